Context: an optimization exercise on an open-source flow, tuned for small area and a short achievable clock period. The choices shown serve that exercise and are no tape-out recipe.
RTL that was checked went through simulation tests only; none was proved equivalent to the original.
Runs are listed by start time; runs that overlapped did not see each other's results, and the first one shown may already differ from the original design.
Not every run is shown, and edits may drop behaviour that the tests do not exercise.
Function not checked in runs 2 to 4: the RTL went through the layout flow alone.
Power and IR drop assume default switching activity.

--- flow/design.v ---
package param_rr_scheduler_pkg;
  localparam int DISPATCH_W   = 32;
  localparam int DEST_LSB_DEF = 2;
  function automatic int clog2(input int v);
    int r;
    begin
      r = 0;
      while ((1 << r) < v) r = r + 1;
      clog2 = r;
    end
  endfunction
endpackage
module sched_fifo_sync
#(
  parameter int DATA_W = 32,
  parameter int DEPTH  = 16
) (
  input  logic                  i_clk,
  input  logic                  i_rst,
  input  logic                  i_wr_en,
  input  logic [DATA_W-1:0]     i_wr_data,
  input  logic                  i_rd_en,
  output logic [DATA_W-1:0]     o_rd_data,
  output logic [param_rr_scheduler_pkg::clog2(DEPTH):0] o_count,
  output logic                  o_full,
  output logic                  o_empty
);
  localparam int AW = param_rr_scheduler_pkg::clog2(DEPTH);
  logic [DATA_W-1:0] mem [DEPTH];
  logic [AW-1:0]     wr_ptr;
  logic [AW-1:0]     rd_ptr;
  logic [AW:0]       count;
  logic              do_wr;
  logic              do_rd;
  assign o_full    = (count == (AW+1)'(DEPTH));
  assign o_empty   = (count == '0);
  assign o_count   = count;
  assign o_rd_data = mem[rd_ptr];
  assign do_wr     = i_wr_en && !o_full;
  assign do_rd     = i_rd_en && !o_empty;
  always_ff @(posedge i_clk) begin
    if (i_rst) begin
      wr_ptr <= '0;
      rd_ptr <= '0;
      count  <= '0;
    end else begin
      if (do_wr) wr_ptr <= wr_ptr + 1'b1;
      if (do_rd) rd_ptr <= rd_ptr + 1'b1;
      case ({do_wr, do_rd})
        2'b10:   count <= count + 1'b1;
        2'b01:   count <= count - 1'b1;
        default: count <= count;
      endcase
    end
  end
  always_ff @(posedge i_clk) begin
    if (do_wr && !i_rst) mem[wr_ptr] <= i_wr_data;
  end
endmodule
module param_rr_scheduler
#(
  parameter int NUM_PORTS  = 4,
  parameter int DATA_W     = param_rr_scheduler_pkg::DISPATCH_W,
  parameter int FIFO_DEPTH = 16,
  parameter int NUM_OUT    = 4,
  parameter int DEST_LSB   = param_rr_scheduler_pkg::DEST_LSB_DEF
) (
  input  logic                                      i_clk,
  input  logic                                      i_rst,
  input  logic [NUM_PORTS*DATA_W-1:0]               i_wr_data,
  input  logic [NUM_PORTS-1:0]                      i_wr_en,
  output logic [NUM_PORTS-1:0]                      o_full,
  output logic [NUM_PORTS*(param_rr_scheduler_pkg::clog2(FIFO_DEPTH)+1)-1:0] o_level,
  input  logic                                      i_mode,
  output logic                                      o_cb_valid,
  input  logic                                      i_cb_ready,
  output logic [DATA_W-1:0]                         o_cb_data,
  output logic [param_rr_scheduler_pkg::clog2(NUM_OUT)-1:0]                 o_cb_sel,
  output logic [param_rr_scheduler_pkg::clog2(NUM_PORTS)-1:0]               o_cb_src
);
  localparam int LW    = param_rr_scheduler_pkg::clog2(FIFO_DEPTH) + 1;
  localparam int SEL_W = param_rr_scheduler_pkg::clog2(NUM_OUT);
  localparam int SRC_W = param_rr_scheduler_pkg::clog2(NUM_PORTS);
  logic [DATA_W-1:0]    head [NUM_PORTS];
  logic [LW-1:0]        cnt  [NUM_PORTS];
  logic [NUM_PORTS-1:0] req;
  logic [NUM_PORTS-1:0] pop;
  logic [NUM_PORTS-1:0] empty;
  logic [SRC_W-1:0]     rr_ptr;
  logic [SRC_W-1:0]     gnt_idx;
  logic                 gnt_vld;
  logic                 loadable;
  logic                 grant;
  logic [DATA_W-1:0]    gnt_data;
  for (genvar k = 0; k < NUM_PORTS; k++) begin : g_q
    sched_fifo_sync #(
      .DATA_W(DATA_W),
      .DEPTH (FIFO_DEPTH)
    ) u_fifo (
      .i_clk    (i_clk),
      .i_rst    (i_rst),
      .i_wr_en  (i_wr_en[k]),
      .i_wr_data(i_wr_data[k*DATA_W +: DATA_W]),
      .i_rd_en  (pop[k]),
      .o_rd_data(head[k]),
      .o_count  (cnt[k]),
      .o_full   (o_full[k]),
      .o_empty  (empty[k])
    );
    assign req[k] = !empty[k];
    assign o_level[k*LW +: LW] = cnt[k];
    assign pop[k] = grant && (gnt_idx == SRC_W'(k));
  end
  assign loadable = !o_cb_valid || i_cb_ready;
  assign grant    = loadable && gnt_vld;
  always_comb begin : p_arb
    int idx;
    gnt_vld = 1'b0;
    gnt_idx = '0;
    idx     = 0;
    for (int i = NUM_PORTS-1; i >= 0; i--) begin
      idx = i_mode ? i : (int'(rr_ptr) + i) % NUM_PORTS;
      if (req[idx]) begin
        gnt_vld = 1'b1;
        gnt_idx = SRC_W'(idx);
      end
    end
  end
  always_comb begin
    gnt_data = '0;
    for (int i = 0; i < NUM_PORTS; i++) begin
      if (gnt_idx == SRC_W'(i)) gnt_data = head[i];
    end
  end
  always_ff @(posedge i_clk) begin
    if (i_rst) begin
      o_cb_valid <= 1'b0;
      o_cb_data  <= '0;
      o_cb_sel   <= '0;
      o_cb_src   <= '0;
      rr_ptr     <= '0;
    end else if (loadable) begin
      o_cb_valid <= gnt_vld;
      if (gnt_vld) begin
        o_cb_data <= gnt_data;
        o_cb_sel  <= gnt_data[DEST_LSB +: SEL_W];
        o_cb_src  <= gnt_idx;
        rr_ptr    <= (gnt_idx == SRC_W'(NUM_PORTS-1)) ?
                     '0 : gnt_idx + 1'b1;
      end
    end
  end
endmodule
--- flow/run.sh ---
#!/bin/bash
# synth_recipe.tcl (not shown) runs the flow's synth.tcl, then flattens the netlist and writes it again
# the make line also repeats each setting of config.mk as NAME=value (left out here)
make -C /OpenROAD-flow-scripts/flow DESIGN_CONFIG=/design/flow/config.mk WORK_HOME=/design/flow/orfs CLKGATE_MAP_FILE= SYNTH_SCRIPT=/design/flow/synth_recipe.tcl finish
--- flow/config.mk ---
export PLATFORM = sky130hd
export DESIGN_NAME = param_rr_scheduler
export DESIGN_NICKNAME = param_rr_scheduler
export VERILOG_FILES = /design/flow/design.v
export SDC_FILE = /design/flow/constraint.sdc
export NUM_CORES = 4
export LEC_CHECK = 0
export CAP_MARGIN = 20
export CORE_MARGIN = 2
export CORE_UTILIZATION = 40
export SLEW_MARGIN = 20
--- flow/constraint.sdc ---
create_clock -name core_clock -period 4.5 [get_ports {i_clk}]
set_input_delay 0.9000 -clock core_clock [delete_from_list [all_inputs] [get_ports {i_clk}]]
set_output_delay 0.9000 -clock core_clock [all_outputs]
set_load 0.01 [all_outputs]
==> results of run 1 <==
[cell families after synthesis]
logic type / Yosys count / share of synthesized area (%)
adder cells (fa/ha/maj): 45 / 0.709
multiplexers: 793 / 14.2
buffers and inverters: 276 / 1.53
XOR/XNOR: 37 / 0.389
flip-flops: 2153 / 76.4
AO/OA/AOI/OAI: 459 / 3.83
AND/OR/NAND/NOR: 536 / 3.03
[flip-flops by register name (all words and copies together), names as in the netlist, named ones only]
register           count
o_cb_data             32
g_q.u_fifo.count      20
rr_ptr                 2
g_q.u_fifo.mem      2048
o_cb_valid             1
g_q.u_fifo.rd_ptr     16
o_cb_src               2
g_q.u_fifo.wr_ptr     16
[final timing paths]
check | startpoint | to | slack (ns)
setup / recovery | g_q[0].u_fifo.count[0]$_SDFFE_PP0P_ | g_q[3].u_fifo.count[3]$_SDFFE_PP0P_ | 0.41
hold / removal | o_cb_data[23]$_SDFFE_PP0N_ | o_cb_data[23]$_SDFFE_PP0N_ | 0.45
setup reg to reg | g_q[0].u_fifo.count[0]$_SDFFE_PP0P_ | g_q[3].u_fifo.count[3]$_SDFFE_PP0P_ | 0.41
hold reg to reg | o_cb_data[23]$_SDFFE_PP0N_ | o_cb_data[23]$_SDFFE_PP0N_ | 0.45
[final cells by class]
cell class / count / share of cell area (%)
flip-flops and latches: 2153 / 65.4
inverters: 36 / 0.139
multi-input cells: 1870 / 19.5
diodes: 10 / 0.0257
well taps: 2788 / 3.58
clock inverters: 115 / 1.20
repair buffers: 410 / 4.25
clock buffers: 280 / 5.96
[repair_timing]
| action | CTS | global route |
|---|---|---|
| hold buffers | 0 | 0 |
| setup endpoints to repair | 0 | 2 |
| resized for setup | 0 | 1 |
[cell usage after synthesis, types with 6 or more instances]
cell,number,area [sq um]
edfxtp_1,2048,61500
mux2i_1,478,4780
mux4_2,306,6890
nor2_1,175,657
a22oi_1,171,1280
nand2_1,122,458
dfxtp_1,105,2100
clkbuf_1,96,360
buf_2,93,465
nand3_1,83,415
a21oi_1,72,360
o21ai_0,51,255
ha_1,40,500
nand4_1,35,219
inv_1,34,128
o22ai_1,33,206
nor2b_1,31,194
buf_4,30,225
xor2_1,25,219
a211oi_1,24,180
buf_1,20,75.1
o211ai_1,20,150
and3_1,18,113
a31oi_1,15,93.8
nor3_1,15,75.1
a221oi_1,14,123
xnor2_1,12,105
a311oi_1,11,96.3
and2_1,11,68.8
or3_1,9,56.3
mux2_2,8,90.1
nand2b_1,8,50.1
nand3b_1,8,60.1
a32o_1,7,70.1
a2111oi_0,6,52.6
[report_power, final]
part           internal, W  switching [W]  total, W
clock               0.0103        0.00752    0.0178
sequential          0.0224       0.000664    0.0231
combinational      0.00590        0.00934    0.0152
total               0.0386         0.0175    0.0562
[per-stage QoR]
| step | instance area (sq um) | cells | hold WS (ns) | setup WS, ns |
|---|---|---|---|---|
| 2_1_floorplan | 83300 | 4299 | 0.467 | 0.508 |
| 3_3_place_gp | 90400 | 7256 | 0.437 | -0.0595 |
| 3_5_place_dp | 90400 | 7256 | 0.441 | -0.0512 |
| 4_1_cts | 97300 | 7651 | 0.426 | 0.299 |
| 5_1_grt | 97300 | 7656 | 0.468 | 0.0740 |
| 6_report | 97400 | 7662 | 0.450 | 0.411 |
[worst register-to-register path: cells and delay by family, from the launching register on]
kind	cells	cell delay, ns
flip-flops	1	0.38
buffers and inverters	2	0.23
AO/OA/AOI/OAI	5	0.97
XOR/XNOR	1	0.17
adder cells (fa/ha/maj)	3	0.82
AND/OR/NAND/NOR	5	1.40
[per-layer routing]
layer / wire [um] / vias to the layer above / global-route usage (%)
li1: - / 18300 / -
met1: 91000 / 22600 / 28.1
met2: 110000 / 1509 / 34.5
met3: 15400 / 351 / 3.93
met4: 7000 / 28 / 6.56
met5: 174 / - / 0
==> results_dict.tcl, run 1 <==
set metrics [dict create \
    dr.pass1.iters 8 \
    ys_seq_area_share_pct 76.4 \
    dp_hpwl_um 141000 \
    routed_via_density 5.59 \
    antenna_found_initial 38 \
    port_buffers 196 \
    clkLatencyLatePin_ns 0.84 \
    syn_area_sq_mm 0.0833 \
    setup_viol 0 \
    drv_cap 0 \
    cpMostUsedCell "ha_1" \
    final_cell_mix "edfxtp_1 (2048), mux2i_1 (478), mux4_2 (306), clkbuf_16 (220), clkdlybuf4s50_1 (195)" \
    wire_per_inst_um 29.2 \
    hp-class "reg -> reg" \
    finalPower_w 0.0562 \
    tritoncts "built" \
    crit_family "simple AND/OR/NAND/NOR gates" \
    critPathLaunchType "register" \
    postCtsSetupBuffers 0 \
    die_w_um 460 \
    synth-seq-cells 2153 \
    overflow 0 \
    drive_above_1_share_pct 19.2 \
    multiInputGateArea_sq_mm 0.0190 \
    fmax_ghz 0.245 \
    async_flop_share_pct 0 \
    cpMaxStageDelayCell "nor4_1" \
    routed-via-count 42800 \
    yosys_most_used_dff "edfxtp_1" \
    fin_setup_tns_ns 0 \
    worst_slew_pin_slew_ns 1.02 \
    cp_num_buf_inv 2 \
    n_fill_cell 17200 \
    path_clk_slew_ns 0.06 \
    drtIter0Drc 4487 \
    nets 4867 \
    relSlewSlack_pct 32.3 \
    root_buffer "clkbuf_16" \
    hold_viol_final 0 \
    grt_pass1_vias 42400 \
    slew_viol_final 0 \
    rr_worst_depth 16 \
    ys.warnings.count 4 \
    gp_congestion 0.845 \
    core_sq_mm 0.207 \
    synth_edf_count 2048 \
    critPathArrivalTime_ns 4.78 \
    synth_nets 4479 \
    power_density_mw_per_mm2 577 \
    layout_min_cycle_time_ns 4.09 \
    cts_made_buffers 216 \
    p_leak_nw 29.8 \
    fin_crit_sh_pct 90.9 \
    start_util_pct 40.2 \
    max_stage_delay_ns 0.50 \
    path_depth 16 \
    h-tree-depth 4 \
    syn_area_per_cell_sq_um 19.4 \
    crit_path_max_fanout 6 \
    cp-end-kind "register" \
    ir_drop_v 0.000636 \
    cts.sinks 2153 \
    grt_first_pass_wirelength_um 318000 \
    criticalPathCategory "reg -> reg" \
    die_y_um 460 \
    synthCells 4299 \
    cp.required_ns 5.19 \
    grt_usage_pct 20.9 \
    clock_path_buffers 3 \
    worstPathCellList "nor4_1 > nand2b_1 > a211o_1 > o21a_1 > inv_1 > ha_1 > and3_1 > ha_1 > buf_4 > ha_1 > a21o_1 > a21oi_1 > xor2_1 > nor2_1 > a21oi_1 > nor2_1" \
    areaGrowthSynthToFinish_pct 16.9 \
    final_common_cell "edfxtp_1" \
    finClkSkew_ns 0.0302 \
    rows 167 \
    final_core_util_pct 47.0 \
    status "no timing/DRC/antenna violations" \
    grt_max_degree 78 \
    seqCellArea_sq_mm 0.0636 \
    drt_wl_total_um 223000 \
    ios 197 \
    drc 0 \
    ant_nets 0 \
    ys_types 64 \
    whs_path_depth 2 \
    dieArea_sq_mm 0.212 \
    rsz0062_at_grt "false" \
]
==> run 2, diff against run 1 <==
--- a/flow/design.v
+++ b/flow/design.v
@@ -31,30 +31,30 @@
   logic [AW-1:0]     rd_ptr;
   logic [AW:0]       count;
   logic              do_wr;
-  logic              do_rd;
-  assign o_full    = (count == (AW+1)'(DEPTH));
+  assign o_full    = count[AW];
   assign o_empty   = (count == '0);
   assign o_count   = count;
-  assign o_rd_data = mem[rd_ptr];
-  assign do_wr     = i_wr_en && !o_full;
-  assign do_rd     = i_rd_en && !o_empty;
+  assign do_wr     = i_wr_en && !count[AW];
+  always_comb begin
+    o_rd_data = '0;
+    for (int i = 0; i < DEPTH; i++)
+      if (rd_ptr == AW'(i)) o_rd_data = o_rd_data | mem[i];
+  end
   always_ff @(posedge i_clk) begin
     if (i_rst) begin
       wr_ptr <= '0;
       rd_ptr <= '0;
       count  <= '0;
     end else begin
-      if (do_wr) wr_ptr <= wr_ptr + 1'b1;
-      if (do_rd) rd_ptr <= rd_ptr + 1'b1;
-      case ({do_wr, do_rd})
-        2'b10:   count <= count + 1'b1;
-        2'b01:   count <= count - 1'b1;
-        default: count <= count;
-      endcase
+      if (do_wr)   wr_ptr <= wr_ptr + 1'b1;
+      if (i_rd_en) rd_ptr <= rd_ptr + 1'b1;
+      if (do_wr && !i_rd_en)      count <= count + 1'b1;
+      else if (!do_wr && i_rd_en) count <= count - 1'b1;
     end
   end
   always_ff @(posedge i_clk) begin
-    if (do_wr && !i_rst) mem[wr_ptr] <= i_wr_data;
+    for (int i = 0; i < DEPTH; i++)
+      if (do_wr && wr_ptr == AW'(i)) mem[i] <= i_wr_data;
   end
 endmodule
 module param_rr_scheduler
@@ -87,10 +87,12 @@
   logic [NUM_PORTS-1:0] pop;
   logic [NUM_PORTS-1:0] empty;
   logic [SRC_W-1:0]     rr_ptr;
+  logic [NUM_PORTS-1:0] gnt_rr;
+  logic [NUM_PORTS-1:0] gnt_sp;
+  logic [NUM_PORTS-1:0] gnt;
   logic [SRC_W-1:0]     gnt_idx;
   logic                 gnt_vld;
   logic                 loadable;
-  logic                 grant;
   logic [DATA_W-1:0]    gnt_data;
   for (genvar k = 0; k < NUM_PORTS; k++) begin : g_q
     sched_fifo_sync #(
@@ -109,45 +111,51 @@
     );
     assign req[k] = !empty[k];
     assign o_level[k*LW +: LW] = cnt[k];
-    assign pop[k] = grant && (gnt_idx == SRC_W'(k));
+    assign pop[k] = loadable && gnt[k];
   end
   assign loadable = !o_cb_valid || i_cb_ready;
-  assign grant    = loadable && gnt_vld;
+  assign gnt_vld  = |req;
   always_comb begin : p_arb
+    logic [NUM_PORTS-1:0] seen;
     int idx;
-    gnt_vld = 1'b0;
-    gnt_idx = '0;
-    idx     = 0;
-    for (int i = NUM_PORTS-1; i >= 0; i--) begin
-      idx = i_mode ? i : (int'(rr_ptr) + i) % NUM_PORTS;
-      if (req[idx]) begin
-        gnt_vld = 1'b1;
-        gnt_idx = SRC_W'(idx);
-      end
+    gnt_rr = '0;
+    gnt_sp = '0;
+    seen   = '0;
+    for (int i = 0; i < NUM_PORTS; i++) begin
+      if (req[i] && !(|seen)) gnt_sp[i] = 1'b1;
+      seen = seen | {{(NUM_PORTS-1){1'b0}}, req[i]};
+    end
+    seen = '0;
+    for (int i = 0; i < NUM_PORTS; i++) begin
+      idx = (int'(rr_ptr) + i) % NUM_PORTS;
+      if (req[idx] && !(|seen)) gnt_rr[idx] = 1'b1;
+      seen = seen | {{(NUM_PORTS-1){1'b0}}, req[idx]};
     end
   end
+  assign gnt = i_mode ? gnt_sp : gnt_rr;
   always_comb begin
+    gnt_idx  = '0;
     gnt_data = '0;
     for (int i = 0; i < NUM_PORTS; i++) begin
-      if (gnt_idx == SRC_W'(i)) gnt_data = head[i];
+      if (gnt[i]) gnt_idx = gnt_idx | SRC_W'(i);
+      if (gnt[i]) gnt_data = gnt_data | head[i];
+    end
+  end
+  assign o_cb_sel = o_cb_data[DEST_LSB +: SEL_W];
+  always_ff @(posedge i_clk) begin
+    if (i_rst) begin
+      o_cb_valid <= 1'b0;
+      rr_ptr     <= '0;
+    end else if (loadable) begin
+      o_cb_valid <= gnt_vld;
+      if (gnt_vld)
+        rr_ptr <= (gnt_idx == SRC_W'(NUM_PORTS-1)) ? '0 : gnt_idx + 1'b1;
     end
   end
   always_ff @(posedge i_clk) begin
-    if (i_rst) begin
-      o_cb_valid <= 1'b0;
-      o_cb_data  <= '0;
-      o_cb_sel   <= '0;
-      o_cb_src   <= '0;
-      rr_ptr     <= '0;
-    end else if (loadable) begin
-      o_cb_valid <= gnt_vld;
-      if (gnt_vld) begin
-        o_cb_data <= gnt_data;
-        o_cb_sel  <= gnt_data[DEST_LSB +: SEL_W];
-        o_cb_src  <= gnt_idx;
-        rr_ptr    <= (gnt_idx == SRC_W'(NUM_PORTS-1)) ?
-                     '0 : gnt_idx + 1'b1;
-      end
+    if (loadable) begin
+      o_cb_data <= gnt_data;
+      o_cb_src  <= gnt_idx;
     end
   end
 endmodule
--- a/flow/config.mk
+++ b/flow/config.mk
@@ -7,5 +7,5 @@
 export LEC_CHECK = 0
 export CAP_MARGIN = 20
 export CORE_MARGIN = 2
-export CORE_UTILIZATION = 40
+export CORE_UTILIZATION = 55
 export SLEW_MARGIN = 20
==> run 2 against run 1 <==
  * Worst setup slack got worse by 0.12 ns
  * Via count rose by 4.6%
  * Largest power group unchanged
  * Critical endpoint is now g_q[3].u_fifo.count[4]$_SDFFE_PP0P_
  * Critical path depth did not move
==> results_dict.tcl, run 2 <==
set metrics [dict create \
    syn_area_sq_mm 0.0787 \
    grt_pass1_vias 42800 \
    relSlewSlack_pct 20.0 \
    finClkSkew_ns 0.0223 \
    final_cell_mix "edfxtp_1 (2082), a22oi_1 (379), a221oi_1 (324), a22o_1 (323), clkbuf_16 (214)" \
    largest-register "g_q.u_fifo.mem" \
    power_density_mw_per_mm2 526 \
    clkPwrFrac_pct 34.5 \
    rows 138 \
    hp-class "reg -> reg" \
    ant_nets 0 \
    ctsResizeCount 0 \
    worst_slew_pin_slew_ns 1.19 \
    multiInputGateArea_sq_mm 0.0143 \
    cts.sinks 2137 \
    dr.pass1.iters 6 \
    layout_min_cycle_time_ns 4.21 \
    syn_area_per_cell_sq_um 18.2 \
    async_flop_share_pct 0 \
    cp_num_buf_inv 2 \
    ys_types 58 \
    seqCellArea_sq_mm 0.0636 \
    largest_reg_flops 2048 \
    place_area_sq_mm 0.0842 \
    drive_above_1_share_pct 13.1 \
    cp.required_ns 5.24 \
    synth-seq-cells 2137 \
    critPathLaunchType "register" \
    core_sq_mm 0.142 \
    dieArea_sq_mm 0.146 \
    ys_seq_area_share_pct 80.8 \
    port_buffers 196 \
    wire_per_inst_um 34.6 \
    gp_congestion 0.876 \
    ys.warnings.count 5 \
    synth_common_cells "edfxtp_1 (2082), a22oi_1 (379), a22o_1 (326)" \
    clock_path_buffers 3 \
    ir_drop_v 0.000454 \
    criticalPathCategory "reg -> reg" \
    cp-end-kind "register" \
    hold_viol_final 0 \
    die_w_um 382 \
    die_y_um 382 \
    setup_viol 0 \
    switching_share_pct 27.0 \
    grt_first_pass_wirelength_um 325000 \
    crit_path_max_fanout 6 \
    worstPathCellList "or4_1 > nor4_1 > o211ai_1 > o41ai_1 > buf_4 > nand2_1 > a22o_2 > nand2b_1 > ha_1 > inv_1 > ha_1 > a21o_1 > a21oi_1 > xnor2_1 > or3_1 > a21oi_1" \
    power.share.sequential_pct 48.9 \
    areaGrowthSynthToFinish_pct 15.0 \
    cpMaxStageDelayCell "or4_1" \
    crit_family "simple AND/OR/NAND/NOR gates" \
    root_buffer "clkbuf_16" \
    rsz0062_at_grt "false" \
    slew_viol_final 0 \
    synth_edf_count 2082 \
    n_fill_cell 9847 \
    ys_top_cells_by_area "edfxtp_1 (79%), a22o_1 (3.6%), a22oi_1 (3.6%)" \
    h-tree-depth 4 \
    final_area_sq_mm 0.0905 \
    cts_made_buffers 207 \
    fmax_ghz 0.238 \
    antenna_found_initial 17 \
    final_core_util_pct 63.9 \
    fin_setup_tns_ns 0 \
    start_util_pct 55.5 \
    grt_max_degree 44 \
    power.share.combinational_pct 16.6 \
    netlist.area_leader.share_pct 79.4 \
    final_common_cell "edfxtp_1" \
    fin_crit_sh_pct 93.4 \
    tritoncts "built" \
    dp_hpwl_um 135000 \
    largestRegisters "g_q.u_fifo.mem x2048, o_cb_data x32, g_q.u_fifo.count x20" \
    finalPower_w 0.0476 \
    synthCells 4319 \
    p_leak_nw 28.5 \
    drc 0 \
    path_clk_slew_ns 0.06 \
    yosys_most_used_dff "edfxtp_1" \
    routed_via_density 6.70 \
    switchingPower_w 0.0129 \
    drtIter0Drc 5476 \
    critPathArrivalTime_ns 4.95 \
    routed-via-count 44800 \
    clkLatencyLatePin_ns 0.82 \
    internal-power_w 0.0347 \
    drv_cap 0 \
    nets 4821 \
    grt_usage_pct 31.6 \
    post-synth-top-count-cell "edfxtp_1" \
    postCtsSetupBuffers 0 \
    synth_nets 4514 \
    cts_hold_buf 0 \
    drt_wl_total_um 231000 \
    overflow 0 \
    synth_largest_area_cell "edfxtp_1" \
    max_stage_delay_ns 0.62 \
    status "no timing/DRC/antenna violations" \
    ios 197 \
]
[run 2: cell count changes in the layout (fill, tap and decap cells not counted), sizes merged, moves of 34 or more]
cell | previous run | this run
nand3 | 83 | 25
mux2i | 478 | 6
a31oi | 15 | 100
a22o | 5 | 326
nor2 | 176 | 131
a221oi | 14 | 324
mux4 | 307 | 3
dfxtp | 105 | 55
nand2 | 122 | 37
and3 | 18 | 117
edfxtp | 2048 | 2082
a22oi | 171 | 379
[run 2: layer usage]
| metal | share of wire [%] | GRT usage (%) |
|---|---|---|
| met1 | 40 | 44.0 |
| met2 | 47 | 49.9 |
| met3 | 10 | 7.92 |
| met4 | 2.8 | 8.88 |
| met5 | 0.037 | 0 |
[run 2: path summary, 6_finish.rpt]
check                                        from                                    to  slack (ns)  cells past startpoint
max           g_q[0].u_fifo.count[0]$_SDFFE_PP0P_   g_q[3].u_fifo.count[4]$_SDFFE_PP0P_        0.29                     16
min reg2reg  g_q[3].u_fifo.rd_ptr[1]$_SDFFE_PP0P_  g_q[3].u_fifo.rd_ptr[1]$_SDFFE_PP0P_        0.55                      2
min          g_q[3].u_fifo.rd_ptr[1]$_SDFFE_PP0P_  g_q[3].u_fifo.rd_ptr[1]$_SDFFE_PP0P_        0.55                      2
max reg2reg   g_q[0].u_fifo.count[0]$_SDFFE_PP0P_   g_q[3].u_fifo.count[4]$_SDFFE_PP0P_        0.29                     16
[run 2: metrics by stage]
stage          hold WS (ns)  setup WS, ns  std cells
6_report              0.545         0.295       6681
5_1_grt               0.573        0.0451       6679
4_1_cts               0.541         0.369       6679
3_5_place_dp          0.532         0.406       6307
3_3_place_gp          0.525         0.361       6307
2_1_floorplan         0.492         0.165       4319
[run 2: worst reg2reg max path, cell delays in order, from the launching register on]
cell	delay [ns]
dfxtp_1	0.38
or4_1	0.62
nor4_1	0.60
o211ai_1	0.19
o41ai_1	0.14
buf_4	0.20
nand2_1	0.05
a22o_2	0.26
nand2b_1	0.16
ha_1	0.22
inv_1	0.13
ha_1	0.28
a21o_1	0.18
a21oi_1	0.18
xnor2_1	0.09
or3_1	0.30
a21oi_1	0.15
[run 2: cells by family after synthesis]
group | share of synthesized area, %
simple gates | 3.48
compound gates | 12.5
mux | 0.162
fa+ha+maj | 0.976
buf+inv | 1.74
flops | 80.8
xor+xnor | 0.323
[run 2: final cells by class]
cell class                 instances  area share (%)
antenna                            2         0.00553
clock buffer                     259            6.10
inverter                          29           0.120
sequential                      2137            70.3
multi-input combinational       1838            15.8
clock inverter                   113           0.894
timing repair buffer             413            4.24
tap                             1890            2.61
[run 2: power by group through the flow]
stage	registers, W	clock network, W	logic (W)
after CTS	0.0233	0.0166	0.00778
after global routing	0.0233	0.0173	0.00827
after floorplan	0.0236	0	0.00356
after global placement	0.0237	0	0.00777
final	0.0233	0.0164	0.00788
after detailed placement	0.0237	0	0.00776
==> run 3, diff against run 2 <==
--- a/flow/design.v
+++ b/flow/design.v
@@ -23,38 +23,60 @@
   output logic [DATA_W-1:0]     o_rd_data,
   output logic [param_rr_scheduler_pkg::clog2(DEPTH):0] o_count,
   output logic                  o_full,
-  output logic                  o_empty
+  output logic                  o_nempty
 );
   localparam int AW = param_rr_scheduler_pkg::clog2(DEPTH);
+  localparam int JW = DEPTH / 2;
   logic [DATA_W-1:0] mem [DEPTH];
-  logic [AW-1:0]     wr_ptr;
-  logic [AW-1:0]     rd_ptr;
+  logic [JW-1:0]     wr_ptr;
+  logic [JW-1:0]     rd_ptr;
   logic [AW:0]       count;
+  logic [AW:0]       count_inc;
+  logic [AW:0]       count_dec;
+  logic              nempty;
   logic              do_wr;
+  logic [DEPTH-1:0]  wr_sel;
+  logic [DEPTH-1:0]  rd_sel;
+  function automatic logic [DEPTH-1:0] jdec(input logic [JW-1:0] p);
+    logic [DEPTH-1:0] s;
+    s[0]  = !p[0] && !p[JW-1];
+    s[JW] =  p[0] &&  p[JW-1];
+    for (int i = 1; i < JW; i++) begin
+      s[i]      =  p[i-1] && !p[i];
+      s[JW + i] = !p[i-1] &&  p[i];
+    end
+    jdec = s;
+  endfunction
   assign o_full    = count[AW];
-  assign o_empty   = (count == '0);
+  assign o_nempty  = nempty;
   assign o_count   = count;
   assign do_wr     = i_wr_en && !count[AW];
+  assign wr_sel    = jdec(wr_ptr);
+  assign rd_sel    = jdec(rd_ptr);
+  assign count_inc = count + 1'b1;
+  assign count_dec = count - 1'b1;
   always_comb begin
     o_rd_data = '0;
     for (int i = 0; i < DEPTH; i++)
-      if (rd_ptr == AW'(i)) o_rd_data = o_rd_data | mem[i];
+      o_rd_data = o_rd_data | (mem[i] & {DATA_W{rd_sel[i]}});
   end
   always_ff @(posedge i_clk) begin
     if (i_rst) begin
       wr_ptr <= '0;
       rd_ptr <= '0;
       count  <= '0;
+      nempty <= 1'b0;
     end else begin
-      if (do_wr)   wr_ptr <= wr_ptr + 1'b1;
-      if (i_rd_en) rd_ptr <= rd_ptr + 1'b1;
-      if (do_wr && !i_rd_en)      count <= count + 1'b1;
-      else if (!do_wr && i_rd_en) count <= count - 1'b1;
+      if (do_wr)   wr_ptr <= {wr_ptr[JW-2:0], !wr_ptr[JW-1]};
+      if (i_rd_en) rd_ptr <= {rd_ptr[JW-2:0], !rd_ptr[JW-1]};
+      if (do_wr && !i_rd_en)      count <= count_inc;
+      else if (!do_wr && i_rd_en) count <= count_dec;
+      nempty <= do_wr || (nempty && !(i_rd_en && count == (AW+1)'(1)));
     end
   end
   always_ff @(posedge i_clk) begin
     for (int i = 0; i < DEPTH; i++)
-      if (do_wr && wr_ptr == AW'(i)) mem[i] <= i_wr_data;
+      if (do_wr && wr_sel[i]) mem[i] <= i_wr_data;
   end
 endmodule
 module param_rr_scheduler
@@ -85,8 +107,7 @@
   logic [LW-1:0]        cnt  [NUM_PORTS];
   logic [NUM_PORTS-1:0] req;
   logic [NUM_PORTS-1:0] pop;
-  logic [NUM_PORTS-1:0] empty;
-  logic [SRC_W-1:0]     rr_ptr;
+  logic [NUM_PORTS-1:0] rr_oh;      
   logic [NUM_PORTS-1:0] gnt_rr;
   logic [NUM_PORTS-1:0] gnt_sp;
   logic [NUM_PORTS-1:0] gnt;
@@ -107,29 +128,32 @@
       .o_rd_data(head[k]),
       .o_count  (cnt[k]),
       .o_full   (o_full[k]),
-      .o_empty  (empty[k])
+      .o_nempty (req[k])
     );
-    assign req[k] = !empty[k];
     assign o_level[k*LW +: LW] = cnt[k];
     assign pop[k] = loadable && gnt[k];
   end
   assign loadable = !o_cb_valid || i_cb_ready;
   assign gnt_vld  = |req;
   always_comb begin : p_arb
-    logic [NUM_PORTS-1:0] seen;
-    int idx;
+    logic blocked;
+    int   idx;
+    gnt_sp  = '0;
+    blocked = 1'b0;
+    for (int i = 0; i < NUM_PORTS; i++) begin
+      gnt_sp[i] = req[i] && !blocked;
+      blocked   = blocked || req[i];
+    end
     gnt_rr = '0;
-    gnt_sp = '0;
-    seen   = '0;
-    for (int i = 0; i < NUM_PORTS; i++) begin
-      if (req[i] && !(|seen)) gnt_sp[i] = 1'b1;
-      seen = seen | {{(NUM_PORTS-1){1'b0}}, req[i]};
-    end
-    seen = '0;
-    for (int i = 0; i < NUM_PORTS; i++) begin
-      idx = (int'(rr_ptr) + i) % NUM_PORTS;
-      if (req[idx] && !(|seen)) gnt_rr[idx] = 1'b1;
-      seen = seen | {{(NUM_PORTS-1){1'b0}}, req[idx]};
+    for (int k = 0; k < NUM_PORTS; k++) begin
+      for (int d = 0; d < NUM_PORTS; d++) begin
+        blocked = 1'b0;
+        for (int e = 1; e <= d; e++)
+          blocked = blocked || req[(k - e + NUM_PORTS) % NUM_PORTS];
+        gnt_rr[k] = gnt_rr[k] ||
+                    (rr_oh[(k - d + NUM_PORTS) % NUM_PORTS] && !blocked);
+      end
+      gnt_rr[k] = gnt_rr[k] && req[k];
     end
   end
   assign gnt = i_mode ? gnt_sp : gnt_rr;
@@ -137,19 +161,18 @@
     gnt_idx  = '0;
     gnt_data = '0;
     for (int i = 0; i < NUM_PORTS; i++) begin
-      if (gnt[i]) gnt_idx = gnt_idx | SRC_W'(i);
-      if (gnt[i]) gnt_data = gnt_data | head[i];
+      gnt_idx  = gnt_idx  | (SRC_W'(i) & {SRC_W{gnt[i]}});
+      gnt_data = gnt_data | (head[i]   & {DATA_W{gnt[i]}});
     end
   end
   assign o_cb_sel = o_cb_data[DEST_LSB +: SEL_W];
   always_ff @(posedge i_clk) begin
     if (i_rst) begin
       o_cb_valid <= 1'b0;
-      rr_ptr     <= '0;
+      rr_oh      <= NUM_PORTS'(1);
     end else if (loadable) begin
       o_cb_valid <= gnt_vld;
-      if (gnt_vld)
-        rr_ptr <= (gnt_idx == SRC_W'(NUM_PORTS-1)) ? '0 : gnt_idx + 1'b1;
+      if (gnt_vld) rr_oh <= {gnt[NUM_PORTS-2:0], gnt[NUM_PORTS-1]};
     end
   end
   always_ff @(posedge i_clk) begin
==> run 3 against run 2 <==
  * Highest routed layer unchanged
  * Still clean on timing, DRC and antenna
  * Final area up 2.8%
  * Clock power up 3%
  * Area after synthesis up 2.5%
==> results_dict.tcl, run 3 <==
set metrics [dict create \
    yosys.area_share.simple_pct 3.27 \
    yosys_most_used_dff "edfxtp_1" \
    dp_hpwl_um 158000 \
    clkPwrFrac_pct 38.0 \
    rsz0062_at_grt "false" \
    rr_worst_depth 8 \
    dieArea_sq_mm 0.150 \
    ios 197 \
    drc 0 \
    overflow 0 \
    power.share.sequential_pct 53.2 \
    routed_via_density 6.99 \
    dr.pass1.iters 6 \
    cts.sinks 2175 \
    fin_setup_tns_ns 0 \
    reg2reg_from "g_q[1].u_fifo.rd_ptr[0]$_SDFFE_PP0P_" \
    finClkSkew_ns 0.0272 \
    cp-endpoint "o_cb_data[18]$_DFFE_PP_" \
    ant_nets 0 \
    crit_start "g_q[1].u_fifo.rd_ptr[0]$_SDFFE_PP0P_" \
    worst_r2r_endpoint "o_cb_data[18]$_DFFE_PP_" \
    drt_wl_total_um 262000 \
    synth-seq-cells 2175 \
    synth_edf_count 2082 \
    cts_made_buffers 212 \
    ctsResizeCount 0 \
    worst_slew_pin_slew_ns 1.25 \
    cts_hold_buf 0 \
    rows 140 \
    synth_comb_area_leader "compound AO/OA/AOI/OAI gates" \
    r2r_setup_slack_ns 0.78 \
    relSlewSlack_pct 15.9 \
    root_buffer "clkbuf_16" \
    grt_first_pass_wirelength_um 365000 \
    largest_reg_flops 2048 \
    path_clk_slew_ns 0.06 \
    setup_viol 0 \
    drv_cap 0 \
    drive_above_1_share_pct 13.8 \
    power_density_mw_per_mm2 477 \
    antenna_found_initial 18 \
    drtIter0Drc 6833 \
    core_sq_mm 0.146 \
    power.share.combinational_pct 8.8 \
    h-tree-depth 4 \
    p_leak_nw 29.7 \
    fin_crit_sh_pct 82.6 \
    netlist.area_leader.share_pct 77.5 \
    grt_usage_pct 34.6 \
    routed-via-count 49500 \
    hold_viol_final 0 \
    layout_min_cycle_time_ns 3.72 \
    critPathLaunchType "register" \
    internal-power_w 0.0338 \
    synth_common_cells "edfxtp_1 (2082), a22oi_1 (610), a221oi_1 (204)" \
    gp_congestion 0.857 \
    fmax_ghz 0.269 \
    criticalPathCategory "reg -> reg" \
    hp-class "reg -> reg" \
    die_y_um 387 \
    async_flop_share_pct 0 \
    clkLatencyLatePin_ns 0.85 \
    ys_types 65 \
    crit_path_max_fanout 20 \
    tritoncts "built" \
    slew_viol_final 0 \
    switching_share_pct 23.9 \
    muxShareOfSynthArea_pct 0.434 \
    start_util_pct 55.4 \
    cp-end-kind "register" \
    yosys.area_share.adder_pct 0.248 \
    synth_compound_area_share_pct 14.1 \
    postCtsSetupBuffers 0 \
    synthCells 4598 \
    syn_area_sq_mm 0.0807 \
    status "no timing/DRC/antenna violations" \
    whs_ns 0.495 \
    final_cell_mix "edfxtp_1 (2082), a22oi_1 (610), buf_4 (259), clkbuf_16 (214), a221oi_1 (204)" \
    synth_nets 4750 \
    port_buffers 196 \
    placed_cells 6674 \
    synth-xor-area-share_pct 0.174 \
    ys_top_cells_by_area "edfxtp_1 (78%), a22oi_1 (5.7%), dfxtp_1 (2.3%)" \
    die_w_um 387 \
    critPathArrivalTime_ns 4.25 \
    final_common_cell "edfxtp_1" \
    clock_path_buffers 3 \
    synth_largest_area_cell "edfxtp_1" \
    syn_area_per_cell_sq_um 17.5 \
    ir_drop_v 0.000329 \
    cp.required_ns 5.03 \
    stdcell_count 7077 \
    largest-register "g_q.u_fifo.mem" \
    switchingPower_w 0.0106 \
    ys_seq_area_share_pct 79.8 \
    post-synth-top-count-cell "edfxtp_1" \
    wire_per_inst_um 37.0 \
    nets 5123 \
    grt_pass1_vias 46600 \
    areaGrowthSynthToFinish_pct 15.4 \
    ys.warnings.count 5 \
    grt_max_degree 67 \
]
## run 3: final cells by class
| class | instances | area, sq um |
|---|---|---|
| clock buffers | 269 | 5590 |
| inverters | 47 | 176 |
| multi-input cells | 2059 | 15200 |
| repair buffers | 476 | 4330 |
| fillers | 10200 | 52500 |
| flip-flops and latches | 2175 | 64400 |
| well taps | 1917 | 2400 |
| clock inverters | 126 | 893 |
| diodes | 8 | 20.0 |
## run 3: cell families (layout without fill, tap and decap cells)
family                     count (synthesis)  count (layout)
other                                      0               8
and+or+nand+nor                          516             516
AOI/OAI and AO/OA                       1476            1476
buffers and inverters                    364             918
DFF                                     2175            2175
adders and majority gates                 16              16
xor gates and xnor gates                  16              16
muxes                                     35              35
## run 3: worst min path at each step
stage | from | endpoint | slack, ns | cells after the start
floorplan | rr_oh[2]$_SDFFE_PP0P_ | rr_oh[2]$_SDFFE_PP0P_ | 0.45 | 2
global placement | rr_oh[3]$_SDFFE_PP0P_ | rr_oh[3]$_SDFFE_PP0P_ | 0.47 | 2
detailed placement | rr_oh[3]$_SDFFE_PP0P_ | rr_oh[3]$_SDFFE_PP0P_ | 0.48 | 2
CTS | rr_oh[3]$_SDFFE_PP0P_ | rr_oh[3]$_SDFFE_PP0P_ | 0.48 | 2
global route | rr_oh[3]$_SDFFE_PP0P_ | rr_oh[3]$_SDFFE_PP0P_ | 0.51 | 2
finish | rr_oh[3]$_SDFFE_PP0P_ | rr_oh[3]$_SDFFE_PP0P_ | 0.49 | 2
## run 3: metrics by stage
stage	util (%)	setup WS, ns	area [sq um]	total power (W)
2_1_floorplan	-	0.297	80700	0.0254
3_3_place_gp	59.4	0.317	86500	0.0278
3_5_place_dp	59.5	0.463	86500	0.0278
4_1_cts	63.9	0.882	93000	0.0444
5_1_grt	63.9	0.806	93000	0.0454
6_report	63.9	0.785	93000	0.0444
## run 3: routing by layer
metal | vias up | global-route usage [%] | share of wire (%)
met1 | 25800 | 50.6 | 40
met4 | 16 | 9.65 | 2.8
li1 | 20000 | - | -
met2 | 3162 | 52.9 | 46
met5 | - | 0 | 0.036
met3 | 440 | 7.68 | 11
## run 3: power by group through the flow
stage / Clock (W) / Combinational [W] / Sequential (W)
final: 0.0169 / 0.00389 / 0.0236
after global routing: 0.0177 / 0.00405 / 0.0237
after CTS: 0.0169 / 0.00383 / 0.0236
after detailed placement: 0 / 0.00381 / 0.0240
after global placement: 0 / 0.00378 / 0.0240
after floorplan: 0 / 0.00165 / 0.0238
## run 3: worst max-delay path, cell delays in order (launching register included)
cell and delay, ns:
dfxtp_1 0.61, buf_4 0.31, buf_4 0.30, inv_2 0.06, buf_4 0.25, a221oi_1 0.40, o22ai_1 0.22, o21ai_0 0.99
o2111ai_1 0.25
==> run 4, diff against run 3 <==
--- a/flow/config.mk
+++ b/flow/config.mk
@@ -8,4 +8,5 @@
 export CAP_MARGIN = 20
 export CORE_MARGIN = 2
 export CORE_UTILIZATION = 55
+export SETUP_SLACK_MARGIN = 2.2
 export SLEW_MARGIN = 20
==> run 4 against run 3 <==
  * Clock power grew 2%
  * Die area is the same
  * Cell count grew 5.7%
  * Final area grew 8.6%
  * Core utilization grew 5.5 points
  * Routed wire length grew 6.2%
  * Power grew 2.8%
==> results_dict.tcl, run 4 <==
set metrics [dict create \
    nets 5521 \
    drc 0 \
    port_buffers 196 \
    synthCells 4598 \
    setup_viol 0 \
    fmax_ghz 0.382 \
    grt_pass1_vias 48600 \
    async_flop_share_pct 0 \
    final_common_cell "edfxtp_1" \
    dp_hpwl_um 157000 \
    ys_types 65 \
    finClkSkew_ns 0.0242 \
    cpMaxStageDelayCell "o31a_4" \
    clkLatencyLatePin_ns 0.84 \
    ant_nets 0 \
    cts.sinks 2175 \
    finalPower_w 0.0456 \
    netlist.area_leader.share_pct 77.5 \
    stdcell_count 7483 \
    critPathArrivalTime_ns 3.19 \
    cp.required_ns 5.07 \
    cpMostUsedCell "buf_12" \
    rows 140 \
    synth_common_cells "edfxtp_1 (2082), a22oi_1 (610), a221oi_1 (204)" \
    cp-end-kind "register" \
    largest-register "g_q.u_fifo.mem" \
    cts_made_buffers 212 \
    worst_slew_pin_slew_ns 1.15 \
    wire_per_inst_um 37.1 \
    synth_edf_count 2082 \
    hold_viol_final 0 \
    die_w_um 387 \
    grt_usage_pct 36.3 \
    power_density_mw_per_mm2 451 \
    worstPathCellList "buf_12 > buf_12 > nor2b_4 > buf_12 > a22oi_2 > nand4_1 > o31a_4 > or4_4" \
    layout_min_cycle_time_ns 2.62 \
    fin_setup_tns_ns 0 \
    status "no timing/DRC/antenna violations" \
    grt_first_pass_wirelength_um 381000 \
    slew_viol_final 0 \
    ys.warnings.count 5 \
    dr.pass1.iters 8 \
    drv_cap 0 \
    core_sq_mm 0.146 \
    relSlewSlack_pct 22.4 \
    yosys.area_share.simple_pct 3.27 \
    areaGrowthSynthToFinish_pct 25.3 \
    routed-via-count 52100 \
    antenna_found_initial 24 \
    fin_crit_sh_pct 58.2 \
    crit_path_max_fanout 5 \
    hp-class "reg -> reg" \
    max_stage_delay_ns 0.48 \
    ys_seq_area_share_pct 79.8 \
    criticalPathCategory "reg -> reg" \
    synth_comb_area_leader "compound AO/OA/AOI/OAI gates" \
    ios 197 \
    synth_largest_area_cell "edfxtp_1" \
    root_buffer "clkbuf_16" \
    yosys.area_share.adder_pct 0.248 \
    start_util_pct 55.4 \
    dieArea_sq_mm 0.150 \
    path_clk_slew_ns 0.06 \
    post-synth-top-count-cell "edfxtp_1" \
    synth_nets 4750 \
    synth-seq-cells 2175 \
    yosys_most_used_dff "edfxtp_1" \
    overflow 0 \
    die_y_um 387 \
    syn_area_per_cell_sq_um 17.5 \
    drtIter0Drc 7973 \
    pre_cts_slack_ns 0.554 \
    synth-xor-area-share_pct 0.174 \
    drt_wl_total_um 278000 \
    final_area_sq_mm 0.101 \
    grt_max_degree 68 \
    cts_hold_buf 0 \
    routed_via_density 6.96 \
    clock_path_buffers 3 \
    p_leak_nw 33.0 \
    rsz0062_at_grt "true" \
    h-tree-depth 4 \
    drive_above_1_share_pct 28.3 \
    placed_cells 6646 \
    muxShareOfSynthArea_pct 0.434 \
    fin_ws_ns 1.88 \
    final_cell_mix "edfxtp_1 (2082), a22oi_1 (550), buf_4 (441), clkbuf_16 (221), a221oi_1 (135)" \
    place_area_sq_mm 0.0867 \
    gp_congestion 0.848 \
    ys_top_cells_by_area "edfxtp_1 (78%), a22oi_1 (5.7%), dfxtp_1 (2.3%)" \
    syn_area_sq_mm 0.0807 \
    ir_drop_v 0.000365 \
    critPathLaunchType "register" \
    tritoncts "built" \
    synth_compound_area_share_pct 14.1 \
    largest_reg_flops 2048 \
]
run 4: changes by cell type in the layout (fill, tap and decap cells not counted), sizes merged, moves of 10 or more:
cell,before,now
clkinv,110,100
clkdlybuf4s50,195,132
clkinvlp,1,18
clkbuf,269,292
inv,51,36
buf,281,725
run 4: worst max-delay path: cells and delay by family, from the launching register on:
family | cells | cell delay (ns)
and+or+nand+nor | 3 | 0.93
DFF | 1 | 0.39
AOI/OAI and AO/OA | 2 | 0.64
buffers and inverters | 3 | 0.39
run 4: worst paths after layout:
check                                             from                      to  slack [ns]  depth (start not counted)
hold reg to reg                  rr_oh[2]$_SDFFE_PP0P_   rr_oh[2]$_SDFFE_PP0P_        0.51                          2
setup reg to reg  g_q[1].u_fifo.rd_ptr[5]$_SDFFE_PP0P_  o_cb_data[1]$_DFFE_PP_        1.88                          8
hold / removal                   rr_oh[2]$_SDFFE_PP0P_   rr_oh[2]$_SDFFE_PP0P_        0.51                          2
setup / recovery  g_q[1].u_fifo.rd_ptr[5]$_SDFFE_PP0P_  o_cb_data[1]$_DFFE_PP_        1.88                          8
run 4: logic make-up after synthesis:
kind of cell	count (synthesis)
compound gates	1476
xor+xnor	16
fa+ha+maj	16
buf+inv	364
flops	2175
mux	35
simple gates	516
run 4: repair_timing:
item / 4_1_cts / 5_1_grt
endpoints found under the setup margin: 430 / 566
pin swaps: 179 / 146
setup buffers: 315 / 92
cloned: 14 / 5
resized for setup: 933 / 173
run 4: metrics by stage:
| step | hold slack, ns | util, % |
|---|---|---|
| 6_report | 0.509 | 69.4 |
| 5_1_grt | 0.518 | 69.4 |
| 3_3_place_gp | 0.494 | 59.5 |
| 2_1_floorplan | 0.450 | - |
| 4_1_cts | 0.500 | 68.3 |
| 3_5_place_dp | 0.492 | 59.5 |
run 4: cell type report:
cell class                      instances  area [sq um]
Timing Repair Buffer                  873          9040
Antenna cell                            8          20.0
Sequential cell                      2175         64600
Fill cell                            9452         44500
Inverter                               47           308
Multi-Input combinational cell       2060         17900
Clock buffer                          285          5850
Tap cell                             1917          2400
Clock inverter                        118           881
run 4: where the power goes:
part           switching, W  internal, W  leakage [nW]
registers          0.000532       0.0230          19.7
clock network       0.00757      0.00973          3.32
logic               0.00296      0.00176          10.0
total                0.0111       0.0345          33.0
run 4: per-layer routing:
layer	global-route usage, %	routed length, um
met1	52.0	104000
met2	54.7	127000
met3	9.15	37100
met4	12.6	9820
met5	0	163
==> run 5, diff against run 4 <==
--- a/flow/design.v
+++ b/flow/design.v
@@ -158,11 +158,11 @@
   end
   assign gnt = i_mode ? gnt_sp : gnt_rr;
   always_comb begin
-    gnt_idx  = '0;
-    gnt_data = '0;
+    gnt_idx  = o_cb_src  & {SRC_W{!loadable}};
+    gnt_data = o_cb_data & {DATA_W{!loadable}};
     for (int i = 0; i < NUM_PORTS; i++) begin
-      gnt_idx  = gnt_idx  | (SRC_W'(i) & {SRC_W{gnt[i]}});
-      gnt_data = gnt_data | (head[i]   & {DATA_W{gnt[i]}});
+      gnt_idx  = gnt_idx  | (SRC_W'(i) & {SRC_W{pop[i]}});
+      gnt_data = gnt_data | (head[i]   & {DATA_W{pop[i]}});
     end
   end
   assign o_cb_sel = o_cb_data[DEST_LSB +: SEL_W];
@@ -176,9 +176,7 @@
     end
   end
   always_ff @(posedge i_clk) begin
-    if (loadable) begin
-      o_cb_data <= gnt_data;
-      o_cb_src  <= gnt_idx;
-    end
+    o_cb_data <= gnt_data;
+    o_cb_src  <= gnt_idx;
   end
 endmodule
--- a/flow/config.mk
+++ b/flow/config.mk
@@ -8,5 +8,5 @@
 export CAP_MARGIN = 20
 export CORE_MARGIN = 2
 export CORE_UTILIZATION = 55
-export SETUP_SLACK_MARGIN = 2.2
+export SETUP_SLACK_MARGIN = 2.0
 export SLEW_MARGIN = 20
==> run 5 against run 4 <==
  * Still clean on timing, DRC and antenna
  * Register-to-register slack better by 0.02 ns
  * Worst setup slack better by 0.022 ns
  * Sequential power about the same
  * Core utilization shrank 3.6 points
  * Power fell by 0.84%
  * Critical path type unchanged
==> results_dict.tcl, run 5 <==
set metrics [dict create \
    status "no timing/DRC/antenna violations" \
    start_util_pct 55.2 \
    dp_hpwl_um 157000 \
    largest_reg_flops 2048 \
    grt_max_degree 42 \
    critPathArrivalTime_ns 3.32 \
    fin_crit_sh_pct 57.7 \
    die_y_um 386 \
    grt_usage_pct 35.2 \
    drtIter0Drc 7120 \
    final_common_cell "edfxtp_1" \
    routed-via-count 50200 \
    antenna_found_initial 20 \
    ys.warnings.count 5 \
    fmax_ghz 0.385 \
    rows 140 \
    hp-class "reg -> reg" \
    drc 0 \
    overflow 0 \
    ir_drop_v 0.000344 \
    largest-register "g_q.u_fifo.mem" \
    nets 5301 \
    reg2reg_from "g_q[1].u_fifo.rd_ptr[6]$_SDFFE_PP0P_" \
    syn_area_sq_mm 0.0801 \
    wire_per_inst_um 36.4 \
    ys_top_cells_by_area "edfxtp_1 (77%), a22oi_1 (5.8%), dfxtp_1 (3.2%)" \
    synthCells 4663 \
    finClkSkew_ns 0.0242 \
    setup_viol 0 \
    async_flop_share_pct 0 \
    gp_congestion 0.860 \
    final_core_util_pct 65.8 \
    core_sq_mm 0.145 \
    dieArea_sq_mm 0.149 \
    ios 197 \
    fin_setup_tns_ns 0 \
    dr.pass1.iters 6 \
    cp-endpoint "o_cb_data[24]$_DFF_P_" \
    cp.required_ns 5.22 \
    cts_hold_buf 0 \
    root_buffer "clkbuf_16" \
    grt_pass1_vias 47300 \
    worst_slew_pin_slew_ns 0.958 \
    ys_seq_area_share_pct 79.9 \
    syn_area_per_cell_sq_um 17.2 \
    slew_viol_final 0 \
    cts_made_buffers 213 \
    synth_largest_area_cell "edfxtp_1" \
    crit_start "g_q[1].u_fifo.rd_ptr[6]$_SDFFE_PP0P_" \
    path_clk_slew_ns 0.06 \
    clock_path_buffers 3 \
    ant_nets 0 \
    place_area_sq_mm 0.0862 \
    criticalPathCategory "reg -> reg" \
    relSlewSlack_pct 36.0 \
    grt_first_pass_wirelength_um 365000 \
    worst_r2r_endpoint "o_cb_data[24]$_DFF_P_" \
    netlist.area_leader.share_pct 76.8 \
    hold_viol_final 0 \
    r2r_setup_slack_ns 1.90 \
    power_density_mw_per_mm2 474 \
    layout_min_cycle_time_ns 2.60 \
    yosys_most_used_dff "edfxtp_1" \
    drive_above_1_share_pct 19.2 \
    areaGrowthSynthToFinish_pct 19.1 \
    die_w_um 386 \
    cts.sinks 2175 \
    port_buffers 196 \
    drv_cap 0 \
    rr_worst_depth 6 \
    final_area_sq_mm 0.0954 \
    critPathLaunchType "register" \
    finalPower_w 0.0452 \
    rsz0062_at_grt "true" \
    synth-seq-cells 2175 \
    tritoncts "built" \
    p_leak_nw 30.7 \
    synth_nets 4815 \
    synth_edf_count 2048 \
    h-tree-depth 4 \
    synth_common_cells "edfxtp_1 (2048), a22oi_1 (616), clkbuf_1 (246)" \
    final_cell_mix "edfxtp_1 (2048), a22oi_1 (611), buf_4 (316), a221oi_1 (221), clkbuf_16 (220)" \
    ys_types 67 \
    post-synth-top-count-cell "edfxtp_1" \
    drt_wl_total_um 264000 \
    routed_via_density 6.92 \
    crit_path_max_fanout 11 \
    cp-end-kind "register" \
    clkLatencyLatePin_ns 0.85 \
]
run 5: critical path, stage by stage (launching register included):
cell and delay, ns:
dfxtp_4 0.49, clkinvlp_4 0.18, a221oi_1 0.28, nor2_1 0.10, or4_4 0.65, a22o_1 0.25, or4_1 0.49
run 5: kinds of logic (layout without fill, tap and decap cells):
logic type | Yosys count | after routing | share of synthesized area [%]
compound gates | 1520 | 1520 | 14.3
xor+xnor | 16 | 16 | 0.175
fa+ha+maj | 16 | 16 | 0.250
buf+inv | 372 | 1045 | 1.84
flops | 2175 | 2175 | 79.9
mux | 4 | 4 | 0.0500
other cells | 0 | 6 | 0
simple gates | 560 | 560 | 3.42
run 5: how the worst min path moves through the flow:
stage	slack, ns	start	depth (start not counted)	end
6_report	0.48	o_cb_data[9]$_DFF_P_	1	o_cb_data[9]$_DFF_P_
5_1_grt	0.52	o_cb_data[9]$_DFF_P_	1	o_cb_data[9]$_DFF_P_
4_1_cts	0.47	o_cb_data[9]$_DFF_P_	1	o_cb_data[9]$_DFF_P_
3_5_place_dp	0.46	o_cb_data[9]$_DFF_P_	1	o_cb_data[9]$_DFF_P_
3_3_place_gp	0.45	o_cb_data[9]$_DFF_P_	1	o_cb_data[9]$_DFF_P_
2_1_floorplan	0.44	rr_oh[2]$_SDFFE_PP0P_	2	rr_oh[2]$_SDFFE_PP0P_
run 5: area by class of cell:
class | count | area [sq um]
diodes | 6 | 15.0
fillers | 10100 | 49700
repair buffers | 593 | 5600
multi-input cells | 2116 | 16000
clock inverters | 104 | 867
inverters | 49 | 272
flip-flops and latches | 2175 | 64300
well taps | 1917 | 2400
repair inverters | 1 | 5.00
clock buffers | 298 | 5970
run 5: metrics by stage:
step | setup WS (ns) | instances | hold slack (ns)
4_1_cts | 1.85 | 7187 | 0.470
5_1_grt | 1.84 | 7256 | 0.517
6_report | 1.90 | 7259 | 0.478
2_1_floorplan | 1.60 | 4663 | 0.445
3_5_place_dp | 0.701 | 6730 | 0.463
3_3_place_gp | 0.684 | 6729 | 0.450
run 5: routing by layer:
layer | global-route usage [%] | share of wire (%)
met2 | 53.9 | 46
met5 | 0 | 0.039
met4 | 11.0 | 3.3
met3 | 8.61 | 12
met1 | 50.4 | 39
run 5: power by group:
part	internal [W]	leakage, nW	switching (W)
Clock	0.00997	3.36	0.00748
Sequential	0.0230	19.6	0.000677
Combinational	0.00140	7.70	0.00269
Total	0.0344	30.7	0.0109
run 5: timing repair:
item / 4_1_cts / 5_1_grt
setup buffers: 55 / 62
gates cloned: 0 / 4
endpoints found under the setup margin: 427 / 461
resized for setup: 361 / 102
pin swaps: 35 / 43
==> run 6, diff against run 5 <==
--- a/flow/config.mk
+++ b/flow/config.mk
@@ -8,5 +8,5 @@
 export CAP_MARGIN = 20
 export CORE_MARGIN = 2
 export CORE_UTILIZATION = 55
-export SETUP_SLACK_MARGIN = 2.0
+export SETUP_SLACK_MARGIN = 2.25
 export SLEW_MARGIN = 20
==> run 6 against run 5 <==
  * Still clean
  * Cell count rose by 2.9%
  * Clock-buffer cell count fell by 5
  * Die area stayed put
  * Sequential power barely moved
  * Critical endpoint is now o_cb_data[1]$_DFF_P_
  * Largest power group unchanged
==> results_dict.tcl, run 6 <==
set metrics [dict create \
    ys_top_cells_by_area "edfxtp_1 (77%), a22oi_1 (5.8%), dfxtp_1 (3.2%)" \
    post-synth-top-count-cell "edfxtp_1" \
    ios 197 \
    port_buffers 196 \
    hold_viol_final 0 \
    routed_via_density 6.91 \
    final_core_util_pct 68.3 \
    cp-end-kind "register" \
    ys.warnings.count 5 \
    async_flop_share_pct 0 \
    criticalPathCategory "reg -> reg" \
    worst_slew_pin_slew_ns 0.818 \
    synth_largest_area_cell "edfxtp_1" \
    largest-register "g_q.u_fifo.mem" \
    cpMaxStageDelayCell "nand4_1" \
    yosys.area_share.adder_pct 0.250 \
    cp.required_ns 5.20 \
    syn_area_sq_mm 0.0801 \
    tritoncts "built" \
    drv_cap 0 \
    drtIter0Drc 7190 \
    critPathArrivalTime_ns 3.33 \
    synth_common_cells "edfxtp_1 (2048), a22oi_1 (616), clkbuf_1 (246)" \
    final_area_sq_mm 0.0990 \
    synth-seq-cells 2175 \
    clock_path_buffers 3 \
    synth_nets 4815 \
    finClkSkew_ns 0.0234 \
    grt_first_pass_wirelength_um 372000 \
    drive_above_1_share_pct 26.8 \
    dr.pass1.iters 7 \
    dp_hpwl_um 153000 \
    wire_per_inst_um 36.1 \
    slew_viol_final 0 \
    path_clk_slew_ns 0.06 \
    grt_usage_pct 35.8 \
    final_common_cell "edfxtp_1" \
    drc 0 \
    h-tree-depth 4 \
    largest_reg_flops 2048 \
    overflow 0 \
    clkLatencyLatePin_ns 0.83 \
    final_cell_mix "edfxtp_1 (2048), a22oi_1 (568), buf_4 (418), clkbuf_16 (226), a221oi_1 (181)" \
    rsz0062_at_grt "true" \
    place_area_sq_mm 0.0862 \
    worstPathCellList "buf_8 > clkinvlp_4 > buf_12 > a22o_1 > a222oi_1 > nand4_1 > a222oi_1 > nand2_1" \
    cts_made_buffers 212 \
    start_util_pct 55.2 \
    root_buffer "clkbuf_16" \
    max_stage_delay_ns 0.69 \
    muxShareOfSynthArea_pct 0.0500 \
    netlist.area_leader.share_pct 76.8 \
    die_w_um 386 \
    fin_crit_sh_pct 58.4 \
    status "no timing/DRC/antenna violations" \
    areaGrowthSynthToFinish_pct 23.6 \
    drt_wl_total_um 270000 \
    ant_nets 0 \
    syn_area_per_cell_sq_um 17.2 \
    whs_ns 0.476 \
    power_density_mw_per_mm2 458 \
    grt_max_degree 50 \
    synth_compound_area_share_pct 14.3 \
    crit_path_max_fanout 4 \
    hp-class "reg -> reg" \
    nets 5518 \
    cts.sinks 2175 \
    die_y_um 386 \
    n_fill_cell 9653 \
    synth-xor-area-share_pct 0.175 \
    fin_setup_tns_ns 0 \
    pre_cts_slack_ns 0.658 \
    relSlewSlack_pct 45.5 \
    dieArea_sq_mm 0.149 \
    critPathLaunchType "register" \
    yosys.area_share.simple_pct 3.42 \
    synthCells 4663 \
    synth_edf_count 2048 \
    synth_comb_area_leader "compound AO/OA/AOI/OAI gates" \
    ir_drop_v 0.000358 \
    cpMostUsedCell "a222oi_1" \
    antenna_found_initial 19 \
    fin_ws_ns 1.87 \
    core_sq_mm 0.145 \
    routed-via-count 51600 \
    cts_hold_buf 0 \
    gp_congestion 0.850 \
    p_leak_nw 32.2 \
    layout_min_cycle_time_ns 2.63 \
    setup_viol 0 \
    ys_types 67 \
    yosys_most_used_dff "edfxtp_1" \
    fmax_ghz 0.380 \
    ys_seq_area_share_pct 79.9 \
    grt_pass1_vias 48700 \
    rows 140 \
]
==> run 6: cells by family after synthesis <==
kind of cell | after synthesis
AND/OR/NAND/NOR | 560
multiplexers | 4
adder cells (fa/ha/maj) | 16
flip-flops | 2175
buffers and inverters | 372
XOR/XNOR | 16
AO/OA/AOI/OAI | 1520
==> run 6: final cells by class <==
type | count | area [sq um] | area share, %
Inverter | 49 | 308 | 0.311
Clock inverter | 98 | 641 | 0.647
Timing Repair Buffer | 812 | 8270 | 8.35
Clock buffer | 293 | 5880 | 5.94
Antenna cell | 7 | 17.5 | 0.0177
Sequential cell | 2175 | 64300 | 65.0
Tap cell | 1917 | 2400 | 2.42
Multi-Input combinational cell | 2116 | 17200 | 17.3
==> run 6: layer usage <==
metal	global-route usage, %	routed length, um	vias up
met2	55.6	126000	3461
met5	0	126	-
met4	11.3	8470	18
met3	7.72	32700	452
li1	-	-	20900
met1	51.1	103000	26800
==> run 6: power by group <==
| part | internal, W | switching [W] | leakage (nW) |
|---|---|---|---|
| Combinational | 0.00186 | 0.00300 | 9.34 |
| Sequential | 0.0230 | 0.000600 | 19.6 |
| Clock | 0.00947 | 0.00742 | 3.24 |
==> run 6: final timing paths <==
kind                                                           start                    end  slack [ns]  cells after the start
worst min-delay path                           rr_oh[2]$_SDFFE_PP0P_  rr_oh[2]$_SDFFE_PP0P_        0.48                      2
worst max-delay path            g_q[3].u_fifo.rd_ptr[6]$_SDFFE_PP0P_   o_cb_data[1]$_DFF_P_        1.87                      8
worst max register to register  g_q[3].u_fifo.rd_ptr[6]$_SDFFE_PP0P_   o_cb_data[1]$_DFF_P_        1.87                      8
worst min register to register                 rr_oh[2]$_SDFFE_PP0P_  rr_oh[2]$_SDFFE_PP0P_        0.48                      2
==> run 6: worst max-delay path, delay by kind of cell, from the launching register on <==
kind	cells	cell delay (ns)
simple gates	2	0.77
buf+inv	3	0.39
compound gates	3	1.01
flops	1	0.34
==> run 6: through the flow <==
step / power [W] / instances
5_1_grt: 0.0465 / 7465
6_report: 0.0454 / 7467
3_5_place_dp: 0.0279 / 6725
3_3_place_gp: 0.0279 / 6722
2_1_floorplan: 0.0255 / 4663
4_1_cts: 0.0451 / 7364
==> run 6: what timing repair did <==
action	in CTS	in global routing
gates cloned	7	7
gates resized for setup	853	247
pin swaps	107	143
setup buffers	241	89
setup endpoints to repair	1074	337
==> run 7, diff against run 6 <==
--- a/flow/config.mk
+++ b/flow/config.mk
@@ -7,6 +7,6 @@
 export LEC_CHECK = 0
 export CAP_MARGIN = 20
 export CORE_MARGIN = 2
-export CORE_UTILIZATION = 55
+export CORE_UTILIZATION = 70
 export SETUP_SLACK_MARGIN = 2.25
 export SLEW_MARGIN = 20
==> run 7 against run 6 <==
  * Largest power group unchanged
  * Critical path depth grew 1
  * Combinational power shrank 2%
  * First-iteration DRC count grew 43%
  * Clock skew grew 0.0036 ns
  * Global-route usage grew 9.4 points
  * Sequential cell count is the same
  * Synthesized cell count is the same
  * Maximum frequency grew 3.1%
  * Cell count shrank 5.2%
  * Core utilization grew 18 points
  * Non-clock buffer count grew 18
  * Highest routed layer unchanged
==> results_dict.tcl, run 7 <==
set metrics [dict create \
    path_depth 9 \
    cp-end-kind "register" \
    grt_usage_pct 45.2 \
    ios 197 \
    final_cell_mix "edfxtp_1 (2048), a22oi_1 (581), buf_4 (443), clkbuf_16 (216), nand2_1 (169)" \
    crit_family "compound AO/OA/AOI/OAI gates" \
    cp-endpoint "o_cb_data[17]$_DFF_P_" \
    syn_area_sq_mm 0.0801 \
    routed-via-count 54200 \
    yosys_most_used_dff "edfxtp_1" \
    worst_r2r_endpoint "o_cb_data[17]$_DFF_P_" \
    cpMostUsedCell "buf_12" \
    multiInputGateArea_sq_mm 0.0173 \
    switching_share_pct 24.4 \
    power.share.combinational_pct 10.5 \
    synth_edf_count 2048 \
    critPathArrivalTime_ns 3.20 \
    p_leak_nw 32.2 \
    synth-xor-area-share_pct 0.175 \
    synth_compound_area_share_pct 14.3 \
    power.share.sequential_pct 52.2 \
    port_buffers 196 \
    rsz0062_at_grt "true" \
    reg2reg_from "g_q[0].u_fifo.rd_ptr[5]$_SDFFE_PP0P_" \
    final_area_sq_mm 0.0986 \
    largest_reg_flops 2048 \
    ys_seq_area_share_pct 79.9 \
    cts_made_buffers 204 \
    crit_path_max_fanout 6 \
    internal-power_w 0.0343 \
    overflow 0 \
    async_flop_share_pct 0 \
    synth_nets 4815 \
    seqCellArea_sq_mm 0.0644 \
    synth-seq-cells 2175 \
    ant_nets 0 \
    largest-register "g_q.u_fifo.mem" \
    worstPathCellList "buf_12 > buf_12 > buf_6 > nor2b_4 > buf_12 > a222oi_1 > nand4_1 > a22oi_2 > nand4_1" \
    grt_first_pass_wirelength_um 371000 \
    die_y_um 342 \
    ir_drop_v 0.000492 \
    drtIter0Drc 10300 \
    fin_crit_sh_pct 56.6 \
    yosys.area_share.simple_pct 3.42 \
    cts_hold_buf 0 \
    yosys.area_share.adder_pct 0.250 \
    place_area_sq_mm 0.0855 \
    ys_types 67 \
    finClkSkew_ns 0.0270 \
    max_stage_delay_ns 0.54 \
    ys_top_cells_by_area "edfxtp_1 (77%), a22oi_1 (5.8%), dfxtp_1 (3.2%)" \
    h-tree-depth 4 \
    synthCells 4663 \
    dp_hpwl_um 148000 \
    root_buffer "clkbuf_16" \
    drt_wl_total_um 274000 \
    status "no timing/DRC/antenna violations" \
    setup_viol 0 \
    clkLatencyLatePin_ns 0.83 \
    routed_via_density 7.66 \
    areaGrowthSynthToFinish_pct 23.1 \
    drive_above_1_share_pct 27.0 \
    fin_setup_tns_ns 0 \
    rr_worst_depth 9 \
    clkPwrFrac_pct 37.3 \
    slew_viol_final 0 \
    muxShareOfSynthArea_pct 0.0500 \
    n_fill_cell 4736 \
    layout_min_cycle_time_ns 2.55 \
    hold_viol_final 0 \
    nets 5529 \
    post-synth-top-count-cell "edfxtp_1" \
    ys.warnings.count 5 \
    antenna_found_initial 24 \
    critPathLaunchType "register" \
    core_sq_mm 0.114 \
    path_clk_slew_ns 0.06 \
    grt_pass1_vias 51000 \
    relSlewSlack_pct 22.6 \
    synth_common_cells "edfxtp_1 (2048), a22oi_1 (616), clkbuf_1 (246)" \
    worst_slew_pin_slew_ns 1.16 \
    synth_comb_area_leader "compound AO/OA/AOI/OAI gates" \
    final_common_cell "edfxtp_1" \
    dieArea_sq_mm 0.117 \
    syn_area_per_cell_sq_um 17.2 \
    grt_max_degree 78 \
    r2r_setup_slack_ns 1.95 \
    dr.pass1.iters 8 \
    fmax_ghz 0.392 \
    cts.sinks 2175 \
    criticalPathCategory "reg -> reg" \
    start_util_pct 70.3 \
    cp_num_buf_inv 4 \
    clock_path_buffers 3 \
    cpMaxStageDelayCell "nand4_1" \
    wire_per_inst_um 38.7 \
    drv_cap 0 \
    gp_congestion 0.884 \
    die_w_um 342 \
    crit_start "g_q[0].u_fifo.rd_ptr[5]$_SDFFE_PP0P_" \
    cp.required_ns 5.15 \
    drc 0 \
    hp-class "reg -> reg" \
    synth_largest_area_cell "edfxtp_1" \
    switchingPower_w 0.0111 \
    rows 124 \
    power_density_mw_per_mm2 460 \
    tritoncts "built" \
    netlist.area_leader.share_pct 76.8 \
]
## run 7: changes by cell type in the layout (fill, tap and decap cells not counted), sizes merged
cell / change
dlygate4sd2: -1
bufinv: +2
diode: +4
clkinv: -26
clkinvlp: +10
inv: +1
and3: +1
clkbuf: +4
buf: +20
## run 7: stage by stage
step	utilization, %	instances	worst slack, ns	power [W]	hold slack (ns)
2_1_floorplan	-	4663	1.85	0.0255	0.445
3_3_place_gp	75.1	6304	0.833	0.0277	0.459
3_5_place_dp	75.1	6304	0.817	0.0277	0.466
4_1_cts	84.6	6944	2.07	0.0446	0.480
5_1_grt	86.6	7073	1.98	0.0461	0.507
6_report	86.6	7077	1.95	0.0454	0.479
## run 7: tightest hold or removal path, delay by kind of cell (launching register included)
kind	cells	cell delay, ns
compound gates	1	0.06
flops	1	0.33
simple gates	1	0.06
## run 7: routing by layer
| layer | wire [um] | up-vias | GRT usage [%] | share of wire [%] |
|---|---|---|---|---|
| met3 | 47500 | 1112 | 15.4 | 17 |
| li1 | - | 20900 | - | - |
| met2 | 123000 | 5662 | 66.7 | 45 |
| met1 | 85100 | 26500 | 60.5 | 31 |
| met5 | 375 | - | 1.14 | 0.14 |
| met4 | 17300 | 32 | 23.6 | 6.3 |
## run 7: worst min path at each step
stage / start / end / cells after the start
after floorplan: rr_oh[2]$_SDFFE_PP0P_ / rr_oh[2]$_SDFFE_PP0P_ / 2
final: o_cb_data[15]$_DFF_P_ / o_cb_data[15]$_DFF_P_ / 2
after global routing: rr_oh[2]$_SDFFE_PP0P_ / rr_oh[2]$_SDFFE_PP0P_ / 2
after global placement: o_cb_src[1]$_DFF_P_ / o_cb_src[1]$_DFF_P_ / 2
after CTS: o_cb_data[21]$_DFF_P_ / o_cb_data[21]$_DFF_P_ / 2
after detailed placement: o_cb_src[1]$_DFF_P_ / o_cb_src[1]$_DFF_P_ / 2
## run 7: final cells by class
class	count	share of cell area, %
inverter	49	0.326
clock buffer	298	5.93
tap	1512	1.92
antenna	11	0.0279
clock inverter	85	0.667
timing repair buffer	830	8.37
sequential	2175	65.3
multi-input combinational	2117	17.5
## run 7: cells by family (layout without fill, tap and decap cells)
family	after synthesis	count (layout)
simple gates	560	561
xor+xnor	16	16
mux	4	4
buf+inv	372	1262
compound gates	1520	1520
fa+ha+maj	16	16
other cells	0	11
flops	2175	2175
## run 7: what timing repair did
action | CTS | global route
endpoints found under the setup margin | 870 | 339
gates cloned | 11 | 5
gates resized for setup | 830 | 242
setup buffers | 246 | 117
pin swaps | 115 | 138
## run 7: power groups by stage
stage	clock network, W	logic, W	registers [W]
3_3_place_gp	0	0.00375	0.0239
5_1_grt	0.0176	0.00487	0.0237
2_1_floorplan	0	0.00181	0.0237
6_report	0.0169	0.00475	0.0237
4_1_cts	0.0167	0.00430	0.0236
3_5_place_dp	0	0.00381	0.0239
==> run 8, diff against run 7 <==
--- a/flow/design.v
+++ b/flow/design.v
@@ -26,56 +26,73 @@
   output logic                  o_nempty
 );
   localparam int AW = param_rr_scheduler_pkg::clog2(DEPTH);
-  localparam int JW = DEPTH / 2;
-  logic [DATA_W-1:0] mem [DEPTH];
-  logic [JW-1:0]     wr_ptr;
-  logic [JW-1:0]     rd_ptr;
+  localparam int BD = DEPTH - 1;    
+  logic [DATA_W-1:0] mem [BD];
+  logic [DATA_W-1:0] head;
+  logic [DATA_W-1:0] mem_rd;
+  logic [3:0]        wr_ptr;
+  logic [3:0]        rd_ptr;
   logic [AW:0]       count;
   logic [AW:0]       count_inc;
   logic [AW:0]       count_dec;
   logic              nempty;
+  logic              one;
   logic              do_wr;
-  logic [DEPTH-1:0]  wr_sel;
-  logic [DEPTH-1:0]  rd_sel;
-  function automatic logic [DEPTH-1:0] jdec(input logic [JW-1:0] p);
-    logic [DEPTH-1:0] s;
-    s[0]  = !p[0] && !p[JW-1];
-    s[JW] =  p[0] &&  p[JW-1];
-    for (int i = 1; i < JW; i++) begin
-      s[i]      =  p[i-1] && !p[i];
-      s[JW + i] = !p[i-1] &&  p[i];
+  logic              ld_mem;
+  logic              ld_wr;
+  logic              hold;
+  logic [BD-1:0]     wr_sel;
+  logic [BD-1:0]     rd_sel;
+  function automatic logic [3:0] lfsr_next(input logic [3:0] p);
+    lfsr_next = {p[2:0], p[3] ^ p[2]};
+  endfunction
+  function automatic logic [BD-1:0] lfsr_dec(input logic [3:0] p);
+    logic [3:0] s;
+    s = 4'd1;
+    for (int i = 0; i < BD; i++) begin
+      lfsr_dec[i] = (p == s);
+      s = lfsr_next(s);
     end
-    jdec = s;
   endfunction
   assign o_full    = count[AW];
   assign o_nempty  = nempty;
   assign o_count   = count;
+  assign o_rd_data = head;
   assign do_wr     = i_wr_en && !count[AW];
-  assign wr_sel    = jdec(wr_ptr);
-  assign rd_sel    = jdec(rd_ptr);
+  assign one       = (count == (AW+1)'(1));
+  assign wr_sel    = lfsr_dec(wr_ptr);
+  assign rd_sel    = lfsr_dec(rd_ptr);
   assign count_inc = count + 1'b1;
   assign count_dec = count - 1'b1;
+  assign ld_mem = i_rd_en && !one;
+  assign ld_wr  = do_wr && (!nempty || (i_rd_en && one));
+  assign hold   = !(ld_mem || ld_wr);
   always_comb begin
-    o_rd_data = '0;
-    for (int i = 0; i < DEPTH; i++)
-      o_rd_data = o_rd_data | (mem[i] & {DATA_W{rd_sel[i]}});
+    mem_rd = '0;
+    for (int i = 0; i < BD; i++)
+      mem_rd = mem_rd | (mem[i] & {DATA_W{rd_sel[i]}});
+  end
+  always_ff @(posedge i_clk) begin
+    head <= (head      & {DATA_W{hold}})
+          | (mem_rd    & {DATA_W{ld_mem}})
+          | (i_wr_data & {DATA_W{ld_wr}});
   end
   always_ff @(posedge i_clk) begin
     if (i_rst) begin
-      wr_ptr <= '0;
-      rd_ptr <= '0;
+      wr_ptr <= 4'd1;
+      rd_ptr <= 4'd1;
       count  <= '0;
       nempty <= 1'b0;
     end else begin
-      if (do_wr)   wr_ptr <= {wr_ptr[JW-2:0], !wr_ptr[JW-1]};
-      if (i_rd_en) rd_ptr <= {rd_ptr[JW-2:0], !rd_ptr[JW-1]};
+      if (do_wr && !ld_wr) wr_ptr <= lfsr_next(wr_ptr);
+      if (ld_mem)          rd_ptr <= lfsr_next(rd_ptr);
       if (do_wr && !i_rd_en)      count <= count_inc;
       else if (!do_wr && i_rd_en) count <= count_dec;
-      nempty <= do_wr || (nempty && !(i_rd_en && count == (AW+1)'(1)));
+      nempty <= do_wr || (nempty && !(i_rd_en && one));
     end
   end
   always_ff @(posedge i_clk) begin
-    for (int i = 0; i < DEPTH; i++)
+    for (int i = 0; i < BD; i++)
       if (do_wr && wr_sel[i]) mem[i] <= i_wr_data;
   end
 endmodule
--- a/flow/config.mk
+++ b/flow/config.mk
@@ -7,6 +7,6 @@
 export LEC_CHECK = 0
 export CAP_MARGIN = 20
 export CORE_MARGIN = 2
-export CORE_UTILIZATION = 70
+export CORE_UTILIZATION = 55
 export SETUP_SLACK_MARGIN = 2.25
 export SLEW_MARGIN = 20
==> run 8 against run 7 <==
  * Still clean
  * Routed wire length down 2.3%
  * Die area up 30%
  * Core utilization fell by 20 points
  * Cell count is 8.7% higher
  * Power grew 12%
  * Area after synthesis increased by 2.7%
  * Register-to-register slack gained 0.11 ns
  * Maximum frequency up 1.5%
  * Clock-buffer cell count up 43
  * Via count down 2.2%
  * Critical endpoint is now g_q[1].u_fifo.mem[9][31]$_DFFE_PP_
  * Largest power group unchanged
==> results_dict.tcl, run 8 <==
set metrics [dict create \
    rows 141 \
    cpMaxStageDelayCell "and2_4" \
    synth_common_cells "edfxtp_1 (1920), a22oi_1 (332), a21oi_1 (248)" \
    path_clk_slew_ns 0.06 \
    synth_nets 5332 \
    internal-power_w 0.0364 \
    fin_ws_ns 1.99 \
    fin_setup_tns_ns 0 \
    fmax_ghz 0.398 \
    netlist.area_leader.share_pct 70.1 \
    r2r_setup_slack_ns 2.06 \
    drt_wl_total_um 267000 \
    ys_seq_area_share_pct 75.5 \
    start_util_pct 55.5 \
    ys_types 78 \
    clock_path_buffers 3 \
    reg2reg_from "g_q[1].u_fifo.count[4]$_SDFFE_PP0P_" \
    multiInputGateArea_sq_mm 0.0195 \
    synthCells 5148 \
    holdCritStartpoint "g_q[0].u_fifo.head[27]$_DFF_P_" \
    layout_min_cycle_time_ns 2.51 \
    power_density_mw_per_mm2 517 \
    overflow 0 \
    areaGrowthSynthToFinish_pct 19.5 \
    finClkSkew_ns 0.0263 \
    dr.pass1.iters 10 \
    grtUsageMet3_pct 8.14 \
    ys.warnings.count 5 \
    syn_area_per_cell_sq_um 16.0 \
    relSlewSlack_pct 27.5 \
    grtUsageMet1_pct 49.4 \
    routed_via_density 6.89 \
    async_flop_share_pct 0 \
    yosys_most_used_dff "edfxtp_1" \
    worstPathCellList "clkdlybuf4s50_1 > nand2b_2 > clkinv_2 > and3_1 > and2_4" \
    worst_r2r_endpoint "g_q[1].u_fifo.mem[9][31]$_DFFE_PP_" \
    ir_drop_v 0.000371 \
    synth-seq-cells 2143 \
    power.share.combinational_pct 17.5 \
    cts.sinks 2143 \
    cts_made_buffers 211 \
    grt_max_degree 61 \
    antenna_found_initial 18 \
    switching_share_pct 28.3 \
    cp.required_ns 4.94 \
    drtIter0Drc 7809 \
    synth_edf_count 1920 \
    n_fill_cell 10200 \
    gp_congestion 0.884 \
    worst_slew_pin_slew_ns 1.09 \
    synth_largest_area_cell "edfxtp_1" \
    final_cell_mix "edfxtp_1 (1920), a22oi_1 (310), nand2_1 (243), a21oi_1 (234), clkbuf_16 (225)" \
    ys_top_cells_by_area "edfxtp_1 (70%), dfxtp_1 (5.4%), a22oi_1 (3.0%)" \
    clkPwrFrac_pct 33.6 \
    rsz0062_at_grt "true" \
    dieArea_sq_mm 0.153 \
    hold_viol_final 0 \
    grt_usage_pct 34.1 \
    drv_cap 0 \
    wire_per_inst_um 34.8 \
    criticalPathCategory "in -> reg" \
    nets 5752 \
    port_buffers 196 \
    final_common_cell "edfxtp_1" \
    p_leak_nw 31.8 \
    clkLatencyLatePin_ns 0.84 \
    placed_cells 7027 \
    ant_nets 0 \
    power.share.sequential_pct 48.9 \
    post-synth-top-count-cell "edfxtp_1" \
    pre_cts_slack_ns 0.823 \
    grt_pass1_vias 49200 \
    met2_usage_pct 50.9 \
    crit_path_max_fanout 32 \
    grt.busiest_layer "met2" \
    stdcell_count 7692 \
    drive_above_1_share_pct 19.8 \
    fin_crit_sh_pct 55.8 \
    switchingPower_w 0.0144 \
    largest_reg_flops 1920 \
    ios 197 \
    die_y_um 391 \
    tritoncts "built" \
    syn_area_sq_mm 0.0823 \
    dp_hpwl_um 139000 \
    largest-register "g_q.u_fifo.mem" \
    core_sq_mm 0.148 \
    cp-end-kind "register" \
    max_stage_delay_ns 0.73 \
    slew_viol_final 0 \
    hp-class "reg -> reg" \
    drc 0 \
    h-tree-depth 4 \
    grt_first_pass_wirelength_um 371000 \
    setup_viol 0 \
    holdPathEnd "o_cb_data[27]$_DFF_P_" \
    status "no timing/DRC/antenna violations" \
    root_buffer "clkbuf_16" \
    largestRegisters "g_q.u_fifo.mem x1920, g_q.u_fifo.head x128, o_cb_data x32" \
    rr_worst_depth 4 \
    whs_path_depth 2 \
    critPathArrivalTime_ns 2.95 \
    seqCellArea_sq_mm 0.0624 \
    die_w_um 391 \
    routed-via-count 53000 \
    critPathLaunchType "primary input" \
]
## run 8: changes by cell type in the layout (fill, tap and decap cells not counted), sizes merged, moves of 119 or more
cell	change
a22oi	-285
buf	-232
a221o	+138
a21oi	+128
edfxtp	-128
a221oi	-121
mux2i	+119
## run 8: layout make-up
cell class,count,share of cell area (%)
Antenna cell,8,0.0204
Clock buffer,341,6.31
Clock inverter,58,0.456
Inverter,52,0.237
Multi-Input combinational cell,2559,19.8
Sequential cell,2143,63.5
Tap cell,1930,2.46
Timing Repair Buffer,601,7.26
## run 8: worst max-delay path: cells and delay by family
kind / cells / cell delay [ns]
buffers and inverters: 2 / 0.70
AND/OR/NAND/NOR: 3 / 1.30
## run 8: logic make-up (layout without fill, tap and decap cells)
kind of cell | Yosys count | count (layout) | synth area share, %
AOI/OAI and AO/OA | 1575 | 1575 | 14.5
xor gates and xnor gates | 16 | 16 | 0.170
adders and majority gates | 48 | 48 | 0.730
buffers and inverters | 451 | 1052 | 2.25
DFF | 2143 | 2143 | 75.5
muxes | 172 | 172 | 2.37
other | 0 | 8 | 0
and+or+nand+nor | 743 | 748 | 4.42
## run 8: what timing repair did
item | in CTS | in global routing
setup buffers | 144 | 93
gates resized for setup | 621 | 152
setup endpoints to repair | 1882 | 1176
pin swaps | 45 | 86
cloned | 9 | 12
hold buffers | 0 | 0
## run 8: through the flow
step	power (W)	hold slack (ns)	utilization, %	area [sq um]
after floorplan	0.0286	0.439	-	82600
after global placement	0.0324	0.463	58.8	87100
after detailed placement	0.0325	0.476	58.8	87100
after CTS	0.0502	0.471	65.2	96600
after global routing	0.0521	0.498	66.3	98300
final	0.0508	0.485	66.3	98300
## run 8: power groups by stage
stage	clock network, W	registers, W	logic (W)
6_report	0.0170	0.0248	0.00890
5_1_grt	0.0179	0.0249	0.00936
4_1_cts	0.0171	0.0247	0.00831
3_5_place_dp	0	0.0252	0.00727
3_3_place_gp	0	0.0252	0.00717
2_1_floorplan	0	0.0239	0.00461
## run 8: worst max-delay path by stage
stage	start	cells past startpoint	end
6_report	i_wr_en[1]	5	g_q[1].u_fifo.mem[9][31]$_DFFE_PP_
4_1_cts	g_q[3].u_fifo.count[4]$_SDFFE_PP0P_	2	o_full[3]
5_1_grt	i_wr_en[1]	5	g_q[1].u_fifo.mem[9][5]$_DFFE_PP_
3_3_place_gp	i_cb_ready	7	o_cb_data[17]$_DFF_P_
3_5_place_dp	i_cb_ready	7	o_cb_data[17]$_DFF_P_
2_1_floorplan	i_cb_ready	11	g_q[2].u_fifo.count[4]$_SDFFE_PP0P_
## run 8: routing by layer
| layer | share of wire, % | wire (um) |
|---|---|---|
| met1 | 39 | 106000 |
| met2 | 45 | 120000 |
| met3 | 12 | 31800 |
| met4 | 3.5 | 9270 |
| met5 | 0.053 | 142 |
==> run 9, diff against run 8 <==
==> flow/flow/run.sh (new file) <==
#!/bin/bash
# The standard ORFS layout (standard.sh, standard synthesis), with
# two changes to how the layout is built:
#  - clock tree: larger sink clusters and no dummy loads, so fewer leaf
#    buffers drive the registers (every register still gets its clock
#    through the same three buffer levels);
#  - port buffers: a plain buf_2 on every input and output port instead of
#    the delay cell buffer_ports picks by default.
# make's full output goes to flow_make.log here; ORFS keeps each step's log
# under orfs/logs/.
set -euo pipefail
export CTS_ARGS="-sink_clustering_enable -repair_clock_nets -dont_use_dummy_load -sink_clustering_size 24 -sink_clustering_max_diameter 150"
export BUFFER_PORTS_ARGS="-buffer_cell sky130_fd_sc_hd__buf_2"
bash standard.sh finish > flow_make.log 2>&1
==> flow/standard.sh (new file) <==
#!/bin/bash
# synth_recipe.tcl (not shown) runs the flow's synth.tcl, then flattens the netlist and writes it again
# the make line also repeats each setting of config.mk as NAME=value (left out here)
make -C /OpenROAD-flow-scripts/flow DESIGN_CONFIG=/design/flow/config.mk WORK_HOME=/design/flow/orfs CLKGATE_MAP_FILE= SYNTH_SCRIPT=/design/flow/synth_recipe.tcl "${@:-finish}"
--- a/flow/config.mk
+++ b/flow/config.mk
@@ -7,6 +7,6 @@
 export LEC_CHECK = 0
 export CAP_MARGIN = 20
 export CORE_MARGIN = 2
-export CORE_UTILIZATION = 55
+export CORE_UTILIZATION = 70
 export SETUP_SLACK_MARGIN = 2.25
 export SLEW_MARGIN = 20
removed: flow/run.sh
==> run 9 against run 8 <==
  * Still clean on timing, DRC and antenna
  * Worst setup slack improved by 0.014 ns
  * Area after synthesis did not move
  * Sequential power barely moved
  * Clock power fell by 43%
  * Sequential cell count did not move
==> results_dict.tcl, run 9 <==
set metrics [dict create \
    largest-register "g_q.u_fifo.mem" \
    ir_drop_v 0.000403 \
    gp_congestion 0.944 \
    hp-class "reg -> reg" \
    grtUsageMet1_pct 57.5 \
    syn_area_sq_mm 0.0823 \
    grt_pass1_vias 50100 \
    switchingPower_w 0.0128 \
    met2_usage_pct 60.4 \
    clkLatencyLatePin_ns 0.76 \
    grt_first_pass_wirelength_um 356000 \
    synth_largest_area_cell "edfxtp_1" \
    post-synth-top-count-cell "edfxtp_1" \
    power.share.combinational_pct 20.1 \
    drive_above_1_share_pct 20.1 \
    drv_cap 0 \
    fmax_ghz 0.400 \
    final_core_util_pct 79.8 \
    ys.warnings.count 5 \
    cts.sinks 2143 \
    routed_via_density 7.72 \
    n_fill_cell 6263 \
    dp_hpwl_um 130000 \
    drtIter0Drc 10700 \
    cp_num_buf_inv 3 \
    fin_setup_tns_ns 0 \
    worstPathCellList "inv_4 > buf_6 > ha_4 > buf_12 > a222oi_1 > mux2_4 > a21oi_1 > o31a_1 > a221o_1" \
    power.share.sequential_pct 57.5 \
    path_clk_slew_ns 0.10 \
    clock_path_buffers 3 \
    yosys_most_used_dff "edfxtp_1" \
    largest_reg_flops 1920 \
    h-tree-depth 3 \
    dieArea_sq_mm 0.120 \
    final_cell_mix "edfxtp_1 (1920), a22oi_1 (319), buf_4 (244), nand2_1 (243), a21oi_1 (229)" \
    routed-via-count 54200 \
    grtUsageMet3_pct 13.8 \
    syn_area_per_cell_sq_um 16.0 \
    cpMaxStageDelayCell "a222oi_1" \
    ios 197 \
    setup_viol 0 \
    overflow 0 \
    critPathLaunchType "register" \
    grt.busiest_layer "met2" \
    switching_share_pct 29.7 \
    synth_nets 5332 \
    die_y_um 347 \
    relSlewSlack_pct 35.7 \
    core_sq_mm 0.116 \
    synth_edf_count 1920 \
    die_w_um 347 \
    grt_usage_pct 41.3 \
    p_leak_nw 29.9 \
    ys_types 78 \
    hold_viol_final 0 \
    critPathArrivalTime_ns 3.11 \
    worst_slew_pin_slew_ns 0.959 \
    port_buffers 196 \
    cts_made_buffers 99 \
    rows 125 \
    antenna_found_initial 35 \
    drc 0 \
    async_flop_share_pct 0 \
    nets 5669 \
    rsz0062_at_grt "true" \
    max_stage_delay_ns 0.55 \
    finClkSkew_ns 0.0413 \
    criticalPathCategory "reg -> reg" \
    synth-seq-cells 2143 \
    final_common_cell "edfxtp_1" \
    areaGrowthSynthToFinish_pct 12.8 \
    start_util_pct 70.7 \
    internal-power_w 0.0303 \
    ys_seq_area_share_pct 75.5 \
    slew_viol_final 0 \
    multiInputGateArea_sq_mm 0.0197 \
    synth_common_cells "edfxtp_1 (1920), a22oi_1 (332), a21oi_1 (248)" \
    cp.required_ns 5.12 \
    crit_path_max_fanout 7 \
    fin_crit_sh_pct 55.5 \
    synthCells 5148 \
    clkPwrFrac_pct 22.5 \
    seqCellArea_sq_mm 0.0623 \
    wire_per_inst_um 36.9 \
    layout_min_cycle_time_ns 2.50 \
    ant_nets 0 \
    power_density_mw_per_mm2 465 \
    drt_wl_total_um 259000 \
    largestRegisters "g_q.u_fifo.mem x1920, g_q.u_fifo.head x128, o_cb_data x32" \
    tritoncts "built" \
    cp-end-kind "register" \
    crit_family "compound AO/OA/AOI/OAI gates" \
    grt_max_degree 61 \
    netlist.area_leader.share_pct 70.1 \
    dr.pass1.iters 10 \
    status "no timing/DRC/antenna violations" \
    root_buffer "clkbuf_16" \
    ys_top_cells_by_area "edfxtp_1 (70%), dfxtp_1 (5.4%), a22oi_1 (3.0%)" \
]
==> run 9: per-layer routing <==
metal	part of all wire [%]	wire length [um]	vias to the layer above
li1	-	-	21700
met4	5.1	13200	32
met5	0.078	201	-
met2	44	115000	4932
met1	34	87300	26800
met3	17	43200	779
==> run 9: per-stage QoR <==
stage               total power, W  hold slack, ns  setup WS, ns  area (sq um)  cells
global placement            0.0318           0.463          1.30         85100   6604
finish                      0.0431           0.504          2.00         92800   7023
global route                0.0440           0.513          2.02         92800   7017
floorplan                   0.0286           0.439          1.61         82600   5148
CTS                         0.0419           0.495          2.03         90600   6872
detailed placement          0.0319           0.468          1.27         85100   6604
==> run 9: kinds of logic after synthesis <==
kind of cell | Yosys count | share of synthesized area, %
mux | 172 | 2.37
compound gates | 1575 | 14.5
buf+inv | 451 | 2.25
fa+ha+maj | 48 | 0.730
xor+xnor | 16 | 0.170
flops | 2143 | 75.5
simple gates | 743 | 4.42
==> run 9: final cells by class <==
| cell class | instances | share of cell area [%] |
|---|---|---|
| diodes | 16 | 0.0431 |
| clock buffers | 99 | 2.67 |
| inverters | 52 | 0.249 |
| multi-input cells | 2580 | 21.3 |
| flip-flops and latches | 2143 | 67.2 |
| well taps | 1524 | 2.05 |
| repair buffers | 609 | 6.56 |
==> run 9: final timing paths <==
path,startpoint,end,slack (ns),cells after the start
max,g_q[2].u_fifo.rd_ptr[2]$_SDFFE_PP0P_,g_q[2].u_fifo.head[30]$_DFF_P_,2.00,9
min,g_q[0].u_fifo.head[22]$_DFF_P_,o_cb_data[22]$_DFF_P_,0.50,2
max reg2reg,g_q[2].u_fifo.rd_ptr[2]$_SDFFE_PP0P_,g_q[2].u_fifo.head[30]$_DFF_P_,2.00,9
min reg2reg,g_q[0].u_fifo.head[22]$_DFF_P_,o_cb_data[22]$_DFF_P_,0.50,2
==> run 9: repair_timing <==
action	CTS	global route
setup buffers	145	117
hold buffers	0	0
endpoints found under the hold margin	0	0
cloned	24	18
resized for setup	268	223
endpoints found under the setup margin	1886	1198
pin swaps	57	91
==> run 9: tightest hold or removal path, cell delays in order, from the launching register on <==
cell	delay, ns
dfxtp_1	0.35
a222oi_1	0.07
nand2_1	0.06
==> run 9: power groups by stage <==
| stage | clock (W) | sequential [W] | combinational, W |
|---|---|---|---|
| 2_1_floorplan | 0 | 0.0239 | 0.00461 |
| 3_3_place_gp | 0 | 0.0250 | 0.00673 |
| 3_5_place_dp | 0 | 0.0251 | 0.00687 |
| 4_1_cts | 0.00960 | 0.0246 | 0.00777 |
| 5_1_grt | 0.0103 | 0.0248 | 0.00896 |
| 6_report | 0.00969 | 0.0248 | 0.00866 |
==> run 10, diff against run 9 <==
--- a/flow/design.v
+++ b/flow/design.v
@@ -30,7 +30,7 @@
   logic [DATA_W-1:0] mem [BD];
   logic [DATA_W-1:0] head;
   logic [DATA_W-1:0] mem_rd;
-  logic [3:0]        wr_ptr;
+  logic [BD-1:0]     wr_ptr;     
   logic [3:0]        rd_ptr;
   logic [AW:0]       count;
   logic [AW:0]       count_inc;
@@ -60,7 +60,7 @@
   assign o_rd_data = head;
   assign do_wr     = i_wr_en && !count[AW];
   assign one       = (count == (AW+1)'(1));
-  assign wr_sel    = lfsr_dec(wr_ptr);
+  assign wr_sel    = wr_ptr;
   assign rd_sel    = lfsr_dec(rd_ptr);
   assign count_inc = count + 1'b1;
   assign count_dec = count - 1'b1;
@@ -79,12 +79,12 @@
   end
   always_ff @(posedge i_clk) begin
     if (i_rst) begin
-      wr_ptr <= 4'd1;
+      wr_ptr <= BD'(1);
       rd_ptr <= 4'd1;
       count  <= '0;
       nempty <= 1'b0;
     end else begin
-      if (do_wr && !ld_wr) wr_ptr <= lfsr_next(wr_ptr);
+      if (do_wr && !ld_wr) wr_ptr <= {wr_ptr[BD-2:0], wr_ptr[BD-1]};
       if (ld_mem)          rd_ptr <= lfsr_next(rd_ptr);
       if (do_wr && !i_rd_en)      count <= count_inc;
       else if (!do_wr && i_rd_en) count <= count_dec;
==> run 10 against run 9 <==
  * Synthesized cell count up 1.2%
  * Sequential cell count up 44
  * Die area up 1.7%
  * Sequential power about the same
  * Highest routed layer unchanged
  * Worst setup slack better by 0.094 ns
  * Critical path type unchanged
  * Final area up 1.3%
  * Routed wire length down 0.19%
  * Maximum frequency up 3.9%
  * Register-to-register slack better by 0.09 ns
  * Via count down 0.25%
  * Still clean
  * Non-clock buffer count down 39
==> results_dict.tcl, run 10 <==
set metrics [dict create \
    ys_types 85 \
    slew_viol_final 0 \
    synth_compound_area_share_pct 14.3 \
    final_common_cell "edfxtp_1" \
    placed_cells 6696 \
    die_y_um 350 \
    drv_cap 0 \
    grt_max_degree 65 \
    seqCellArea_sq_mm 0.0632 \
    nets 5652 \
    hold_viol_final 0 \
    antenna_found_initial 26 \
    drc 0 \
    largest_reg_flops 1920 \
    synthCells 5210 \
    ys.warnings.count 5 \
    finClkSkew_ns 0.0639 \
    dp_hpwl_um 127000 \
    dr.pass1.iters 10 \
    die_w_um 350 \
    p_leak_nw 30.3 \
    syn_area_sq_mm 0.0837 \
    dieArea_sq_mm 0.122 \
    yosys.area_share.adder_pct 0.478 \
    cpMaxStageDelayCell "a222oi_1" \
    n_fill_cell 6297 \
    grt_pass1_vias 50200 \
    ys_top_cells_by_area "edfxtp_1 (69%), dfxtp_1 (6.4%), a22oi_1 (2.6%)" \
    crit_family "compound AO/OA/AOI/OAI gates" \
    core_sq_mm 0.118 \
    synth_comb_area_leader "compound AO/OA/AOI/OAI gates" \
    yosys.area_share.simple_pct 4.27 \
    fin_ws_ns 2.10 \
    path_clk_slew_ns 0.10 \
    root_buffer "clkbuf_16" \
    largest-register "g_q.u_fifo.mem" \
    criticalPathCategory "reg -> reg" \
    async_flop_share_pct 0 \
    rsz0062_at_grt "true" \
    power_density_mw_per_mm2 463 \
    wire_per_inst_um 36.5 \
    relSlewSlack_pct 35.6 \
    worst_slew_pin_slew_ns 0.965 \
    cp.required_ns 5.07 \
    drive_above_1_share_pct 19.5 \
    cts_hold_buf 0 \
    ir_drop_v 0.000414 \
    rr_worst_depth 6 \
    muxShareOfSynthArea_pct 3.17 \
    start_util_pct 70.7 \
    crit_path_max_fanout 33 \
    fin_crit_sh_pct 53.4 \
    layout_min_cycle_time_ns 2.40 \
    synth_common_cells "edfxtp_1 (1920), nand2_1 (288), a22oi_1 (285)" \
    fmax_ghz 0.416 \
    synth_nets 5378 \
    synth-xor-area-share_pct 0.167 \
    cp-end-kind "register" \
    drt_wl_total_um 259000 \
    routed_via_density 7.61 \
    hp-class "reg -> reg" \
    stdcell_count 7099 \
    ios 197 \
    cp_num_buf_inv 1 \
    holdPathEnd "g_q[0].u_fifo.wr_ptr[14]$_SDFFE_PP0P_" \
    overflow 0 \
    max_stage_delay_ns 0.85 \
    synth_edf_count 1920 \
    gp_congestion 0.993 \
    final_cell_mix "edfxtp_1 (1920), nand2_1 (285), a22oi_1 (276), a21oi_1 (238), dfxtp_1 (202)" \
    critPathArrivalTime_ns 2.98 \
    critPathLaunchType "register" \
    cts.sinks 2187 \
    ant_nets 0 \
    holdCritStartpoint "g_q[0].u_fifo.wr_ptr[13]$_SDFFE_PP0P_" \
    whs_path_depth 2 \
    pre_cts_slack_ns 1.35 \
    areaGrowthSynthToFinish_pct 12.3 \
    worstPathCellList "nor2b_4 > o31ai_4 > a21boi_4 > buf_4 > a222oi_1 > nand2_1" \
    status "no timing/DRC/antenna violations" \
    fin_setup_tns_ns 0 \
    post-synth-top-count-cell "edfxtp_1" \
    worst_r2r_endpoint "o_cb_data[15]$_DFF_P_" \
    grt_first_pass_wirelength_um 356000 \
    h-tree-depth 3 \
    syn_area_per_cell_sq_um 16.1 \
    r2r_setup_slack_ns 2.10 \
    multiInputGateArea_sq_mm 0.0200 \
    synth_largest_area_cell "edfxtp_1" \
    rows 126 \
    largestRegisters "g_q.u_fifo.mem x1920, g_q.u_fifo.head x128, g_q.u_fifo.wr_ptr x60" \
    yosys_most_used_dff "edfxtp_1" \
    routed-via-count 54000 \
    synth-seq-cells 2187 \
    final_core_util_pct 79.4 \
    netlist.area_leader.share_pct 68.9 \
    setup_viol 0 \
    port_buffers 196 \
    clkLatencyLatePin_ns 0.75 \
    grt_usage_pct 40.9 \
    drtIter0Drc 10700 \
    tritoncts "built" \
    cts_made_buffers 101 \
    reg2reg_from "g_q[3].u_fifo.nempty$_SDFF_PP0_" \
    clock_path_buffers 3 \
    ys_seq_area_share_pct 75.3 \
]
[run 10: power breakdown]
group / internal (W) / total, W / switching [W] / leakage [nW]
Combinational: 0.00332 / 0.00853 / 0.00521 / 9.47
Clock: 0.00401 / 0.00994 / 0.00593 / 1.24
Sequential: 0.0233 / 0.0250 / 0.00173 / 19.6
Total: 0.0306 / 0.0435 / 0.0129 / 30.3
[run 10: metrics by stage]
stage          cell area [sq um]  total power, W  hold WS [ns]
2_1_floorplan              84100          0.0290         0.433
3_3_place_gp               86300          0.0321         0.456
3_5_place_dp               86300          0.0323         0.456
4_1_cts                    92100          0.0424         0.468
5_1_grt                    94000          0.0443         0.502
6_report                   94000          0.0435         0.468
[run 10: kinds of logic (layout without fill, tap and decap cells)]
group	count (synthesis)	after routing
flip-flops	2187	2187
AO/OA/AOI/OAI	1547	1547
AND/OR/NAND/NOR	737	753
buffers and inverters	462	718
multiplexers	229	229
adder cells (fa/ha/maj)	32	32
XOR/XNOR	16	16
other	0	17
[run 10: routing by layer]
metal / wire (um) / global-route usage [%]
met3: 40700 / 11.8
met2: 116000 / 60.3
met5: 350 / 0.196
met4: 13900 / 20.0
met1: 87800 / 56.7
[run 10: worst max path at each step]
stage	from	end	slack (ns)	cells after the start
global placement	i_cb_ready	g_q[3].u_fifo.head[25]$_DFF_P_	1.30	7
detailed placement	i_wr_en[1]	g_q[1].u_fifo.mem[6][6]$_DFFE_PP_	1.35	5
floorplan	i_cb_ready	g_q[2].u_fifo.count[4]$_SDFFE_PP0P_	1.56	11
CTS	g_q[3].u_fifo.nempty$_SDFF_PP0_	g_q[1].u_fifo.count[3]$_SDFFE_PP0P_	2.20	9
global route	g_q[0].u_fifo.nempty$_SDFF_PP0_	o_cb_data[20]$_DFF_P_	2.12	6
finish	g_q[3].u_fifo.nempty$_SDFF_PP0_	o_cb_data[15]$_DFF_P_	2.10	6
[run 10: final cells by class]
class,count,share of cell area (%)
Sequential cell,2187,67.2
Multi-Input combinational cell,2577,21.2
Antenna cell,17,0.0453
Clock buffer,101,2.69
Inverter,47,0.245
Timing Repair Buffer,570,6.43
Tap cell,1600,2.13
[run 10: repair_timing]
action,in CTS,in global routing
endpoints found under the hold margin,0,0
pin swaps,61,82
setup endpoints to repair,1749,256
gates cloned,20,18
resized for setup,223,184
setup buffers,158,89
[run 10: worst reg2reg max path: cells and delay by family, from the launching register on]
kind	cells	cell delay, ns
compound gates	3	1.32
simple gates	2	0.20
buf+inv	1	0.27
flops	1	0.45
==> run 11, diff against run 10 <==
--- a/flow/design.v
+++ b/flow/design.v
@@ -31,10 +31,12 @@
   logic [DATA_W-1:0] head;
   logic [DATA_W-1:0] mem_rd;
   logic [BD-1:0]     wr_ptr;     
-  logic [3:0]        rd_ptr;
+  logic [BD-1:0]     rd_ptr;     
   logic [AW:0]       count;
-  logic [AW:0]       count_inc;
-  logic [AW:0]       count_dec;
+  logic [AW:0]       count_inc;    
+  logic [AW:0]       count_dec;    
+  logic              cnt_up;
+  logic              cnt_dn;
   logic              nempty;
   logic              one;
   logic              do_wr;
@@ -43,17 +45,6 @@
   logic              hold;
   logic [BD-1:0]     wr_sel;
   logic [BD-1:0]     rd_sel;
-  function automatic logic [3:0] lfsr_next(input logic [3:0] p);
-    lfsr_next = {p[2:0], p[3] ^ p[2]};
-  endfunction
-  function automatic logic [BD-1:0] lfsr_dec(input logic [3:0] p);
-    logic [3:0] s;
-    s = 4'd1;
-    for (int i = 0; i < BD; i++) begin
-      lfsr_dec[i] = (p == s);
-      s = lfsr_next(s);
-    end
-  endfunction
   assign o_full    = count[AW];
   assign o_nempty  = nempty;
   assign o_count   = count;
@@ -61,9 +52,20 @@
   assign do_wr     = i_wr_en && !count[AW];
   assign one       = (count == (AW+1)'(1));
   assign wr_sel    = wr_ptr;
-  assign rd_sel    = lfsr_dec(rd_ptr);
-  assign count_inc = count + 1'b1;
-  assign count_dec = count - 1'b1;
+  assign rd_sel    = rd_ptr;
+  always_comb begin
+    logic ones, zeros;
+    ones  = 1'b1;
+    zeros = 1'b1;
+    for (int i = 0; i <= AW; i++) begin
+      count_inc[i] = ones;
+      count_dec[i] = zeros;
+      ones  = ones  &&  count[i];
+      zeros = zeros && !count[i];
+    end
+  end
+  assign cnt_up = do_wr && !i_rd_en;
+  assign cnt_dn = i_rd_en && !do_wr;
   assign ld_mem = i_rd_en && !one;
   assign ld_wr  = do_wr && (!nempty || (i_rd_en && one));
   assign hold   = !(ld_mem || ld_wr);
@@ -80,14 +82,14 @@
   always_ff @(posedge i_clk) begin
     if (i_rst) begin
       wr_ptr <= BD'(1);
-      rd_ptr <= 4'd1;
+      rd_ptr <= BD'(1);
       count  <= '0;
       nempty <= 1'b0;
     end else begin
       if (do_wr && !ld_wr) wr_ptr <= {wr_ptr[BD-2:0], wr_ptr[BD-1]};
-      if (ld_mem)          rd_ptr <= lfsr_next(rd_ptr);
-      if (do_wr && !i_rd_en)      count <= count_inc;
-      else if (!do_wr && i_rd_en) count <= count_dec;
+      if (ld_mem)          rd_ptr <= {rd_ptr[BD-2:0], rd_ptr[BD-1]};
+      count <= count ^ ((count_inc & {(AW+1){cnt_up}})
+                      | (count_dec & {(AW+1){cnt_dn}}));
       nempty <= do_wr || (nempty && !(i_rd_en && one));
     end
   end
--- a/flow/config.mk
+++ b/flow/config.mk
@@ -7,6 +7,6 @@
 export LEC_CHECK = 0
 export CAP_MARGIN = 20
 export CORE_MARGIN = 2
-export CORE_UTILIZATION = 70
+export CORE_UTILIZATION = 55
 export SETUP_SLACK_MARGIN = 2.25
 export SLEW_MARGIN = 20
==> run 11 against run 10 <==
  * Still clean on timing, DRC and antenna
  * Combinational power decreased by 64%
  * Die area increased by 22%
  * Clock skew shrank 0.022 ns
  * Worst setup slack better by 0.10 ns
  * Non-clock buffer count fell by 242
  * Power fell by 14%
  * Routed wire length is 8.2% lower
  * Clock power hardly changed
  * Final area fell by 7.1%
  * Worst hold slack lost 0.0029 ns
  * Clock-buffer cell count rose by 1
==> results_dict.tcl, run 11 <==
set metrics [dict create \
    status "no timing/DRC/antenna violations" \
    finClkSkew_ns 0.0424 \
    routed-via-count 46300 \
    cts_hold_buf 0 \
    ios 197 \
    cts.sinks 2231 \
    slew_viol_final 0 \
    netlist.area_leader.share_pct 71.4 \
    ys.warnings.count 5 \
    clock_path_buffers 3 \
    rows 140 \
    place_area_sq_mm 0.0839 \
    dr_wl_met3_um 23300 \
    final_common_cell "edfxtp_1" \
    syn_area_per_cell_sq_um 17.0 \
    critPathArrivalTime_ns 2.97 \
    async_flop_share_pct 0 \
    fmax_ghz 0.435 \
    fin_ws_ns 2.20 \
    overflow 0 \
    setup_viol 0 \
    synth-seq-cells 2231 \
    h-tree-depth 3 \
    path_clk_slew_ns 0.10 \
    yosys_most_used_dff "edfxtp_1" \
    tritoncts "built" \
    grt_max_degree 121 \
    core_sq_mm 0.146 \
    synth_nets 4892 \
    grt_first_pass_wirelength_um 333000 \
    synth_comb_area_leader "compound AO/OA/AOI/OAI gates" \
    post-synth-top-count-cell "edfxtp_1" \
    fin_crit_sh_pct 51.1 \
    cp.required_ns 5.17 \
    wire_per_inst_um 35.2 \
    die_y_um 387 \
    relSlewSlack_pct 19.2 \
    p_leak_nw 27.5 \
    routed-wl-met2_um 109000 \
    power_density_mw_per_mm2 427 \
    die_w_um 387 \
    clkLatencyLatePin_ns 0.76 \
    n_fill_cell 10900 \
    areaGrowthSynthToFinish_pct 8.19 \
    cts_made_buffers 102 \
    cp-end-kind "register" \
    drt_wl_total_um 238000 \
    muxShareOfSynthArea_pct 1.88 \
    dp_hpwl_um 126000 \
    largest-register "g_q.u_fifo.mem" \
    drc 0 \
    final_area_sq_mm 0.0873 \
    rsz0062_at_grt "true" \
    synth_largest_area_cell "edfxtp_1" \
    yosys.area_share.adder_pct 0.124 \
    dieArea_sq_mm 0.150 \
    synth_common_cells "edfxtp_1 (1920), a22oi_1 (718), dfxtp_1 (311)" \
    antenna_found_initial 34 \
    drive_above_1_share_pct 13.7 \
    hp-class "reg -> reg" \
    port_buffers 196 \
    wl_met1_um 97600 \
    crit_path_max_fanout 38 \
    gp_congestion 0.829 \
    nets 4976 \
    criticalPathCategory "reg -> reg" \
    dr.pass1.iters 8 \
    ys_seq_area_share_pct 79.1 \
    synth_compound_area_share_pct 12.2 \
    ir_drop_v 0.000305 \
    layout_min_cycle_time_ns 2.30 \
    largest_reg_flops 1920 \
    yosys.area_share.simple_pct 4.40 \
    ys_top_cells_by_area "edfxtp_1 (71%), dfxtp_1 (7.7%), a22oi_1 (6.7%)" \
    fin_setup_tns_ns 0 \
    final_cell_mix "edfxtp_1 (1920), a22oi_1 (718), dfxtp_1 (221), nand3_1 (219), buf_2 (176)" \
    highest_layer "met5" \
    ys_types 59 \
    start_util_pct 55.4 \
    synthCells 4748 \
    worst_slew_pin_slew_ns 1.21 \
    critPathLaunchType "register" \
    ant_nets 0 \
    syn_area_sq_mm 0.0807 \
    grt_usage_pct 31.0 \
    drtIter0Drc 5889 \
    synth_edf_count 1920 \
    pre_cts_slack_ns 1.04 \
    grt_pass1_vias 44100 \
    routed_via_density 6.85 \
    largestRegisters "g_q.u_fifo.mem x1920, g_q.u_fifo.head x128" \
    synth-xor-area-share_pct 0.217 \
    root_buffer "clkbuf_16" \
    drv_cap 0 \
    hold_viol_final 0 \
]
[run 11: cell count changes in the layout (fill, tap and decap cells not counted), sizes merged, moves of 83 or more]
| cell | before | now |
|---|---|---|
| a221o | 147 | 64 |
| a21oi | 254 | 44 |
| nand2 | 288 | 83 |
| a22o | 112 | 28 |
| nand4 | 13 | 103 |
| buf | 549 | 319 |
| a22oi | 285 | 718 |
| nand3 | 109 | 221 |
[run 11: area by class of cell]
class	count	area (sq um)	share of cell area (%)
Antenna cell	10	25.0	0.0287
Clock buffer	102	2550	2.92
Inverter	50	220	0.252
Multi-Input combinational cell	2119	15800	18.1
Sequential cell	2231	64100	73.3
Tap cell	1917	2400	2.75
Timing Repair Buffer	328	2300	2.63
[run 11: where the power goes]
group	internal (W)	leakage [nW]	switching, W
clock network	0.00405	1.26	0.00607
logic	0.00110	6.32	0.00195
registers	0.0231	20.0	0.00101
total	0.0283	27.5	0.00903
[run 11: what timing repair did]
action                                 CTS  global route
gates cloned                             4             4
pin swaps                                5             7
resized for setup                       97            46
endpoints found under the hold margin    0             0
setup endpoints to repair              538           311
setup buffers                           12            16
[run 11: metrics by stage]
step | hold WS, ns | std cells | power [W] | utilization [%]
2_1_floorplan | 0.432 | 4748 | 0.0256 | -
3_3_place_gp | 0.457 | 6609 | 0.0273 | 57.6
3_5_place_dp | 0.466 | 6609 | 0.0274 | 57.6
4_1_cts | 0.467 | 6727 | 0.0372 | 59.7
5_1_grt | 0.492 | 6750 | 0.0382 | 59.9
6_report | 0.465 | 6757 | 0.0373 | 59.9
[run 11: metal layers]
layer,vias up,GRT usage (%)
met2,2287,47.6
met4,32,10.2
met3,356,6.35
met5,-,0
li1,19500,-
met1,24100,44.8
[run 11: path summary, 6_finish.rpt]
check,startpoint,endpoint,slack [ns],cells past startpoint
worst max-delay path,g_q[1].u_fifo.nempty$_SDFF_PP0_,g_q[1].u_fifo.head[4]$_DFF_P_,2.20,6
worst min-delay path,g_q[1].u_fifo.wr_ptr[4]$_SDFFE_PP0P_,g_q[1].u_fifo.wr_ptr[5]$_SDFFE_PP0P_,0.47,2
worst max register to register,g_q[1].u_fifo.nempty$_SDFF_PP0_,g_q[1].u_fifo.head[4]$_DFF_P_,2.20,6
worst min register to register,g_q[1].u_fifo.wr_ptr[4]$_SDFFE_PP0P_,g_q[1].u_fifo.wr_ptr[5]$_SDFFE_PP0P_,0.47,2
[run 11: worst max-delay path, stage by stage, from the launching register on]
cell	delay [ns]
dfxtp_1	0.48
buf_4	0.53
and2_4	0.26
inv_2	0.06
a31oi_4	0.26
buf_6	0.40
mux2i_1	0.24
[run 11: cell families (layout without fill, tap and decap cells)]
group           Yosys count  in the layout
compound gates         1238           1240
xor+xnor                 20             20
fa+ha+maj                 8              8
buf+inv                 400            480
flops                  2231           2231
mux                     152            152
other cells               0             10
simple gates            699            699
==> run 12, diff against run 11 <==
--- a/flow/config.mk
+++ b/flow/config.mk
@@ -8,5 +8,5 @@
 export CAP_MARGIN = 20
 export CORE_MARGIN = 2
 export CORE_UTILIZATION = 55
-export SETUP_SLACK_MARGIN = 2.25
+export SETUP_SLACK_MARGIN = 2.45
 export SLEW_MARGIN = 20
==> run 12 against run 11 <==
  * Still clean
  * Synthesized cell count did not move
  * Sequential cell count is the same
  * Power up 1.8%
  * Critical endpoint is now o_full[3]
  * Largest cell class unchanged
==> results_dict.tcl, run 12 <==
set metrics [dict create \
    reg2reg_from "g_q[2].u_fifo.count[4]$_SDFF_PP0_" \
    grt_pass1_vias 44000 \
    root_buffer "clkbuf_16" \
    clkLatencyLatePin_ns 0.76 \
    tritoncts "built" \
    max_stage_delay_ns 0.47 \
    dp_hpwl_um 123000 \
    antenna_found_initial 26 \
    final_cell_mix "edfxtp_1 (1920), a22oi_1 (718), nand3_1 (219), dfxtp_1 (188), mux2i_1 (152)" \
    switching_share_pct 24.5 \
    crit_start "g_q[3].u_fifo.count[4]$_SDFF_PP0_" \
    holdCritStartpoint "g_q[1].u_fifo.wr_ptr[10]$_SDFFE_PP0P_" \
    cp_num_buf_inv 1 \
    fmax_ghz 0.445 \
    synth_largest_area_cell "edfxtp_1" \
    holdPathEnd "g_q[1].u_fifo.wr_ptr[11]$_SDFFE_PP0P_" \
    synth_edf_count 1920 \
    wire_per_inst_um 36.9 \
    port_buffers 196 \
    netlist.area_leader.share_pct 71.4 \
    layout_min_cycle_time_ns 2.25 \
    cpMaxStageDelayCell "dfxtp_4" \
    overflow 0 \
    power.share.sequential_pct 63.8 \
    path_clk_slew_ns 0.10 \
    power.share.combinational_pct 9.5 \
    whs_ns 0.481 \
    fin_setup_tns_ns 0 \
    fin_crit_sh_pct 49.9 \
    r2r_setup_slack_ns 2.31 \
    internal-power_w 0.0287 \
    syn_area_sq_mm 0.0807 \
    gp_congestion 0.827 \
    dr.pass1.iters 6 \
    worst_slew_pin_slew_ns 1.22 \
    crit_path_max_fanout 3 \
    largest-register "g_q.u_fifo.mem" \
    drv_cap 0 \
    largest_reg_flops 1920 \
    power_density_mw_per_mm2 426 \
    start_util_pct 55.4 \
    die_y_um 387 \
    routed_via_density 6.99 \
    ir_drop_v 0.000311 \
    clock_path_buffers 3 \
    hold_viol_final 0 \
    drt_wl_total_um 252000 \
    synthCells 4748 \
    cp.required_ns 3.60 \
    h-tree-depth 3 \
    critPathArrivalTime_ns 1.35 \
    ios 197 \
    synth_common_cells "edfxtp_1 (1920), a22oi_1 (718), dfxtp_1 (311)" \
    syn_area_per_cell_sq_um 17.0 \
    finClkSkew_ns 0.0335 \
    largestRegisters "g_q.u_fifo.mem x1920, g_q.u_fifo.head x128" \
    status "no timing/DRC/antenna violations" \
    dieArea_sq_mm 0.150 \
    slew_viol_final 0 \
    worst_r2r_endpoint "g_q[2].u_fifo.count[4]$_SDFF_PP0_" \
    areaGrowthSynthToFinish_pct 10.4 \
    synth_nets 4892 \
    rr_worst_depth 10 \
    crit_family "flip-flops" \
    switchingPower_w 0.00930 \
    cts_hold_buf 0 \
    async_flop_share_pct 0 \
    final_common_cell "edfxtp_1" \
    drive_above_1_share_pct 16.3 \
    synth-seq-cells 2231 \
    cts.sinks 2231 \
    ys_seq_area_share_pct 79.1 \
    grt_max_degree 72 \
    grt_first_pass_wirelength_um 337000 \
    rsz0062_at_grt "true" \
    grt_usage_pct 31.5 \
    clkPwrFrac_pct 26.7 \
    criticalPathCategory "reg -> out" \
    yosys_most_used_dff "edfxtp_1" \
    nets 5059 \
    whs_path_depth 2 \
    core_sq_mm 0.146 \
    setup_viol 0 \
    ant_nets 0 \
    drc 0 \
    ys.warnings.count 5 \
    hp-class "reg -> reg" \
    relSlewSlack_pct 18.9 \
    worstPathCellList "buf_6" \
    cp-end-kind "output port" \
    routed-via-count 47800 \
    ys_types 59 \
    rows 140 \
    die_w_um 387 \
    cts_made_buffers 102 \
    n_fill_cell 10700 \
    ys_top_cells_by_area "edfxtp_1 (71%), dfxtp_1 (7.7%), a22oi_1 (6.7%)" \
    drtIter0Drc 7493 \
    p_leak_nw 28.2 \
    critPathLaunchType "register" \
    post-synth-top-count-cell "edfxtp_1" \
]
==> run 12: worst reg2reg max path: stages, from the launching register on <==
cell,delay [ns]
dfxtp_4,0.38
buf_4,0.18
nor2b_4,0.26
buf_2,0.45
buf_4,0.20
ha_4,0.15
nand3_4,0.07
nor3_2,0.14
a21oi_2,0.06
xor2_1,0.14
nor2_1,0.06
==> run 12: what timing repair did <==
| action | CTS | global route |
|---|---|---|
| setup buffers | 48 | 47 |
| cloned | 14 | 39 |
| pin swaps | 19 | 73 |
| resized for setup | 290 | 119 |
| setup endpoints to repair | 846 | 1210 |
==> run 12: routing by layer <==
| metal | GRT usage, % | share of wire (%) | up-vias |
|---|---|---|---|
| li1 | - | - | 19700 |
| met1 | 45.7 | 40 | 24800 |
| met2 | 48.8 | 46 | 2871 |
| met3 | 6.59 | 11 | 407 |
| met4 | 9.02 | 3.3 | 24 |
| met5 | 0 | 0.056 | - |
==> run 12: worst max path at each step <==
stage | end | depth (start not counted)
6_report | o_full[3] | 1
5_1_grt | o_level[19] | 1
4_1_cts | o_level[19] | 1
3_5_place_dp | g_q[3].u_fifo.head[20]$_DFF_P_ | 8
3_3_place_gp | g_q[3].u_fifo.count[4]$_SDFF_PP0_ | 11
2_1_floorplan | g_q[3].u_fifo.count[3]$_SDFF_PP0_ | 11
==> run 12: cell families (layout without fill, tap and decap cells) <==
kind of cell / Yosys count / count (layout) / synth area share, %
flops: 2231 / 2231 / 79.1
compound gates: 1238 / 1243 / 12.2
simple gates: 699 / 730 / 4.40
buf+inv: 400 / 529 / 2.05
mux: 152 / 152 / 1.88
xor+xnor: 20 / 20 / 0.217
fa+ha+maj: 8 / 8 / 0.124
other cells: 0 / 9 / 0
==> run 12: per-stage QoR <==
stage	instance area, sq um	std cells	total power [W]	utilization, %	setup WS [ns]
after floorplan	81100	4748	0.0255	-	1.80
final	89100	6839	0.0380	61.2	2.25
after detailed placement	83600	6579	0.0273	57.4	1.31
after global routing	89100	6834	0.0388	61.2	2.24
after CTS	87800	6743	0.0376	60.2	2.25
after global placement	83500	6576	0.0273	57.3	1.30
==> run 12: area by class of cell <==
type / instances / area, sq um / share of cell area (%)
inverter: 50 / 206 / 0.232
antenna: 9 / 22.5 / 0.0253
timing repair buffer: 377 / 3430 / 3.85
multi-input combinational: 2153 / 16400 / 18.4
clock buffer: 102 / 2550 / 2.86
tap: 1917 / 2400 / 2.69
sequential: 2231 / 64100 / 71.9
==> run 12: power groups by stage <==
stage | Sequential, W | Clock [W] | Combinational [W]
after floorplan | 0.0239 | 0 | 0.00161
after detailed placement | 0.0246 | 0 | 0.00276
final | 0.0242 | 0.0101 | 0.00361
after global placement | 0.0246 | 0 | 0.00271
after CTS | 0.0242 | 0.0102 | 0.00322
after global routing | 0.0242 | 0.0108 | 0.00379
==> run 13, diff against run 12 <==
--- a/flow/design.v
+++ b/flow/design.v
@@ -38,7 +38,8 @@
   logic              cnt_up;
   logic              cnt_dn;
   logic              nempty;
-  logic              one;
+  logic              one;        
+  logic              full;       
   logic              do_wr;
   logic              ld_mem;
   logic              ld_wr;
@@ -49,8 +50,7 @@
   assign o_nempty  = nempty;
   assign o_count   = count;
   assign o_rd_data = head;
-  assign do_wr     = i_wr_en && !count[AW];
-  assign one       = (count == (AW+1)'(1));
+  assign do_wr     = i_wr_en && !full;
   assign wr_sel    = wr_ptr;
   assign rd_sel    = rd_ptr;
   always_comb begin
@@ -85,12 +85,19 @@
       rd_ptr <= BD'(1);
       count  <= '0;
       nempty <= 1'b0;
+      one    <= 1'b0;
+      full   <= 1'b0;
     end else begin
       if (do_wr && !ld_wr) wr_ptr <= {wr_ptr[BD-2:0], wr_ptr[BD-1]};
       if (ld_mem)          rd_ptr <= {rd_ptr[BD-2:0], rd_ptr[BD-1]};
       count <= count ^ ((count_inc & {(AW+1){cnt_up}})
                       | (count_dec & {(AW+1){cnt_dn}}));
       nempty <= do_wr || (nempty && !(i_rd_en && one));
+      one    <= (one && !cnt_up && !cnt_dn)
+             || (!nempty && cnt_up)
+             || (count == (AW+1)'(2) && cnt_dn);
+      full   <= (full && !cnt_dn)
+             || (count == (AW+1)'(DEPTH-1) && cnt_up);
     end
   end
   always_ff @(posedge i_clk) begin
==> flow/flow/run.sh (replaced) <==
#!/bin/bash
# The standard ORFS layout (standard.sh, standard synthesis), with
# three changes to how the layout is built:
#  - clock tree: larger sink clusters and no dummy loads, so fewer leaf
#    buffers drive the registers (every register still gets its clock
#    through the same three buffer levels);
#  - port buffers: a plain buf_2 on every input and output port instead of
#    the delay cell buffer_ports picks by default;
#  - pin placement: the crossbar output pins (o_cb_*) are kept together in
#    the middle of the top edge (flow/pre_io.tcl), so the output register
#    can sit next to them.
# make's full output goes to flow_make.log here; ORFS keeps each step's log
# under orfs/logs/.
set -euo pipefail
export CTS_ARGS="-sink_clustering_enable -repair_clock_nets -dont_use_dummy_load -sink_clustering_size 24 -sink_clustering_max_diameter 150"
export BUFFER_PORTS_ARGS="-buffer_cell sky130_fd_sc_hd__buf_2"
export PRE_IO_PLACEMENT_TCL="$PWD/flow/pre_io.tcl"
bash standard.sh finish > flow_make.log 2>&1
==> flow/flow/pre_io.tcl (new file) <==
# Keep the crossbar output pins together on the top edge, centred, so the
# output register sits next to them.
set die [[ord::get_db_block] getDieArea]
set w [expr {[$die xMax] / 1000.0}]
set lo [expr {round($w * 0.5 - 40)}]
set hi [expr {round($w * 0.5 + 40)}]
set_io_pin_constraint -pin_names [get_ports {o_cb_data* o_cb_sel* o_cb_src* o_cb_valid}] -region top:$lo-$hi
--- a/flow/config.mk
+++ b/flow/config.mk
@@ -8,5 +8,5 @@
 export CAP_MARGIN = 20
 export CORE_MARGIN = 2
 export CORE_UTILIZATION = 55
-export SETUP_SLACK_MARGIN = 2.45
+export SETUP_SLACK_MARGIN = 2.55
 export SLEW_MARGIN = 20
==> run 13 against run 12 <==
  * Clock-buffer cell count increased by 1
  * Sequential cell count up 8
  * Still clean on timing, DRC and antenna
  * Critical path type is now reg -> reg
  * Register-to-register slack worse by 0.05 ns
  * Area after synthesis fell by 0.31%
  * Synthesized cell count fell by 3.1%
==> results_dict.tcl, run 13 <==
set metrics [dict create \
    cpMaxStageDelayCell "dfxtp_2" \
    largestRegisters "g_q.u_fifo.mem x1920, g_q.u_fifo.head x128" \
    synth_largest_area_cell "edfxtp_1" \
    synth_nets 4743 \
    final_cell_mix "edfxtp_1 (1920), a22oi_1 (320), a22o_1 (239), a221oi_1 (239), dfxtp_1 (208)" \
    netlist.area_leader.share_pct 71.6 \
    cp-end-kind "register" \
    worstPathCellList "or2_4 > buf_12 > buf_4 > buf_6 > a221oi_4 > a21o_4 > nor2_4 > clkbuf_16 > a221o_1" \
    synth_common_cells "edfxtp_1 (1920), a22oi_1 (354), dfxtp_1 (319)" \
    drtIter0Drc 6041 \
    gp_congestion 0.808 \
    whs_path_depth 2 \
    port_buffers 196 \
    grt_usage_pct 31.9 \
    critPathArrivalTime_ns 2.87 \
    overflow 0 \
    syn_area_per_cell_sq_um 17.5 \
    cp_num_buf_inv 4 \
    drv_cap 0 \
    largest-register "g_q.u_fifo.mem" \
    finClkSkew_ns 0.0426 \
    syn_area_sq_mm 0.0805 \
    rr_worst_depth 9 \
    areaGrowthSynthToFinish_pct 12.0 \
    dieArea_sq_mm 0.149 \
    tritoncts "built" \
    largest_reg_flops 1920 \
    die_w_um 387 \
    switching_share_pct 23.1 \
    worst_r2r_endpoint "g_q[1].u_fifo.head[26]$_DFF_P_" \
    h-tree-depth 3 \
    cts.sinks 2239 \
    path_depth 9 \
    drt_wl_total_um 249000 \
    whs_ns 0.469 \
    post-synth-top-count-cell "edfxtp_1" \
    holdCritStartpoint "g_q[1].u_fifo.rd_ptr[13]$_SDFFE_PP0P_" \
    die_y_um 387 \
    start_util_pct 55.4 \
    routed_via_density 6.97 \
    critPathLaunchType "register" \
    power.share.combinational_pct 6.9 \
    status "no timing/DRC/antenna violations" \
    cts_made_buffers 103 \
    crit_path_max_fanout 8 \
    ios 197 \
    power_density_mw_per_mm2 406 \
    cts_hold_buf 0 \
    ys.warnings.count 5 \
    hold_viol_final 0 \
    fin_crit_sh_pct 49.8 \
    switchingPower_w 0.00846 \
    fmax_ghz 0.446 \
    grt_first_pass_wirelength_um 340000 \
    synth_edf_count 1920 \
    internal-power_w 0.0282 \
    drc 0 \
    relSlewSlack_pct 24.4 \
    dr.pass1.iters 9 \
    rsz0062_at_grt "true" \
    reg2reg_from "rr_oh[0]$_SDFFE_PP1P_" \
    crit_family "compound AO/OA/AOI/OAI gates" \
    holdPathEnd "g_q[1].u_fifo.rd_ptr[13]$_SDFFE_PP0P_" \
    ys_seq_area_share_pct 79.6 \
    r2r_setup_slack_ns 2.26 \
    final_common_cell "edfxtp_1" \
    max_stage_delay_ns 0.34 \
    antenna_found_initial 32 \
    synth-seq-cells 2239 \
    grt_max_degree 141 \
    power.share.sequential_pct 65.2 \
    clkLatencyLatePin_ns 0.74 \
    routed-via-count 47000 \
    nets 4966 \
    dp_hpwl_um 126000 \
    setup_viol 0 \
    ir_drop_v 0.000410 \
    synthCells 4599 \
    criticalPathCategory "reg -> reg" \
    ant_nets 0 \
    layout_min_cycle_time_ns 2.24 \
    hp-class "reg -> reg" \
    ys_top_cells_by_area "edfxtp_1 (72%), dfxtp_1 (7.9%), a22oi_1 (3.3%)" \
    core_sq_mm 0.145 \
    worst_slew_pin_slew_ns 1.13 \
    yosys_most_used_dff "edfxtp_1" \
    drive_above_1_share_pct 19.2 \
    grt_pass1_vias 44400 \
    fin_setup_tns_ns 0 \
    clkPwrFrac_pct 27.9 \
    async_flop_share_pct 0 \
    wire_per_inst_um 36.9 \
    p_leak_nw 28.5 \
    ys_types 68 \
    path_clk_slew_ns 0.10 \
    clock_path_buffers 3 \
    cp.required_ns 5.13 \
    root_buffer "clkbuf_16" \
    rows 140 \
    slew_viol_final 0 \
]
[run 13: cell types whose count changed after synthesis, sizes merged, moves of 65 or more]
cell | before | now
a32oi | 65 | 0
nand4 | 103 | 9
a31oi | 3 | 121
nand2 | 83 | 149
nand3 | 221 | 71
a22o | 28 | 241
and3 | 3 | 120
mux2i | 152 | 62
a22oi | 718 | 355
a221oi | 26 | 240
[run 13: worst max path at each step]
stage / startpoint / to / slack [ns]
2_1_floorplan: i_cb_ready / g_q[0].u_fifo.one$_SDFF_PP0_ / 1.55
3_3_place_gp: i_mode / g_q[3].u_fifo.count[4]$_SDFF_PP0_ / 1.18
3_5_place_dp: i_mode / g_q[3].u_fifo.count[4]$_SDFF_PP0_ / 1.17
4_1_cts: o_cb_src[1]$_DFF_P_ / o_cb_src[1] / 2.27
5_1_grt: g_q[1].u_fifo.nempty$_SDFF_PP0_ / g_q[3].u_fifo.count[4]$_SDFF_PP0_ / 2.21
6_report: rr_oh[0]$_SDFFE_PP1P_ / g_q[1].u_fifo.head[26]$_DFF_P_ / 2.26
[run 13: tightest hold or removal path, cell delays in order, from the launching register on]
cell and delay, ns:
dfxtp_2 0.33, nand2_1 0.05, a21oi_1 0.06
[run 13: cell type report]
| cell class | instances | area (sq um) |
|---|---|---|
| diodes | 6 | 15.0 |
| clock buffers | 103 | 2580 |
| fillers | 10600 | 55200 |
| inverters | 17 | 110 |
| multi-input cells | 2015 | 16200 |
| flip-flops and latches | 2239 | 64300 |
| well taps | 1917 | 2400 |
| repair buffers | 446 | 4590 |
[run 13: per-layer routing]
metal	GRT usage, %	share of wire, %	vias to the layer above
li1	-	-	19500
met1	44.2	39	24600
met2	50.5	47	2417
met3	6.45	9.8	432
met4	11.2	4.4	24
met5	0	0.062	-
[run 13: through the flow]
step | utilization (%) | setup WS (ns) | total power (W) | std cells | area [sq um]
floorplan | - | 1.55 | 0.0248 | 4599 | 81300
global placement | 57.5 | 1.18 | 0.0261 | 6441 | 83600
detailed placement | 57.5 | 1.17 | 0.0261 | 6441 | 83600
CTS | 60.7 | 2.27 | 0.0363 | 6639 | 88200
global route | 62.0 | 2.21 | 0.0374 | 6740 | 90200
finish | 62.0 | 2.26 | 0.0366 | 6743 | 90200
[run 13: cells by family (layout without fill, tap and decap cells)]
logic type / after synthesis / after routing / share of synthesized area [%]
xor+xnor: 20 / 20 / 0.218
flops: 2239 / 2239 / 79.6
simple gates: 552 / 572 / 3.45
compound gates: 1349 / 1353 / 13.8
buf+inv: 369 / 566 / 2.09
mux: 62 / 62 / 0.771
fa+ha+maj: 8 / 8 / 0.124
other cells: 0 / 6 / 0
[run 13: repair_timing]
action | CTS | global route
endpoints found under the hold margin | 0 | 0
resized for setup | 331 | 155
pin swaps | 41 | 126
endpoints found under the setup margin | 1196 | 774
setup buffers | 78 | 60
cloned | 17 | 37
[run 13: power by group through the flow]
stage	logic (W)	clock network, W	registers (W)
3_5_place_dp	0.00185	0	0.0243
6_report	0.00254	0.0102	0.0239
3_3_place_gp	0.00180	0	0.0243
2_1_floorplan	0.00109	0	0.0237
5_1_grt	0.00265	0.0109	0.0239
4_1_cts	0.00222	0.0103	0.0238
==> run 14, diff against run 13 <==
==> flow/flow/run.sh (replaced) <==
#!/bin/bash
# The standard ORFS layout (standard.sh, standard synthesis), with
# two changes to how the layout is built:
#  - clock tree: larger sink clusters and no dummy loads, so fewer leaf
#    buffers drive the registers (every register still gets its clock
#    through the same three buffer levels);
#  - port buffers: a plain buf_2 on every input and output port instead of
#    the delay cell buffer_ports picks by default.
# make's full output goes to flow_make.log here; ORFS keeps each step's log
# under orfs/logs/.
set -euo pipefail
export CTS_ARGS="-sink_clustering_enable -repair_clock_nets -dont_use_dummy_load -sink_clustering_size 24 -sink_clustering_max_diameter 150"
export BUFFER_PORTS_ARGS="-buffer_cell sky130_fd_sc_hd__buf_2"
bash standard.sh finish > flow_make.log 2>&1
removed: flow/flow/pre_io.tcl
==> run 14 against run 13 <==
  * Clock-buffer cell count did not move
  * Highest routed layer unchanged
  * Register-to-register slack got worse by 0.03 ns
  * Die area unchanged
  * Synthesized cell count did not move
  * First-iteration DRC count increased by 13%
  * Final area increased by 0.41%
  * Via count rose by 0.79%
  * Global-route usage decreased by 0.086 points
  * Non-clock buffer count fell by 11
  * Sequential share of layout area shrank 0.28 points
==> results_dict.tcl, run 14 <==
set metrics [dict create \
    crit_path_max_fanout 4 \
    clock_path_buffers 3 \
    hp-class "reg -> reg" \
    critPathLaunchType "register" \
    grt_usage_pct 31.8 \
    rows 140 \
    final_cell_mix "edfxtp_1 (1920), a22oi_1 (322), a22o_1 (239), a221oi_1 (237), dfxtp_1 (211)" \
    synth_edf_count 1920 \
    status "no timing/DRC/antenna violations" \
    largest-register "g_q.u_fifo.mem" \
    dp_hpwl_um 126000 \
    critPathArrivalTime_ns 2.95 \
    root_buffer "clkbuf_16" \
    cpMaxStageDelayCell "or4b_4" \
    dr.pass1.iters 8 \
    crit_family "simple AND/OR/NAND/NOR gates" \
    core_sq_mm 0.145 \
    drc 0 \
    holdCritStartpoint "g_q[1].u_fifo.wr_ptr[11]$_SDFFE_PP0P_" \
    fmax_ghz 0.441 \
    yosys_most_used_dff "edfxtp_1" \
    die_w_um 387 \
    multiInputGateArea_sq_mm 0.0168 \
    grt_max_degree 80 \
    synthCells 4599 \
    dieArea_sq_mm 0.149 \
    die_y_um 387 \
    layout_min_cycle_time_ns 2.27 \
    path_clk_slew_ns 0.10 \
    grt_pass1_vias 44000 \
    syn_area_per_cell_sq_um 17.5 \
    n_fill_cell 10400 \
    cts.sinks 2239 \
    drtIter0Drc 6825 \
    cp.required_ns 5.18 \
    finalPower_w 0.0366 \
    synth_largest_area_cell "edfxtp_1" \
    criticalPathCategory "reg -> reg" \
    ant_nets 0 \
    hold_viol_final 0 \
    rr_worst_depth 7 \
    largestRegisters "g_q.u_fifo.mem x1920, g_q.u_fifo.head x128" \
    holdPathEnd "g_q[1].u_fifo.wr_ptr[12]$_SDFFE_PP0P_" \
    ys_seq_area_share_pct 79.6 \
    routed-via-count 47400 \
    power_density_mw_per_mm2 405 \
    ios 197 \
    synth-seq-cells 2239 \
    gp_congestion 0.857 \
    h-tree-depth 3 \
    dr_wl_met3_um 26600 \
    relSlewSlack_pct 20.5 \
    seqCellArea_sq_mm 0.0643 \
    worst_r2r_endpoint "g_q[0].u_fifo.one$_SDFF_PP0_" \
    start_util_pct 55.4 \
    post-synth-top-count-cell "edfxtp_1" \
    setup_viol 0 \
    cts_made_buffers 103 \
    r2r_setup_slack_ns 2.23 \
    async_flop_share_pct 0 \
    slew_viol_final 0 \
    routed-wl-met2_um 116000 \
    overflow 0 \
    ys_types 68 \
    areaGrowthSynthToFinish_pct 12.5 \
    ys.warnings.count 5 \
    wl_met1_um 99600 \
    largest_reg_flops 1920 \
    fin_setup_tns_ns 0 \
    ir_drop_v 0.000334 \
    cp_num_buf_inv 0 \
    synth_nets 4743 \
    rsz0062_at_grt "true" \
    whs_path_depth 2 \
    netlist.area_leader.share_pct 71.6 \
    drv_cap 0 \
    worst_slew_pin_slew_ns 1.19 \
    cp-end-kind "register" \
    highest_layer "met5" \
    drt_wl_total_um 250000 \
    finClkSkew_ns 0.0482 \
    antenna_found_initial 36 \
    reg2reg_from "g_q[3].u_fifo.nempty$_SDFF_PP0_" \
    grt_first_pass_wirelength_um 338000 \
    drive_above_1_share_pct 20.6 \
    tritoncts "built" \
    wire_per_inst_um 37.1 \
    worstPathCellList "nor2_2 > o211ai_1 > a21oi_4 > ha_4 > or3b_4 > or4b_4 > a21oi_2" \
    p_leak_nw 28.4 \
    fin_crit_sh_pct 50.4 \
    port_buffers 196 \
    synth_common_cells "edfxtp_1 (1920), a22oi_1 (354), dfxtp_1 (319)" \
    ys_top_cells_by_area "edfxtp_1 (72%), dfxtp_1 (7.9%), a22oi_1 (3.3%)" \
    routed_via_density 7.03 \
    clkLatencyLatePin_ns 0.75 \
    syn_area_sq_mm 0.0805 \
    final_common_cell "edfxtp_1" \
    max_stage_delay_ns 0.49 \
    nets 4956 \
]
[run 14: cell count changes in the layout (fill, tap and decap cells not counted), sizes merged]
cell	delta
buf	-12
a2111o	+2
and2	-2
clkinvlp	+2
a211o	+1
a21oi	-1
clkbuf	+1
diode	+1
inv	-1
[run 14: worst max-delay path by stage]
stage	from	endpoint	slack (ns)	cells past startpoint
6_report	g_q[3].u_fifo.nempty$_SDFF_PP0_	g_q[0].u_fifo.one$_SDFF_PP0_	2.23	7
5_1_grt	g_q[1].u_fifo.nempty$_SDFF_PP0_	g_q[0].u_fifo.one$_SDFF_PP0_	2.20	7
4_1_cts	o_cb_src[0]$_DFF_P_	o_cb_src[0]	2.24	1
3_5_place_dp	i_mode	g_q[3].u_fifo.count[4]$_SDFF_PP0_	1.16	12
3_3_place_gp	i_mode	g_q[3].u_fifo.count[4]$_SDFF_PP0_	1.17	12
2_1_floorplan	i_cb_ready	g_q[0].u_fifo.one$_SDFF_PP0_	1.55	9
[run 14: metrics by stage]
stage,worst slack [ns],cell area (sq um),util [%],cells,hold slack (ns)
2_1_floorplan,1.55,81300,-,4599,0.428
6_report,2.23,90500,62.3,6734,0.483
3_3_place_gp,1.17,83600,57.5,6442,0.461
3_5_place_dp,1.16,83700,57.6,6444,0.471
4_1_cts,2.24,88300,60.7,6643,0.461
5_1_grt,2.20,90500,62.3,6731,0.482
[run 14: what timing repair did]
action,4_1_cts,5_1_grt
endpoints found under the setup margin,1311,610
gates cloned,20,34
resized for setup,318,258
pin swaps,41,138
setup buffers,76,50
hold buffers,0,0
[run 14: layout make-up]
| type | instances | area share (%) |
|---|---|---|
| timing repair inverter | 1 | 0.00829 |
| timing repair buffer | 435 | 4.83 |
| antenna | 7 | 0.0193 |
| inverter | 17 | 0.109 |
| tap | 1917 | 2.65 |
| clock buffer | 103 | 2.85 |
| sequential | 2239 | 71.0 |
| multi-input combinational | 2015 | 18.5 |
[run 14: worst reg2reg max path: stages, from the launching register on]
cell and delay, ns:
dfxtp_4 0.39, nor2_2 0.19, o211ai_1 0.20, a21oi_4 0.25
ha_4 0.17, or3b_4 0.39, or4b_4 0.49, a21oi_2 0.12
[run 14: report_power, final]
part	switching [W]	total [W]	internal (W)	leakage (nW)
combinational	0.00149	0.00260	0.00111	7.14
clock	0.00613	0.0102	0.00409	1.27
sequential	0.000828	0.0238	0.0230	20.0
total	0.00845	0.0366	0.0282	28.4
[run 14: logic make-up (layout without fill, tap and decap cells)]
| group | after synthesis | after routing | synth area share (%) |
|---|---|---|---|
| AOI/OAI and AO/OA | 1349 | 1355 | 13.8 |
| other | 0 | 7 | 0 |
| DFF | 2239 | 2239 | 79.6 |
| buffers and inverters | 369 | 556 | 2.09 |
| and+or+nand+nor | 552 | 570 | 3.45 |
| xor gates and xnor gates | 20 | 20 | 0.218 |
| muxes | 62 | 62 | 0.771 |
| adders and majority gates | 8 | 8 | 0.124 |
[run 14: per-layer routing]
metal / global-route usage (%) / vias up
li1: - / 19500
met1: 46.3 / 24800
met2: 49.3 / 2714
met3: 6.30 / 377
met4: 8.51 / 34
met5: 0 / -
==> run 15, diff against run 14 <==
==> flow/flow/run.sh (replaced) <==
#!/bin/bash
# The standard ORFS layout (standard.sh, standard synthesis), with
# three changes to how the layout is built:
#  - clock tree: larger sink clusters and no dummy loads, so fewer leaf
#    buffers drive the registers (every register still gets its clock
#    through the same three buffer levels);
#  - port buffers: a plain buf_2 on every input and output port instead of
#    the delay cell buffer_ports picks by default;
#  - pin placement: the crossbar output pins (o_cb_*) are kept together in
#    the middle of the top edge (flow/pre_io.tcl), so the output register
#    can sit next to them.
# make's full output goes to flow_make.log here; ORFS keeps each step's log
# under orfs/logs/.
set -euo pipefail
export CTS_ARGS="-sink_clustering_enable -repair_clock_nets -dont_use_dummy_load -sink_clustering_size 24 -sink_clustering_max_diameter 150"
export BUFFER_PORTS_ARGS="-buffer_cell sky130_fd_sc_hd__buf_2"
export PRE_IO_PLACEMENT_TCL="$PWD/flow/pre_io.tcl"
bash standard.sh finish > flow_make.log 2>&1
==> flow/flow/pre_io.tcl (new file) <==
# Keep the crossbar output pins together on the top edge, centred, so the
# output register sits next to them.
set die [[ord::get_db_block] getDieArea]
set w [expr {[$die xMax] / 1000.0}]
set lo [expr {round($w * 0.5 - 40)}]
set hi [expr {round($w * 0.5 + 40)}]
set_io_pin_constraint -pin_names [get_ports {o_cb_data* o_cb_sel* o_cb_src* o_cb_valid}] -region top:$lo-$hi
--- a/flow/config.mk
+++ b/flow/config.mk
@@ -5,8 +5,9 @@
 export SDC_FILE = /design/flow/constraint.sdc
 export NUM_CORES = 4
 export LEC_CHECK = 0
+export ABC_CLOCK_PERIOD_IN_PS = 2500
 export CAP_MARGIN = 20
 export CORE_MARGIN = 2
 export CORE_UTILIZATION = 55
-export SETUP_SLACK_MARGIN = 2.55
+export SETUP_SLACK_MARGIN = 2.45
 export SLEW_MARGIN = 20
==> run 15 against run 14 <==
  * Still clean
  * First-iteration DRC count down 2.6%
  * Combinational power down 9.2%
  * Area after synthesis unchanged
  * Die area unchanged
  * Routed wire length down 2.1%
  * Sequential cell count unchanged
  * Via count down 1.2%
  * Clock-buffer cell count unchanged
  * Core utilization down 1.2 points
  * Critical endpoint unchanged
  * Highest routed layer unchanged
==> results_dict.tcl, run 15 <==
set metrics [dict create \
    relSlewSlack_pct 22.7 \
    seqCellArea_sq_mm 0.0643 \
    drive_above_1_share_pct 17.3 \
    status "no timing/DRC/antenna violations" \
    routed-via-count 46800 \
    r2r_setup_slack_ns 2.28 \
    muxShareOfSynthArea_pct 0.771 \
    dp_hpwl_um 126000 \
    hp-class "reg -> reg" \
    synth_common_cells "edfxtp_1 (1920), a22oi_1 (354), dfxtp_1 (319)" \
    hold_viol_final 0 \
    criticalPathCategory "in -> reg" \
    synthCells 4599 \
    rows 140 \
    setup_viol 0 \
    dieArea_sq_mm 0.149 \
    slew_viol_final 0 \
    cts_made_buffers 103 \
    dr.pass1.iters 6 \
    areaGrowthSynthToFinish_pct 10.4 \
    drc 0 \
    ys_seq_area_share_pct 79.6 \
    crit_path_max_fanout 9 \
    tritoncts "built" \
    core_sq_mm 0.145 \
    fmax_ghz 0.448 \
    cts.sinks 2239 \
    ant_nets 0 \
    final_cell_mix "edfxtp_1 (1920), a22oi_1 (321), a22o_1 (239), a221oi_1 (238), dfxtp_1 (212)" \
    worst_slew_pin_slew_ns 1.16 \
    final_common_cell "edfxtp_1" \
    h-tree-depth 3 \
    synth_compound_area_share_pct 13.8 \
    largest_reg_flops 1920 \
    nets 4904 \
    gp_congestion 0.818 \
    antenna_found_initial 38 \
    synth_nets 4743 \
    netlist.area_leader.share_pct 71.6 \
    ir_drop_v 0.000301 \
    synth_largest_area_cell "edfxtp_1" \
    rsz0062_at_grt "true" \
    drt_wl_total_um 244000 \
    cp-end-kind "register" \
    drv_cap 0 \
    critPathArrivalTime_ns 2.90 \
    layout_min_cycle_time_ns 2.23 \
    grt_first_pass_wirelength_um 336000 \
    root_buffer "clkbuf_16" \
    syn_area_sq_mm 0.0805 \
    cp.required_ns 5.17 \
    syn_area_per_cell_sq_um 17.5 \
    overflow 0 \
    clock_path_buffers 3 \
    largestRegisters "g_q.u_fifo.mem x1920, g_q.u_fifo.head x128" \
    p_leak_nw 27.8 \
    critPathLaunchType "primary input" \
    fin_setup_tns_ns 0 \
    ys_types 68 \
    start_util_pct 55.4 \
    grt_max_degree 141 \
    n_fill_cell 10700 \
    finClkSkew_ns 0.0660 \
    fin_crit_sh_pct 49.6 \
    synth-xor-area-share_pct 0.218 \
    whs_ns 0.479 \
    multiInputGateArea_sq_mm 0.0158 \
    die_w_um 387 \
    grt_usage_pct 31.5 \
    path_clk_slew_ns 0.10 \
    synth-seq-cells 2239 \
    grt_pass1_vias 44000 \
    yosys.area_share.adder_pct 0.124 \
    ios 197 \
    routed_via_density 7.00 \
    async_flop_share_pct 0 \
    yosys.area_share.simple_pct 3.45 \
    power_density_mw_per_mm2 409 \
    clkLatencyLatePin_ns 0.75 \
    yosys_most_used_dff "edfxtp_1" \
    post-synth-top-count-cell "edfxtp_1" \
    cts_hold_buf 0 \
    ys.warnings.count 5 \
    drtIter0Drc 6649 \
    die_y_um 387 \
    synth_comb_area_leader "compound AO/OA/AOI/OAI gates" \
    synth_edf_count 1920 \
    largest-register "g_q.u_fifo.mem" \
    ys_top_cells_by_area "edfxtp_1 (72%), dfxtp_1 (7.9%), a22oi_1 (3.3%)" \
    port_buffers 196 \
    wire_per_inst_um 36.5 \
]
[run 15: cell counts after synthesis]
Identical to the previous run, type by type.
[run 15: cell type report]
cell class	instances	area share [%]
Multi-Input combinational cell	1996	17.8
Inverter	17	0.104
Sequential cell	2239	72.4
Tap cell	1917	2.70
Clock buffer	103	2.90
Timing Repair Buffer	403	4.03
Antenna cell	14	0.0394
[run 15: stage by stage]
| step | power, W | cells | worst slack (ns) | util, % | instance area [sq um] |
|---|---|---|---|---|---|
| detailed placement | 0.0261 | 6444 | 1.13 | 57.5 | 83600 |
| CTS | 0.0362 | 6610 | 2.26 | 60.2 | 87500 |
| finish | 0.0364 | 6689 | 2.27 | 61.1 | 88900 |
| global route | 0.0372 | 6684 | 2.20 | 61.1 | 88800 |
| floorplan | 0.0248 | 4599 | 1.55 | - | 81300 |
| global placement | 0.0261 | 6444 | 1.14 | 57.5 | 83600 |
[run 15: power by group]
part / internal (W) / total [W] / switching [W] / leakage (nW)
logic: 0.000984 / 0.00236 / 0.00138 / 6.49
registers: 0.0230 / 0.0239 / 0.000869 / 20.0
clock network: 0.00409 / 0.0102 / 0.00607 / 1.27
[run 15: what timing repair did]
item	in CTS	in global routing
setup buffers	60	38
resized for setup	256	92
endpoints found under the setup margin	1262	275
cloned	3	26
pin swaps	16	52
[run 15: layer usage]
| layer | wire length, um | vias to the layer above | track usage [%] |
|---|---|---|---|
| li1 | - | 19300 | - |
| met3 | 24000 | 409 | 5.71 |
| met1 | 96400 | 24500 | 44.9 |
| met2 | 114000 | 2545 | 49.3 |
| met4 | 9400 | 30 | 10.7 |
| met5 | 169 | - | 0 |
[run 15: logic make-up (layout without fill, tap and decap cells)]
family,count (synthesis),count (layout)
flip-flops,2239,2239
AO/OA/AOI/OAI,1349,1353
AND/OR/NAND/NOR,552,553
buffers and inverters,369,523
multiplexers,62,62
XOR/XNOR,20,20
adder cells (fa/ha/maj),8,8
other,0,14
[run 15: worst paths after layout]
path | from | depth (start not counted) | endpoint
max | i_cb_ready | 9 | g_q[0].u_fifo.one$_SDFF_PP0_
min | g_q[3].u_fifo.wr_ptr[9]$_SDFFE_PP0P_ | 2 | g_q[3].u_fifo.wr_ptr[10]$_SDFFE_PP0P_
max reg2reg | g_q[1].u_fifo.nempty$_SDFF_PP0_ | 8 | g_q[0].u_fifo.one$_SDFF_PP0_
min reg2reg | g_q[3].u_fifo.wr_ptr[9]$_SDFFE_PP0P_ | 2 | g_q[3].u_fifo.wr_ptr[10]$_SDFFE_PP0P_
[run 15: critical path, stage by stage]
cell and delay, ns:
buf_2 0.19, nand2b_4 0.24, o211ai_1 0.11, buf_4 0.16, a21oi_4 0.15, ha_4 0.15, or3b_4 0.40, or4b_4 0.48
a21oi_1 0.12
==> run 16, diff against run 15 <==
--- a/flow/design.v
+++ b/flow/design.v
@@ -38,8 +38,7 @@
   logic              cnt_up;
   logic              cnt_dn;
   logic              nempty;
-  logic              one;        
-  logic              full;       
+  logic              one;
   logic              do_wr;
   logic              ld_mem;
   logic              ld_wr;
@@ -50,7 +49,8 @@
   assign o_nempty  = nempty;
   assign o_count   = count;
   assign o_rd_data = head;
-  assign do_wr     = i_wr_en && !full;
+  assign do_wr     = i_wr_en && !count[AW];
+  assign one       = (count == (AW+1)'(1));
   assign wr_sel    = wr_ptr;
   assign rd_sel    = rd_ptr;
   always_comb begin
@@ -85,19 +85,12 @@
       rd_ptr <= BD'(1);
       count  <= '0;
       nempty <= 1'b0;
-      one    <= 1'b0;
-      full   <= 1'b0;
     end else begin
       if (do_wr && !ld_wr) wr_ptr <= {wr_ptr[BD-2:0], wr_ptr[BD-1]};
       if (ld_mem)          rd_ptr <= {rd_ptr[BD-2:0], rd_ptr[BD-1]};
       count <= count ^ ((count_inc & {(AW+1){cnt_up}})
                       | (count_dec & {(AW+1){cnt_dn}}));
       nempty <= do_wr || (nempty && !(i_rd_en && one));
-      one    <= (one && !cnt_up && !cnt_dn)
-             || (!nempty && cnt_up)
-             || (count == (AW+1)'(2) && cnt_dn);
-      full   <= (full && !cnt_dn)
-             || (count == (AW+1)'(DEPTH-1) && cnt_up);
     end
   end
   always_ff @(posedge i_clk) begin
--- a/flow/config.mk
+++ b/flow/config.mk
@@ -5,7 +5,6 @@
 export SDC_FILE = /design/flow/constraint.sdc
 export NUM_CORES = 4
 export LEC_CHECK = 0
-export ABC_CLOCK_PERIOD_IN_PS = 2500
 export CAP_MARGIN = 20
 export CORE_MARGIN = 2
 export CORE_UTILIZATION = 55
==> run 16 against run 15 <==
  * Power rose by 5.2%
  * Worst setup slack lost 0.050 ns
  * Combinational power grew 53%
  * Routed wire length grew 3.6%
  * Sequential share of layout area fell by 0.72 points
  * Worst hold slack lost 0.036 ns
  * Highest routed layer unchanged
  * Critical endpoint is now o_cb_data[25]
==> results_dict.tcl, run 16 <==
set metrics [dict create \
    antenna_found_initial 30 \
    worstPathCellList "buf_6" \
    cpMaxStageDelayCell "dfxtp_4" \
    yosys.area_share.simple_pct 4.40 \
    largestRegisters "g_q.u_fifo.mem x1920, g_q.u_fifo.head x128" \
    fin_setup_tns_ns 0 \
    h-tree-depth 3 \
    hp-class "reg -> reg" \
    areaGrowthSynthToFinish_pct 10.9 \
    n_fill_cell 10700 \
    core_sq_mm 0.146 \
    muxShareOfSynthArea_pct 1.88 \
    largest-register "g_q.u_fifo.mem" \
    synth_nets 4892 \
    rows 140 \
    p_leak_nw 28.4 \
    routed-wl-met2_um 117000 \
    grt_pass1_vias 44800 \
    wire_per_inst_um 36.9 \
    ys_types 59 \
    clkPwrFrac_pct 26.5 \
    slew_viol_final 0 \
    power.share.sequential_pct 64.1 \
    cp-end-kind "output port" \
    ys_top_cells_by_area "edfxtp_1 (71%), dfxtp_1 (7.7%), a22oi_1 (6.7%)" \
    hold_viol_final 0 \
    synth_compound_area_share_pct 12.2 \
    drive_above_1_share_pct 17.0 \
    root_buffer "clkbuf_16" \
    port_buffers 196 \
    power_density_mw_per_mm2 427 \
    highest_layer "met5" \
    overflow 0 \
    critPathArrivalTime_ns 1.38 \
    rsz0062_at_grt "true" \
    synthCells 4748 \
    ios 197 \
    switching_share_pct 24.8 \
    die_w_um 387 \
    syn_area_sq_mm 0.0807 \
    final_cell_mix "edfxtp_1 (1920), a22oi_1 (718), nand3_1 (217), dfxtp_1 (188), mux2i_1 (150)" \
    clkLatencyLatePin_ns 0.79 \
    setup_viol 0 \
    tritoncts "built" \
    routed_via_density 6.99 \
    nets 5071 \
    dieArea_sq_mm 0.150 \
    synth-seq-cells 2231 \
    worst_slew_pin_slew_ns 1.25 \
    internal-power_w 0.0288 \
    ys.warnings.count 5 \
    dp_hpwl_um 124000 \
    drc 0 \
    die_y_um 387 \
    place_area_sq_mm 0.0836 \
    max_stage_delay_ns 0.46 \
    final_area_sq_mm 0.0895 \
    crit_family "flip-flops" \
    critPathLaunchType "register" \
    fin_crit_sh_pct 50.7 \
    synth-xor-area-share_pct 0.217 \
    ant_nets 0 \
    power.share.combinational_pct 9.4 \
    yosys_most_used_dff "edfxtp_1" \
    cp_num_buf_inv 1 \
    cts_made_buffers 102 \
    drtIter0Drc 6859 \
    criticalPathCategory "reg -> out" \
    crit_path_max_fanout 2 \
    path_clk_slew_ns 0.10 \
    relSlewSlack_pct 16.9 \
    layout_min_cycle_time_ns 2.28 \
    status "no timing/DRC/antenna violations" \
    largest_reg_flops 1920 \
    netlist.area_leader.share_pct 71.4 \
    ys_seq_area_share_pct 79.1 \
    gp_congestion 0.940 \
    start_util_pct 55.4 \
    drt_wl_total_um 253000 \
    grt_max_degree 72 \
    final_common_cell "edfxtp_1" \
    grt_first_pass_wirelength_um 346000 \
    switchingPower_w 0.00947 \
    finClkSkew_ns 0.0764 \
    dr_wl_met3_um 26100 \
    cp.required_ns 3.60 \
    ir_drop_v 0.000335 \
    fmax_ghz 0.438 \
    dr.pass1.iters 8 \
    finalPower_w 0.0383 \
    cts.sinks 2231 \
    clock_path_buffers 3 \
    synth_largest_area_cell "edfxtp_1" \
    routed-via-count 47900 \
    async_flop_share_pct 0 \
    drv_cap 0 \
    wl_met1_um 99300 \
    synth_comb_area_leader "compound AO/OA/AOI/OAI gates" \
    syn_area_per_cell_sq_um 17.0 \
    post-synth-top-count-cell "edfxtp_1" \
    synth_edf_count 1920 \
    yosys.area_share.adder_pct 0.124 \
    grt_usage_pct 32.6 \
    synth_common_cells "edfxtp_1 (1920), a22oi_1 (718), dfxtp_1 (311)" \
    cts_hold_buf 0 \
]
[run 16: cell type report]
type	count	area, sq um	share of cell area, %
inverters	50	211	0.236
multi-input cells	2147	16400	18.3
diodes	13	32.5	0.0363
clock buffers	102	2550	2.85
repair buffers	395	3760	4.20
flip-flops and latches	2231	64200	71.7
well taps	1917	2400	2.68
[run 16: repair_timing]
action	CTS	global route
endpoints found under the setup margin	1306	1245
pin swaps	31	59
cloned	35	19
gates resized for setup	296	162
hold endpoints to repair	0	0
setup buffers	52	49
[run 16: logic make-up (layout without fill, tap and decap cells)]
logic type      after synthesis  count (layout)
other cells                   0              13
compound gates             1238            1240
fa+ha+maj                     8               8
flops                      2231            2231
buf+inv                     400             547
simple gates                699             727
mux                         152             152
xor+xnor                     20              20
[run 16: power by group through the flow]
stage / combinational [W] / sequential, W / clock, W
2_1_floorplan: 0.00161 / 0.0239 / 0
3_3_place_gp: 0.00259 / 0.0248 / 0
3_5_place_dp: 0.00265 / 0.0248 / 0
4_1_cts: 0.00314 / 0.0244 / 0.0102
5_1_grt: 0.00380 / 0.0245 / 0.0109
6_report: 0.00361 / 0.0245 / 0.0101
[run 16: path summary, 6_finish.rpt]
check                                            start                                   end  slack (ns)  cells past startpoint
hold reg to reg   g_q[3].u_fifo.rd_ptr[6]$_SDFFE_PP0P_  g_q[3].u_fifo.rd_ptr[7]$_SDFFE_PP0P_        0.44                      2
setup reg to reg                 rr_oh[0]$_SDFFE_PP1P_        g_q[3].u_fifo.head[13]$_DFF_P_        2.31                      9
hold / removal    g_q[3].u_fifo.rd_ptr[6]$_SDFFE_PP0P_  g_q[3].u_fifo.rd_ptr[7]$_SDFFE_PP0P_        0.44                      2
setup / recovery                 o_cb_data[25]$_DFF_P_                         o_cb_data[25]        2.22                      1
[run 16: per-stage QoR]
stage          hold WS [ns]  utilization, %  instances  setup slack (ns)
2_1_floorplan         0.432               -       4748              1.80
3_3_place_gp          0.461            57.3       6582              1.25
3_5_place_dp          0.462            57.4       6584              1.27
4_1_cts               0.427            60.4       6773              2.23
5_1_grt               0.469            61.4       6846              2.19
6_report              0.443            61.4       6855              2.22
[run 16: layer usage]
metal  vias up  track usage [%]
li1      19700                -
met1     24900             46.4
met2      2733             50.3
met3       508             6.41
met4        24             11.9
met5         -                0
==> run 17, diff against run 16 <==
--- a/flow/design.v
+++ b/flow/design.v
@@ -35,22 +35,24 @@
   logic [AW:0]       count;
   logic [AW:0]       count_inc;    
   logic [AW:0]       count_dec;    
-  logic              cnt_up;
-  logic              cnt_dn;
+  logic [AW:0]       count_p1;
+  logic [AW:0]       count_m1;
   logic              nempty;
-  logic              one;
+  logic              one;        
+  logic              full;       
   logic              do_wr;
   logic              ld_mem;
   logic              ld_wr;
-  logic              hold;
+  logic              sel_wr;
+  logic              sel_mem;
+  logic              sel_head;
   logic [BD-1:0]     wr_sel;
   logic [BD-1:0]     rd_sel;
   assign o_full    = count[AW];
   assign o_nempty  = nempty;
   assign o_count   = count;
   assign o_rd_data = head;
-  assign do_wr     = i_wr_en && !count[AW];
-  assign one       = (count == (AW+1)'(1));
+  assign do_wr     = i_wr_en && !full;
   assign wr_sel    = wr_ptr;
   assign rd_sel    = rd_ptr;
   always_comb begin
@@ -64,20 +66,22 @@
       zeros = zeros && !count[i];
     end
   end
-  assign cnt_up = do_wr && !i_rd_en;
-  assign cnt_dn = i_rd_en && !do_wr;
+  assign count_p1 = count ^ count_inc;
+  assign count_m1 = count ^ count_dec;
   assign ld_mem = i_rd_en && !one;
   assign ld_wr  = do_wr && (!nempty || (i_rd_en && one));
-  assign hold   = !(ld_mem || ld_wr);
+  assign sel_wr   = i_rd_en ? one : !nempty;
+  assign sel_mem  = i_rd_en && !one;
+  assign sel_head = !i_rd_en && nempty;
   always_comb begin
     mem_rd = '0;
     for (int i = 0; i < BD; i++)
       mem_rd = mem_rd | (mem[i] & {DATA_W{rd_sel[i]}});
   end
   always_ff @(posedge i_clk) begin
-    head <= (head      & {DATA_W{hold}})
-          | (mem_rd    & {DATA_W{ld_mem}})
-          | (i_wr_data & {DATA_W{ld_wr}});
+    head <= (head      & {DATA_W{sel_head}})
+          | (mem_rd    & {DATA_W{sel_mem}})
+          | (i_wr_data & {DATA_W{sel_wr}});
   end
   always_ff @(posedge i_clk) begin
     if (i_rst) begin
@@ -85,11 +89,20 @@
       rd_ptr <= BD'(1);
       count  <= '0;
       nempty <= 1'b0;
+      one    <= 1'b0;
+      full   <= 1'b0;
     end else begin
       if (do_wr && !ld_wr) wr_ptr <= {wr_ptr[BD-2:0], wr_ptr[BD-1]};
       if (ld_mem)          rd_ptr <= {rd_ptr[BD-2:0], rd_ptr[BD-1]};
-      count <= count ^ ((count_inc & {(AW+1){cnt_up}})
-                      | (count_dec & {(AW+1){cnt_dn}}));
+      if (i_rd_en) begin
+        count <= do_wr ? count : count_m1;
+        one   <= do_wr ? one   : (count == (AW+1)'(2));
+        full  <= 1'b0;    
+      end else begin
+        count <= do_wr ? count_p1 : count;
+        one   <= do_wr ? !nempty  : one;
+        full  <= do_wr ? (count == (AW+1)'(DEPTH-1)) : full;
+      end
       nempty <= do_wr || (nempty && !(i_rd_en && one));
     end
   end
--- a/flow/config.mk
+++ b/flow/config.mk
@@ -8,5 +8,5 @@
 export CAP_MARGIN = 20
 export CORE_MARGIN = 2
 export CORE_UTILIZATION = 55
-export SETUP_SLACK_MARGIN = 2.45
+export SETUP_SLACK_MARGIN = 2.5
 export SLEW_MARGIN = 20
==> run 17 against run 16 <==
  * Critical path depth increased by 7
  * Sequential power decreased by 4%
  * Sequential share of layout area decreased by 0.53 points
  * Power decreased by 4.5%
  * Combinational power decreased by 24%
==> results_dict.tcl, run 17 <==
set metrics [dict create \
    cp.required_ns 5.15 \
    seqCellArea_sq_mm 0.0643 \
    synth_largest_area_cell "edfxtp_1" \
    post-synth-top-count-cell "edfxtp_1" \
    cts_made_buffers 103 \
    path_clk_slew_ns 0.11 \
    rr_worst_depth 8 \
    finalPower_w 0.0365 \
    synthCells 4761 \
    layout_min_cycle_time_ns 2.23 \
    largest_reg_flops 1920 \
    routed-via-count 48700 \
    grt_pass1_vias 44700 \
    start_util_pct 55.5 \
    grt_max_degree 91 \
    cpMaxStageDelayCell "dfxtp_4" \
    place_area_sq_mm 0.0842 \
    root_buffer "clkbuf_16" \
    rsz0062_at_grt "true" \
    yosys_most_used_dff "edfxtp_1" \
    fmax_ghz 0.448 \
    drive_above_1_share_pct 17.2 \
    synth-seq-cells 2239 \
    ant_nets 0 \
    largestRegisters "g_q.u_fifo.mem x1920, g_q.u_fifo.head x128" \
    core_sq_mm 0.146 \
    tritoncts "built" \
    max_stage_delay_ns 0.39 \
    slew_viol_final 0 \
    fin_setup_tns_ns 0 \
    ys.warnings.count 5 \
    ios 197 \
    n_fill_cell 10700 \
    routed_via_density 7.08 \
    drc 0 \
    holdCritStartpoint "o_cb_src[0]$_DFF_P_" \
    ys_top_cells_by_area "edfxtp_1 (71%), dfxtp_1 (7.9%), a22oi_1 (4.1%)" \
    nets 5083 \
    async_flop_share_pct 0 \
    cpMostUsedCell "buf_6" \
    hold_viol_final 0 \
    ys_types 68 \
    fin_crit_sh_pct 49.6 \
    h-tree-depth 3 \
    final_cell_mix "edfxtp_1 (1920), a22oi_1 (448), dfxtp_1 (208), a22o_1 (160), a221oi_1 (160)" \
    syn_area_sq_mm 0.0811 \
    final_common_cell "edfxtp_1" \
    worstPathCellList "and2b_2 > buf_6 > buf_6 > o211a_4 > o21ai_4 > buf_12 > mux2i_4 > mux2_4" \
    areaGrowthSynthToFinish_pct 11.4 \
    hp-class "reg -> reg" \
    ir_drop_v 0.000367 \
    cp-end-kind "register" \
    fin_ws_ns 2.27 \
    p_leak_nw 28.7 \
    dr.pass1.iters 7 \
    rows 140 \
    critPathLaunchType "register" \
    drtIter0Drc 7155 \
    crit_start "g_q[1].u_fifo.nempty$_SDFF_PP0_" \
    dp_hpwl_um 128000 \
    antenna_found_initial 31 \
    drt_wl_total_um 257000 \
    syn_area_per_cell_sq_um 17.0 \
    synth_common_cells "edfxtp_1 (1920), a22oi_1 (448), dfxtp_1 (319)" \
    gp_congestion 0.876 \
    grt_usage_pct 32.2 \
    crit_path_max_fanout 5 \
    clkLatencyLatePin_ns 0.74 \
    cp-endpoint "g_q[2].u_fifo.count[4]$_SDFFE_PP0P_" \
    status "no timing/DRC/antenna violations" \
    synth_nets 4897 \
    critPathArrivalTime_ns 2.88 \
    r2r_setup_slack_ns 2.27 \
    worst_slew_pin_slew_ns 1.19 \
    relSlewSlack_pct 20.6 \
    drv_cap 0 \
    port_buffers 196 \
    final_area_sq_mm 0.0903 \
    multiInputGateArea_sq_mm 0.0170 \
    clock_path_buffers 3 \
    die_y_um 388 \
    die_w_um 388 \
    pre_cts_slack_ns 1.30 \
    overflow 0 \
    netlist.area_leader.share_pct 71.1 \
    power_density_mw_per_mm2 404 \
    reg2reg_from "g_q[1].u_fifo.nempty$_SDFF_PP0_" \
    setup_viol 0 \
    grt_first_pass_wirelength_um 345000 \
    cts.sinks 2239 \
    finClkSkew_ns 0.0377 \
    largest-register "g_q.u_fifo.mem" \
    criticalPathCategory "reg -> reg" \
    worst_r2r_endpoint "g_q[2].u_fifo.count[4]$_SDFFE_PP0P_" \
    synth_edf_count 1920 \
    wire_per_inst_um 37.3 \
    dieArea_sq_mm 0.151 \
    ys_seq_area_share_pct 79.0 \
]
run 17: cell types whose count changed after synthesis, sizes merged, moves of 35 or more:
| cell | delta |
|---|---|
| o21a | -63 |
| nand4 | -35 |
| a22oi | -270 |
| nand2 | +57 |
| a31oi | +66 |
| nand3 | -137 |
| inv | -41 |
| a22o | +132 |
| and3 | +130 |
| a221oi | +134 |
| mux2i | -66 |
run 17: repair_timing:
action                     in CTS  in global routing
hold buffers                    0                  0
resized for setup             301                120
setup endpoints to repair     559               2101
pin swaps                      39                 55
hold endpoints to repair        0                  0
setup buffers                  73                 44
gates cloned                   32                 42
run 17: metrics by stage:
| step | hold WS (ns) | std cells | utilization [%] |
|---|---|---|---|
| 4_1_cts | 0.475 | 6776 | 60.9 |
| 2_1_floorplan | 0.437 | 4761 | - |
| 5_1_grt | 0.489 | 6873 | 61.8 |
| 3_3_place_gp | 0.446 | 6566 | 57.6 |
| 6_report | 0.475 | 6884 | 61.8 |
| 3_5_place_dp | 0.448 | 6568 | 57.6 |
run 17: per-layer routing:
layer | up-vias | part of all wire [%] | GRT usage [%]
met5 | - | 0.076 | 0
met4 | 20 | 4.3 | 12.1
met3 | 453 | 9.8 | 5.09
met2 | 2816 | 47 | 50.8
met1 | 25400 | 39 | 45.8
li1 | 20000 | - | -
run 17: cell type report:
class,count,share of cell area [%]
Multi-Input combinational cell,2189,18.8
Antenna cell,22,0.0609
Timing Repair Buffer,405,4.45
Inverter,9,0.0374
Tap cell,1917,2.66
Clock buffer,103,2.85
Sequential cell,2239,71.1
run 17: kinds of logic after synthesis:
group,Yosys count,share of synthesized area [%]
xor+xnor,7,0.0756
mux,99,1.24
simple gates,717,4.65
buf+inv,384,1.92
compound gates,1315,13.2
flops,2239,79.0
run 17: worst min-delay path by stage:
stage / to / slack [ns] / cells past startpoint
2_1_floorplan: o_cb_data[10]$_DFF_P_ / 0.44 / 2
3_3_place_gp: o_cb_src[0]$_DFF_P_ / 0.45 / 1
3_5_place_dp: o_cb_src[0]$_DFF_P_ / 0.45 / 1
4_1_cts: o_cb_src[0]$_DFF_P_ / 0.47 / 1
5_1_grt: o_cb_src[0]$_DFF_P_ / 0.49 / 1
6_report: o_cb_src[0]$_DFF_P_ / 0.47 / 1
run 17: power by group:
group / total, W / switching (W) / internal, W
Combinational: 0.00273 / 0.00162 / 0.00112
Clock: 0.0102 / 0.00613 / 0.00409
Sequential: 0.0236 / 0.000661 / 0.0229
Total: 0.0365 / 0.00841 / 0.0281
run 17: critical path, delay by kind of cell (launching register included):
| kind | cells | cell delay (ns) |
|---|---|---|
| mux | 2 | 0.57 |
| compound gates | 2 | 0.49 |
| buf+inv | 3 | 0.42 |
| flops | 1 | 0.39 |
| simple gates | 1 | 0.26 |
==> run 18, diff against run 17 <==
==> flow/design.v: back to that of run 11 <==
--- a/flow/config.mk
+++ b/flow/config.mk
@@ -7,6 +7,6 @@
 export LEC_CHECK = 0
 export CAP_MARGIN = 20
 export CORE_MARGIN = 2
-export CORE_UTILIZATION = 55
-export SETUP_SLACK_MARGIN = 2.5
+export CORE_UTILIZATION = 65
+export SETUP_SLACK_MARGIN = 2.45
 export SLEW_MARGIN = 20
==> run 18 against run 17 <==
  * Global-route usage is 3.8 points higher
  * Sequential cell count decreased by 8
  * Via count fell by 2.4%
  * Core utilization grew 10 points
  * Non-clock buffer count shrank 32
  * Final area fell by 1.7%
  * Die area shrank 16%
  * Still clean
  * Power grew 3.9%
  * Cell count decreased by 4.8%
  * Clock power is essentially flat
  * Synthesized cell count is 0.27% lower
==> results_dict.tcl, run 18 <==
set metrics [dict create \
    critPathArrivalTime_ns 2.61 \
    dr.pass1.iters 6 \
    placed_cells 6283 \
    drtIter0Drc 7761 \
    drt_wl_total_um 240000 \
    r2r_setup_slack_ns 2.25 \
    overflow 0 \
    h-tree-depth 3 \
    rows 129 \
    synth_compound_area_share_pct 12.2 \
    synth_edf_count 1920 \
    yosys.area_share.simple_pct 4.40 \
    post-synth-top-count-cell "edfxtp_1" \
    criticalPathCategory "reg -> reg" \
    ios 197 \
    yosys_most_used_dff "edfxtp_1" \
    grt.busiest_layer "met2" \
    largest-register "g_q.u_fifo.mem" \
    grtUsageMet3_pct 8.75 \
    nets 5046 \
    areaGrowthSynthToFinish_pct 10.0 \
    layout_min_cycle_time_ns 2.25 \
    crit_path_max_fanout 16 \
    worstPathCellList "buf_4 > nor2b_4 > clkbuf_4 > and2_2" \
    root_buffer "clkbuf_16" \
    cpMaxStageDelayCell "and2_2" \
    grtUsageMet1_pct 50.4 \
    hp-class "reg -> reg" \
    dieArea_sq_mm 0.127 \
    clkPwrFrac_pct 26.4 \
    p_leak_nw 28.2 \
    routed-via-count 47500 \
    ant_nets 0 \
    power_density_mw_per_mm2 427 \
    cp-end-kind "register" \
    critPathLaunchType "register" \
    wire_per_inst_um 36.7 \
    switchingPower_w 0.00918 \
    power.share.combinational_pct 9.3 \
    synth_comb_area_leader "compound AO/OA/AOI/OAI gates" \
    cp-endpoint "g_q[0].u_fifo.mem[9][0]$_DFFE_PP_" \
    routed_via_density 7.25 \
    grt_first_pass_wirelength_um 324000 \
    cts_made_buffers 102 \
    relSlewSlack_pct 18.8 \
    fin_setup_tns_ns 0 \
    whs_ns 0.492 \
    clock_path_buffers 3 \
    final_cell_mix "edfxtp_1 (1920), a22oi_1 (718), nand3_1 (217), dfxtp_1 (193), mux2i_1 (147)" \
    worst_r2r_endpoint "g_q[0].u_fifo.mem[9][0]$_DFFE_PP_" \
    grt_pass1_vias 44700 \
    max_stage_delay_ns 0.69 \
    status "no timing/DRC/antenna violations" \
    hold_viol_final 0 \
    syn_area_per_cell_sq_um 17.0 \
    drv_cap 0 \
    largestRegisters "g_q.u_fifo.mem x1920, g_q.u_fifo.head x128" \
    finClkSkew_ns 0.0437 \
    switching_share_pct 24.2 \
    core_sq_mm 0.123 \
    reg2reg_from "g_q[0].u_fifo.count[4]$_SDFF_PP0_" \
    grt_max_degree 99 \
    crit_start "g_q[0].u_fifo.count[4]$_SDFF_PP0_" \
    n_fill_cell 7837 \
    drc 0 \
    path_depth 4 \
    fmax_ghz 0.445 \
    cts.sinks 2231 \
    ys.warnings.count 5 \
    synth-seq-cells 2231 \
    clkLatencyLatePin_ns 0.75 \
    met2_usage_pct 55.0 \
    grt_usage_pct 36.1 \
    drive_above_1_share_pct 15.9 \
    ys_top_cells_by_area "edfxtp_1 (71%), dfxtp_1 (7.7%), a22oi_1 (6.7%)" \
    ys_types 59 \
    ir_drop_v 0.000345 \
    synth_largest_area_cell "edfxtp_1" \
    tritoncts "built" \
    path_clk_slew_ns 0.10 \
    synth_nets 4892 \
    antenna_found_initial 31 \
    die_y_um 356 \
    port_buffers 196 \
    syn_area_sq_mm 0.0807 \
    setup_viol 0 \
    async_flop_share_pct 0 \
    fin_crit_sh_pct 50.0 \
    cp_num_buf_inv 2 \
    ys_seq_area_share_pct 79.1 \
    start_util_pct 65.4 \
    largest_reg_flops 1920 \
    netlist.area_leader.share_pct 71.4 \
    synth_common_cells "edfxtp_1 (1920), a22oi_1 (718), dfxtp_1 (311)" \
    rsz0062_at_grt "true" \
    synth-xor-area-share_pct 0.217 \
    slew_viol_final 0 \
    internal-power_w 0.0288 \
    crit_family "simple AND/OR/NAND/NOR gates" \
    die_w_um 356 \
    gp_congestion 0.881 \
    synthCells 4748 \
    rr_worst_depth 4 \
    yosys.area_share.adder_pct 0.124 \
    worst_slew_pin_slew_ns 1.22 \
    final_core_util_pct 71.9 \
    cp.required_ns 4.87 \
    stdcell_count 6553 \
    dp_hpwl_um 117000 \
    final_common_cell "edfxtp_1" \
    muxShareOfSynthArea_pct 1.88 \
    power.share.sequential_pct 64.3 \
]
[run 18: changes by cell type in the layout (fill, tap and decap cells not counted), sizes merged, moves of 130 or more]
cell | before | now
and3 | 133 | 3
a221oi | 160 | 26
a22o | 160 | 28
nand3 | 84 | 221
a22oi | 448 | 718
[run 18: how the worst min path moves through the flow]
stage / from / end / cells after the start
global placement: g_q[1].u_fifo.wr_ptr[2]$_SDFFE_PP0P_ / g_q[1].u_fifo.wr_ptr[3]$_SDFFE_PP0P_ / 2
detailed placement: g_q[1].u_fifo.wr_ptr[12]$_SDFFE_PP0P_ / g_q[1].u_fifo.wr_ptr[13]$_SDFFE_PP0P_ / 2
CTS: g_q[1].u_fifo.wr_ptr[12]$_SDFFE_PP0P_ / g_q[1].u_fifo.wr_ptr[13]$_SDFFE_PP0P_ / 2
global route: g_q[1].u_fifo.wr_ptr[13]$_SDFFE_PP0P_ / g_q[1].u_fifo.wr_ptr[14]$_SDFFE_PP0P_ / 2
finish: g_q[1].u_fifo.wr_ptr[10]$_SDFFE_PP0P_ / g_q[1].u_fifo.wr_ptr[11]$_SDFFE_PP0P_ / 2
floorplan: g_q[3].u_fifo.head[0]$_DFF_P_ / g_q[3].u_fifo.head[0]$_DFF_P_ / 2
[run 18: logic make-up (layout without fill, tap and decap cells)]
group | after synthesis | after routing
other | 0 | 16
DFF | 2231 | 2231
muxes | 152 | 152
AOI/OAI and AO/OA | 1238 | 1241
buffers and inverters | 400 | 525
and+or+nand+nor | 699 | 723
xor gates and xnor gates | 20 | 20
adders and majority gates | 8 | 8
[run 18: repair_timing]
item,CTS,global route
pin swaps,19,71
resized for setup,285,123
setup buffers,56,40
cloned,17,39
endpoints found under the setup margin,597,1447
hold buffers,0,0
[run 18: final cells by class]
type                    instances  area (sq um)  area share [%]
diodes                         16          40.0          0.0451
clock buffers                 102          2550            2.87
inverters                      50           206           0.232
multi-input cells            2144         16200            18.3
flip-flops and latches       2231         64100            72.2
well taps                    1637          2050            2.31
repair buffers                373          3600            4.05
[run 18: metrics by stage]
stage / cell area [sq um] / total power, W / setup WS, ns
3_3_place_gp: 83100 / 0.0272 / 1.27
6_report: 88800 / 0.0379 / 2.25
2_1_floorplan: 81100 / 0.0255 / 1.80
4_1_cts: 87400 / 0.0374 / 2.26
3_5_place_dp: 83100 / 0.0273 / 1.26
5_1_grt: 88800 / 0.0388 / 2.20
[run 18: tightest hold or removal path: stages (launching register included)]
cell and delay (ns):
dfxtp_1 0.33, nand3_1 0.07, a21oi_1 0.06
[run 18: power by group through the flow]
stage / Sequential (W) / Combinational, W / Clock (W)
CTS: 0.0243 / 0.00313 / 0.00999
detailed placement: 0.0247 / 0.00259 / 0
global route: 0.0244 / 0.00371 / 0.0107
finish: 0.0244 / 0.00354 / 0.0100
floorplan: 0.0239 / 0.00161 / 0
global placement: 0.0247 / 0.00252 / 0
[run 18: per-layer routing]
metal	share of wire (%)	vias to the layer above
met4	5.2	32
li1	-	19700
met2	45	3225
met5	0.077	-
met1	37	24100
met3	13	553
==> run 19, diff against run 18 <==
--- a/flow/design.v
+++ b/flow/design.v
@@ -35,22 +35,24 @@
   logic [AW:0]       count;
   logic [AW:0]       count_inc;    
   logic [AW:0]       count_dec;    
-  logic              cnt_up;
-  logic              cnt_dn;
+  logic [AW:0]       count_p1;
+  logic [AW:0]       count_m1;
   logic              nempty;
-  logic              one;
+  logic              one;        
+  logic              full;       
   logic              do_wr;
   logic              ld_mem;
   logic              ld_wr;
-  logic              hold;
+  logic              sel_wr;
+  logic              sel_mem;
+  logic              sel_head;
   logic [BD-1:0]     wr_sel;
   logic [BD-1:0]     rd_sel;
   assign o_full    = count[AW];
   assign o_nempty  = nempty;
   assign o_count   = count;
   assign o_rd_data = head;
-  assign do_wr     = i_wr_en && !count[AW];
-  assign one       = (count == (AW+1)'(1));
+  assign do_wr     = i_wr_en && !full;
   assign wr_sel    = wr_ptr;
   assign rd_sel    = rd_ptr;
   always_comb begin
@@ -64,20 +66,22 @@
       zeros = zeros && !count[i];
     end
   end
-  assign cnt_up = do_wr && !i_rd_en;
-  assign cnt_dn = i_rd_en && !do_wr;
+  assign count_p1 = count ^ count_inc;
+  assign count_m1 = count ^ count_dec;
   assign ld_mem = i_rd_en && !one;
   assign ld_wr  = do_wr && (!nempty || (i_rd_en && one));
-  assign hold   = !(ld_mem || ld_wr);
+  assign sel_wr   = i_rd_en ? one : !nempty;
+  assign sel_mem  = i_rd_en && !one;
+  assign sel_head = !i_rd_en && nempty;
   always_comb begin
     mem_rd = '0;
     for (int i = 0; i < BD; i++)
       mem_rd = mem_rd | (mem[i] & {DATA_W{rd_sel[i]}});
   end
   always_ff @(posedge i_clk) begin
-    head <= (head      & {DATA_W{hold}})
-          | (mem_rd    & {DATA_W{ld_mem}})
-          | (i_wr_data & {DATA_W{ld_wr}});
+    head <= (head      & {DATA_W{sel_head}})
+          | (mem_rd    & {DATA_W{sel_mem}})
+          | (i_wr_data & {DATA_W{sel_wr}});
   end
   always_ff @(posedge i_clk) begin
     if (i_rst) begin
@@ -85,11 +89,20 @@
       rd_ptr <= BD'(1);
       count  <= '0;
       nempty <= 1'b0;
+      one    <= 1'b0;
+      full   <= 1'b0;
     end else begin
       if (do_wr && !ld_wr) wr_ptr <= {wr_ptr[BD-2:0], wr_ptr[BD-1]};
       if (ld_mem)          rd_ptr <= {rd_ptr[BD-2:0], rd_ptr[BD-1]};
-      count <= count ^ ((count_inc & {(AW+1){cnt_up}})
-                      | (count_dec & {(AW+1){cnt_dn}}));
+      if (i_rd_en) begin
+        count <= do_wr ? count : count_m1;
+        one   <= do_wr ? one   : (count == (AW+1)'(2));
+        full  <= 1'b0;    
+      end else begin
+        count <= do_wr ? count_p1 : count;
+        one   <= do_wr ? !nempty  : one;
+        full  <= do_wr ? (count == (AW+1)'(DEPTH-1)) : full;
+      end
       nempty <= do_wr || (nempty && !(i_rd_en && one));
     end
   end
@@ -126,9 +139,8 @@
   logic [LW-1:0]        cnt  [NUM_PORTS];
   logic [NUM_PORTS-1:0] req;
   logic [NUM_PORTS-1:0] pop;
-  logic [NUM_PORTS-1:0] rr_oh;      
-  logic [NUM_PORTS-1:0] gnt_rr;
-  logic [NUM_PORTS-1:0] gnt_sp;
+  logic [NUM_PORTS*NUM_PORTS-1:0] rr_ahead;
+  logic [NUM_PORTS*NUM_PORTS-1:0] rr_ahead_nx;
   logic [NUM_PORTS-1:0] gnt;
   logic [SRC_W-1:0]     gnt_idx;
   logic                 gnt_vld;
@@ -156,26 +168,27 @@
   assign gnt_vld  = |req;
   always_comb begin : p_arb
     logic blocked;
-    int   idx;
-    gnt_sp  = '0;
-    blocked = 1'b0;
-    for (int i = 0; i < NUM_PORTS; i++) begin
-      gnt_sp[i] = req[i] && !blocked;
-      blocked   = blocked || req[i];
-    end
-    gnt_rr = '0;
     for (int k = 0; k < NUM_PORTS; k++) begin
-      for (int d = 0; d < NUM_PORTS; d++) begin
-        blocked = 1'b0;
-        for (int e = 1; e <= d; e++)
-          blocked = blocked || req[(k - e + NUM_PORTS) % NUM_PORTS];
-        gnt_rr[k] = gnt_rr[k] ||
-                    (rr_oh[(k - d + NUM_PORTS) % NUM_PORTS] && !blocked);
+      blocked = 1'b0;
+      for (int j = 0; j < NUM_PORTS; j++)
+        if (j != k)
+          blocked = blocked ||
+                    (req[j] && (i_mode ? (j < k) : rr_ahead[k*NUM_PORTS + j]));
+      gnt[k] = req[k] && !blocked;
+    end
+  end
+  always_comb begin : p_rr_next
+    for (int k = 0; k < NUM_PORTS; k++) begin
+      for (int j = 0; j < NUM_PORTS; j++) begin
+        rr_ahead_nx[k*NUM_PORTS + j] = 1'b0;
+        for (int g = 0; g < NUM_PORTS; g++)
+          if (j != k &&
+              ((j - g - 1 + 2*NUM_PORTS) % NUM_PORTS) <
+              ((k - g - 1 + 2*NUM_PORTS) % NUM_PORTS))
+            rr_ahead_nx[k*NUM_PORTS + j] = rr_ahead_nx[k*NUM_PORTS + j] || gnt[g];
       end
-      gnt_rr[k] = gnt_rr[k] && req[k];
-    end
-  end
-  assign gnt = i_mode ? gnt_sp : gnt_rr;
+    end
+  end
   always_comb begin
     gnt_idx  = o_cb_src  & {SRC_W{!loadable}};
     gnt_data = o_cb_data & {DATA_W{!loadable}};
@@ -188,10 +201,12 @@
   always_ff @(posedge i_clk) begin
     if (i_rst) begin
       o_cb_valid <= 1'b0;
-      rr_oh      <= NUM_PORTS'(1);
+      for (int k = 0; k < NUM_PORTS; k++)
+        for (int j = 0; j < NUM_PORTS; j++)
+          rr_ahead[k*NUM_PORTS + j] <= (j < k);
     end else if (loadable) begin
       o_cb_valid <= gnt_vld;
-      if (gnt_vld) rr_oh <= {gnt[NUM_PORTS-2:0], gnt[NUM_PORTS-1]};
+      if (gnt_vld) rr_ahead <= rr_ahead_nx;
     end
   end
   always_ff @(posedge i_clk) begin
--- a/flow/config.mk
+++ b/flow/config.mk
@@ -7,6 +7,6 @@
 export LEC_CHECK = 0
 export CAP_MARGIN = 20
 export CORE_MARGIN = 2
-export CORE_UTILIZATION = 65
-export SETUP_SLACK_MARGIN = 2.45
+export CORE_UTILIZATION = 55
+export SETUP_SLACK_MARGIN = 2.5
 export SLEW_MARGIN = 20
==> run 19 against run 18 <==
  * Still clean on timing, DRC and antenna
  * Worst hold slack worse by 0.026 ns
  * Critical path depth down 3
  * Clock power about the same
  * Largest cell class unchanged
  * Largest power group unchanged
  * Highest routed layer unchanged
==> results_dict.tcl, run 19 <==
set metrics [dict create \
    wire_per_inst_um 35.6 \
    ys_top_cells_by_area "edfxtp_1 (72%), dfxtp_1 (8.1%), a221oi_1 (2.8%)" \
    path_clk_slew_ns 0.10 \
    reg2reg_from "g_q[2].u_fifo.nempty$_SDFF_PP0_" \
    power_density_mw_per_mm2 414 \
    cp-end-kind "output port" \
    fmax_ghz 0.448 \
    whs_path_depth 2 \
    routed-via-count 46200 \
    cpMaxStageDelayCell "dfxtp_4" \
    path_depth 1 \
    critPathArrivalTime_ns 1.33 \
    ios 197 \
    final_common_cell "edfxtp_1" \
    synth_largest_area_cell "edfxtp_1" \
    nets 4845 \
    areaGrowthSynthToFinish_pct 9.08 \
    drv_cap 0 \
    cp.required_ns 3.60 \
    crit_family "flip-flops" \
    worstPathCellList "buf_6" \
    antenna_found_initial 40 \
    worst_slew_pin_slew_ns 1.16 \
    drc 0 \
    ys.warnings.count 5 \
    routed_via_density 6.95 \
    slew_viol_final 0 \
    fin_setup_tns_ns 0 \
    status "no timing/DRC/antenna violations" \
    netlist.area_leader.share_pct 71.6 \
    cts_hold_buf 0 \
    setup_viol 0 \
    yosys_most_used_dff "edfxtp_1" \
    synthCells 4597 \
    largest-register "g_q.u_fifo.mem" \
    grt_pass1_vias 43400 \
    syn_area_sq_mm 0.0806 \
    synth-seq-cells 2247 \
    drtIter0Drc 6419 \
    syn_area_per_cell_sq_um 17.5 \
    async_flop_share_pct 0 \
    holdPathEnd "g_q[3].u_fifo.rd_ptr[14]$_SDFFE_PP0P_" \
    cp_num_buf_inv 1 \
    rr_worst_depth 5 \
    r2r_setup_slack_ns 2.31 \
    criticalPathCategory "reg -> out" \
    root_buffer "clkbuf_16" \
    clkLatencyLatePin_ns 0.77 \
    ys_seq_area_share_pct 79.7 \
    post-synth-top-count-cell "edfxtp_1" \
    synth_common_cells "edfxtp_1 (1920), dfxtp_1 (327), a22oi_1 (289)" \
    ys_types 62 \
    ant_nets 0 \
    port_buffers 196 \
    start_util_pct 55.4 \
    dp_hpwl_um 127000 \
    p_leak_nw 27.5 \
    crit_path_max_fanout 3 \
    critPathLaunchType "register" \
    relSlewSlack_pct 22.5 \
    grt_usage_pct 30.7 \
    drt_wl_total_um 236000 \
    finClkSkew_ns 0.0574 \
    overflow 0 \
    h-tree-depth 3 \
    max_stage_delay_ns 0.45 \
    finalPower_w 0.0364 \
    worst_r2r_endpoint "o_cb_data[9]$_DFF_P_" \
    tritoncts "built" \
    ir_drop_v 0.000307 \
    cts.sinks 2247 \
    clock_path_buffers 3 \
    largestRegisters "g_q.u_fifo.mem x1920, g_q.u_fifo.head x128" \
    holdCritStartpoint "g_q[3].u_fifo.rd_ptr[14]$_SDFFE_PP0P_" \
    core_sq_mm 0.146 \
    cts_made_buffers 103 \
    hp-class "reg -> reg" \
    grt_first_pass_wirelength_um 329000 \
    synth_nets 4733 \
    gp_congestion 0.860 \
    drive_above_1_share_pct 15.1 \
    die_y_um 387 \
    die_w_um 387 \
    final_cell_mix "edfxtp_1 (1920), a22oi_1 (288), a22o_1 (256), a221oi_1 (249), dfxtp_1 (220)" \
    layout_min_cycle_time_ns 2.23 \
    dr.pass1.iters 10 \
    hold_viol_final 0 \
    rsz0062_at_grt "true" \
    dieArea_sq_mm 0.150 \
    fin_crit_sh_pct 49.6 \
    grt_max_degree 90 \
    largest_reg_flops 1920 \
    rows 140 \
    synth_edf_count 1920 \
]
## run 19: cell count changes in the layout (fill, tap and decap cells not counted), sizes merged, moves of 64 or more
cell    change
nand4      -98
a32oi      -64
a31oi     +130
and3      +126
nand2     +117
nand3     -214
a221o      +64
a221oi    +230
a22oi     -427
a22o      +228
mux2i      -97
## run 19: area by class of cell
type	instances	area [sq um]
flip-flops and latches	2247	64500
fillers	10700	57700
multi-input cells	1997	15400
repair buffers	351	3010
clock buffers	103	2580
well taps	1917	2400
diodes	16	40.0
inverters	9	33.8
## run 19: timing repair
item / 4_1_cts / 5_1_grt
cloned: 9 / 18
setup buffers: 58 / 11
endpoints found under the setup margin: 1335 / 709
resized for setup: 264 / 51
pin swaps: 27 / 30
## run 19: how the worst max path moves through the flow
| stage | from | endpoint | slack (ns) |
|---|---|---|---|
| after detailed placement | i_mode | g_q[2].u_fifo.head[13]$_DFF_P_ | 1.16 |
| final | g_q[3].u_fifo.count[4]$_SDFFE_PP0P_ | o_full[3] | 2.27 |
| after CTS | g_q[3].u_fifo.count[4]$_SDFFE_PP0P_ | o_level[19] | 2.26 |
| after global routing | g_q[3].u_fifo.count[4]$_SDFFE_PP0P_ | o_full[3] | 2.25 |
| after floorplan | i_mode | g_q[2].u_fifo.head[22]$_DFF_P_ | 2.21 |
| after global placement | i_mode | g_q[2].u_fifo.head[15]$_DFF_P_ | 1.18 |
## run 19: cell families (layout without fill, tap and decap cells)
| kind of cell | after synthesis | after routing | synth area share, % |
|---|---|---|---|
| flip-flops | 2247 | 2247 | 79.7 |
| AO/OA/AOI/OAI | 1346 | 1351 | 13.9 |
| AND/OR/NAND/NOR | 553 | 570 | 3.50 |
| buffers and inverters | 375 | 463 | 2.03 |
| multiplexers | 59 | 59 | 0.739 |
| XOR/XNOR | 17 | 17 | 0.185 |
| other | 0 | 16 | 0 |
## run 19: metrics by stage
stage | hold slack (ns) | worst slack [ns] | area, sq um | instances | utilization [%]
after CTS | 0.456 | 2.26 | 87400 | 6595 | 60.1
after floorplan | 0.423 | 2.21 | 81200 | 4597 | -
after detailed placement | 0.444 | 1.16 | 83300 | 6425 | 57.3
after global placement | 0.439 | 1.18 | 83300 | 6425 | 57.3
final | 0.466 | 2.27 | 87900 | 6640 | 60.4
after global routing | 0.480 | 2.25 | 87900 | 6633 | 60.4
## run 19: where the power goes
group          switching [W]  internal, W  leakage (nW)
Clock                0.00607      0.00409          1.27
Combinational        0.00141     0.000971          6.15
Sequential          0.000797       0.0231          20.1
Total                0.00828       0.0281          27.5
## run 19: metal layers
metal | vias to the layer above | part of all wire (%) | routed length [um] | track usage, %
met4 | 34 | 3.7 | 8860 | 10.5
met1 | 24000 | 40 | 94000 | 43.8
li1 | 19300 | - | - | -
met2 | 2468 | 47 | 110000 | 47.8
met5 | - | 0.096 | 227 | 0
met3 | 381 | 9.7 | 23000 | 5.71
==> run 20, diff against run 19 <==
--- a/flow/config.mk
+++ b/flow/config.mk
@@ -8,5 +8,5 @@
 export CAP_MARGIN = 20
 export CORE_MARGIN = 2
 export CORE_UTILIZATION = 55
-export SETUP_SLACK_MARGIN = 2.5
+export SETUP_SLACK_MARGIN = 2.6
 export SLEW_MARGIN = 20
==> run 20 against run 19 <==
  * Clock skew grew 0.0065 ns
  * Worst hold slack improved by 0.0014 ns
  * Combinational power up 12%
  * Register-to-register slack better by 0.04 ns
  * Largest power group unchanged
==> results_dict.tcl, run 20 <==
set metrics [dict create \
    async_flop_share_pct 0 \
    grt_first_pass_wirelength_um 343000 \
    fin_crit_sh_pct 49.3 \
    netlist.area_leader.share_pct 71.6 \
    synth-xor-area-share_pct 0.185 \
    drt_wl_total_um 253000 \
    critPathLaunchType "register" \
    switchingPower_w 0.00846 \
    ys.warnings.count 5 \
    die_w_um 387 \
    drv_cap 0 \
    cts.sinks 2247 \
    setup_viol 0 \
    largest_reg_flops 1920 \
    finClkSkew_ns 0.0640 \
    largest-register "g_q.u_fifo.mem" \
    max_stage_delay_ns 0.44 \
    muxShareOfSynthArea_pct 0.739 \
    syn_area_sq_mm 0.0806 \
    whs_path_depth 2 \
    place_area_sq_mm 0.0834 \
    cts_made_buffers 103 \
    path_depth 1 \
    ys_seq_area_share_pct 79.7 \
    layout_min_cycle_time_ns 2.22 \
    slew_viol_final 0 \
    holdCritStartpoint "rr_ahead[11]$_SDFFE_PP0P_" \
    power.share.sequential_pct 65.0 \
    nets 4957 \
    synth_nets 4733 \
    cp.required_ns 3.60 \
    p_leak_nw 28.4 \
    hp-class "reg -> reg" \
    synth_edf_count 1920 \
    power.share.combinational_pct 7.2 \
    drive_above_1_share_pct 17.8 \
    ant_nets 0 \
    yosys.area_share.simple_pct 3.50 \
    drtIter0Drc 7320 \
    ir_drop_v 0.000422 \
    crit_family "flip-flops" \
    synthCells 4597 \
    stdcell_count 6755 \
    criticalPathCategory "reg -> out" \
    worst_slew_pin_slew_ns 1.17 \
    final_area_sq_mm 0.0898 \
    critPathArrivalTime_ns 1.32 \
    crit_path_max_fanout 3 \
    path_clk_slew_ns 0.10 \
    gp_congestion 0.845 \
    largestRegisters "g_q.u_fifo.mem x1920, g_q.u_fifo.head x128" \
    grt_max_degree 118 \
    syn_area_per_cell_sq_um 17.5 \
    internal-power_w 0.0282 \
    cp-end-kind "output port" \
    final_common_cell "edfxtp_1" \
    final_cell_mix "edfxtp_1 (1920), a22oi_1 (288), a22o_1 (256), a221oi_1 (246), dfxtp_1 (212)" \
    root_buffer "clkbuf_16" \
    routed-via-count 47700 \
    routed_via_density 7.05 \
    wire_per_inst_um 37.5 \
    rr_worst_depth 6 \
    cp_num_buf_inv 1 \
    cts_hold_buf 0 \
    drc 0 \
    core_sq_mm 0.146 \
    worst_r2r_endpoint "o_cb_data[24]$_DFF_P_" \
    synth_largest_area_cell "edfxtp_1" \
    switching_share_pct 23.0 \
    r2r_setup_slack_ns 2.35 \
    ys_types 62 \
    clkLatencyLatePin_ns 0.76 \
    hold_viol_final 0 \
    yosys_most_used_dff "edfxtp_1" \
    synth-seq-cells 2247 \
    fmax_ghz 0.451 \
    fin_setup_tns_ns 0 \
    start_util_pct 55.4 \
    synth_compound_area_share_pct 13.9 \
    yosys.area_share.adder_pct 0 \
    port_buffers 196 \
    dr.pass1.iters 9 \
    ios 197 \
    relSlewSlack_pct 21.8 \
    h-tree-depth 3 \
    worstPathCellList "buf_6" \
    ys_top_cells_by_area "edfxtp_1 (72%), dfxtp_1 (8.1%), a221oi_1 (2.8%)" \
    rows 140 \
    rsz0062_at_grt "true" \
    clkPwrFrac_pct 27.8 \
    clock_path_buffers 3 \
    reg2reg_from "g_q[2].u_fifo.nempty$_SDFF_PP0_" \
    areaGrowthSynthToFinish_pct 11.4 \
    status "no timing/DRC/antenna violations" \
    overflow 0 \
    die_y_um 387 \
    holdPathEnd "rr_ahead[11]$_SDFFE_PP0P_" \
    antenna_found_initial 38 \
    grt_usage_pct 32.3 \
    synth_comb_area_leader "compound AO/OA/AOI/OAI gates" \
    power_density_mw_per_mm2 409 \
    grt_pass1_vias 44000 \
    tritoncts "built" \
    dieArea_sq_mm 0.150 \
    synth_common_cells "edfxtp_1 (1920), dfxtp_1 (327), a22oi_1 (289)" \
    post-synth-top-count-cell "edfxtp_1" \
    placed_cells 6423 \
    cpMaxStageDelayCell "dfxtp_4" \
    dp_hpwl_um 125000 \
]
## run 20: changes by cell type in the layout (fill, tap and decap cells not counted), sizes merged, moves of 3 or more
cell,previous run,this run
nor2b,9,13
and2,80,119
buf,348,409
o2111a,8,3
diode,16,19
nand2,200,203
clkbuf,105,116
## run 20: layer usage
metal | track usage [%] | share of wire (%) | vias to the layer above | wire length [um]
met5 | 0 | 0.082 | - | 208
met4 | 12.9 | 4.9 | 36 | 12500
met3 | 7.36 | 11 | 540 | 27400
met2 | 50.0 | 46 | 2746 | 116000
met1 | 44.7 | 38 | 24800 | 96800
li1 | - | - | 19600 | -
## run 20: cell families after synthesis
kind of cell,Yosys count
DFF,2247
AOI/OAI and AO/OA,1346
and+or+nand+nor,553
buffers and inverters,375
muxes,59
xor gates and xnor gates,17
## run 20: how the worst max path moves through the flow
stage / startpoint / slack, ns / to
final: g_q[3].u_fifo.count[4]$_SDFFE_PP0P_ / 2.28 / o_full[3]
after CTS: g_q[3].u_fifo.count[4]$_SDFFE_PP0P_ / 2.24 / o_level[19]
after global placement: i_mode / 1.16 / g_q[2].u_fifo.head[0]$_DFF_P_
after global routing: g_q[3].u_fifo.count[4]$_SDFFE_PP0P_ / 2.22 / o_full[3]
after detailed placement: i_mode / 1.13 / g_q[2].u_fifo.head[0]$_DFF_P_
after floorplan: i_mode / 2.21 / g_q[2].u_fifo.head[22]$_DFF_P_
## run 20: layout make-up
cell class | instances | area, sq um
diodes | 19 | 47.5
clock buffers | 103 | 2580
fillers | 10600 | 55800
inverters | 9 | 37.5
multi-input cells | 2037 | 16000
flip-flops and latches | 2247 | 64500
well taps | 1917 | 2400
repair buffers | 423 | 4240
## run 20: timing repair
action,CTS,global route
resized for setup,328,151
setup endpoints to repair,1566,1257
pin swaps,83,66
gates cloned,47,38
setup buffers,77,48
## run 20: power groups by stage
stage,clock [W],sequential (W),combinational (W)
4_1_cts,0.0103,0.0238,0.00233
6_report,0.0102,0.0239,0.00266
2_1_floorplan,0,0.0237,0.00116
5_1_grt,0.0109,0.0238,0.00277
3_3_place_gp,0,0.0243,0.00192
3_5_place_dp,0,0.0243,0.00195
## run 20: per-stage QoR
step                      hold WS, ns  worst slack, ns  util [%]  power [W]
after floorplan                 0.423             2.21         -     0.0249
after global placement          0.434             1.16      57.3     0.0262
after detailed placement        0.438             1.13      57.3     0.0262
after CTS                       0.467             2.24      60.5     0.0364
after global routing            0.488             2.22      61.7     0.0376
final                           0.467             2.28      61.7     0.0367
==> run 21, diff against run 20 <==
--- a/flow/config.mk
+++ b/flow/config.mk
@@ -7,6 +7,6 @@
 export LEC_CHECK = 0
 export CAP_MARGIN = 20
 export CORE_MARGIN = 2
-export CORE_UTILIZATION = 55
-export SETUP_SLACK_MARGIN = 2.6
+export CORE_UTILIZATION = 62
+export SETUP_SLACK_MARGIN = 2.5
 export SLEW_MARGIN = 20
==> run 21 against run 20 <==
  * Critical path depth unchanged
  * Still clean
  * Maximum frequency up 0.91%
  * Die area down 11%
  * Critical path type unchanged
  * Critical endpoint is now o_full[0]
  * Sequential cell count unchanged
  * Combinational power down 15%
==> results_dict.tcl, run 21 <==
set metrics [dict create \
    n_fill_cell 8637 \
    critPathLaunchType "register" \
    synth-seq-cells 2247 \
    wire_per_inst_um 35.8 \
    post-synth-top-count-cell "edfxtp_1" \
    crit_path_max_fanout 3 \
    yosys.area_share.simple_pct 3.50 \
    cp_num_buf_inv 1 \
    drtIter0Drc 7266 \
    synthCells 4597 \
    die_y_um 365 \
    port_buffers 196 \
    worst_slew_pin_slew_ns 1.16 \
    syn_area_sq_mm 0.0806 \
    cpMaxStageDelayCell "dfxtp_4" \
    status "no timing/DRC/antenna violations" \
    dieArea_sq_mm 0.133 \
    grt_first_pass_wirelength_um 320000 \
    yosys.area_share.adder_pct 0 \
    critPathArrivalTime_ns 1.30 \
    dr.pass1.iters 8 \
    clock_path_buffers 3 \
    die_w_um 365 \
    rsz0062_at_grt "true" \
    fin_setup_tns_ns 0 \
    synth_largest_area_cell "edfxtp_1" \
    tritoncts "built" \
    routed-via-count 46400 \
    final_area_sq_mm 0.0872 \
    dp_hpwl_um 121000 \
    synth_comb_area_leader "compound AO/OA/AOI/OAI gates" \
    drc 0 \
    cp-end-kind "output port" \
    overflow 0 \
    ys.warnings.count 5 \
    yosys_most_used_dff "edfxtp_1" \
    ys_top_cells_by_area "edfxtp_1 (72%), dfxtp_1 (8.1%), a221oi_1 (2.8%)" \
    areaGrowthSynthToFinish_pct 8.20 \
    max_stage_delay_ns 0.43 \
    finClkSkew_ns 0.0276 \
    async_flop_share_pct 0 \
    drt_wl_total_um 231000 \
    fin_crit_sh_pct 48.9 \
    cts_hold_buf 0 \
    netlist.area_leader.share_pct 71.6 \
    criticalPathCategory "reg -> out" \
    worstPathCellList "buf_6" \
    fmax_ghz 0.455 \
    place_area_sq_mm 0.0831 \
    routed_via_density 7.20 \
    drv_cap 0 \
    gp_congestion 0.836 \
    grt_pass1_vias 43100 \
    final_cell_mix "edfxtp_1 (1920), a22oi_1 (289), a22o_1 (256), a221oi_1 (255), dfxtp_1 (224)" \
    cts_made_buffers 103 \
    layout_min_cycle_time_ns 2.20 \
    pre_cts_slack_ns 1.27 \
    root_buffer "clkbuf_16" \
    cp.required_ns 3.60 \
    synth_compound_area_share_pct 13.9 \
    core_sq_mm 0.129 \
    clkLatencyLatePin_ns 0.75 \
    whs_ns 0.459 \
    nets 4818 \
    drive_above_1_share_pct 14.3 \
    antenna_found_initial 34 \
    grt_max_degree 119 \
    slew_viol_final 0 \
    muxShareOfSynthArea_pct 0.739 \
    h-tree-depth 3 \
    grt_usage_pct 34.0 \
    synth-xor-area-share_pct 0.185 \
    hold_viol_final 0 \
    multiInputGateArea_sq_mm 0.0152 \
    r2r_setup_slack_ns 2.48 \
    cts.sinks 2247 \
    syn_area_per_cell_sq_um 17.5 \
    rows 132 \
    ys_types 62 \
    synth_nets 4733 \
    largest-register "g_q.u_fifo.mem" \
    largest_reg_flops 1920 \
    final_common_cell "edfxtp_1" \
    ys_seq_area_share_pct 79.7 \
    path_clk_slew_ns 0.10 \
    p_leak_nw 27.3 \
    final_core_util_pct 67.4 \
    fin_ws_ns 2.30 \
    synth_edf_count 1920 \
    relSlewSlack_pct 22.8 \
    crit_family "flip-flops" \
    setup_viol 0 \
    start_util_pct 62.3 \
    ir_drop_v 0.000413 \
    ant_nets 0 \
    hp-class "reg -> reg" \
    synth_common_cells "edfxtp_1 (1920), dfxtp_1 (327), a22oi_1 (289)" \
    largestRegisters "g_q.u_fifo.mem x1920, g_q.u_fifo.head x128" \
    ios 197 \
    power_density_mw_per_mm2 415 \
    seqCellArea_sq_mm 0.0644 \
]
## run 21: cell counts after synthesis
Identical to the previous run, type by type.
## run 21: layout make-up
class,count,share of cell area (%)
Clock buffer,103,2.96
Sequential cell,2247,73.9
Multi-Input combinational cell,1988,17.4
Timing Repair Buffer,333,3.09
Inverter,9,0.0431
Antenna cell,18,0.0517
Tap cell,1742,2.50
## run 21: logic make-up after synthesis
logic type,Yosys count
and+or+nand+nor,553
DFF,2247
muxes,59
AOI/OAI and AO/OA,1346
xor gates and xnor gates,17
buffers and inverters,375
## run 21: worst register-to-register path, stage by stage, from the launching register on
cell and delay [ns]:
dfxtp_4 0.36, buf_6 0.11, nand2b_4 0.10, nand4_1 0.17, buf_4 0.15, nor2_4 0.06, buf_12 0.16, a222oi_1 0.67
nand2_1 0.10
## run 21: power by group
part | switching, W | internal (W) | leakage, nW
clock | 0.00599 | 0.00409 | 1.27
sequential | 0.000785 | 0.0230 | 20.1
combinational | 0.00136 | 0.000905 | 5.93
## run 21: final timing paths
path                                                  end                                start  cells past startpoint
worst max register to register       o_cb_data[5]$_DFF_P_              o_cb_valid$_SDFFE_PP0P_                      8
worst max-delay path                            o_full[0]  g_q[0].u_fifo.count[4]$_SDFFE_PP0P_                      1
worst min register to register  rr_ahead[12]$_SDFFE_PP1P_            rr_ahead[12]$_SDFFE_PP1P_                      2
worst min-delay path            rr_ahead[12]$_SDFFE_PP1P_            rr_ahead[12]$_SDFFE_PP1P_                      2
## run 21: per-layer routing
| layer | share of wire (%) | vias up | global-route usage [%] |
|---|---|---|---|
| li1 | - | 19200 | - |
| met1 | 38 | 23900 | 48.2 |
| met2 | 47 | 2785 | 52.7 |
| met3 | 11 | 439 | 7.09 |
| met4 | 4.3 | 31 | 12.8 |
| met5 | 0.13 | - | 0 |
## run 21: per-stage QoR
| step | total power [W] | instances |
|---|---|---|
| 2_1_floorplan | 0.0249 | 4597 |
| 3_3_place_gp | 0.0261 | 6243 |
| 3_5_place_dp | 0.0262 | 6243 |
| 4_1_cts | 0.0361 | 6399 |
| 5_1_grt | 0.0370 | 6432 |
| 6_report | 0.0362 | 6440 |
## run 21: repair_timing
item	4_1_cts	5_1_grt
endpoints found under the setup margin	873	1138
pin swaps	16	16
resized for setup	230	49
gates cloned	5	11
setup buffers	48	12

[what the ideal ports hide]
In the flow no input, the clock included, has a driving cell. The finished layouts below were timed again as built, in two steps. Step 1 (the two cells are an assumption about what drives the block):
set clk [get_ports {i_clk}]
set_driving_cell -lib_cell sky130_fd_sc_hd__clkbuf_16 $clk
set_driving_cell -lib_cell sky130_fd_sc_hd__buf_2 [delete_from_list [all_inputs] $clk]
Step 2 times the ports against the registers' clock, not the clock port: input delays grow and output delays shrink by t, the midpoint of the rising clock arrivals with the driver on. Slacks: ideal ports / drivers / drivers and shift; pairs: ideal ports / drivers.
run | shift t [ns] | setup WS [ns] | clock arrival spread, ns | slew at the worst register clock pin (ns) | worst data-port slew with drivers (ns)
run 1 | 0.919 | 0.411 / 0.411 / -0.126 | 0.032 / 0.033 | 0.07 / 0.07 | 0.16
run 2 | 0.895 | 0.295 / 0.295 / 0.295 | 0.026 / 0.027 | 0.07 / 0.07 | 0.17
run 3 | 0.919 | 0.785 / 0.785 / 0.269 | 0.031 / 0.032 | 0.07 / 0.07 | 0.20
run 4 | 0.909 | 1.881 / 1.859 / 1.243 | 0.029 / 0.029 | 0.07 / 0.07 | 0.20
run 5 | 0.924 | 1.903 / 1.903 / 1.043 | 0.031 / 0.031 | 0.07 / 0.07 | 0.18
run 6 | 0.898 | 1.871 / 1.871 / 1.373 | 0.030 / 0.030 | 0.07 / 0.07 | 0.13
run 7 | 0.897 | 1.951 / 1.951 / 1.416 | 0.034 / 0.033 | 0.07 / 0.07 | 0.17
run 8 | 0.915 | 1.989 / 2.045 / 1.139 | 0.033 / 0.033 | 0.07 / 0.07 | 0.18
run 9 | 0.816 | 2.003 / 2.003 / 1.389 | 0.050 / 0.050 | 0.10 / 0.10 | 0.19
run 10 | 0.804 | 2.097 / 2.097 / 1.372 | 0.069 / 0.069 | 0.11 / 0.11 | 0.19
run 11 | 0.821 | 2.202 / 2.192 / 1.511 | 0.044 / 0.044 | 0.10 / 0.10 | 0.16
run 12 | 0.825 | 2.253 / 2.168 / 1.601 | 0.039 / 0.039 | 0.10 / 0.10 | 0.18
run 13 | 0.814 | 2.260 / 2.219 / 1.508 | 0.065 / 0.064 | 0.10 / 0.10 | 0.15
run 14 | 0.817 | 2.232 / 2.176 / 1.495 | 0.068 / 0.069 | 0.10 / 0.10 | 0.15
run 15 | 0.804 | 2.268 / 2.206 / 1.520 | 0.078 / 0.077 | 0.10 / 0.10 | 0.15
run 16 | 0.841 | 2.219 / 2.132 / 1.528 | 0.081 / 0.081 | 0.10 / 0.10 | 0.21
run 17 | 0.819 | 2.270 / 2.203 / 1.678 | 0.057 / 0.057 | 0.11 / 0.11 | 0.17
run 18 | 0.804 | 2.251 / 2.188 / 1.535 | 0.049 / 0.049 | 0.10 / 0.10 | 0.14
run 19 | 0.822 | 2.270 / 2.187 / 1.503 | 0.061 / 0.060 | 0.10 / 0.10 | 0.18
run 20 | 0.817 | 2.281 / 2.195 / 1.529 | 0.065 / 0.064 | 0.10 / 0.10 | 0.21
run 21 | 0.816 | 2.301 / 2.221 / 1.596 | 0.035 / 0.035 | 0.10 / 0.10 | 0.20
With both steps, setup timing fails in run 1, where it was met with ideal ports. For run 5, which loses most, drivers alone change the setup slack by 0.000 ns; drivers and shift together by -0.860 ns.
